This design comes from an exercise in tuning for small area, a short achievable clock period and few clock cycles per item on the open sky130 flow, not from production work. In this exercise RTL edits were held to simulation tests only and were not proved equivalent to the original. Runs are listed by start time; runs that overlapped did not see each other's results, and the first one shown may already differ from the original design. Not every run is shown, and edits may drop behaviour that the tests do not exercise.

[flow/design.v]
package mtdr_pkg;
    localparam int DEF_MAX_ROWS  = 8;
    localparam int DEF_MAX_COLS  = 8;
    localparam int DEF_CELL_BITS = 16;
    localparam int OUT_W      = 23;
    localparam int CFG_IDX_W  = 1;
    localparam int CFG_DATA_W = 4;
    localparam int IDX_W  = 5;
    localparam int ADDR_W = 10;
    localparam logic [CFG_IDX_W-1:0] REG_ROW_COUNT = 1'b0;
    localparam logic [CFG_IDX_W-1:0] REG_COL_COUNT = 1'b1;
    typedef struct packed {
        logic              wr_en;
        logic [ADDR_W-1:0] wr_addr;
        logic              rd_en;
        logic [ADDR_W-1:0] rd_addr;
        logic              clr_max;
        logic              clr_col;
        logic              acc_col;
        logic              rect;
        logic              first;
        logic [IDX_W-1:0]  row_top;
        logic [IDX_W-1:0]  row_bot;
        logic [IDX_W-1:0]  col_lft;
        logic [IDX_W-1:0]  col_rgt;
        logic              rpre;
        logic              rsuf;
        logic              cpre;
        logic              csuf;
        logic [IDX_W-1:0]  pidx;
        logic              load_out;
        logic              no_pair;
    } t_cmd;
endpackage
module mtdr_ctrl #(
    parameter int MAX_ROWS = mtdr_pkg::DEF_MAX_ROWS,
    parameter int MAX_COLS = mtdr_pkg::DEF_MAX_COLS
) (
    input  logic                             i_clk,
    input  logic                             i_rst_n,
    input  logic                             i_in_valid,
    input  logic                             i_last_cell,
    output logic                             o_in_ready,
    input  logic                             i_out_ready,
    output logic                             o_out_valid,
    input  logic                             i_cfg_valid,
    input  logic [mtdr_pkg::CFG_IDX_W-1:0]   i_cfg_index,
    input  logic [mtdr_pkg::CFG_DATA_W-1:0]  i_cfg_data,
    output logic                             o_cfg_ready,
    output mtdr_pkg::t_cmd                   o_cmd
);
    localparam int CAP = MAX_ROWS * MAX_COLS;
    localparam int LW  = $clog2(CAP + 1);
    localparam int RW  = (MAX_ROWS > 1) ? $clog2(MAX_ROWS) : 1;
    localparam int CW  = (MAX_COLS > 1) ? $clog2(MAX_COLS) : 1;
    localparam int PW  = (RW > CW) ? RW : CW;
    localparam logic [3:0] S_IDLE   = 4'd0;
    localparam logic [3:0] S_CLRMAX = 4'd1;
    localparam logic [3:0] S_CLRCOL = 4'd2;
    localparam logic [3:0] S_RD     = 4'd3;
    localparam logic [3:0] S_ACC    = 4'd4;
    localparam logic [3:0] S_RECT   = 4'd5;
    localparam logic [3:0] S_RPRE   = 4'd6;
    localparam logic [3:0] S_RSUF   = 4'd7;
    localparam logic [3:0] S_CPRE   = 4'd8;
    localparam logic [3:0] S_CSUF   = 4'd9;
    localparam logic [3:0] S_DONE   = 4'd10;
    logic [3:0]            r_state, n_state;
    logic [mtdr_pkg::CFG_DATA_W-1:0] r_rows_cfg, n_rows_cfg, r_cols_cfg, n_cols_cfg;
    logic [RW-1:0]         r_rows_m1, n_rows_m1, r_i, n_i, r_k, n_k;
    logic [CW-1:0]         r_cols_m1, n_cols_m1, r_j, n_j, r_l, n_l, r_c, n_c;
    logic [PW-1:0]         r_p, n_p;
    logic [LW-1:0]         r_load, n_load;
    logic                  r_out_valid, n_out_valid;
    logic                  in_acc;
    assign o_in_ready  = (r_state == S_IDLE);
    assign o_cfg_ready = 1'b1;
    assign o_out_valid = r_out_valid;
    assign in_acc      = i_in_valid && (r_state == S_IDLE);
    always_ff @(posedge i_clk) begin
        if (!i_rst_n) begin
            r_state     <= S_IDLE;
            r_rows_cfg  <= mtdr_pkg::CFG_DATA_W'(8);
            r_cols_cfg  <= mtdr_pkg::CFG_DATA_W'(8);
            r_rows_m1   <= '0;
            r_cols_m1   <= '0;
            r_i         <= '0;
            r_k         <= '0;
            r_j         <= '0;
            r_l         <= '0;
            r_c         <= '0;
            r_p         <= '0;
            r_load      <= '0;
            r_out_valid <= 1'b0;
        end else begin
            r_state     <= n_state;
            r_rows_cfg  <= n_rows_cfg;
            r_cols_cfg  <= n_cols_cfg;
            r_rows_m1   <= n_rows_m1;
            r_cols_m1   <= n_cols_m1;
            r_i         <= n_i;
            r_k         <= n_k;
            r_j         <= n_j;
            r_l         <= n_l;
            r_c         <= n_c;
            r_p         <= n_p;
            r_load      <= n_load;
            r_out_valid <= n_out_valid;
        end
    end
    always_comb begin
        n_state     = r_state;
        n_rows_cfg  = r_rows_cfg;
        n_cols_cfg  = r_cols_cfg;
        n_rows_m1   = r_rows_m1;
        n_cols_m1   = r_cols_m1;
        n_i         = r_i;
        n_k         = r_k;
        n_j         = r_j;
        n_l         = r_l;
        n_c         = r_c;
        n_p         = r_p;
        n_load      = r_load;
        n_out_valid = r_out_valid;
        o_cmd       = '0;
        o_cmd.wr_addr = mtdr_pkg::ADDR_W'(r_load);
        o_cmd.rd_addr = mtdr_pkg::ADDR_W'(int'(r_k) * (int'(r_cols_m1) + 1) + int'(r_c));
        o_cmd.row_top = mtdr_pkg::IDX_W'(r_i);
        o_cmd.row_bot = mtdr_pkg::IDX_W'(r_k);
        o_cmd.col_lft = mtdr_pkg::IDX_W'(r_j);
        o_cmd.col_rgt = mtdr_pkg::IDX_W'(r_l);
        o_cmd.pidx    = mtdr_pkg::IDX_W'(r_p);
        if (i_cfg_valid) begin
            unique case (i_cfg_index)
                mtdr_pkg::REG_ROW_COUNT: n_rows_cfg = i_cfg_data;
                mtdr_pkg::REG_COL_COUNT: n_cols_cfg = i_cfg_data;
                default:       n_rows_cfg = r_rows_cfg;
            endcase
        end
        if (r_out_valid && i_out_ready) begin
            n_out_valid = 1'b0;
        end
        unique case (r_state)
            S_IDLE: begin
                if (in_acc) begin
                    if (int'(r_load) < CAP) begin
                        o_cmd.wr_en = 1'b1;
                        n_load      = r_load + LW'(1);
                    end
                    if (i_last_cell) begin
                        n_load = '0;
                        if (r_rows_cfg == '0) begin
                            n_rows_m1 = '0;
                        end else if (int'(r_rows_cfg) > MAX_ROWS) begin
                            n_rows_m1 = RW'(MAX_ROWS - 1);
                        end else begin
                            n_rows_m1 = RW'(int'(r_rows_cfg) - 1);
                        end
                        if (r_cols_cfg == '0) begin
                            n_cols_m1 = '0;
                        end else if (int'(r_cols_cfg) > MAX_COLS) begin
                            n_cols_m1 = CW'(MAX_COLS - 1);
                        end else begin
                            n_cols_m1 = CW'(int'(r_cols_cfg) - 1);
                        end
                        n_state = S_CLRMAX;
                    end
                end
            end
            S_CLRMAX: begin
                o_cmd.clr_max = 1'b1;
                n_i           = '0;
                n_state       = S_CLRCOL;
            end
            S_CLRCOL: begin
                o_cmd.clr_col = 1'b1;
                n_k           = r_i;
                n_c           = '0;
                n_state       = S_RD;
            end
            S_RD: begin
                o_cmd.rd_en = 1'b1;
                n_state     = S_ACC;
            end
            S_ACC: begin
                o_cmd.acc_col = 1'b1;
                o_cmd.col_rgt = mtdr_pkg::IDX_W'(r_c);
                if (r_c == r_cols_m1) begin
                    n_j     = '0;
                    n_l     = '0;
                    n_state = S_RECT;
                end else begin
                    n_c     = r_c + CW'(1);
                    n_state = S_RD;
                end
            end
            S_RECT: begin
                o_cmd.rect  = 1'b1;
                o_cmd.first = (r_l == r_j);
                if (r_l != r_cols_m1) begin
                    n_l = r_l + CW'(1);
                end else if (r_j != r_cols_m1) begin
                    n_j = r_j + CW'(1);
                    n_l = r_j + CW'(1);
                end else if (r_k != r_rows_m1) begin
                    n_k     = r_k + RW'(1);
                    n_c     = '0;
                    n_state = S_RD;
                end else if (r_i != r_rows_m1) begin
                    n_i     = r_i + RW'(1);
                    n_state = S_CLRCOL;
                end else begin
                    n_p     = '0;
                    n_state = S_RPRE;
                end
            end
            S_RPRE: begin
                o_cmd.rpre  = 1'b1;
                o_cmd.first = (r_p == '0);
                if (r_p != PW'(r_rows_m1)) begin
                    n_p = r_p + PW'(1);
                end else if (r_rows_m1 == '0) begin
                    n_p     = '0;
                    n_state = S_CPRE;
                end else begin
                    n_state = S_RSUF;
                end
            end
            S_RSUF: begin
                o_cmd.rsuf  = 1'b1;
                o_cmd.first = (r_p == PW'(r_rows_m1));
                if (r_p == PW'(1)) begin
                    n_p     = '0;
                    n_state = S_CPRE;
                end else begin
                    n_p = r_p - PW'(1);
                end
            end
            S_CPRE: begin
                o_cmd.cpre  = 1'b1;
                o_cmd.first = (r_p == '0);
                if (r_p != PW'(r_cols_m1)) begin
                    n_p = r_p + PW'(1);
                end else if (r_cols_m1 == '0) begin
                    n_state = S_DONE;
                end else begin
                    n_state = S_CSUF;
                end
            end
            S_CSUF: begin
                o_cmd.csuf  = 1'b1;
                o_cmd.first = (r_p == PW'(r_cols_m1));
                if (r_p == PW'(1)) begin
                    n_state = S_DONE;
                end else begin
                    n_p = r_p - PW'(1);
                end
            end
            S_DONE: begin
                if (!r_out_valid || i_out_ready) begin
                    o_cmd.load_out = 1'b1;
                    o_cmd.no_pair  = (r_rows_m1 == '0) && (r_cols_m1 == '0);
                    n_out_valid    = 1'b1;
                    n_state        = S_IDLE;
                end
            end
            default: n_state = S_IDLE;
        endcase
    end
endmodule
module mtdr_dp #(
    parameter int MAX_ROWS  = mtdr_pkg::DEF_MAX_ROWS,
    parameter int MAX_COLS  = mtdr_pkg::DEF_MAX_COLS,
    parameter int CELL_BITS = mtdr_pkg::DEF_CELL_BITS
) (
    input  logic                               i_clk,
    input  logic signed [CELL_BITS-1:0]        i_cell_value,
    input  mtdr_pkg::t_cmd                     i_cmd,
    output logic signed [mtdr_pkg::OUT_W-1:0]  o_best_sum,
    output logic                               o_no_pair
);
    localparam int CAP    = MAX_ROWS * MAX_COLS;
    localparam int AW     = (CAP > 1) ? $clog2(CAP) : 1;
    localparam int RW     = (MAX_ROWS > 1) ? $clog2(MAX_ROWS) : 1;
    localparam int CW     = (MAX_COLS > 1) ? $clog2(MAX_COLS) : 1;
    localparam int PW     = (RW > CW) ? RW : CW;
    localparam int SUM_W  = CELL_BITS + AW + 1;
    localparam int PAIR_W = SUM_W + 1;
    localparam int EXT_W  = ((PAIR_W > mtdr_pkg::OUT_W) ? PAIR_W : mtdr_pkg::OUT_W) + 1;
    localparam logic signed [SUM_W-1:0]  SUM_MIN  = {1'b1, {(SUM_W-1){1'b0}}};
    localparam logic signed [PAIR_W-1:0] PAIR_MIN = {1'b1, {(PAIR_W-1){1'b0}}};
    localparam logic signed [EXT_W-1:0]  SAT_HI   = EXT_W'((64'sd1 <<< (mtdr_pkg::OUT_W - 1)) - 64'sd1);
    localparam logic signed [EXT_W-1:0]  SAT_LO   = EXT_W'(-(64'sd1 <<< (mtdr_pkg::OUT_W - 1)));
    logic signed [CELL_BITS-1:0] mem [CAP];
    logic signed [CELL_BITS-1:0] r_rdata;
    logic signed [SUM_W-1:0]     r_col [MAX_COLS];
    logic signed [SUM_W-1:0]     r_top [MAX_ROWS];
    logic signed [SUM_W-1:0]     r_bot [MAX_ROWS];
    logic signed [SUM_W-1:0]     r_lft [MAX_COLS];
    logic signed [SUM_W-1:0]     r_rgt [MAX_COLS];
    logic signed [SUM_W-1:0]     r_acc;
    logic signed [SUM_W-1:0]     r_run;
    logic signed [PAIR_W-1:0]    r_best;
    logic signed [mtdr_pkg::OUT_W-1:0]     r_best_sum;
    logic                        r_no_pair;
    logic [RW-1:0]            ri, rk, rp, rpm1;
    logic [CW-1:0]            cj, cl, cp, cpm1;
    logic [PW-1:0]            pm1;
    logic signed [SUM_W-1:0]  acc_n;
    logic signed [SUM_W-1:0]  run_src, run_n;
    logic signed [SUM_W-1:0]  pair_lhs;
    logic signed [PAIR_W-1:0] cand;
    logic signed [EXT_W-1:0]  best_x;
    assign ri   = i_cmd.row_top[RW-1:0];
    assign rk   = i_cmd.row_bot[RW-1:0];
    assign cj   = i_cmd.col_lft[CW-1:0];
    assign cl   = i_cmd.col_rgt[CW-1:0];
    assign rp   = i_cmd.pidx[RW-1:0];
    assign cp   = i_cmd.pidx[CW-1:0];
    assign pm1  = i_cmd.pidx[PW-1:0] - PW'(1);
    assign rpm1 = pm1[RW-1:0];
    assign cpm1 = pm1[CW-1:0];
    assign acc_n = (i_cmd.first ? SUM_W'(0) : r_acc) + r_col[cl];
    always_comb begin
        priority if (i_cmd.rpre) begin
            run_src  = r_bot[rp];
            pair_lhs = r_bot[rp];
        end else if (i_cmd.rsuf) begin
            run_src  = r_top[rp];
            pair_lhs = r_bot[rpm1];
        end else if (i_cmd.cpre) begin
            run_src  = r_rgt[cp];
            pair_lhs = r_rgt[cp];
        end else begin
            run_src  = r_lft[cp];
            pair_lhs = r_rgt[cpm1];
        end
        run_n = (i_cmd.first || run_src > r_run) ? run_src : r_run;
        cand  = PAIR_W'(pair_lhs) + PAIR_W'(run_n);
    end
    assign best_x = EXT_W'(r_best);
    always_ff @(posedge i_clk) begin
        if (i_cmd.wr_en) begin
            mem[i_cmd.wr_addr[AW-1:0]] <= i_cell_value;
        end
        if (i_cmd.rd_en) begin
            r_rdata <= mem[i_cmd.rd_addr[AW-1:0]];
        end
    end
    always_ff @(posedge i_clk) begin
        if (i_cmd.clr_max) begin
            for (int n = 0; n < MAX_ROWS; n++) begin
                r_top[n] <= SUM_MIN;
                r_bot[n] <= SUM_MIN;
            end
            for (int n = 0; n < MAX_COLS; n++) begin
                r_lft[n] <= SUM_MIN;
                r_rgt[n] <= SUM_MIN;
            end
            r_best <= PAIR_MIN;
        end
        if (i_cmd.clr_col) begin
            for (int n = 0; n < MAX_COLS; n++) begin
                r_col[n] <= '0;
            end
        end
        if (i_cmd.acc_col) begin
            r_col[cl] <= r_col[cl] + SUM_W'(r_rdata);
        end
        if (i_cmd.rect) begin
            r_acc <= acc_n;
            if (acc_n > r_top[ri]) begin
                r_top[ri] <= acc_n;
            end
            if (acc_n > r_bot[rk]) begin
                r_bot[rk] <= acc_n;
            end
            if (acc_n > r_lft[cj]) begin
                r_lft[cj] <= acc_n;
            end
            if (acc_n > r_rgt[cl]) begin
                r_rgt[cl] <= acc_n;
            end
        end
        if (i_cmd.rpre) begin
            r_run     <= run_n;
            r_bot[rp] <= run_n;
        end
        if (i_cmd.cpre) begin
            r_run     <= run_n;
            r_rgt[cp] <= run_n;
        end
        if (i_cmd.rsuf || i_cmd.csuf) begin
            r_run <= run_n;
            if (cand > r_best) begin
                r_best <= cand;
            end
        end
        if (i_cmd.load_out) begin
            r_no_pair <= i_cmd.no_pair;
            if (i_cmd.no_pair) begin
                r_best_sum <= '0;
            end else if (best_x > SAT_HI) begin
                r_best_sum <= mtdr_pkg::OUT_W'(SAT_HI);
            end else if (best_x < SAT_LO) begin
                r_best_sum <= mtdr_pkg::OUT_W'(SAT_LO);
            end else begin
                r_best_sum <= mtdr_pkg::OUT_W'(best_x);
            end
        end
    end
    assign o_best_sum = r_best_sum;
    assign o_no_pair  = r_no_pair;
endmodule
module max_two_disjoint_rect_sum #(
    parameter int MAX_ROWS  = mtdr_pkg::DEF_MAX_ROWS,
    parameter int MAX_COLS  = mtdr_pkg::DEF_MAX_COLS,
    parameter int CELL_BITS = mtdr_pkg::DEF_CELL_BITS
) (
    input  logic                               i_clk,
    input  logic                               i_rst_n,
    input  logic                               i_in_valid,
    output logic                               o_in_ready,
    input  logic signed [CELL_BITS-1:0]        i_in_cell_value,
    input  logic                               i_in_last_cell,
    output logic                               o_out_valid,
    input  logic                               i_out_ready,
    output logic signed [mtdr_pkg::OUT_W-1:0]  o_out_best_sum,
    output logic                               o_out_no_pair,
    input  logic                               i_cfg_valid,
    output logic                               o_cfg_ready,
    input  logic [mtdr_pkg::CFG_IDX_W-1:0]     i_cfg_index,
    input  logic [mtdr_pkg::CFG_DATA_W-1:0]    i_cfg_data
);
    mtdr_pkg::t_cmd cmd;
    mtdr_ctrl #(
        .MAX_ROWS (MAX_ROWS),
        .MAX_COLS (MAX_COLS)
    ) u_ctrl (
        .i_clk       (i_clk),
        .i_rst_n     (i_rst_n),
        .i_in_valid  (i_in_valid),
        .i_last_cell (i_in_last_cell),
        .o_in_ready  (o_in_ready),
        .i_out_ready (i_out_ready),
        .o_out_valid (o_out_valid),
        .i_cfg_valid (i_cfg_valid),
        .i_cfg_index (i_cfg_index),
        .i_cfg_data  (i_cfg_data),
        .o_cfg_ready (o_cfg_ready),
        .o_cmd       (cmd)
    );
    mtdr_dp #(
        .MAX_ROWS  (MAX_ROWS),
        .MAX_COLS  (MAX_COLS),
        .CELL_BITS (CELL_BITS)
    ) u_dp (
        .i_clk        (i_clk),
        .i_cell_value (i_in_cell_value),
        .i_cmd        (cmd),
        .o_best_sum   (o_out_best_sum),
        .o_no_pair    (o_out_no_pair)
    );
endmodule
[flow/run.sh]
#!/bin/bash
# synth_recipe.tcl (not shown) runs the flow's synth.tcl, then flattens the netlist and writes it again
# the make line also repeats each setting of config.mk as NAME=value (left out here)
make -C /OpenROAD-flow-scripts/flow DESIGN_CONFIG=/design/flow/config.mk WORK_HOME=/design/flow/orfs CLKGATE_MAP_FILE= SYNTH_SCRIPT=/design/flow/synth_recipe.tcl finish
[flow/config.mk]
export PLATFORM = sky130hd
export DESIGN_NAME = max_two_disjoint_rect_sum
export DESIGN_NICKNAME = max_two_disjoint_rect_sum
export VERILOG_FILES = /design/flow/design.v
export SDC_FILE = /design/flow/constraint.sdc
export NUM_CORES = 4
export LEC_CHECK = 0
export CAP_MARGIN = 20
export CORE_MARGIN = 2
export CORE_UTILIZATION = 40
export SLEW_MARGIN = 20
[flow/constraint.sdc]
create_clock -name core_clock -period 10.0 [get_ports {i_clk}]
set_input_delay 2.0000 -clock core_clock [delete_from_list [all_inputs] [get_ports {i_clk}]]
set_output_delay 2.0000 -clock core_clock [all_outputs]
set_load 0.01 [all_outputs]
==> results of run 1 <==
final timing paths:
path | startpoint | end | cells past startpoint
worst max-delay path | u_ctrl.r_state[3] | u_dp.r_bot[6][18] | 28
worst min register to register | u_ctrl.r_cols_cfg[3] | u_ctrl.r_cols_cfg[3] | 2
worst max register to register | u_ctrl.r_state[3] | u_dp.r_bot[6][18] | 28
worst min-delay path | u_ctrl.r_cols_cfg[3] | u_ctrl.r_cols_cfg[3] | 2
cell usage in the layout, fill, tap and decap left out, types with 39 or more instances in the layout:
cell type	n
o21a_1	39
mux2i_1	211
nor2b_1	58
nand2_1	594
buf_4	318
nor2_1	1126
mux2_2	41
a21o_1	87
inv_1	119
nand3_1	209
clkbuf_16	224
dfxtp_1	69
edfxtp_1	2030
nand2b_1	41
clkbuf_1	47
a31oi_1	39
ha_1	227
o21ai_0	115
xor2_1	44
mux4_2	728
clkinv_1	44
a21oi_1	182
flip-flops by register name (all words and copies together), names as in the netlist, 7 cells and up, named ones only:
signal,count
u_ctrl.r_load,7
u_dp.mem,1024
u_dp.r_acc,23
u_dp.r_best,24
u_dp.r_best_sum,23
u_dp.r_bot,184
u_dp.r_col,184
u_dp.r_lft,184
u_dp.r_rdata,16
u_dp.r_rgt,184
u_dp.r_run,23
u_dp.r_top,184
stage by stage:
stage | worst slack [ns] | utilization (%) | instance area (um^2) | std cells
floorplan | 1.31 | - | 103000 | 7038
global placement | 0.456 | 42.4 | 109000 | 10321
detailed placement | 0.508 | 42.4 | 109000 | 10321
CTS | 0.436 | 45.3 | 116000 | 10725
global route | 0.0228 | 45.3 | 116000 | 10727
finish | 0.511 | 45.3 | 116000 | 10730
layout make-up:
cell class                      instances  area [um^2]  area share [%]
Clock inverter                        126         1390            1.19
Timing Repair Buffer                  386         3300            2.84
Clock buffer                          278         5880            5.06
Antenna cell                            5         12.5          0.0108
Multi-Input combinational cell       4320        38300            33.0
Tap cell                             3384         4230            3.64
Inverter                              121          454           0.391
Sequential cell                      2110        62600            53.9
worst min-delay path: stages, from the launching register on:
cell     delay, ns
dfxtp_1       0.31
nand2_1       0.05
nand3_1       0.06
cell families after synthesis:
| logic type | after synthesis | synth area share (%) |
|---|---|---|
| DFF | 2110 | 60.8 |
| other | 1 | 0.00364 |
| AOI/OAI and AO/OA | 705 | 4.62 |
| xor gates and xnor gates | 100 | 0.873 |
| muxes | 1006 | 18.9 |
| and+or+nand+nor | 2267 | 9.43 |
| buffers and inverters | 608 | 2.46 |
| adders and majority gates | 241 | 2.97 |
metal layers:
layer | part of all wire [%] | wire length (um) | GRT usage (%) | vias up
met3 | 9.6 | 30300 | 4.90 | 609
li1 | - | - | - | 27301
met2 | 46 | 144000 | 36.8 | 3406
met5 | 0.029 | 93 | 0 | -
met4 | 4.4 | 13900 | 9.50 | 14
met1 | 40 | 127000 | 32.9 | 33600
==> out/results.txt, run 1 <==
Status -> timing/DRC/antenna clean
Crit path max fanout -> 30
Initial antenna violation count -> 20
Vias -> 64930
Congestion Overflow GR -> 0
Die W -> 511 um
Reg clk slew, reported paths -> 0.06 ns
Synth area leaders -> edfxtp_1 59%, mux4_2 16%, nor2_1 4.1%
CTS Hold Bufs -> 0
Count leader, synth -> edfxtp_1
Final setup vio count -> 0
Fin crit share -> 94.9%
Setup crit end kind -> register
Worst Clk Skew -> 0.141 ns
Mapped cell area -> 103000 um^2
Post-Syn Instances -> 7038
Syn Nets -> 7302
Filler instances -> 22405
Synth Register Bits -> 2110
# Post-CTS Setup Buffers -> 0
# nets final -> 7427
Routability congestion estimate -> 0.977
Worst path required time -> 10.59 ns
Share of cells above drive strength 1 -> 21.8%
Max Fclk -> 105 MHz
Clock sink total -> 2110
Starting Density -> 40.1%
Synthesis-to-layout area growth -> 12.8%
WP buf/inv -> 5
Most common library cells after synthesis -> 2030 x edfxtp_1, 1127 x nor2_1, 728 x mux4_2
Clk buf depth -> 3
Drt drc -> 0
Crit-path slowest cell -> nor4b_4
Clock Latency Late Sink -> 0.95 ns
Seq/Total Area, Yosys -> 60.8%
Avg WL per Cell -> 29.4 um
Drt initial violations -> 7806
CTS tree -> done
Syn Area/Cell -> 14.6 um^2
Worst-Margin Slew -> 1.17 ns
FP Rows -> 186
Vias per cell -> 6.05
Clock root cell -> clkbuf_16
Max-Slew Margin vs Limit -> 21.8%
Setup TNS -> 0 ns
Fin crit period -> 9.49 ns
Top FF cell, synth -> edfxtp_1
Post-synth EDFFs -> 2030
Die H -> 511 um
Final hold violations -> 0
Netlist cell types -> 99
RSZ-0062 raised after global routing -> no
Flop-to-flop setup slack -> 0.51 ns
H-tree lvl count -> 4
Hpwl dp -> 204000 um
Vias in the first global route -> 63873
CP top delay family -> simple AND/OR/NAND/NOR gates
Critical Path Source Type -> register
Worst hold margin -> 0.477 ns
Crit path DAT -> 10.08 ns
Yosys warns -> 2
Critical path's largest stage delay -> 0.86 ns
Port bufs -> 52
First-pass GRT wire length -> 454000 um
Worst Setup Path Type -> register to register
Synth area leader -> edfxtp_1
Full die area -> 261000 um^2
Router iterations before antenna repair -> 8
Num CTS Buffers -> 224
Post_cts resized -> 0
Post-synth top area share -> 59.2%
Total Routing Usage GR -> 23.8%
Max-cap violations -> 0
Final Max Slew Viols -> 0
Io pins -> 54
Aggregate routed wire length -> 316000 um
Post-synth ARST share -> 0%
Largest net degree at the start of global routing -> 116
Final ANT Viol Nets -> 0
Worst hold path class -> register to register
Core ar. -> 256000 um^2
Testbench counts, summed over its fixed seeds: cycles 155,827, grids 128.
Power of run 1 is not shown: the default activity estimate is doubtful for this run.
==> run 2, diff against run 1 <==
==> flow/design.v (replaced) <==
package mtdr_pkg;
    localparam int DEF_MAX_ROWS  = 8;
    localparam int DEF_MAX_COLS  = 8;
    localparam int DEF_CELL_BITS = 16;
    localparam int OUT_W      = 23;
    localparam int CFG_IDX_W  = 1;
    localparam int CFG_DATA_W = 4;
    localparam int IDX_W  = 5;
    localparam int ADDR_W = 10;
    localparam logic [CFG_IDX_W-1:0] REG_ROW_COUNT = 1'b0;
    localparam logic [CFG_IDX_W-1:0] REG_COL_COUNT = 1'b1;
    typedef struct packed {
        logic              wr_en;
        logic [ADDR_W-1:0] wr_addr;
        logic              rd_en;
        logic [ADDR_W-1:0] rd_addr;
        logic              clr_max;
        logic              clr_col;
        logic              acc_col;
        logic              rect;
        logic              first;
        logic [IDX_W-1:0]  row_top;
        logic [IDX_W-1:0]  row_bot;
        logic [IDX_W-1:0]  col_lft;
        logic [IDX_W-1:0]  col_rgt;
        logic              rpre;
        logic              rsuf;
        logic              cpre;
        logic              csuf;
        logic [IDX_W-1:0]  pidx;
        logic              load_out;
        logic              no_pair;
    } t_cmd;
endpackage
module max_two_disjoint_rect_sum #(
    parameter int MAX_ROWS  = mtdr_pkg::DEF_MAX_ROWS,
    parameter int MAX_COLS  = mtdr_pkg::DEF_MAX_COLS,
    parameter int CELL_BITS = mtdr_pkg::DEF_CELL_BITS
) (
    input  logic                               i_clk,
    input  logic                               i_rst_n,
    input  logic                               i_in_valid,
    output logic                               o_in_ready,
    input  logic signed [CELL_BITS-1:0]        i_in_cell_value,
    input  logic                               i_in_last_cell,
    output logic                               o_out_valid,
    input  logic                               i_out_ready,
    output logic signed [mtdr_pkg::OUT_W-1:0]  o_out_best_sum,
    output logic                               o_out_no_pair,
    input  logic                               i_cfg_valid,
    output logic                               o_cfg_ready,
    input  logic [mtdr_pkg::CFG_IDX_W-1:0]     i_cfg_index,
    input  logic [mtdr_pkg::CFG_DATA_W-1:0]    i_cfg_data
);
    localparam int SW = 19;    
    localparam int KW = 22;    
    localparam int PW = 23;    
    function automatic logic [2:0] clamp_m1(input logic [3:0] n);
        if (n == 4'd0)  clamp_m1 = 3'd0;
        else if (n[3])  clamp_m1 = 3'd7;
        else            clamp_m1 = n[2:0] - 3'd1;
    endfunction
    function automatic logic gtk(input logic [KW-1:0] a, input logic [KW-1:0] b);
        gtk = {~a[KW-1], a[KW-2:0]} > {~b[KW-1], b[KW-2:0]};
    endfunction
    function automatic logic gtp(input logic [PW-1:0] a, input logic [PW-1:0] b);
        gtp = {~a[PW-1], a[PW-2:0]} > {~b[PW-1], b[PW-2:0]};
    endfunction
    function automatic logic [KW:0] vmax(input logic [KW:0] a, input logic [KW:0] b);
        if (!b[KW])                         vmax = a;
        else if (!a[KW])                    vmax = b;
        else if (gtk(b[KW-1:0], a[KW-1:0])) vmax = b;
        else                                vmax = a;
    endfunction
    function automatic logic [PW:0] pmax(input logic [PW:0] a, input logic [PW:0] b);
        if (!b[PW])                         pmax = a;
        else if (!a[PW])                    pmax = b;
        else if (gtp(b[PW-1:0], a[PW-1:0])) pmax = b;
        else                                pmax = a;
    endfunction
    logic [3:0] cfg_rows, cfg_cols;
    assign o_cfg_ready = 1'b1;
    always_ff @(posedge i_clk) begin
        if (!i_rst_n) begin
            cfg_rows <= 4'd8;
            cfg_cols <= 4'd8;
        end else if (i_cfg_valid) begin
            if (i_cfg_index == 1'b0) cfg_rows <= i_cfg_data;
            else                     cfg_cols <= i_cfg_data;
        end
    end
    logic       in_act, in_done, in_slot;
    logic [2:0] in_row, in_col, in_rm1, in_cm1;
    logic [1:0] sfull;
    logic [1:0][2:0] s_row, s_cm1, s_rm1;
    logic [1:0][7:0][15:0] rb;
    logic       in_disc, in_fire, wr_cell, row_end;
    logic [2:0] cur_rm1, cur_cm1, cur_row, cur_col;
    assign in_disc    = in_act & in_done;
    assign o_in_ready = in_disc | ~sfull[in_slot];
    assign in_fire    = i_in_valid & o_in_ready;
    assign cur_rm1    = in_act ? in_rm1 : clamp_m1(cfg_rows);
    assign cur_cm1    = in_act ? in_cm1 : clamp_m1(cfg_cols);
    assign cur_row    = in_act ? in_row : 3'd0;
    assign cur_col    = in_act ? in_col : 3'd0;
    assign wr_cell    = in_fire & ~in_disc;
    assign row_end    = wr_cell & (cur_col == cur_cm1);
    logic       eng_clr;      
    logic       eng_cslot;
    always_ff @(posedge i_clk) begin
        if (!i_rst_n) begin
            in_act  <= 1'b0;
            in_done <= 1'b0;
            in_slot <= 1'b0;
            in_row  <= 3'd0;
            in_col  <= 3'd0;
        end else if (in_fire) begin
            if (i_in_last_cell) begin
                in_act  <= 1'b0;
                in_done <= 1'b0;
                in_row  <= 3'd0;
                in_col  <= 3'd0;
            end else begin
                in_act <= 1'b1;
                if (wr_cell) begin
                    if (row_end) begin
                        in_col <= 3'd0;
                        in_row <= cur_row + 3'd1;
                        if (cur_row == cur_rm1) in_done <= 1'b1;
                    end else begin
                        in_col <= cur_col + 3'd1;
                    end
                end
            end
            if (row_end) in_slot <= ~in_slot;
        end
    end
    always_ff @(posedge i_clk) begin
        if (in_fire && !in_act) begin
            in_rm1 <= cur_rm1;
            in_cm1 <= cur_cm1;
        end
    end
    always_ff @(posedge i_clk) begin
        if (wr_cell) rb[in_slot][cur_col] <= i_in_cell_value;
        if (row_end) begin
            s_row[in_slot] <= cur_row;
            s_cm1[in_slot] <= cur_cm1;
            s_rm1[in_slot] <= cur_rm1;
        end
    end
    always_ff @(posedge i_clk) begin
        if (!i_rst_n) begin
            sfull <= 2'b00;
        end else begin
            for (int s = 0; s < 2; s++) begin
                if (row_end && in_slot == s[0])            sfull[s] <= 1'b1;
                else if (eng_clr && eng_cslot == s[0])     sfull[s] <= 1'b0;
            end
        end
    end
    logic [1:0]        fcnt;       
    logic [1:0]        rpend;      
    logic [PW:0]       q0, q1;     
    logic              push;
    logic [PW:0]       push_d;
    logic              pop;
    assign o_out_valid    = (fcnt != 2'd0);
    assign o_out_best_sum = q0[PW-1:0];
    assign o_out_no_pair  = q0[PW];
    assign pop            = o_out_valid & i_out_ready;
    always_ff @(posedge i_clk) begin
        if (!i_rst_n) begin
            fcnt <= 2'd0;
        end else begin
            fcnt <= fcnt + {1'b0, push} - {1'b0, pop};
        end
    end
    always_ff @(posedge i_clk) begin
        if (pop) begin
            q0 <= (push && fcnt == 2'd1) ? push_d : q1;
        end else if (push && fcnt == 2'd0) begin
            q0 <= push_d;
        end
        if (push && ((fcnt == 2'd1 && !pop) || (fcnt == 2'd2))) q1 <= push_d;
    end
    logic       busy, dir, has1, has2, fin, cslot, eslot;
    logic [2:0] k, mm1;
    logic [2:0] r1, c1m1;             
    logic [2:0] c2m1, r2rm1;          
    logic [2:0] r2;
    logic       p2v;                  
    logic [2:0] p2r, p2c, p2rm1;
    logic [2:0] wcnt;
    logic [1:0] lastcnt;              
    logic       free, p2fin, rdy1, credit, waitok, start, take1, take2;
    logic [2:0] n1c, n1r, n1rm1, nm1, rowsteps;
    assign free   = ~busy | (k == mm1);
    assign p2fin  = (p2r == p2rm1);
    assign rdy1   = sfull[eslot];
    assign credit = ({1'b0, fcnt} + {1'b0, rpend}) <= 3'd1;
    assign waitok = in_act & ~in_done & (in_row == 3'd0) & ((in_cm1 - in_col) < p2c) & (wcnt != 3'd7);
    assign n1c    = s_cm1[eslot];
    assign n1r    = s_row[eslot];
    assign n1rm1  = s_rm1[eslot];
    always_comb begin
        start = 1'b0;
        take1 = 1'b0;
        take2 = 1'b0;
        if (free) begin
            if (p2v && !p2fin) begin
                start = rdy1;
                take1 = 1'b1;
                take2 = 1'b1;
            end else if (p2v) begin
                if (credit && lastcnt != 2'd0 && (rdy1 || !waitok)) begin
                    start = 1'b1;
                    take1 = rdy1;
                    take2 = 1'b1;
                end
            end else begin
                start = rdy1;
                take1 = 1'b1;
            end
        end
        rowsteps = (take2 && p2fin && p2rm1 != 3'd0) ? (p2rm1 - 3'd1) : 3'd0;
        nm1 = 3'd0;
        if (take1 && n1c > nm1)      nm1 = n1c;
        if (take2 && p2c > nm1)      nm1 = p2c;
        if (rowsteps > nm1)          nm1 = rowsteps;
    end
    assign eng_clr   = busy & has1 & (k == mm1);
    assign eng_cslot = cslot;
    always_ff @(posedge i_clk) begin
        if (!i_rst_n) begin
            busy  <= 1'b0;
            dir   <= 1'b0;
            eslot <= 1'b0;
            p2v   <= 1'b0;
            k     <= 3'd0;
            wcnt  <= 3'd0;
            has1  <= 1'b0;
            has2  <= 1'b0;
            fin   <= 1'b0;
        end else begin
            if (start) begin
                busy <= 1'b1;
                k    <= 3'd0;
                dir  <= ~dir;
                has1 <= take1;
                has2 <= take2;
                fin  <= take2 & p2fin;
                p2v  <= take1;
                if (take1) eslot <= ~eslot;
                wcnt <= 3'd0;
            end else if (busy) begin
                if (k == mm1) busy <= 1'b0;
                else          k    <= k + 3'd1;
            end else if (p2v && p2fin && wcnt != 3'd7) begin
                wcnt <= wcnt + 3'd1;
            end
        end
    end
    always_ff @(posedge i_clk) begin
        if (start) begin
            mm1   <= nm1;
            cslot <= eslot;
            r1    <= n1r;
            c1m1  <= n1c;
            r2    <= p2r;
            c2m1  <= p2c;
            r2rm1 <= p2rm1;
            if (take1) begin
                p2r   <= n1r;
                p2c   <= n1c;
                p2rm1 <= n1rm1;
            end
        end
    end
    always_ff @(posedge i_clk) begin
        if (!i_rst_n) begin
            rpend   <= 2'd0;
            lastcnt <= 2'd0;
        end else begin
            rpend   <= rpend + {1'b0, start & take2 & p2fin} - {1'b0, push};
            lastcnt <= lastcnt + {1'b0, in_fire & i_in_last_cell} - {1'b0, start & take2 & p2fin};
        end
    end
    logic [2:0] v;
    logic       a_act1, a_act2, a_first1, a_last1, a_first2, a_rowc, a_fstart, a_flast;
    logic [15:0] xa;
    assign v        = dir ? (mm1 - k) : k;
    assign a_act1   = busy & has1 & (v <= c1m1);
    assign a_act2   = busy & has2 & (v <= c2m1);
    assign a_first1 = a_act1 & (dir ? (v == c1m1) : (v == 3'd0));
    assign a_last1  = a_act1 & (dir ? (v == 3'd0) : (v == c1m1));
    assign a_first2 = a_act2 & (dir ? (v == c2m1) : (v == 3'd0));
    assign a_rowc   = busy & has2 & fin & (k < r2rm1);
    assign a_fstart = busy & has2 & fin & (k == 3'd0);
    assign a_flast  = busy & has2 & fin & (k == mm1);
    assign xa       = rb[cslot][v];
    logic [7:0][7:0][SW-1:0] cs;      
    logic [7:0][KW-1:0]      rr1, rr2;
    logic [7:0][SW-1:0]      old_v, new_v;
    logic [7:0][KW-1:0]      rr1_n, rr2_n;
    always_comb begin
        for (int a = 0; a < 8; a++) begin
            old_v[a] = cs[a][v];
            new_v[a] = ((r1 == a[2:0]) ? {SW{1'b0}} : old_v[a]) + {{(SW-16){xa[15]}}, xa};
            rr1_n[a] = {{(KW-SW){new_v[a][SW-1]}}, new_v[a]} + ((a_first1 || rr1[a][KW-1]) ? {KW{1'b0}} : rr1[a]);
            rr2_n[a] = {{(KW-SW){old_v[a][SW-1]}}, old_v[a]} + ((a_first2 || rr2[a][KW-1]) ? {KW{1'b0}} : rr2[a]);
        end
    end
    always_ff @(posedge i_clk) begin
        for (int a = 0; a < 8; a++) begin
            for (int c = 0; c < 8; c++) begin
                if (a_act1 && v == c[2:0]) cs[a][c] <= new_v[a];
            end
            if (a_act1) rr1[a] <= rr1_n[a];
            if (a_act2) rr2[a] <= rr2_n[a];
        end
    end
    logic       b_act1, b_act2, b_first1, b_last1, b_first2, b_rowc, b_fstart, b_flast;
    logic       b_fin, b_dir, b_fresh, b_fvalid;
    logic [2:0] b_r1, b_r2, b_v, b_q;
    always_ff @(posedge i_clk) begin
        if (!i_rst_n) begin
            b_act1 <= 1'b0; b_act2 <= 1'b0; b_rowc <= 1'b0; b_fstart <= 1'b0; b_flast <= 1'b0;
        end else begin
            b_act1 <= a_act1; b_act2 <= a_act2; b_rowc <= a_rowc; b_fstart <= a_fstart; b_flast <= a_flast;
        end
    end
    always_ff @(posedge i_clk) begin
        b_first1 <= a_first1;
        b_last1  <= a_last1;
        b_first2 <= a_first2;
        b_fin    <= fin;
        b_dir    <= dir;
        b_fresh  <= (r1 <= 3'd1);
        b_fvalid <= (r2rm1 != 3'd0);
        b_r1     <= r1;
        b_r2     <= r2;
        b_v      <= v;
        b_q      <= k + 3'd1;
    end
    logic [7:1][KW-1:0] top;
    logic [7:1][KW-1:0] pb;
    always_ff @(posedge i_clk) begin
        for (int a = 1; a < 8; a++) begin
            if (b_act1 && a[2:0] <= b_r1) begin
                if ((a[2:0] == b_r1 && b_first1) || gtk(rr1[a], top[a])) top[a] <= rr1[a];
            end
        end
    end
    logic [KW-1:0] top_q, pb_q;
    always_comb begin
        top_q = '0;
        pb_q  = '0;
        for (int a = 1; a < 8; a++) begin
            if (c_q == a[2:0]) begin
                top_q = top[a];
                pb_q  = pb[a];
            end
        end
    end
    logic [3:0][KW:0] l1_1;
    logic [3:0][KW:0] l1_2;
    logic [KW:0] c_p1a, c_p1b, c_p2a, c_p2b;
    always_comb begin
        for (int j = 0; j < 4; j++) begin
            l1_1[j] = vmax({b_act1 && (2*j) <= b_r1, rr1[2*j]}, {b_act1 && (2*j+1) <= b_r1, rr1[2*j+1]});
            l1_2[j] = vmax({b_act2 && (2*j) <= b_r2, rr2[2*j]}, {b_act2 && (2*j+1) <= b_r2, rr2[2*j+1]});
        end
    end
    always_ff @(posedge i_clk) begin
        c_p1a <= vmax(l1_1[0], l1_1[1]);
        c_p1b <= vmax(l1_1[2], l1_1[3]);
        c_p2a <= vmax(l1_2[0], l1_2[1]);
        c_p2b <= vmax(l1_2[2], l1_2[3]);
    end
    logic       c_act1, c_act2, c_first1, c_last1, c_first2, c_rowc, c_fstart, c_flast;
    logic       c_fin, c_dir, c_fresh, c_fvalid;
    logic [2:0] c_r1, c_v;
    logic [2:0] c_q;
    logic [PW-1:0] c_candr;
    assign c_candr = {top_q[KW-1], top_q} + {pb_q[KW-1], pb_q};
    always_ff @(posedge i_clk) begin
        if (!i_rst_n) begin
            c_act1 <= 1'b0; c_act2 <= 1'b0; c_rowc <= 1'b0; c_fstart <= 1'b0; c_flast <= 1'b0;
        end else begin
            c_act1 <= b_act1; c_act2 <= b_act2; c_rowc <= b_rowc; c_fstart <= b_fstart; c_flast <= b_flast;
        end
    end
    always_ff @(posedge i_clk) begin
        c_first1 <= b_first1;
        c_last1  <= b_last1;
        c_first2 <= b_first2;
        c_fin    <= b_fin;
        c_dir    <= b_dir;
        c_fresh  <= b_fresh;
        c_fvalid <= b_fvalid;
        c_r1     <= b_r1;
        c_v      <= b_v;
        c_q      <= b_q;
    end
    logic [KW:0] m1_c, m2_c, mall_c;
    always_comb begin
        m1_c   = vmax(c_p1a, c_p1b);
        m2_c   = vmax(c_p2a, c_p2b);
        mall_c = c_fin ? m1_c : vmax(m1_c, m2_c);
    end
    logic       d_act1, d_act2, d_first1, d_last1, d_first2, d_rowc, d_fstart, d_flast;
    logic       d_fin, d_dir, d_fresh, d_fvalid;
    logic [2:0] d_r1, d_v;
    logic [PW-1:0] d_candr;
    logic [KW-1:0] d_m1, d_m2, d_mall;
    always_ff @(posedge i_clk) begin
        if (!i_rst_n) begin
            d_act1 <= 1'b0; d_act2 <= 1'b0; d_rowc <= 1'b0; d_fstart <= 1'b0; d_flast <= 1'b0;
        end else begin
            d_act1 <= c_act1; d_act2 <= c_act2; d_rowc <= c_rowc; d_fstart <= c_fstart; d_flast <= c_flast;
        end
    end
    always_ff @(posedge i_clk) begin
        d_first1 <= c_first1;
        d_last1  <= c_last1;
        d_first2 <= c_first2;
        d_fin    <= c_fin;
        d_dir    <= c_dir;
        d_fresh  <= c_fresh;
        d_fvalid <= c_fvalid;
        d_r1     <= c_r1;
        d_v      <= c_v;
        d_candr  <= c_candr;
        d_m1     <= m1_c[KW-1:0];
        d_m2     <= m2_c[KW-1:0];
        d_mall   <= mall_c[KW-1:0];
    end
    logic [6:0][KW-1:0] rgt;
    logic [7:1][KW-1:0] lft;
    logic [KW-1:0] rgt_v, lft_v, ca_same, ca_other;
    logic          d_upd;
    always_comb begin
        rgt_v = '0;
        lft_v = '0;
        for (int c = 0; c < 7; c++) if (d_v == c[2:0]) rgt_v = rgt[c];
        for (int c = 1; c < 8; c++) if (d_v == c[2:0]) lft_v = lft[c];
        ca_same  = d_dir ? lft_v : rgt_v;
        ca_other = d_dir ? rgt_v : lft_v;
    end
    assign d_upd = d_act1 | (d_act2 & ~d_fin);
    always_ff @(posedge i_clk) begin
        if (d_upd && (d_fresh || gtk(d_mall, ca_same))) begin
            for (int c = 0; c < 7; c++) if (!d_dir && d_v == c[2:0]) rgt[c] <= d_mall;
            for (int c = 1; c < 8; c++) if (d_dir && d_v == c[2:0])  lft[c] <= d_mall;
        end
    end
    logic [KW-1:0] best;
    logic [KW-1:0] best_n;
    always_comb begin
        best_n = best;
        if ((d_r1 == 3'd0 && d_first1) || gtk(d_m1, best)) best_n = d_m1;
    end
    always_ff @(posedge i_clk) begin
        if (d_act1) best <= best_n;
    end
    always_ff @(posedge i_clk) begin
        for (int a = 1; a < 8; a++) begin
            if (d_act1 && d_last1 && d_r1 == a[2:0] - 3'd1) pb[a] <= best_n;
        end
    end
    logic [KW-1:0] rm;
    logic [KW:0]          rm_n;
    logic [PW-1:0] candc_d;
    always_comb begin
        rm_n = vmax({~d_first2, rm}, {d_fvalid, ca_same});
        rm_n = vmax(rm_n, {1'b1, d_m2});
        candc_d = {rm[KW-1], rm} + {ca_other[KW-1], ca_other};
    end
    always_ff @(posedge i_clk) begin
        if (d_act2 && d_fin) rm <= rm_n[KW-1:0];
    end
    logic       e_candv, e_rowc, e_fstart, e_flast;
    logic [PW-1:0] e_candc, e_candr;
    always_ff @(posedge i_clk) begin
        if (!i_rst_n) begin
            e_candv <= 1'b0; e_rowc <= 1'b0; e_fstart <= 1'b0; e_flast <= 1'b0;
        end else begin
            e_candv <= d_act2 & d_fin & ~d_first2;
            e_rowc <= d_rowc; e_fstart <= d_fstart; e_flast <= d_flast;
        end
    end
    always_ff @(posedge i_clk) begin
        e_candc <= candc_d;
        e_candr <= d_candr;
    end
    logic [PW:0] ans_r, ans_c;
    always_ff @(posedge i_clk) begin
        if (e_fstart) begin
            ans_r <= {e_rowc, e_candr};
            ans_c <= {e_candv, e_candc};
        end else begin
            ans_r <= pmax(ans_r, {e_rowc, e_candr});
            ans_c <= pmax(ans_c, {e_candv, e_candc});
        end
    end
    logic f_flast;
    logic [PW:0] ans;
    always_ff @(posedge i_clk) begin
        if (!i_rst_n) f_flast <= 1'b0;
        else          f_flast <= e_flast;
    end
    assign ans    = pmax(ans_r, ans_c);
    assign push   = f_flast;
    assign push_d = ans[PW] ? {1'b0, ans[PW-1:0]} : {1'b1, {PW{1'b0}}};
endmodule
==> out/results.txt, run 2 <==
Mapped cell area -> 228000 um^2
Post-synth top area share -> 34.6%
Netlist cell types -> 97
Io pins -> 54
# nets final -> 22842
Worst hold path class -> register to register
Drt initial violations -> 22801
Full die area -> 577000 um^2
Synth area leader -> edfxtp_1
Avg WL per Cell -> 35.1 um
Congestion Overflow GR -> 0
Fin crit share -> 97.0%
Fin crit period -> 9.70 ns
Multiplexer share of the synthesized area -> 33.3%
Worst-Margin Slew -> 1.29 ns
Most common library cells after synthesis -> 3316 x mux2i_1, 2632 x edfxtp_1, 1649 x mux4_2
Final Max Slew Viols -> 0
Vias in the first global route -> 178430
Max-cap violations -> 0
Post-Place Worst Slack -> -0.0751 ns
Synth area leaders -> edfxtp_1 35%, mux4_2 16%, mux2i_1 15%
Max Fclk -> 103 MHz
Compound-Gate Fraction of Synth Area -> 8.38%
Syn Area/Cell -> 12.0 um^2
Drt drc -> 0
CP top delay family -> compound AO/OA/AOI/OAI gates
WP buf/inv -> 7
Clock Latency Late Sink -> 1.07 ns
Final ANT Viol Nets -> 0
Vias -> 186221
Largest net degree at the start of global routing -> 119
Vias per cell -> 6.32
Final instance area -> 275000 um^2
Status -> timing/DRC/antenna clean
Final setup vio count -> 0
Worst Clk Skew -> 0.123 ns
Die W -> 760 um
Top FF cell, synth -> edfxtp_1
Seq/Total Area, Yosys -> 37.5%
Routability congestion estimate -> 1.05
Synthesized-area fraction occupied by adder cells -> 6.89%
Core ar. -> 569000 um^2
Largest family of logic cells by synthesized area -> multiplexers
Final hold violations -> 0
Biggest regs -> cs (1216), rb (256)
Critical path's largest stage delay -> 0.61 ns
Crit path DAT -> 10.49 ns
Worst path required time -> 10.79 ns
Clk buf depth -> 4
Cell Area, Placed -> 262000 um^2
Post-synthesis simple-gate area fraction -> 7.94%
CTS Hold Bufs -> 0
Clock sink total -> 2964
Post-synth ARST share -> 0%
Post-Syn Instances -> 19053
Hpwl dp -> 824000 um
Final setup margin -> 0.302 ns
Port bufs -> 52
Max reg flops -> 1216
Starting Density -> 40.1%
Clock root cell -> clkbuf_16
RSZ-0062 raised after global routing -> yes
Initial antenna violation count -> 124
Total Routing Usage GR -> 34.5%
Post-synth EDFFs -> 2632
Aggregate routed wire length -> 1030000 um
Num CTS Buffers -> 341
Worst Setup Path Type -> register to register
Critical Path Source Type -> register
Share of cells above drive strength 1 -> 29.8%
Reg clk slew, reported paths -> 0.06 ns
Crit path max fanout -> 73
Die H -> 760 um
FP Rows -> 277
Synthesis-to-layout area growth -> 20.3%
Most frequent cells in the layout -> 3284 x mux2i_1, 3191 x buf_4, 2632 x edfxtp_1, 1649 x mux4_2, 1324 x nand2_1
Most common cell on crit path -> ha_4
Crit-path slowest cell -> a21oi_1
Max-Slew Margin vs Limit -> 14.3%
XOR/XNOR share of the synthesized area -> 1.98%
CTS tree -> done
Router iterations before antenna repair -> 6
Syn Nets -> 20320
Setup crit end kind -> register
First-pass GRT wire length -> 1420000 um
Synth Register Bits -> 2964
Count leader, synth -> mux2i_1
H-tree lvl count -> 5
Commonest non-fill, non-tap cell in the layout -> mux2i_1
Yosys warns -> 1
==> run 2: layout make-up <==
class	instances	area, um^2
fillers	51241	294000
multi-input cells	13932	136000
flip-flops and latches	2964	85700
repair buffers	3443	28300
well taps	7533	9430
clock buffers	439	9350
inverters	893	3450
clock inverters	190	2210
diodes	83	208
==> run 2: metal layers <==
layer	global-route usage, %	part of all wire, %	vias up
li1	-	-	79440
met1	44.1	39	94719
met2	53.2	44	9809
met3	8.10	9.3	2195
met4	21.3	7.5	58
met5	0	0.037	-
==> run 2: kinds of logic after synthesis <==
kind of cell	count (synthesis)
flip-flops	2964
XOR/XNOR	504
adder cells (fa/ha/maj)	1240
buffers and inverters	2157
AO/OA/AOI/OAI	2913
AND/OR/NAND/NOR	3803
other	1
multiplexers	5471
==> run 2: through the flow <==
stage	hold WS (ns)	instances	setup TNS [ns]	util (%)
final	0.285	29477	0	48.3
after floorplan	0.310	19053	-98.19	-
after CTS	0.269	29358	0	48.1
after global routing	0.279	29416	-0.0262	48.2
after global placement	0.311	28728	-0.168	46.1
after detailed placement	0.312	28729	-0.148	46.1
==> run 2: repair_timing <==
action                                  4_1_cts  5_1_grt
setup buffers                                 0       20
pin swaps                                     0       24
endpoints found under the setup margin        6       28
gates cloned                                  0        2
resized for setup                             3       82
==> run 2: path summary, 6_finish.rpt <==
kind | startpoint | end | slack (ns) | cells past startpoint
worst min register to register | b_first2 | c_first2 | 0.29 | 0
worst min-delay path | b_first2 | c_first2 | 0.29 | 0
worst max-delay path | mm1[0] | rr1[151] | 0.30 | 44
worst max register to register | mm1[0] | rr1[151] | 0.30 | 44
Testbench counts for the RTL of run 2, summed over its fixed seeds: cycles 6,388, grids 128.
Power of run 2 is not shown: the default activity estimate is doubtful for this run.
==> run 3, diff against run 2 <==
--- a/flow/design.v
+++ b/flow/design.v
@@ -97,7 +97,7 @@
     logic       in_disc, in_fire, wr_cell, row_end;
     logic [2:0] cur_rm1, cur_cm1, cur_row, cur_col;
     assign in_disc    = in_act & in_done;
-    assign o_in_ready = in_disc | ~sfull[in_slot];
+    assign o_in_ready = in_disc | ~sfull[in_slot] | (eng_last & (eng_cslot == in_slot));
     assign in_fire    = i_in_valid & o_in_ready;
     assign cur_rm1    = in_act ? in_rm1 : clamp_m1(cfg_rows);
     assign cur_cm1    = in_act ? in_cm1 : clamp_m1(cfg_cols);
@@ -107,6 +107,7 @@
     assign row_end    = wr_cell & (cur_col == cur_cm1);
     logic       eng_clr;      
     logic       eng_cslot;
+    logic       eng_last;     
     always_ff @(posedge i_clk) begin
         if (!i_rst_n) begin
             in_act  <= 1'b0;
@@ -141,12 +142,29 @@
             in_cm1 <= cur_cm1;
         end
     end
+    logic        w_en;
+    logic [15:0] w_x;
+    logic [15:0] w_sel;     
     always_ff @(posedge i_clk) begin
-        if (wr_cell) rb[in_slot][cur_col] <= i_in_cell_value;
-        if (row_end) begin
-            s_row[in_slot] <= cur_row;
-            s_cm1[in_slot] <= cur_cm1;
-            s_rm1[in_slot] <= cur_rm1;
+        if (!i_rst_n) w_en <= 1'b0;
+        else          w_en <= wr_cell;
+    end
+    always_ff @(posedge i_clk) begin
+        w_x <= i_in_cell_value;
+        for (int sl = 0; sl < 2; sl++)
+            for (int c = 0; c < 8; c++)
+                w_sel[sl*8+c] <= (in_slot == sl[0]) && (cur_col == c[2:0]);
+    end
+    always_ff @(posedge i_clk) begin
+        for (int sl = 0; sl < 2; sl++) begin
+            for (int c = 0; c < 8; c++) begin
+                if (w_en && w_sel[sl*8+c]) rb[sl][c] <= w_x;
+            end
+            if (row_end && in_slot == sl[0]) begin
+                s_row[sl] <= cur_row;
+                s_cm1[sl] <= cur_cm1;
+                s_rm1[sl] <= cur_rm1;
+            end
         end
     end
     always_ff @(posedge i_clk) begin
@@ -193,16 +211,19 @@
     logic [2:0] p2r, p2c, p2rm1;
     logic [2:0] wcnt;
     logic [1:0] lastcnt;              
+    logic       st_last, st_act1, st_act2, st_first1, st_last1, st_first2, st_rowc, st_fstart;
+    logic [2:0] st_v;
+    logic [7:0] st_vh;
     logic       free, p2fin, rdy1, credit, waitok, start, take1, take2;
     logic [2:0] n1c, n1r, n1rm1, nm1, rowsteps;
-    assign free   = ~busy | (k == mm1);
+    assign free   = ~busy | st_last;
     assign p2fin  = (p2r == p2rm1);
     assign rdy1   = sfull[eslot];
     assign credit = ({1'b0, fcnt} + {1'b0, rpend}) <= 3'd1;
     assign waitok = in_act & ~in_done & (in_row == 3'd0) & ((in_cm1 - in_col) < p2c) & (wcnt != 3'd7);
-    assign n1c    = s_cm1[eslot];
-    assign n1r    = s_row[eslot];
-    assign n1rm1  = s_rm1[eslot];
+    assign n1c    = eslot ? s_cm1[1] : s_cm1[0];
+    assign n1r    = eslot ? s_row[1] : s_row[0];
+    assign n1rm1  = eslot ? s_rm1[1] : s_rm1[0];
     always_comb begin
         start = 1'b0;
         take1 = 1'b0;
@@ -229,47 +250,98 @@
         if (take2 && p2c > nm1)      nm1 = p2c;
         if (rowsteps > nm1)          nm1 = rowsteps;
     end
-    assign eng_clr   = busy & has1 & (k == mm1);
+    assign eng_clr   = busy & has1 & st_last;
+    assign eng_last  = eng_clr;
     assign eng_cslot = cslot;
+    logic       busy_n, dir_n, has1_n, has2_n, fin_n;
+    logic [2:0] k_n, mm1_n, c1m1_n, c2m1_n, r2rm1_n, v_n;
+    logic [7:0] vh_n;
+    always_comb begin
+        busy_n  = busy;
+        dir_n   = dir;
+        has1_n  = has1;
+        has2_n  = has2;
+        fin_n   = fin;
+        k_n     = k;
+        mm1_n   = mm1;
+        c1m1_n  = c1m1;
+        c2m1_n  = c2m1;
+        r2rm1_n = r2rm1;
+        v_n     = st_v;
+        vh_n    = st_vh;
+        if (start) begin
+            busy_n  = 1'b1;
+            dir_n   = ~dir;
+            has1_n  = take1;
+            has2_n  = take2;
+            fin_n   = take2 & p2fin;
+            k_n     = 3'd0;
+            mm1_n   = nm1;
+            c1m1_n  = n1c;
+            c2m1_n  = p2c;
+            r2rm1_n = p2rm1;
+            v_n     = dir ? 3'd0 : nm1;
+            vh_n    = dir ? 8'd1 : (8'd1 << nm1);
+        end else if (busy) begin
+            if (st_last) begin
+                busy_n = 1'b0;
+            end else begin
+                k_n  = k + 3'd1;
+                v_n  = dir ? st_v - 3'd1 : st_v + 3'd1;
+                vh_n = dir ? {1'b0, st_vh[7:1]} : {st_vh[6:0], 1'b0};
+            end
+        end
+    end
     always_ff @(posedge i_clk) begin
         if (!i_rst_n) begin
-            busy  <= 1'b0;
-            dir   <= 1'b0;
-            eslot <= 1'b0;
-            p2v   <= 1'b0;
-            k     <= 3'd0;
-            wcnt  <= 3'd0;
-            has1  <= 1'b0;
-            has2  <= 1'b0;
-            fin   <= 1'b0;
+            busy      <= 1'b0;
+            dir       <= 1'b0;
+            eslot     <= 1'b0;
+            p2v       <= 1'b0;
+            wcnt      <= 3'd0;
+            has1      <= 1'b0;
+            has2      <= 1'b0;
+            fin       <= 1'b0;
+            st_last   <= 1'b0;
+            st_act1   <= 1'b0;
+            st_act2   <= 1'b0;
+            st_rowc   <= 1'b0;
+            st_fstart <= 1'b0;
         end else begin
+            busy      <= busy_n;
+            dir       <= dir_n;
+            has1      <= has1_n;
+            has2      <= has2_n;
+            fin       <= fin_n;
+            st_last   <= busy_n & (k_n == mm1_n);
+            st_act1   <= busy_n & has1_n & (v_n <= c1m1_n);
+            st_act2   <= busy_n & has2_n & (v_n <= c2m1_n);
+            st_rowc   <= busy_n & fin_n & (k_n < r2rm1_n);
+            st_fstart <= busy_n & fin_n & (k_n == 3'd0);
             if (start) begin
-                busy <= 1'b1;
-                k    <= 3'd0;
-                dir  <= ~dir;
-                has1 <= take1;
-                has2 <= take2;
-                fin  <= take2 & p2fin;
                 p2v  <= take1;
-                if (take1) eslot <= ~eslot;
                 wcnt <= 3'd0;
-            end else if (busy) begin
-                if (k == mm1) busy <= 1'b0;
-                else          k    <= k + 3'd1;
-            end else if (p2v && p2fin && wcnt != 3'd7) begin
+                if (take1) eslot <= ~eslot;
+            end else if (!busy && p2v && p2fin && wcnt != 3'd7) begin
                 wcnt <= wcnt + 3'd1;
             end
         end
     end
     always_ff @(posedge i_clk) begin
+        k         <= k_n;
+        mm1       <= mm1_n;
+        c1m1      <= c1m1_n;
+        c2m1      <= c2m1_n;
+        r2rm1     <= r2rm1_n;
+        st_v      <= v_n;
+        st_vh     <= vh_n;
+        st_first1 <= (dir_n ? (v_n == c1m1_n) : (v_n == 3'd0));
+        st_last1  <= (dir_n ? (v_n == 3'd0) : (v_n == c1m1_n));
+        st_first2 <= (dir_n ? (v_n == c2m1_n) : (v_n == 3'd0));
         if (start) begin
-            mm1   <= nm1;
             cslot <= eslot;
             r1    <= n1r;
-            c1m1  <= n1c;
             r2    <= p2r;
-            c2m1  <= p2c;
-            r2rm1 <= p2rm1;
             if (take1) begin
                 p2r   <= n1r;
                 p2c   <= n1c;
@@ -289,23 +361,29 @@
     logic [2:0] v;
     logic       a_act1, a_act2, a_first1, a_last1, a_first2, a_rowc, a_fstart, a_flast;
     logic [15:0] xa;
-    assign v        = dir ? (mm1 - k) : k;
-    assign a_act1   = busy & has1 & (v <= c1m1);
-    assign a_act2   = busy & has2 & (v <= c2m1);
-    assign a_first1 = a_act1 & (dir ? (v == c1m1) : (v == 3'd0));
-    assign a_last1  = a_act1 & (dir ? (v == 3'd0) : (v == c1m1));
-    assign a_first2 = a_act2 & (dir ? (v == c2m1) : (v == 3'd0));
-    assign a_rowc   = busy & has2 & fin & (k < r2rm1);
-    assign a_fstart = busy & has2 & fin & (k == 3'd0);
-    assign a_flast  = busy & has2 & fin & (k == mm1);
-    assign xa       = rb[cslot][v];
+    assign v        = st_v;
+    assign a_act1   = st_act1;
+    assign a_act2   = st_act2;
+    assign a_first1 = st_act1 & st_first1;
+    assign a_last1  = st_act1 & st_last1;
+    assign a_first2 = st_act2 & st_first2;
+    assign a_rowc   = st_rowc;
+    assign a_fstart = st_fstart;
+    assign a_flast  = busy & fin & st_last;
+    always_comb begin
+        xa = '0;
+        for (int sl = 0; sl < 2; sl++)
+            for (int c = 0; c < 8; c++)
+                xa = xa | (rb[sl][c] & {16{cslot == sl[0] && st_vh[c]}});
+    end
     logic [7:0][7:0][SW-1:0] cs;      
     logic [7:0][KW-1:0]      rr1, rr2;
     logic [7:0][SW-1:0]      old_v, new_v;
     logic [7:0][KW-1:0]      rr1_n, rr2_n;
     always_comb begin
         for (int a = 0; a < 8; a++) begin
-            old_v[a] = cs[a][v];
+            old_v[a] = '0;
+            for (int c = 0; c < 8; c++) old_v[a] = old_v[a] | (cs[a][c] & {SW{st_vh[c]}});
             new_v[a] = ((r1 == a[2:0]) ? {SW{1'b0}} : old_v[a]) + {{(SW-16){xa[15]}}, xa};
             rr1_n[a] = {{(KW-SW){new_v[a][SW-1]}}, new_v[a]} + ((a_first1 || rr1[a][KW-1]) ? {KW{1'b0}} : rr1[a]);
             rr2_n[a] = {{(KW-SW){old_v[a][SW-1]}}, old_v[a]} + ((a_first2 || rr2[a][KW-1]) ? {KW{1'b0}} : rr2[a]);
@@ -314,7 +392,7 @@
     always_ff @(posedge i_clk) begin
         for (int a = 0; a < 8; a++) begin
             for (int c = 0; c < 8; c++) begin
-                if (a_act1 && v == c[2:0]) cs[a][c] <= new_v[a];
+                if (a_act1 && st_vh[c]) cs[a][c] <= new_v[a];
             end
             if (a_act1) rr1[a] <= rr1_n[a];
             if (a_act2) rr2[a] <= rr2_n[a];
@@ -357,10 +435,8 @@
         top_q = '0;
         pb_q  = '0;
         for (int a = 1; a < 8; a++) begin
-            if (c_q == a[2:0]) begin
-                top_q = top[a];
-                pb_q  = pb[a];
-            end
+            top_q = top_q | (top[a] & {KW{c_q == a[2:0]}});
+            pb_q  = pb_q  | (pb[a]  & {KW{c_q == a[2:0]}});
         end
     end
     logic [3:0][KW:0] l1_1;
@@ -378,6 +454,8 @@
         c_p2a <= vmax(l1_2[0], l1_2[1]);
         c_p2b <= vmax(l1_2[2], l1_2[3]);
     end
+    logic [6:0][KW-1:0] rgt;
+    logic [7:1][KW-1:0] lft;
     logic       c_act1, c_act2, c_first1, c_last1, c_first2, c_rowc, c_fstart, c_flast;
     logic       c_fin, c_dir, c_fresh, c_fvalid;
     logic [2:0] c_r1, c_v;
@@ -403,17 +481,23 @@
         c_v      <= b_v;
         c_q      <= b_q;
     end
-    logic [KW:0] m1_c, m2_c, mall_c;
+    logic [KW:0]   m1_c, m2_c, mall_c, fm2_c;
+    logic [KW-1:0] f_c;
     always_comb begin
+        f_c = '0;
+        for (int c = 0; c < 7; c++) f_c = f_c | (rgt[c] & {KW{~c_dir && c_v == c[2:0]}});
+        for (int c = 1; c < 8; c++) f_c = f_c | (lft[c] & {KW{c_dir && c_v == c[2:0]}});
         m1_c   = vmax(c_p1a, c_p1b);
         m2_c   = vmax(c_p2a, c_p2b);
         mall_c = c_fin ? m1_c : vmax(m1_c, m2_c);
+        fm2_c  = vmax({c_fvalid, f_c}, m2_c);
     end
     logic       d_act1, d_act2, d_first1, d_last1, d_first2, d_rowc, d_fstart, d_flast;
     logic       d_fin, d_dir, d_fresh, d_fvalid;
     logic [2:0] d_r1, d_v;
     logic [PW-1:0] d_candr;
-    logic [KW-1:0] d_m1, d_m2, d_mall;
+    logic [KW-1:0] d_m1, d_mall;
+    logic [KW:0]   d_fm2;
     always_ff @(posedge i_clk) begin
         if (!i_rst_n) begin
             d_act1 <= 1'b0; d_act2 <= 1'b0; d_rowc <= 1'b0; d_fstart <= 1'b0; d_flast <= 1'b0;
@@ -433,18 +517,16 @@
         d_v      <= c_v;
         d_candr  <= c_candr;
         d_m1     <= m1_c[KW-1:0];
-        d_m2     <= m2_c[KW-1:0];
+        d_fm2    <= fm2_c;
         d_mall   <= mall_c[KW-1:0];
     end
-    logic [6:0][KW-1:0] rgt;
-    logic [7:1][KW-1:0] lft;
     logic [KW-1:0] rgt_v, lft_v, ca_same, ca_other;
     logic          d_upd;
     always_comb begin
         rgt_v = '0;
         lft_v = '0;
-        for (int c = 0; c < 7; c++) if (d_v == c[2:0]) rgt_v = rgt[c];
-        for (int c = 1; c < 8; c++) if (d_v == c[2:0]) lft_v = lft[c];
+        for (int c = 0; c < 7; c++) rgt_v = rgt_v | (rgt[c] & {KW{d_v == c[2:0]}});
+        for (int c = 1; c < 8; c++) lft_v = lft_v | (lft[c] & {KW{d_v == c[2:0]}});
         ca_same  = d_dir ? lft_v : rgt_v;
         ca_other = d_dir ? rgt_v : lft_v;
     end
@@ -473,8 +555,7 @@
     logic [KW:0]          rm_n;
     logic [PW-1:0] candc_d;
     always_comb begin
-        rm_n = vmax({~d_first2, rm}, {d_fvalid, ca_same});
-        rm_n = vmax(rm_n, {1'b1, d_m2});
+        rm_n = vmax({~d_first2, rm}, d_fm2);
         candc_d = {rm[KW-1], rm} + {ca_other[KW-1], ca_other};
     end
     always_ff @(posedge i_clk) begin
==> out/results.txt, run 3 <==
Status -> timing/DRC/antenna clean
# Post-CTS Setup Buffers -> 0
Routability congestion estimate -> 0.937
Congestion Overflow GR -> 0
Hpwl dp -> 341000 um
Worst Setup Path Type -> register to register
Synth area leader -> edfxtp_1
Setup TNS -> 0 ns
Netlist cell types -> 101
Die W -> 617 um
GRT busiest layer -> met2
Max reg flops -> 1216
Post-synth top area share -> 52.4%
RSZ-0062 raised after global routing -> no
Drt drc -> 0
Filler instances -> 33501
Seq/Total Area, Yosys -> 57.6%
Crit path DAT -> 8.84 ns
Reg-to-reg startpoint -> st_vh[7]
Router iterations before antenna repair -> 8
Post_cts resized -> 0
Drt initial violations -> 11637
Synth Register Bits -> 3017
Met2 usage in global routing -> 40.6%
Count leader, synth -> edfxtp_1
Full die area -> 381000 um^2
Worst path required time -> 10.72 ns
H-tree lvl count -> 5
Io pins -> 54
Min-delay src -> c_fresh
# nets final -> 13323
Critical path's largest stage delay -> 1.11 ns
Commonest non-fill, non-tap cell in the layout -> edfxtp_1
Critical Path Source Type -> register
Post-synthesis simple-gate area fraction -> 8.49%
Clk buf depth -> 4
Flop-to-flop setup slack -> 1.87 ns
Vias in the first global route -> 102298
Aggregate routed wire length -> 494000 um
Post-synth EDFFs -> 2628
Worst hold path class -> register to register
Mapped cell area -> 150000 um^2
XOR/XNOR share of the synthesized area -> 2.86%
Fin crit share -> 81.3%
Final ANT Viol Nets -> 0
Avg WL per Cell -> 28.4 um
Crit path from -> st_vh[7]
Post-synth ARST share -> 0%
Crit-path slowest cell -> edfxtp_1
CP Cell Sequence -> a22oi_1, nand2_1, a2111oi_0, o21ai_2, inv_1, fa_1, inv_1, a21oi_1, maj3_1, o211ai_1, a31o_2, xor2_1, ha_1, and3_1, a21oi_1, o21ai_0, o41ai_1, o21ai_0, o41ai_1, o21bai_1, a21oi_1, xnor2_1
Largest family of logic cells by synthesized area -> compound AO/OA/AOI/OAI gates
Clock Latency Late Sink -> 0.96 ns
Port bufs -> 52
Multiplexer share of the synthesized area -> 4.62%
Post-Syn Instances -> 11905
CTS Hold Bufs -> 0
Largest net degree at the start of global routing -> 133
Vias per cell -> 5.96
Synthesis-to-layout area growth -> 12.2%
Starting Density -> 40.1%
Most common cell on crit path -> a21oi_1
Initial antenna violation count -> 40
Worst Clk Skew -> 0.0917 ns
Synthesized-area fraction occupied by adder cells -> 10.3%
CTS tree -> done
Final hold violations -> 0
Reg clk slew, reported paths -> 0.07 ns
First-pass GRT wire length -> 706000 um
Fin crit period -> 8.13 ns
Core ar. -> 375000 um^2
Max Fclk -> 123 MHz
Final setup vio count -> 0
Max-Slew Margin vs Limit -> 15.6%
Setup crit end kind -> register
Worst-Margin Slew -> 1.25 ns
Num CTS Buffers -> 326
Synth area leaders -> edfxtp_1 52%, ha_1 9.9%, dfxtp_1 5.2%
Crit path max fanout -> 17
Final Max Slew Viols -> 0
Share of cells above drive strength 1 -> 8.35%
Most frequent cells in the layout -> 2628 x edfxtp_1, 1193 x ha_1, 855 x inv_1, 845 x a22oi_1, 541 x a21oi_1
Most common library cells after synthesis -> 2628 x edfxtp_1, 1193 x ha_1, 855 x inv_1
Top FF cell, synth -> edfxtp_1
Syn Area/Cell -> 12.6 um^2
Syn Nets -> 13150
Compound-Gate Fraction of Synth Area -> 12.8%
Die H -> 617 um
Max-cap violations -> 0
Clock root cell -> clkbuf_16
Clock sink total -> 3017
FP Rows -> 225
Vias -> 103408
Grt met3 use -> 3.98%
Yosys warns -> 1
Biggest regs -> cs (1216), rb (256)
Total Routing Usage GR -> 25.2%
Met1 GRT Util -> 33.3%
-- run 3: changes by cell type after synthesis, sizes merged, moves of 176 or more --
cell	change
mux2i	-2852
mux4	-1605
nand2	-927
a22oi	+790
buf	-612
mux2	-389
clkbuf	-227
nor2	-226
a21oi	-213
o21ai	-176
-- run 3: cell families (layout without fill, tap and decap cells) --
| family | after synthesis | count (layout) |
|---|---|---|
| flops | 3017 | 3017 |
| compound gates | 2803 | 2803 |
| simple gates | 2459 | 2459 |
| buf+inv | 1285 | 1726 |
| fa+ha+maj | 1231 | 1231 |
| mux | 625 | 625 |
| xor+xnor | 484 | 484 |
| other cells | 1 | 19 |
-- run 3: final timing paths --
| kind | end | cells past startpoint |
|---|---|---|
| setup reg to reg | rr1[108] | 22 |
| hold / removal | d_fresh | 0 |
| hold reg to reg | d_fresh | 0 |
| setup / recovery | rr1[108] | 22 |
-- run 3: routing by layer --
metal | routed length [um] | part of all wire [%]
met2 | 226000 | 46
met4 | 25200 | 5.1
met5 | 70 | 0.014
met3 | 39100 | 7.9
met1 | 203000 | 41
-- run 3: per-stage QoR --
stage	worst slack, ns	instances	utilization [%]	cell area [um^2]	hold WS (ns)
final	1.87	17358	45.0	169000	0.259
after CTS	2.03	17337	45.0	169000	0.264
after floorplan	0.761	11905	-	150000	0.310
after detailed placement	2.02	16741	42.1	158000	0.312
after global routing	1.50	17342	45.0	169000	0.276
after global placement	2.13	16738	42.1	158000	0.313
-- run 3: cell type report --
cell class / count / area, um^2 / area share (%)
clock inverters: 183 / 1900 / 1.13
diodes: 18 / 45.0 / 0.0267
inverters: 860 / 3230 / 1.91
repair buffers: 270 / 2350 / 1.40
clock buffers: 413 / 8910 / 5.28
well taps: 4994 / 6250 / 3.70
flip-flops and latches: 3017 / 86700 / 51.4
multi-input cells: 7603 / 59300 / 35.2
-- run 3: critical path: cells and delay by family (launching register included) --
kind	cells	cell delay (ns)
buffers and inverters	2	0.57
adders and majority gates	3	1.39
xor gates and xnor gates	2	0.88
AOI/OAI and AO/OA	13	3.60
DFF	1	1.11
and+or+nand+nor	2	0.32
Testbench counts for the RTL of run 3, summed over its fixed seeds: cycles 6,101, grids 128.
Power of run 3 is not shown: the default activity estimate is doubtful for this run.
==> run 4, diff against run 3 <==
--- a/flow/config.mk
+++ b/flow/config.mk
@@ -5,7 +5,9 @@
 export SDC_FILE = /design/flow/constraint.sdc
 export NUM_CORES = 4
 export LEC_CHECK = 0
+export ABC_CLOCK_PERIOD_IN_PS = 3000
 export CAP_MARGIN = 20
 export CORE_MARGIN = 2
 export CORE_UTILIZATION = 40
+export SETUP_SLACK_MARGIN = 5
 export SLEW_MARGIN = 20
==> out/results.txt, run 4 <==
Status -> timing/DRC/antenna clean
# nets final -> 14217
Post-synth top area share -> 52.4%
Vias per cell -> 6.01
Worst hold margin -> 0.322 ns
Filler instances -> 31400
Syn Nets -> 13150
Io pins -> 54
Crit path max fanout -> 4
Post-Place Worst Slack -> 1.90 ns
Worst Setup Path Type -> register to register
Die W -> 617 um
Cell Area, Placed -> 159000 um^2
Critical path's largest stage delay -> 0.47 ns
Vias in the first global route -> 107123
Fin crit period -> 6.08 ns
Mapped cell area -> 150000 um^2
CP top delay family -> compound AO/OA/AOI/OAI gates
Worst Clk Skew -> 0.0705 ns
Drt drc -> 0
Fin crit share -> 60.8%
Clock root cell -> clkbuf_16
Port bufs -> 52
Crit path DAT -> 6.77 ns
Netlist cell types -> 101
RSZ-0062 raised after global routing -> yes
Synth Register Bits -> 3017
Setup TNS -> 0 ns
Core ar. -> 375000 um^2
Top FF cell, synth -> edfxtp_1
Critical Path Source Type -> register
Synth area leader -> edfxtp_1
Setup crit end kind -> register
Routability congestion estimate -> 0.963
Router iterations before antenna repair -> 8
Max reg flops -> 1216
CTS tree -> done
H-tree lvl count -> 5
Clock sink total -> 3017
Syn Area/Cell -> 12.6 um^2
Post-synth ARST share -> 0%
Reg clk slew, reported paths -> 0.06 ns
Most common library cells after synthesis -> 2628 x edfxtp_1, 1193 x ha_1, 855 x inv_1
Drt initial violations -> 13176
Clk buf depth -> 4
Share of cells above drive strength 1 -> 22.9%
Synth area leaders -> edfxtp_1 52%, ha_1 9.9%, dfxtp_1 5.2%
Total Routing Usage GR -> 26.7%
Post-synth EDFFs -> 2628
Die H -> 617 um
WP buf/inv -> 7
Worst hold path class -> register to register
Seq/Total Area, Yosys -> 57.6%
Worst path required time -> 10.68 ns
Yosys warns -> 1
Biggest regs -> cs (1216), rb (256)
Most frequent cells in the layout -> 2628 x edfxtp_1, 1037 x ha_1, 834 x a22oi_1, 818 x inv_1, 727 x buf_4
Final hold violations -> 0
Final Max Slew Viols -> 0
First-pass GRT wire length -> 748000 um
FP Rows -> 225
Vias -> 109777
Congestion Overflow GR -> 0
Clock Latency Late Sink -> 0.97 ns
Max-cap violations -> 0
Num CTS Buffers -> 335
Final instance area -> 188000 um^2
Max Fclk -> 164 MHz
Final setup margin -> 3.92 ns
Starting Density -> 40.1%
Final setup vio count -> 0
Avg WL per Cell -> 29.2 um
Full die area -> 381000 um^2
Largest net degree at the start of global routing -> 120
Commonest non-fill, non-tap cell in the layout -> edfxtp_1
Final ANT Viol Nets -> 0
Worst-Margin Slew -> 1.16 ns
Crit-path slowest cell -> edfxtp_1
Post-Syn Instances -> 11905
Aggregate routed wire length -> 534000 um
Most common cell on crit path -> buf_12
Synthesis-to-layout area growth -> 25.2%
Max-Slew Margin vs Limit -> 22.4%
Initial antenna violation count -> 33
Count leader, synth -> edfxtp_1
Hpwl dp -> 337000 um
## run 4: final timing paths
kind / startpoint / end / slack, ns / depth (start not counted)
hold / removal: d_candr[0] / e_candr[0] / 0.32 / 0
hold reg to reg: d_candr[0] / e_candr[0] / 0.32 / 0
setup / recovery: st_vh[2] / rr1[108] / 3.92 / 26
setup reg to reg: st_vh[2] / rr1[108] / 3.92 / 26
## run 4: layer usage
metal / up-vias / routed length (um) / part of all wire [%] / track usage, %
li1: 47683 / - / - / -
met4: 10 / 32600 / 6.1 / 14.3
met2: 5762 / 238000 / 44 / 41.3
met5: - / 61 / 0.011 / 0
met3: 1226 / 51200 / 9.6 / 4.88
met1: 55096 / 212000 / 40 / 35.7
## run 4: cell type report
| cell class | count | area, um^2 | area share [%] |
|---|---|---|---|
| clock buffer | 419 | 9050 | 4.80 |
| clock inverter | 194 | 2150 | 1.14 |
| tap | 4994 | 6250 | 3.32 |
| sequential | 3017 | 86800 | 46.1 |
| timing repair buffer | 1141 | 12400 | 6.58 |
| multi-input combinational | 7617 | 68500 | 36.3 |
| antenna | 14 | 35.0 | 0.0186 |
| inverter | 860 | 3280 | 1.74 |
## run 4: repair_timing
action	CTS	global route
hold buffers	0	0
endpoints found under the setup margin	1319	728
setup buffers	551	251
cloned	58	10
resized for setup	1223	630
pin swaps	340	477
## run 4: metrics by stage
step                utilization (%)  std cells
finish                         50.2      18256
global route                   50.2      18243
CTS                            48.7      17981
detailed placement             42.4      16759
global placement               42.4      16754
floorplan                         -      11905
## run 4: cell families (layout without fill, tap and decap cells)
kind of cell / after synthesis / in the layout / synth area share (%)
compound gates: 2803 / 2804 / 12.8
xor+xnor: 484 / 484 / 2.86
fa+ha+maj: 1231 / 1231 / 10.3
buf+inv: 1285 / 2614 / 3.25
flops: 3017 / 3017 / 57.6
mux: 625 / 625 / 4.62
other cells: 1 / 15 / 0.00249
simple gates: 2459 / 2472 / 8.49
Power of run 4 is not shown: the default activity estimate is doubtful for this run.
==> run 5, diff against run 4 <==
--- a/flow/design.v
+++ b/flow/design.v
@@ -97,7 +97,8 @@
     logic       in_disc, in_fire, wr_cell, row_end;
     logic [2:0] cur_rm1, cur_cm1, cur_row, cur_col;
     assign in_disc    = in_act & in_done;
-    assign o_in_ready = in_disc | ~sfull[in_slot] | (eng_last & (eng_cslot == in_slot));
+    logic rdy_r;
+    assign o_in_ready = rdy_r;
     assign in_fire    = i_in_valid & o_in_ready;
     assign cur_rm1    = in_act ? in_rm1 : clamp_m1(cfg_rows);
     assign cur_cm1    = in_act ? in_cm1 : clamp_m1(cfg_cols);
@@ -108,6 +109,23 @@
     logic       eng_clr;      
     logic       eng_cslot;
     logic       eng_last;     
+    logic       eng_last_n, eng_cslot_n;
+    logic       rf_end, rf_done, rdy0, rdy1_if;
+    logic [1:0] sf0, sf1;
+    always_comb begin
+        sf0 = sfull;
+        for (int sl = 0; sl < 2; sl++) if (eng_clr && eng_cslot == sl[0]) sf0[sl] = 1'b0;
+        rf_end  = ~in_disc & (cur_col == cur_cm1);
+        rf_done = in_done | (rf_end & (cur_row == cur_rm1));
+        sf1 = sf0;
+        if (rf_end) sf1[in_slot] = 1'b1;
+        rdy0 = (in_act & in_done) | ~sf0[in_slot] | (eng_last_n & (eng_cslot_n == in_slot));
+        rdy1_if = (~i_in_last_cell & rf_done) | ~sf1[in_slot ^ rf_end] | (eng_last_n & (eng_cslot_n == (in_slot ^ rf_end)));
+    end
+    always_ff @(posedge i_clk) begin
+        if (!i_rst_n) rdy_r <= 1'b1;
+        else          rdy_r <= in_fire ? rdy1_if : rdy0;
+    end
     always_ff @(posedge i_clk) begin
         if (!i_rst_n) begin
             in_act  <= 1'b0;
@@ -183,15 +201,18 @@
     logic              push;
     logic [PW:0]       push_d;
     logic              pop;
-    assign o_out_valid    = (fcnt != 2'd0);
+    logic ov_r;
+    assign o_out_valid    = ov_r;
     assign o_out_best_sum = q0[PW-1:0];
     assign o_out_no_pair  = q0[PW];
     assign pop            = o_out_valid & i_out_ready;
     always_ff @(posedge i_clk) begin
         if (!i_rst_n) begin
             fcnt <= 2'd0;
+            ov_r <= 1'b0;
         end else begin
             fcnt <= fcnt + {1'b0, push} - {1'b0, pop};
+            ov_r <= push | fcnt[1] | (fcnt[0] & ~pop);
         end
     end
     always_ff @(posedge i_clk) begin
@@ -250,9 +271,11 @@
         if (take2 && p2c > nm1)      nm1 = p2c;
         if (rowsteps > nm1)          nm1 = rowsteps;
     end
-    assign eng_clr   = busy & has1 & st_last;
-    assign eng_last  = eng_clr;
-    assign eng_cslot = cslot;
+    assign eng_clr     = busy & has1 & st_last;
+    assign eng_last    = eng_clr;
+    assign eng_cslot   = cslot;
+    assign eng_last_n  = busy_n & has1_n & (k_n == mm1_n);
+    assign eng_cslot_n = start ? eslot : cslot;
     logic       busy_n, dir_n, has1_n, has2_n, fin_n;
     logic [2:0] k_n, mm1_n, c1m1_n, c2m1_n, r2rm1_n, v_n;
     logic [7:0] vh_n;
@@ -377,16 +400,12 @@
                 xa = xa | (rb[sl][c] & {16{cslot == sl[0] && st_vh[c]}});
     end
     logic [7:0][7:0][SW-1:0] cs;      
-    logic [7:0][KW-1:0]      rr1, rr2;
     logic [7:0][SW-1:0]      old_v, new_v;
-    logic [7:0][KW-1:0]      rr1_n, rr2_n;
     always_comb begin
         for (int a = 0; a < 8; a++) begin
             old_v[a] = '0;
             for (int c = 0; c < 8; c++) old_v[a] = old_v[a] | (cs[a][c] & {SW{st_vh[c]}});
             new_v[a] = ((r1 == a[2:0]) ? {SW{1'b0}} : old_v[a]) + {{(SW-16){xa[15]}}, xa};
-            rr1_n[a] = {{(KW-SW){new_v[a][SW-1]}}, new_v[a]} + ((a_first1 || rr1[a][KW-1]) ? {KW{1'b0}} : rr1[a]);
-            rr2_n[a] = {{(KW-SW){old_v[a][SW-1]}}, old_v[a]} + ((a_first2 || rr2[a][KW-1]) ? {KW{1'b0}} : rr2[a]);
         end
     end
     always_ff @(posedge i_clk) begin
@@ -394,8 +413,45 @@
             for (int c = 0; c < 8; c++) begin
                 if (a_act1 && st_vh[c]) cs[a][c] <= new_v[a];
             end
-            if (a_act1) rr1[a] <= rr1_n[a];
-            if (a_act2) rr2[a] <= rr2_n[a];
+        end
+    end
+    logic       a2_act1, a2_act2, a2_first1, a2_last1, a2_first2, a2_rowc, a2_fstart, a2_flast;
+    logic       a2_fin, a2_dir, a2_fresh, a2_fvalid;
+    logic [2:0] a2_r1, a2_r2, a2_v, a2_q;
+    logic [7:0][SW-1:0] a2_nv, a2_ov;
+    logic [7:0][KW-1:0] rr1, rr2, rr1_n, rr2_n;
+    always_ff @(posedge i_clk) begin
+        if (!i_rst_n) begin
+            a2_act1 <= 1'b0; a2_act2 <= 1'b0; a2_rowc <= 1'b0; a2_fstart <= 1'b0; a2_flast <= 1'b0;
+        end else begin
+            a2_act1 <= a_act1; a2_act2 <= a_act2; a2_rowc <= a_rowc; a2_fstart <= a_fstart; a2_flast <= a_flast;
+        end
+    end
+    always_ff @(posedge i_clk) begin
+        a2_first1 <= a_first1;
+        a2_last1  <= a_last1;
+        a2_first2 <= a_first2;
+        a2_fin    <= fin;
+        a2_dir    <= dir;
+        a2_fresh  <= (r1 <= 3'd1);
+        a2_fvalid <= (r2rm1 != 3'd0);
+        a2_r1     <= r1;
+        a2_r2     <= r2;
+        a2_v      <= v;
+        a2_q      <= k + 3'd1;
+        a2_nv     <= new_v;
+        a2_ov     <= old_v;
+    end
+    always_comb begin
+        for (int a = 0; a < 8; a++) begin
+            rr1_n[a] = {{(KW-SW){a2_nv[a][SW-1]}}, a2_nv[a]} + ((a2_first1 || rr1[a][KW-1]) ? {KW{1'b0}} : rr1[a]);
+            rr2_n[a] = {{(KW-SW){a2_ov[a][SW-1]}}, a2_ov[a]} + ((a2_first2 || rr2[a][KW-1]) ? {KW{1'b0}} : rr2[a]);
+        end
+    end
+    always_ff @(posedge i_clk) begin
+        for (int a = 0; a < 8; a++) begin
+            rr1[a] <= rr1_n[a];      
+            rr2[a] <= rr2_n[a];
         end
     end
     logic       b_act1, b_act2, b_first1, b_last1, b_first2, b_rowc, b_fstart, b_flast;
@@ -405,21 +461,21 @@
         if (!i_rst_n) begin
             b_act1 <= 1'b0; b_act2 <= 1'b0; b_rowc <= 1'b0; b_fstart <= 1'b0; b_flast <= 1'b0;
         end else begin
-            b_act1 <= a_act1; b_act2 <= a_act2; b_rowc <= a_rowc; b_fstart <= a_fstart; b_flast <= a_flast;
+            b_act1 <= a2_act1; b_act2 <= a2_act2; b_rowc <= a2_rowc; b_fstart <= a2_fstart; b_flast <= a2_flast;
         end
     end
     always_ff @(posedge i_clk) begin
-        b_first1 <= a_first1;
-        b_last1  <= a_last1;
-        b_first2 <= a_first2;
-        b_fin    <= fin;
-        b_dir    <= dir;
-        b_fresh  <= (r1 <= 3'd1);
-        b_fvalid <= (r2rm1 != 3'd0);
-        b_r1     <= r1;
-        b_r2     <= r2;
-        b_v      <= v;
-        b_q      <= k + 3'd1;
+        b_first1 <= a2_first1;
+        b_last1  <= a2_last1;
+        b_first2 <= a2_first2;
+        b_fin    <= a2_fin;
+        b_dir    <= a2_dir;
+        b_fresh  <= a2_fresh;
+        b_fvalid <= a2_fvalid;
+        b_r1     <= a2_r1;
+        b_r2     <= a2_r2;
+        b_v      <= a2_v;
+        b_q      <= a2_q;
     end
     logic [7:1][KW-1:0] top;
     logic [7:1][KW-1:0] pb;
@@ -531,11 +587,21 @@
         ca_other = d_dir ? rgt_v : lft_v;
     end
     assign d_upd = d_act1 | (d_act2 & ~d_fin);
+    logic          e_wr, e_dir;
+    logic [7:0]    e_vh;
+    logic [KW-1:0] e_mall;
     always_ff @(posedge i_clk) begin
-        if (d_upd && (d_fresh || gtk(d_mall, ca_same))) begin
-            for (int c = 0; c < 7; c++) if (!d_dir && d_v == c[2:0]) rgt[c] <= d_mall;
-            for (int c = 1; c < 8; c++) if (d_dir && d_v == c[2:0])  lft[c] <= d_mall;
-        end
+        if (!i_rst_n) e_wr <= 1'b0;
+        else          e_wr <= d_upd && (d_fresh || gtk(d_mall, ca_same));
+    end
+    always_ff @(posedge i_clk) begin
+        e_dir  <= d_dir;
+        e_mall <= d_mall;
+        for (int c = 0; c < 8; c++) e_vh[c] <= (d_v == c[2:0]);
+    end
+    always_ff @(posedge i_clk) begin
+        for (int c = 0; c < 7; c++) if (e_wr && !e_dir && e_vh[c]) rgt[c] <= e_mall;
+        for (int c = 1; c < 8; c++) if (e_wr && e_dir && e_vh[c])  lft[c] <= e_mall;
     end
     logic [KW-1:0] best;
     logic [KW-1:0] best_n;
--- a/flow/config.mk
+++ b/flow/config.mk
@@ -5,7 +5,6 @@
 export SDC_FILE = /design/flow/constraint.sdc
 export NUM_CORES = 4
 export LEC_CHECK = 0
-export ABC_CLOCK_PERIOD_IN_PS = 3000
 export CAP_MARGIN = 20
 export CORE_MARGIN = 2
 export CORE_UTILIZATION = 40
==> out/results.txt, run 5 <==
First-pass GRT wire length -> 692000 um
Fin crit share -> 51.6%
Max reg flops -> 1216
Status -> timing/DRC/antenna clean
Syn Nets -> 13683
# nets final -> 14053
Worst-Margin Slew -> 1.12 ns
Post-synth ARST share -> 0%
Max Fclk -> 194 MHz
CP Cell Sequence -> ha_4, fa_1, nor2_2, o21ai_2, o211a_4, or3_4, ha_4, a31oi_2, o21ai_2, a21oi_4, mux2i_1, ha_1, nor2b_4, o21ai_2, nand2_1, nor4_2, mux2i_2, a221oi_2, a221oi_4, a31oi_2, mux2i_1, o32a_1
Setup crit end kind -> register
Post-synth top area share -> 44.3%
Final hold violations -> 0
Crit path DAT -> 6.01 ns
Filler instances -> 34408
Critical path's largest stage delay -> 0.47 ns
Seq/Total Area, Yosys -> 58.6%
Worst hold path class -> register to register
Commonest non-fill, non-tap cell in the layout -> edfxtp_1
Die W -> 625 um
Worst Clk Skew -> 0.105 ns
Share of cells above drive strength 1 -> 11.2%
CTS tree -> done
Clock sink total -> 3379
Vias in the first global route -> 100571
Drt drc -> 0
Mapped cell area -> 154000 um^2
Biggest regs -> cs (1216), rb (256)
Drt initial violations -> 10548
Synth area leaders -> edfxtp_1 44%, dfxtp_1 14%, ha_1 9.7%
Worst path required time -> 10.85 ns
Num CTS Buffers -> 358
Syn Area/Cell -> 12.4 um^2
Clk buf depth -> 4
Routability congestion estimate -> 0.988
Post-synth EDFFs -> 2275
FP Rows -> 228
Reg clk slew, reported paths -> 0.06 ns
Router iterations before antenna repair -> 6
Initial antenna violation count -> 30
Most common cell on crit path -> o21ai_2
Final Max Slew Viols -> 0
Final setup vio count -> 0
Aggregate routed wire length -> 487000 um
Critical Path Source Type -> register
Synth Register Bits -> 3379
Avg WL per Cell -> 26.8 um
Die H -> 625 um
Vias -> 104513
Crit path max fanout -> 5
Worst Setup Path Type -> register to register
Max-cap violations -> 0
Most frequent cells in the layout -> 2275 x edfxtp_1, 1180 x ha_1, 1051 x dfxtp_1, 893 x a22oi_1, 832 x inv_1
Clock root cell -> clkbuf_16
Yosys warns -> 1
Largest net degree at the start of global routing -> 108
Hpwl dp -> 326000 um
Netlist cell types -> 97
Max-Slew Margin vs Limit -> 24.2%
Count leader, synth -> edfxtp_1
Top FF cell, synth -> edfxtp_1
Synthesis-to-layout area growth -> 15.2%
Port bufs -> 52
RSZ-0062 raised after global routing -> yes
Fin crit period -> 5.16 ns
Crit path from -> fcnt[0]
Most common library cells after synthesis -> 2275 x edfxtp_1, 1201 x ha_1, 1104 x dfxtp_1
Synth area leader -> edfxtp_1
Full die area -> 391000 um^2
Final ANT Viol Nets -> 0
Clock Latency Late Sink -> 0.98 ns
Setup TNS -> 0 ns
Reg-to-reg startpoint -> fcnt[0]
Starting Density -> 40.1%
Crit-path slowest cell -> fa_1
Total Routing Usage GR -> 23.9%
H-tree lvl count -> 5
Vias per cell -> 5.75
Post-Syn Instances -> 12426
Congestion Overflow GR -> 0
Core ar. -> 385000 um^2
Min-delay src -> b_q[0]
Io pins -> 54
-- run 5: cell types whose count changed in the layout (fill, tap and decap cells not counted), moves of 114 or more --
cell	before	now
buf_6	162	24
nor2_1	392	506
a21oi_1	358	518
edfxtp_1	2628	2275
ha_1	1037	1180
a21oi_2	145	29
dfxtp_1	349	1051
buf_4	727	282
-- run 5: stage by stage --
step | hold slack [ns] | cell area [um^2] | util (%) | setup WS [ns] | std cells
final | 0.321 | 178000 | 46.2 | 4.84 | 18170
after global routing | 0.331 | 178000 | 46.2 | 4.66 | 18163
after CTS | 0.324 | 176000 | 45.7 | 4.82 | 18063
after detailed placement | 0.312 | 162000 | 42.1 | 3.47 | 17321
after global placement | 0.310 | 162000 | 42.1 | 3.15 | 17319
after floorplan | 0.310 | 154000 | - | 4.99 | 12426
-- run 5: cells by family after synthesis --
logic type      Yosys count  share of synthesized area (%)
flops                  3379                           58.6
compound gates         2891                           13.0
other cells               1                        0.00243
fa+ha+maj              1230                           10.1
simple gates           2644                           8.90
buf+inv                1275                           3.12
xor+xnor                462                           2.62
mux                     544                           3.71
-- run 5: path summary, 6_finish.rpt --
check	end	slack [ns]	cells after the start
setup reg to reg	rdy_r	4.84	22
hold reg to reg	c_q[0]	0.32	0
hold / removal	c_q[0]	0.32	0
setup / recovery	rdy_r	4.84	22
-- run 5: timing repair --
item                       4_1_cts  5_1_grt
cloned                           7       18
gates resized for setup        260      225
setup endpoints to repair      836      616
hold buffers                     0        0
pin swaps                       55       57
setup buffers                   70       79
-- run 5: per-layer routing --
metal	track usage, %	vias to the layer above	part of all wire [%]
met2	38.9	3982	46
li1	-	47715	-
met3	3.39	873	7.5
met4	8.49	14	4.0
met1	32.6	51929	43
met5	0	-	0.021
-- run 5: final cells by class --
class                           count  area, um^2  area share (%)
Clock inverter                    178        1710           0.962
Tap cell                         5060        6330            3.56
Antenna cell                        9        22.5          0.0127
Sequential cell                  3379       90500            50.9
Timing Repair Buffer              436        4650            2.62
Clock buffer                      487       10000            5.63
Multi-Input combinational cell   7772       61300            34.5
Inverter                          849        3190            1.80
-- run 5: critical path, delay by kind of cell, from the launching register on --
kind                     cells  cell delay [ns]
AO/OA/AOI/OAI               10             1.99
adder cells (fa/ha/maj)      4             1.12
multiplexers                 3             0.52
flip-flops                   1             0.35
AND/OR/NAND/NOR              5             1.07
Testbench counts for the RTL of run 5, summed over its fixed seeds: cycles 6,109, grids 128.
Power of run 5 is not shown: the default activity estimate is doubtful for this run.
==> run 6, diff against run 5 <==
--- a/flow/design.v
+++ b/flow/design.v
@@ -315,6 +315,38 @@
             end
         end
     end
+    logic stn_last, stn_act1, stn_act2, stn_rowc, stn_fstart, stn_first1, stn_last1, stn_first2;
+    logic [2:0] cv_n;
+    always_comb begin
+        cv_n = dir ? st_v - 3'd1 : st_v + 3'd1;
+        if (start) begin
+            stn_last   = (nm1 == 3'd0);
+            stn_rowc   = take2 & p2fin & (p2rm1 != 3'd0);
+            stn_fstart = take2 & p2fin;
+            if (dir) begin       
+                stn_act1   = take1;
+                stn_act2   = take2;
+                stn_first1 = 1'b1;
+                stn_last1  = (n1c == 3'd0);
+                stn_first2 = 1'b1;
+            end else begin       
+                stn_act1   = take1 & (nm1 <= n1c);
+                stn_act2   = take2 & (nm1 <= p2c);
+                stn_first1 = (nm1 == n1c);
+                stn_last1  = (nm1 == 3'd0);
+                stn_first2 = (nm1 == p2c);
+            end
+        end else begin
+            stn_last   = busy & ~st_last & (k + 3'd1 == mm1);
+            stn_rowc   = busy & ~st_last & fin & (k + 3'd1 < r2rm1);
+            stn_fstart = 1'b0;
+            stn_act1   = busy & ~st_last & has1 & (cv_n <= c1m1);
+            stn_act2   = busy & ~st_last & has2 & (cv_n <= c2m1);
+            stn_first1 = dir ? (cv_n == c1m1) : (cv_n == 3'd0);
+            stn_last1  = dir ? (cv_n == 3'd0) : (cv_n == c1m1);
+            stn_first2 = dir ? (cv_n == c2m1) : (cv_n == 3'd0);
+        end
+    end
     always_ff @(posedge i_clk) begin
         if (!i_rst_n) begin
             busy      <= 1'b0;
@@ -336,11 +368,11 @@
             has1      <= has1_n;
             has2      <= has2_n;
             fin       <= fin_n;
-            st_last   <= busy_n & (k_n == mm1_n);
-            st_act1   <= busy_n & has1_n & (v_n <= c1m1_n);
-            st_act2   <= busy_n & has2_n & (v_n <= c2m1_n);
-            st_rowc   <= busy_n & fin_n & (k_n < r2rm1_n);
-            st_fstart <= busy_n & fin_n & (k_n == 3'd0);
+            st_last   <= stn_last;
+            st_act1   <= stn_act1;
+            st_act2   <= stn_act2;
+            st_rowc   <= stn_rowc;
+            st_fstart <= stn_fstart;
             if (start) begin
                 p2v  <= take1;
                 wcnt <= 3'd0;
@@ -358,9 +390,9 @@
         r2rm1     <= r2rm1_n;
         st_v      <= v_n;
         st_vh     <= vh_n;
-        st_first1 <= (dir_n ? (v_n == c1m1_n) : (v_n == 3'd0));
-        st_last1  <= (dir_n ? (v_n == 3'd0) : (v_n == c1m1_n));
-        st_first2 <= (dir_n ? (v_n == c2m1_n) : (v_n == 3'd0));
+        st_first1 <= stn_first1;
+        st_last1  <= stn_last1;
+        st_first2 <= stn_first2;
         if (start) begin
             cslot <= eslot;
             r1    <= n1r;
@@ -454,29 +486,26 @@
             rr2[a] <= rr2_n[a];
         end
     end
-    logic       b_act1, b_act2, b_first1, b_last1, b_first2, b_rowc, b_fstart, b_flast;
-    logic       b_fin, b_dir, b_fresh, b_fvalid;
-    logic [2:0] b_r1, b_r2, b_v, b_q;
+    localparam int CW_ACT1 = 0, CW_ACT2 = 1, CW_FIRST1 = 2, CW_LAST1 = 3, CW_FIRST2 = 4, CW_ROWC = 5,
+                   CW_FSTART = 6, CW_FLAST = 7, CW_FIN = 8, CW_DIR = 9, CW_FRESH = 10, CW_FVALID = 11,
+                   CW_R1 = 12, CW_R2 = 15, CW_V = 18, CW_Q = 21, CW_N = 24;
+    logic [CW_N-1:0] cw_a2, cw_b1, cw_b2, cw_c1, cw_c2, cw_d;
+    assign cw_a2 = {a2_q, a2_v, a2_r2, a2_r1, a2_fvalid, a2_fresh, a2_dir, a2_fin, a2_flast, a2_fstart,
+                    a2_rowc, a2_first2, a2_last1, a2_first1, a2_act2, a2_act1};
     always_ff @(posedge i_clk) begin
         if (!i_rst_n) begin
-            b_act1 <= 1'b0; b_act2 <= 1'b0; b_rowc <= 1'b0; b_fstart <= 1'b0; b_flast <= 1'b0;
+            cw_b1 <= '0; cw_b2 <= '0; cw_c1 <= '0; cw_c2 <= '0; cw_d <= '0;
         end else begin
-            b_act1 <= a2_act1; b_act2 <= a2_act2; b_rowc <= a2_rowc; b_fstart <= a2_fstart; b_flast <= a2_flast;
+            cw_b1 <= cw_a2; cw_b2 <= cw_b1; cw_c1 <= cw_b2; cw_c2 <= cw_c1; cw_d <= cw_c2;
         end
     end
-    always_ff @(posedge i_clk) begin
-        b_first1 <= a2_first1;
-        b_last1  <= a2_last1;
-        b_first2 <= a2_first2;
-        b_fin    <= a2_fin;
-        b_dir    <= a2_dir;
-        b_fresh  <= a2_fresh;
-        b_fvalid <= a2_fvalid;
-        b_r1     <= a2_r1;
-        b_r2     <= a2_r2;
-        b_v      <= a2_v;
-        b_q      <= a2_q;
-    end
+    logic       b_act1, b_act2, b_first1;
+    logic [2:0] b_r1, b_r2;
+    assign b_act1   = cw_b1[CW_ACT1];
+    assign b_act2   = cw_b1[CW_ACT2];
+    assign b_first1 = cw_b1[CW_FIRST1];
+    assign b_r1     = cw_b1[CW_R1 +: 3];
+    assign b_r2     = cw_b1[CW_R2 +: 3];
     logic [7:1][KW-1:0] top;
     logic [7:1][KW-1:0] pb;
     always_ff @(posedge i_clk) begin
@@ -486,18 +515,7 @@
             end
         end
     end
-    logic [KW-1:0] top_q, pb_q;
-    always_comb begin
-        top_q = '0;
-        pb_q  = '0;
-        for (int a = 1; a < 8; a++) begin
-            top_q = top_q | (top[a] & {KW{c_q == a[2:0]}});
-            pb_q  = pb_q  | (pb[a]  & {KW{c_q == a[2:0]}});
-        end
-    end
-    logic [3:0][KW:0] l1_1;
-    logic [3:0][KW:0] l1_2;
-    logic [KW:0] c_p1a, c_p1b, c_p2a, c_p2b;
+    logic [3:0][KW:0] l1_1, l1_2, b2_l1, b2_l2;
     always_comb begin
         for (int j = 0; j < 4; j++) begin
             l1_1[j] = vmax({b_act1 && (2*j) <= b_r1, rr1[2*j]}, {b_act1 && (2*j+1) <= b_r1, rr1[2*j+1]});
@@ -505,84 +523,87 @@
         end
     end
     always_ff @(posedge i_clk) begin
-        c_p1a <= vmax(l1_1[0], l1_1[1]);
-        c_p1b <= vmax(l1_1[2], l1_1[3]);
-        c_p2a <= vmax(l1_2[0], l1_2[1]);
-        c_p2b <= vmax(l1_2[2], l1_2[3]);
+        b2_l1 <= l1_1;
+        b2_l2 <= l1_2;
     end
-    logic [6:0][KW-1:0] rgt;
-    logic [7:1][KW-1:0] lft;
-    logic       c_act1, c_act2, c_first1, c_last1, c_first2, c_rowc, c_fstart, c_flast;
-    logic       c_fin, c_dir, c_fresh, c_fvalid;
-    logic [2:0] c_r1, c_v;
-    logic [2:0] c_q;
-    logic [PW-1:0] c_candr;
-    assign c_candr = {top_q[KW-1], top_q} + {pb_q[KW-1], pb_q};
-    always_ff @(posedge i_clk) begin
-        if (!i_rst_n) begin
-            c_act1 <= 1'b0; c_act2 <= 1'b0; c_rowc <= 1'b0; c_fstart <= 1'b0; c_flast <= 1'b0;
-        end else begin
-            c_act1 <= b_act1; c_act2 <= b_act2; c_rowc <= b_rowc; c_fstart <= b_fstart; c_flast <= b_flast;
-        end
+    logic [KW:0]   c1_p1a, c1_p1b, c1_p2a, c1_p2b;
+    logic [KW-1:0] top_q, c1_topq, c2_topq;
+    always_comb begin
+        top_q = '0;
+        for (int a = 1; a < 8; a++) top_q = top_q | (top[a] & {KW{cw_b2[CW_Q +: 3] == a[2:0]}});
     end
     always_ff @(posedge i_clk) begin
-        c_first1 <= b_first1;
-        c_last1  <= b_last1;
-        c_first2 <= b_first2;
-        c_fin    <= b_fin;
-        c_dir    <= b_dir;
-        c_fresh  <= b_fresh;
-        c_fvalid <= b_fvalid;
-        c_r1     <= b_r1;
-        c_v      <= b_v;
-        c_q      <= b_q;
+        c1_p1a  <= vmax(b2_l1[0], b2_l1[1]);
+        c1_p1b  <= vmax(b2_l1[2], b2_l1[3]);
+        c1_p2a  <= vmax(b2_l2[0], b2_l2[1]);
+        c1_p2b  <= vmax(b2_l2[2], b2_l2[3]);
+        c1_topq <= top_q;
+        c2_topq <= c1_topq;
     end
-    logic [KW:0]   m1_c, m2_c, mall_c, fm2_c;
+    logic [6:0][KW-1:0] rgt;
+    logic [7:1][KW-1:0] lft;
     logic [KW-1:0] f_c;
+    logic [KW:0]   c2_m1, c2_m2, c2_f;
     always_comb begin
         f_c = '0;
-        for (int c = 0; c < 7; c++) f_c = f_c | (rgt[c] & {KW{~c_dir && c_v == c[2:0]}});
-        for (int c = 1; c < 8; c++) f_c = f_c | (lft[c] & {KW{c_dir && c_v == c[2:0]}});
-        m1_c   = vmax(c_p1a, c_p1b);
-        m2_c   = vmax(c_p2a, c_p2b);
-        mall_c = c_fin ? m1_c : vmax(m1_c, m2_c);
-        fm2_c  = vmax({c_fvalid, f_c}, m2_c);
-    end
-    logic       d_act1, d_act2, d_first1, d_last1, d_first2, d_rowc, d_fstart, d_flast;
-    logic       d_fin, d_dir, d_fresh, d_fvalid;
-    logic [2:0] d_r1, d_v;
-    logic [PW-1:0] d_candr;
-    logic [KW-1:0] d_m1, d_mall;
-    logic [KW:0]   d_fm2;
+        for (int c = 0; c < 7; c++) f_c = f_c | (rgt[c] & {KW{~cw_c1[CW_DIR] && cw_c1[CW_V +: 3] == c[2:0]}});
+        for (int c = 1; c < 8; c++) f_c = f_c | (lft[c] & {KW{cw_c1[CW_DIR] && cw_c1[CW_V +: 3] == c[2:0]}});
+    end
     always_ff @(posedge i_clk) begin
-        if (!i_rst_n) begin
-            d_act1 <= 1'b0; d_act2 <= 1'b0; d_rowc <= 1'b0; d_fstart <= 1'b0; d_flast <= 1'b0;
-        end else begin
-            d_act1 <= c_act1; d_act2 <= c_act2; d_rowc <= c_rowc; d_fstart <= c_fstart; d_flast <= c_flast;
-        end
+        c2_m1 <= vmax(c1_p1a, c1_p1b);
+        c2_m2 <= vmax(c1_p2a, c1_p2b);
+        c2_f  <= {cw_c1[CW_FVALID], f_c};
+    end
+    logic          c2_act1, c2_first1, c2_last1, c2_fin;
+    logic [2:0]    c2_r1, c2_q;
+    assign c2_act1   = cw_c2[CW_ACT1];
+    assign c2_first1 = cw_c2[CW_FIRST1];
+    assign c2_last1  = cw_c2[CW_LAST1];
+    assign c2_fin    = cw_c2[CW_FIN];
+    assign c2_r1     = cw_c2[CW_R1 +: 3];
+    assign c2_q      = cw_c2[CW_Q +: 3];
+    logic [KW-1:0] best, best_n, pb_q;
+    logic [PW-1:0] candr_c2;
+    always_comb begin
+        best_n = best;
+        if ((c2_r1 == 3'd0 && c2_first1) || gtk(c2_m1[KW-1:0], best)) best_n = c2_m1[KW-1:0];
+        pb_q = '0;
+        for (int a = 1; a < 8; a++) pb_q = pb_q | (pb[a] & {KW{c2_q == a[2:0]}});
+        candr_c2 = {c2_topq[KW-1], c2_topq} + {pb_q[KW-1], pb_q};
     end
     always_ff @(posedge i_clk) begin
-        d_first1 <= c_first1;
-        d_last1  <= c_last1;
-        d_first2 <= c_first2;
-        d_fin    <= c_fin;
-        d_dir    <= c_dir;
-        d_fresh  <= c_fresh;
-        d_fvalid <= c_fvalid;
-        d_r1     <= c_r1;
-        d_v      <= c_v;
-        d_candr  <= c_candr;
-        d_m1     <= m1_c[KW-1:0];
-        d_fm2    <= fm2_c;
-        d_mall   <= mall_c[KW-1:0];
+        if (c2_act1) best <= best_n;
+        for (int a = 1; a < 8; a++) begin
+            if (c2_act1 && c2_last1 && c2_r1 == a[2:0] - 3'd1) pb[a] <= best_n;
+        end
     end
+    logic [KW-1:0] d_mall;
+    logic [KW:0]   d_fm2;
+    logic [PW-1:0] d_candr;
+    logic [7:0]    d_vh;
+    always_ff @(posedge i_clk) begin
+        d_mall  <= c2_fin ? c2_m1[KW-1:0] : vmax(c2_m1, c2_m2);
+        d_fm2   <= vmax(c2_f, c2_m2);
+        d_candr <= candr_c2;
+        for (int c = 0; c < 8; c++) d_vh[c] <= (cw_c2[CW_V +: 3] == c[2:0]);
+    end
+    logic       d_act1, d_act2, d_first2, d_rowc, d_fstart, d_flast, d_fin, d_dir, d_fresh;
+    assign d_act1   = cw_d[CW_ACT1];
+    assign d_act2   = cw_d[CW_ACT2];
+    assign d_first2 = cw_d[CW_FIRST2];
+    assign d_rowc   = cw_d[CW_ROWC];
+    assign d_fstart = cw_d[CW_FSTART];
+    assign d_flast  = cw_d[CW_FLAST];
+    assign d_fin    = cw_d[CW_FIN];
+    assign d_dir    = cw_d[CW_DIR];
+    assign d_fresh  = cw_d[CW_FRESH];
     logic [KW-1:0] rgt_v, lft_v, ca_same, ca_other;
     logic          d_upd;
     always_comb begin
         rgt_v = '0;
         lft_v = '0;
-        for (int c = 0; c < 7; c++) rgt_v = rgt_v | (rgt[c] & {KW{d_v == c[2:0]}});
-        for (int c = 1; c < 8; c++) lft_v = lft_v | (lft[c] & {KW{d_v == c[2:0]}});
+        for (int c = 0; c < 7; c++) rgt_v = rgt_v | (rgt[c] & {KW{d_vh[c]}});
+        for (int c = 1; c < 8; c++) lft_v = lft_v | (lft[c] & {KW{d_vh[c]}});
         ca_same  = d_dir ? lft_v : rgt_v;
         ca_other = d_dir ? rgt_v : lft_v;
     end
@@ -597,28 +618,14 @@
     always_ff @(posedge i_clk) begin
         e_dir  <= d_dir;
         e_mall <= d_mall;
-        for (int c = 0; c < 8; c++) e_vh[c] <= (d_v == c[2:0]);
+        e_vh   <= d_vh;
     end
     always_ff @(posedge i_clk) begin
         for (int c = 0; c < 7; c++) if (e_wr && !e_dir && e_vh[c]) rgt[c] <= e_mall;
         for (int c = 1; c < 8; c++) if (e_wr && e_dir && e_vh[c])  lft[c] <= e_mall;
     end
-    logic [KW-1:0] best;
-    logic [KW-1:0] best_n;
-    always_comb begin
-        best_n = best;
-        if ((d_r1 == 3'd0 && d_first1) || gtk(d_m1, best)) best_n = d_m1;
-    end
-    always_ff @(posedge i_clk) begin
-        if (d_act1) best <= best_n;
-    end
-    always_ff @(posedge i_clk) begin
-        for (int a = 1; a < 8; a++) begin
-            if (d_act1 && d_last1 && d_r1 == a[2:0] - 3'd1) pb[a] <= best_n;
-        end
-    end
     logic [KW-1:0] rm;
-    logic [KW:0]          rm_n;
+    logic [KW:0]   rm_n;
     logic [PW-1:0] candc_d;
     always_comb begin
         rm_n = vmax({~d_first2, rm}, d_fm2);
==> out/results.txt, run 6 <==
Final Max Slew Viols -> 0
Most common library cells after synthesis -> 2287 x edfxtp_1, 1408 x dfxtp_1, 1211 x ha_1
Clock root cell -> clkbuf_16
H-tree lvl count -> 5
Synth area leader -> edfxtp_1
Router iterations before antenna repair -> 7
Min-delay src -> d_candr[10]
Drt drc -> 0
Share of cells above drive strength 1 -> 8.41%
Critical Path Source Type -> register
Post-Syn Instances -> 14658
Fin crit share -> 48.9%
Top FF cell, synth -> edfxtp_1
Drt initial violations -> 13560
Post-synth EDFFs -> 2287
Biggest regs -> cs (1216), rb (256)
Post-synth ARST share -> 0%
Aggregate routed wire length -> 530000 um
Syn Nets -> 15925
Max-Slew Margin vs Limit -> 22.4%
Mapped cell area -> 171000 um^2
Num CTS Buffers -> 388
Seq/Total Area, Yosys -> 56.7%
Worst Setup Path Type -> register to register
Count leader, synth -> edfxtp_1
Worst hold path class -> register to register
First-pass GRT wire length -> 762000 um
Die H -> 658 um
RSZ-0062 raised after global routing -> yes
Synthesis-to-layout area growth -> 12.6%
Most common cell on crit path -> o21ai_2
Post-synth top area share -> 40.2%
Worst path required time -> 10.94 ns
Final ANT Viol Nets -> 0
Synth area leaders -> edfxtp_1 40%, dfxtp_1 16%, ha_1 8.9%
Total Routing Usage GR -> 23.4%
Worst Clk Skew -> 0.118 ns
Fin crit period -> 4.89 ns
Met2 usage in global routing -> 36.1%
Netlist cell types -> 99
Final setup vio count -> 0
Met1 GRT Util -> 32.5%
Grt met3 use -> 3.55%
Crit path DAT -> 5.83 ns
Core ar. -> 426000 um^2
Avg WL per Cell -> 25.6 um
CTS Hold Bufs -> 0
Crit path max fanout -> 6
FP Rows -> 240
Io pins -> 54
Vias in the first global route -> 113270
Vias per cell -> 5.83
# nets final -> 15908
Setup crit end kind -> register
Final core utilization -> 45.1%
Status -> timing/DRC/antenna clean
Hpwl dp -> 353000 um
Final hold violations -> 0
Commonest non-fill, non-tap cell in the layout -> edfxtp_1
Reg clk slew, reported paths -> 0.06 ns
Starting Density -> 40.1%
Crit-path slowest cell -> fa_1
Setup TNS -> 0 ns
Reg-to-reg startpoint -> fcnt[0]
Largest net degree at the start of global routing -> 108
Port bufs -> 52
Max reg flops -> 1216
Max Fclk -> 205 MHz
Congestion Overflow GR -> 0
Critical path's largest stage delay -> 0.45 ns
CTS tree -> done
Clock Latency Late Sink -> 1.06 ns
GRT busiest layer -> met2
Yosys warns -> 1
Worst-Margin Slew -> 1.16 ns
Syn Area/Cell -> 11.7 um^2
Full die area -> 432000 um^2
Clock sink total -> 3695
Most frequent cells in the layout -> 2287 x edfxtp_1, 1393 x dfxtp_1, 1206 x ha_1, 870 x a22oi_1, 845 x inv_1
Die W -> 658 um
Max-cap violations -> 0
Routability congestion estimate -> 0.943
Clk buf depth -> 4
Crit path from -> fcnt[0]
Initial antenna violation count -> 32
Vias -> 120491
Synth Register Bits -> 3695
==> run 6: final timing paths <==
kind,end,cells past startpoint,slack [ns]
setup / recovery,st_act1,27,5.11
hold / removal,e_candr[10],0,0.32
setup reg to reg,st_act1,27,5.11
hold reg to reg,e_candr[10],0,0.32
==> run 6: cell type report <==
| cell class | count | area, um^2 |
|---|---|---|
| inverters | 849 | 3190 |
| diodes | 12 | 30.0 |
| well taps | 5687 | 7120 |
| clock buffers | 537 | 10900 |
| clock inverters | 193 | 2320 |
| repair buffers | 272 | 2650 |
| multi-input cells | 9435 | 69300 |
| flip-flops and latches | 3695 | 96900 |
| fillers | 38854 | 234000 |
==> run 6: per-layer routing <==
layer / part of all wire [%] / routed length [um]
met5: 0.010 / 55
met4: 5.4 / 28600
met3: 7.6 / 40500
met2: 44 / 232000
met1: 43 / 228000
==> run 6: repair_timing <==
item	4_1_cts	5_1_grt
pin swaps	19	24
cloned	1	4
resized for setup	53	83
setup buffers	26	10
setup endpoints to repair	402	226
==> run 6: cell families after synthesis <==
group	count (synthesis)	share of synthesized area [%]
muxes	289	2.00
and+or+nand+nor	3932	11.9
adders and majority gates	1240	9.21
buffers and inverters	1528	3.37
AOI/OAI and AO/OA	3515	14.5
DFF	3695	56.7
other	1	0.00219
xor gates and xnor gates	458	2.35
==> run 6: critical path, delay by kind of cell, from the launching register on <==
kind / cells / cell delay [ns]
buffers and inverters: 2 / 0.15
flip-flops: 1 / 0.35
AO/OA/AOI/OAI: 12 / 1.98
AND/OR/NAND/NOR: 8 / 0.97
adder cells (fa/ha/maj): 5 / 1.37
==> run 6: metrics by stage <==
stage / hold WS [ns] / instance area (um^2) / setup slack (ns) / std cells
2_1_floorplan: 0.310 / 171000 / 5.02 / 14658
3_3_place_gp: 0.310 / 178000 / 4.16 / 19894
3_5_place_dp: 0.312 / 178000 / 4.24 / 19894
4_1_cts: 0.312 / 192000 / 4.92 / 20651
5_1_grt: 0.321 / 192000 / 4.89 / 20671
6_report: 0.316 / 192000 / 5.11 / 20680
Testbench counts for the RTL of run 6, summed over its fixed seeds: cycles 6,127, grids 128.
Power of run 6 is not shown: the default activity estimate is doubtful for this run.
==> run 7, diff against run 6 <==
--- a/flow/design.v
+++ b/flow/design.v
@@ -196,7 +196,6 @@
         end
     end
     logic [1:0]        fcnt;       
-    logic [1:0]        rpend;      
     logic [PW:0]       q0, q1;     
     logic              push;
     logic [PW:0]       push_d;
@@ -238,37 +237,25 @@
     logic       free, p2fin, rdy1, credit, waitok, start, take1, take2;
     logic [2:0] n1c, n1r, n1rm1, nm1, rowsteps;
     assign free   = ~busy | st_last;
-    assign p2fin  = (p2r == p2rm1);
+    logic       p2fin_r;              
+    logic [2:0] p2rs;                 
+    logic [1:0] tot;                  
+    assign p2fin  = p2fin_r;
     assign rdy1   = sfull[eslot];
-    assign credit = ({1'b0, fcnt} + {1'b0, rpend}) <= 3'd1;
+    assign credit = ~tot[1];
     assign waitok = in_act & ~in_done & (in_row == 3'd0) & ((in_cm1 - in_col) < p2c) & (wcnt != 3'd7);
     assign n1c    = eslot ? s_cm1[1] : s_cm1[0];
     assign n1r    = eslot ? s_row[1] : s_row[0];
     assign n1rm1  = eslot ? s_rm1[1] : s_rm1[0];
     always_comb begin
-        start = 1'b0;
-        take1 = 1'b0;
-        take2 = 1'b0;
-        if (free) begin
-            if (p2v && !p2fin) begin
-                start = rdy1;
-                take1 = 1'b1;
-                take2 = 1'b1;
-            end else if (p2v) begin
-                if (credit && lastcnt != 2'd0 && (rdy1 || !waitok)) begin
-                    start = 1'b1;
-                    take1 = rdy1;
-                    take2 = 1'b1;
-                end
-            end else begin
-                start = rdy1;
-                take1 = 1'b1;
-            end
-        end
-        rowsteps = (take2 && p2fin && p2rm1 != 3'd0) ? (p2rm1 - 3'd1) : 3'd0;
+        take1 = rdy1;
+        take2 = p2v;
+        if (p2v && p2fin) start = free & credit & (lastcnt != 2'd0) & (rdy1 | ~waitok);
+        else              start = free & rdy1;
+        rowsteps = (p2v && p2fin) ? p2rs : 3'd0;
         nm1 = 3'd0;
-        if (take1 && n1c > nm1)      nm1 = n1c;
-        if (take2 && p2c > nm1)      nm1 = p2c;
+        if (rdy1 && n1c > nm1)       nm1 = n1c;
+        if (p2v && p2c > nm1)        nm1 = p2c;
         if (rowsteps > nm1)          nm1 = rowsteps;
     end
     assign eng_clr     = busy & has1 & st_last;
@@ -398,18 +385,20 @@
             r1    <= n1r;
             r2    <= p2r;
             if (take1) begin
-                p2r   <= n1r;
-                p2c   <= n1c;
-                p2rm1 <= n1rm1;
+                p2r     <= n1r;
+                p2c     <= n1c;
+                p2rm1   <= n1rm1;
+                p2fin_r <= (n1r == n1rm1);
+                p2rs    <= (n1rm1 != 3'd0) ? n1rm1 - 3'd1 : 3'd0;
             end
         end
     end
     always_ff @(posedge i_clk) begin
         if (!i_rst_n) begin
-            rpend   <= 2'd0;
+            tot     <= 2'd0;
             lastcnt <= 2'd0;
         end else begin
-            rpend   <= rpend + {1'b0, start & take2 & p2fin} - {1'b0, push};
+            tot     <= tot + {1'b0, start & take2 & p2fin} - {1'b0, pop};
             lastcnt <= lastcnt + {1'b0, in_fire & i_in_last_cell} - {1'b0, start & take2 & p2fin};
         end
     end
@@ -432,18 +421,52 @@
                 xa = xa | (rb[sl][c] & {16{cslot == sl[0] && st_vh[c]}});
     end
     logic [7:0][7:0][SW-1:0] cs;      
-    logic [7:0][SW-1:0]      old_v, new_v;
+    logic [7:0][SW-1:0]      old_v, new_v, p_ov;
+    logic [15:0]             p_x;
+    logic [7:0]              p_vh;
+    logic                    p_act1, p_act2, p_first1, p_last1, p_first2, p_rowc, p_fstart, p_flast;
+    logic                    p_fin, p_dir, p_fresh, p_fvalid;
+    logic [2:0]              p_r1, p_r2, p_v, p_q;
+    logic                    byp;
+    assign byp = p_act1 & |(p_vh & st_vh);
+    always_comb begin
+        for (int a = 0; a < 8; a++)
+            new_v[a] = ((p_r1 == a[2:0]) ? {SW{1'b0}} : p_ov[a]) + {{(SW-16){p_x[15]}}, p_x};
+    end
     always_comb begin
         for (int a = 0; a < 8; a++) begin
             old_v[a] = '0;
             for (int c = 0; c < 8; c++) old_v[a] = old_v[a] | (cs[a][c] & {SW{st_vh[c]}});
-            new_v[a] = ((r1 == a[2:0]) ? {SW{1'b0}} : old_v[a]) + {{(SW-16){xa[15]}}, xa};
+            if (byp) old_v[a] = new_v[a];
+        end
+    end
+    always_ff @(posedge i_clk) begin
+        if (!i_rst_n) begin
+            p_act1 <= 1'b0; p_act2 <= 1'b0; p_rowc <= 1'b0; p_fstart <= 1'b0; p_flast <= 1'b0;
+        end else begin
+            p_act1 <= a_act1; p_act2 <= a_act2; p_rowc <= a_rowc; p_fstart <= a_fstart; p_flast <= a_flast;
         end
     end
     always_ff @(posedge i_clk) begin
+        p_ov     <= old_v;
+        p_x      <= xa;
+        p_vh     <= st_vh;
+        p_first1 <= a_first1;
+        p_last1  <= a_last1;
+        p_first2 <= a_first2;
+        p_fin    <= fin;
+        p_dir    <= dir;
+        p_fresh  <= (r1 <= 3'd1);
+        p_fvalid <= (r2rm1 != 3'd0);
+        p_r1     <= r1;
+        p_r2     <= r2;
+        p_v      <= v;
+        p_q      <= k + 3'd1;
+    end
+    always_ff @(posedge i_clk) begin
         for (int a = 0; a < 8; a++) begin
             for (int c = 0; c < 8; c++) begin
-                if (a_act1 && st_vh[c]) cs[a][c] <= new_v[a];
+                if (p_act1 && p_vh[c]) cs[a][c] <= new_v[a];
             end
         end
     end
@@ -456,23 +479,23 @@
         if (!i_rst_n) begin
             a2_act1 <= 1'b0; a2_act2 <= 1'b0; a2_rowc <= 1'b0; a2_fstart <= 1'b0; a2_flast <= 1'b0;
         end else begin
-            a2_act1 <= a_act1; a2_act2 <= a_act2; a2_rowc <= a_rowc; a2_fstart <= a_fstart; a2_flast <= a_flast;
+            a2_act1 <= p_act1; a2_act2 <= p_act2; a2_rowc <= p_rowc; a2_fstart <= p_fstart; a2_flast <= p_flast;
         end
     end
     always_ff @(posedge i_clk) begin
-        a2_first1 <= a_first1;
-        a2_last1  <= a_last1;
-        a2_first2 <= a_first2;
-        a2_fin    <= fin;
-        a2_dir    <= dir;
-        a2_fresh  <= (r1 <= 3'd1);
-        a2_fvalid <= (r2rm1 != 3'd0);
-        a2_r1     <= r1;
-        a2_r2     <= r2;
-        a2_v      <= v;
-        a2_q      <= k + 3'd1;
+        a2_first1 <= p_first1;
+        a2_last1  <= p_last1;
+        a2_first2 <= p_first2;
+        a2_fin    <= p_fin;
+        a2_dir    <= p_dir;
+        a2_fresh  <= p_fresh;
+        a2_fvalid <= p_fvalid;
+        a2_r1     <= p_r1;
+        a2_r2     <= p_r2;
+        a2_v      <= p_v;
+        a2_q      <= p_q;
         a2_nv     <= new_v;
-        a2_ov     <= old_v;
+        a2_ov     <= p_ov;
     end
     always_comb begin
         for (int a = 0; a < 8; a++) begin
==> out/results.txt, run 7 <==
Post-Syn Instances -> 13224
Crit-path slowest cell -> dfxtp_4
Fin crit share -> 45.9%
Status -> timing/DRC/antenna clean
Port bufs -> 52
Share of cells above drive strength 1 -> 10.1%
Final Max Slew Viols -> 0
Reg clk slew, reported paths -> 0.07 ns
Count leader, synth -> edfxtp_1
Final hold violations -> 0
RSZ-0062 raised after global routing -> yes
Vias per cell -> 5.64
Reg-to-reg startpoint -> eslot
Io pins -> 54
Worst Clk Skew -> 0.0800 ns
Setup crit end kind -> register
# nets final -> 14648
Syn Area/Cell -> 12.7 um^2
Syn Nets -> 14489
R2R depth -> 20
Clock sink total -> 3899
Critical Path Source Type -> register
Commonest non-fill, non-tap cell in the layout -> edfxtp_1
Vias -> 108545
Max Fclk -> 218 MHz
Min-delay src -> cw_c1[11]
Worst path required time -> 10.86 ns
Avg WL per Cell -> 25.4 um
Final ANT Viol Nets -> 0
Synth area leader -> edfxtp_1
Crit path DAT -> 5.44 ns
Mapped cell area -> 168000 um^2
Most common library cells after synthesis -> 2291 x edfxtp_1, 1608 x dfxtp_1, 1210 x ha_1
Flop-to-flop setup slack -> 5.41 ns
Worst hold path class -> register to register
Top FF cell, synth -> edfxtp_1
Max-cap violations -> 0
Max reg flops -> 1216
Worst hold margin -> 0.265 ns
Most frequent cells in the layout -> 2291 x edfxtp_1, 1588 x dfxtp_1, 1210 x ha_1, 860 x inv_1, 570 x a21oi_1
Router iterations before antenna repair -> 6
Num CTS Buffers -> 406
FP Rows -> 237
Post-synth ARST share -> 0%
Worst-Margin Slew -> 1.18 ns
Crit path max fanout -> 16
Hold Crit Depth -> 0
Hold EP -> c2_f[22]
Full die area -> 425000 um^2
Final setup vio count -> 0
Yosys warns -> 1
Final core utilization -> 45.4%
Core ar. -> 417000 um^2
Drt drc -> 0
Worst Setup Path Type -> register to register
Drt initial violations -> 11048
Post-synth EDFFs -> 2291
Fin crit period -> 4.59 ns
Starting Density -> 40.2%
Congestion Overflow GR -> 0
Vias in the first global route -> 104048
Initial antenna violation count -> 34
Die H -> 652 um
Die W -> 652 um
Synth area leaders -> edfxtp_1 41%, dfxtp_1 19%, ha_1 9.0%
Clock Latency Late Sink -> 1.01 ns
H-tree lvl count -> 5
Total Routing Usage GR -> 22.3%
Filler instances -> 37330
Synth Register Bits -> 3899
Worst reg2reg path endpoint -> st_act2
CTS tree -> done
Critical path's largest stage delay -> 0.46 ns
Post-synth top area share -> 41.0%
CP Cell Sequence -> nand2_1, o21ai_1, nand2_1, ha_1, nor2b_1, o21ai_0, a21oi_1, mux2_2, ha_1, nor2b_1, o21ai_0, nand2b_1, and2_1, mux2i_4, ha_1, nor2b_1, o21a_1, o21ai_0, nand3_1, a21boi_0
First-pass GRT wire length -> 707000 um
Aggregate routed wire length -> 489000 um
Biggest regs -> cs (1216), rb (256)
Synthesis-to-layout area growth -> 12.8%
Largest net degree at the start of global routing -> 124
Clock root cell -> clkbuf_16
Hpwl dp -> 328000 um
Setup TNS -> 0 ns
Clk buf depth -> 4
Seq/Total Area, Yosys -> 60.1%
Routability congestion estimate -> 0.903
Netlist cell types -> 100
Max-Slew Margin vs Limit -> 21.6%
==> run 7: worst max-delay path, delay by kind of cell (launching register included) <==
kind	cells	cell delay [ns]
mux	2	0.81
compound gates	7	1.22
fa+ha+maj	3	0.94
simple gates	8	1.07
flops	1	0.46
==> run 7: cells by family after synthesis <==
| family | count (synthesis) | share of synthesized area (%) |
|---|---|---|
| simple gates | 2614 | 8.06 |
| xor+xnor | 458 | 2.39 |
| buf+inv | 1333 | 3.01 |
| mux | 553 | 3.75 |
| other cells | 1 | 0.00223 |
| compound gates | 3128 | 13.3 |
| flops | 3899 | 60.1 |
| fa+ha+maj | 1238 | 9.35 |
==> run 7: cell type report <==
class | instances | area (um^2) | area share [%]
Clock buffer | 579 | 11900 | 6.27
Antenna cell | 14 | 35.0 | 0.0185
Multi-Input combinational cell | 7992 | 62300 | 32.9
Sequential cell | 3899 | 101000 | 53.3
Timing Repair Buffer | 222 | 1980 | 1.05
Tap cell | 5497 | 6880 | 3.63
Clock inverter | 186 | 2070 | 1.09
Inverter | 862 | 3240 | 1.71
==> run 7: what timing repair did <==
item	4_1_cts	5_1_grt
hold buffers	0	0
pin swaps	0	0
setup buffers	0	0
setup endpoints to repair	2	13
gates resized for setup	2	3
==> run 7: worst max-delay path by stage <==
| stage | start | end | slack, ns |
|---|---|---|---|
| floorplan | p_act1 | cs[0] | 5.44 |
| global placement | eslot | st_act2 | 4.69 |
| detailed placement | eslot | st_act2 | 4.86 |
| CTS | eslot | st_act2 | 5.23 |
| global route | eslot | st_act2 | 4.98 |
| finish | eslot | st_act2 | 5.41 |
==> run 7: per-layer routing <==
metal	vias to the layer above	GRT usage (%)	part of all wire (%)
li1	50154	-	-
met1	53810	31.2	44
met2	3810	35.7	46
met3	765	3.10	6.7
met4	6	7.00	3.5
met5	-	0	0.0053
==> run 7: per-stage QoR <==
step,instance area (um^2),setup WS (ns),instances
finish,189000,5.41,19251
global route,189000,4.98,19238
CTS,189000,5.23,19236
detailed placement,175000,4.86,18471
global placement,175000,4.69,18466
floorplan,168000,5.44,13224
Testbench counts for the RTL of run 7, summed over its fixed seeds: cycles 6,136, grids 128.
Power of run 7 is not shown: the default activity estimate is doubtful for this run.
==> run 8, diff against run 7 <==
--- a/flow/config.mk
+++ b/flow/config.mk
@@ -5,6 +5,7 @@
 export SDC_FILE = /design/flow/constraint.sdc
 export NUM_CORES = 4
 export LEC_CHECK = 0
+export ABC_AREA = 1
 export CAP_MARGIN = 20
 export CORE_MARGIN = 2
 export CORE_UTILIZATION = 40
==> out/results.txt, run 8 <==
Clock sink total -> 3899
Seq/Total Area, Yosys -> 59.3%
Port bufs -> 52
Post-synth EDFFs -> 2291
Critical path's largest stage delay -> 0.81 ns
Avg WL per Cell -> 22.6 um
Crit path max fanout -> 38
Count leader, synth -> nand2_1
Crit path DAT -> 5.36 ns
Post-synth ARST share -> 0%
Final setup vio count -> 0
Share of cells above drive strength 1 -> 5.34%
Compound-Gate Fraction of Synth Area -> 10.1%
Total Routing Usage GR -> 23.0%
FP Rows -> 239
# nets final -> 17823
CTS tree -> done
Reg clk slew, reported paths -> 0.06 ns
Crit path from -> d_vh[1]
Router iterations before antenna repair -> 6
Largest net degree at the start of global routing -> 115
Worst hold path class -> register to register
Final Max Slew Viols -> 0
Critical Path Source Type -> register
Post_cts resized -> 0
Drt initial violations -> 12207
Setup crit end kind -> register
Most common library cells after synthesis -> 3366 x nand2_1, 2291 x edfxtp_1, 1962 x inv_1
Status -> timing/DRC/antenna clean
CP top delay family -> compound AO/OA/AOI/OAI gates
RSZ-0062 raised after global routing -> no
H-tree lvl count -> 5
Largest family of logic cells by synthesized area -> simple AND/OR/NAND/NOR gates
Hpwl dp -> 352000 um
Clock Latency Late Sink -> 0.99 ns
Vias per cell -> 5.32
Max Fclk -> 225 MHz
Mapped cell area -> 170000 um^2
Max reg flops -> 1216
CTS Hold Bufs -> 0
Worst hold margin -> 0.290 ns
Setup TNS -> 0 ns
XOR/XNOR share of the synthesized area -> 2.67%
Yosys warns -> 1
Synth area leader -> edfxtp_1
Num CTS Buffers -> 401
Die W -> 656 um
Worst Clk Skew -> 0.0739 ns
Full die area -> 431000 um^2
Final hold violations -> 0
Crit-path slowest cell -> inv_2
Top FF cell, synth -> edfxtp_1
Worst Setup Path Type -> register to register
Vias -> 120164
Vias in the first global route -> 114323
Post-synth top area share -> 40.4%
Synth area leaders -> edfxtp_1 40%, dfxtp_1 19%, ha_1 8.9%
# Post-CTS Setup Buffers -> 0
Post-synthesis simple-gate area fraction -> 13.2%
Initial antenna violation count -> 30
Netlist cell types -> 60
First-pass GRT wire length -> 748000 um
Synthesis-to-layout area growth -> 12.4%
Post-Syn Instances -> 16402
Aggregate routed wire length -> 511000 um
Syn Nets -> 17667
Max-cap violations -> 0
Fin crit share -> 44.4%
Most common cell on crit path -> o21ai_0
WP buf/inv -> 1
Synth Register Bits -> 3899
Core ar. -> 424000 um^2
Biggest regs -> cs (1216), rb (256)
Syn Area/Cell -> 10.4 um^2
Max-Slew Margin vs Limit -> 20.1%
Worst-Margin Slew -> 1.20 ns
Die H -> 656 um
Routability congestion estimate -> 0.962
Io pins -> 54
Commonest non-fill, non-tap cell in the layout -> nand2_1
Reg-to-reg startpoint -> d_vh[1]
Final ANT Viol Nets -> 0
CP Cell Sequence -> inv_2, o22ai_1, a221oi_1, nand2_1, a221oi_1, o21ai_0, ha_1, fa_1, nand3_1, nand2_1, a21boi_0, o21ai_0, a21oi_1, o21ai_0, a21oi_1, xnor2_1
Drt drc -> 0
Fin crit period -> 4.44 ns
Synthesized-area fraction occupied by adder cells -> 9.22%
Most frequent cells in the layout -> 3363 x nand2_1, 2291 x edfxtp_1, 1951 x inv_1, 1594 x dfxtp_1, 1210 x ha_1
Min-delay src -> d_candr[5]
Multiplexer share of the synthesized area -> 0.0301%
Starting Density -> 40.2%
Clk buf depth -> 4
Clock root cell -> clkbuf_16
Congestion Overflow GR -> 0
Worst path required time -> 10.92 ns
==> run 8: cell count changes in the layout (fill, tap and decap cells not counted), sizes merged, moves of 423 or more <==
cell / delta
nand2: +2961
o21ai: +426
nand3: +426
nor2: +475
mux2: -423
inv: +1102
==> run 8: area by class of cell <==
cell class / count / area [um^2]
well taps: 5663 / 7090
multi-input cells: 10080 / 60400
clock inverters: 196 / 2070
flip-flops and latches: 3899 / 101000
repair buffers: 201 / 1730
inverters: 1975 / 7470
clock buffers: 563 / 11400
diodes: 22 / 55.1
fillers: 39541 / 232000
==> run 8: path summary, 6_finish.rpt <==
kind,to,slack (ns),cells after the start
max,e_candc[16],5.56,16
min reg2reg,e_candr[5],0.29,0
min,e_candr[5],0.29,0
max reg2reg,e_candc[16],5.56,16
==> run 8: cell families (layout without fill, tap and decap cells) <==
logic type | count (synthesis) | after routing
other | 1 | 23
flip-flops | 3899 | 3899
adder cells (fa/ha/maj) | 1238 | 1238
buffers and inverters | 2423 | 2935
XOR/XNOR | 518 | 518
multiplexers | 5 | 5
AND/OR/NAND/NOR | 5496 | 5496
AO/OA/AOI/OAI | 2822 | 2822
==> run 8: routing by layer <==
metal,vias up,share of wire [%],global-route usage [%]
li1,57113,-,-
met1,57900,45,33.1
met2,4421,44,36.1
met3,726,7.3,2.95
met4,4,3.2,7.01
met5,-,0.0055,0
==> run 8: per-stage QoR <==
step	util [%]	setup WS [ns]	instances	instance area, um^2
global placement	41.9	5.65	21814	178000
CTS	45.1	5.61	22574	191000
finish	45.1	5.56	22599	191000
global route	45.1	5.13	22596	191000
detailed placement	41.9	5.63	21815	178000
floorplan	-	5.57	16402	170000
Power of run 8 is not shown: the default activity estimate is doubtful for this run.
==> run 9, diff against run 8 <==
--- a/flow/config.mk
+++ b/flow/config.mk
@@ -5,9 +5,8 @@
 export SDC_FILE = /design/flow/constraint.sdc
 export NUM_CORES = 4
 export LEC_CHECK = 0
-export ABC_AREA = 1
 export CAP_MARGIN = 20
 export CORE_MARGIN = 2
-export CORE_UTILIZATION = 40
+export CORE_UTILIZATION = 55
 export SETUP_SLACK_MARGIN = 5
 export SLEW_MARGIN = 20
==> out/results.txt, run 9 <==
Post-synth EDFFs -> 2291
Max-Slew Margin vs Limit -> 17.7%
Yosys warns -> 1
Netlist cell types -> 100
Synthesis-to-layout area growth -> 11.7%
Max Fclk -> 209 MHz
Starting Density -> 55.4%
Post-Place Worst Slack -> 4.72 ns
Vias -> 111106
Worst Setup Path Type -> register to register
Num CTS Buffers -> 403
Initial antenna violation count -> 49
CTS tree -> done
Count leader, synth -> edfxtp_1
Most frequent cells in the layout -> 2291 x edfxtp_1, 1580 x dfxtp_1, 1210 x ha_1, 859 x inv_1, 568 x a21oi_1
Reg clk slew, reported paths -> 0.06 ns
Setup TNS -> 0 ns
Congestion Overflow GR -> 0
Final Max Slew Viols -> 0
Synth area leader -> edfxtp_1
Seq/Total Area, Yosys -> 60.1%
Final setup margin -> 5.21 ns
Post-Syn Instances -> 13224
Worst hold path class -> register to register
Router iterations before antenna repair -> 9
Final instance area -> 188000 um^2
# nets final -> 14655
Vias in the first global route -> 109376
Reg-to-reg startpoint -> in_cm1[0]
FP Rows -> 202
Cell Area, Placed -> 173000 um^2
Full die area -> 310000 um^2
Max-cap violations -> 0
Worst-Margin Slew -> 1.24 ns
First-pass GRT wire length -> 735000 um
Drt initial violations -> 11988
Status -> timing/DRC/antenna clean
Clk buf depth -> 4
Routability congestion estimate -> 0.922
Clock sink total -> 3899
Top FF cell, synth -> edfxtp_1
Syn Area/Cell -> 12.7 um^2
Worst Clk Skew -> 0.0717 ns
Largest net degree at the start of global routing -> 122
Worst path required time -> 10.67 ns
Die W -> 557 um
Final ANT Viol Nets -> 0
Final core utilization -> 61.8%
Crit path DAT -> 5.47 ns
Drt drc -> 0
Synth Register Bits -> 3899
Clock root cell -> clkbuf_16
Die H -> 557 um
Synth area leaders -> edfxtp_1 41%, dfxtp_1 19%, ha_1 9.0%
Clock Latency Late Sink -> 0.98 ns
Share of cells above drive strength 1 -> 10.3%
Fin crit share -> 47.9%
Biggest regs -> cs (1216), rb (256)
Port bufs -> 52
Commonest non-fill, non-tap cell in the layout -> edfxtp_1
CTS Hold Bufs -> 0
Most common library cells after synthesis -> 2291 x edfxtp_1, 1608 x dfxtp_1, 1210 x ha_1
Core ar. -> 303000 um^2
Vias per cell -> 6.26
Post-synth ARST share -> 0%
Mapped cell area -> 168000 um^2
Post-synth top area share -> 41.0%
Syn Nets -> 14489
Crit path from -> in_cm1[0]
Io pins -> 54
Total Routing Usage GR -> 32.3%
Critical Path Source Type -> register
Min-delay src -> p_r2[1]
Final setup vio count -> 0
Fin crit period -> 4.79 ns
Aggregate routed wire length -> 509000 um
RSZ-0062 raised after global routing -> yes
Avg WL per Cell -> 28.7 um
Crit path max fanout -> 36
Hpwl dp -> 340000 um
H-tree lvl count -> 5
Max reg flops -> 1216
Setup crit end kind -> register
Final hold violations -> 0
run 9: cell types whose count changed in the layout (fill, tap and decap cells not counted), sizes merged, moves of 218 or more:
cell   previous run  this run
a22oi            17       381
and2             15       420
a21o             31       355
mux2              1       424
a22o             55       290
nor2           1020       545
xor2            364       104
nor2b             0       218
a21oi           958       578
inv            1987       886
o21ai           779       353
nand2          3372       411
nand3           653       227
run 9: cells by family after synthesis:
logic type | synth area share, %
other | 0.00223
AOI/OAI and AO/OA | 13.3
adders and majority gates | 9.35
and+or+nand+nor | 8.06
DFF | 60.1
xor gates and xnor gates | 2.39
muxes | 3.75
buffers and inverters | 3.01
run 9: final timing paths:
check | endpoint | slack [ns] | cells past startpoint
worst max-delay path | st_vh[4] | 5.21 | 13
worst min-delay path | a2_r2[1] | 0.32 | 0
worst max register to register | st_vh[4] | 5.21 | 13
worst min register to register | a2_r2[1] | 0.32 | 0
run 9: repair_timing:
action / in CTS / in global routing
endpoints found under the setup margin: 7 / 27
resized for setup: 2 / 2
pin swaps: 0 / 1
setup buffers: 0 / 4
run 9: stage by stage:
step                      hold slack, ns  instances
after global placement             0.313      16953
after CTS                          0.311      17712
after floorplan                    0.310      13224
final                              0.317      17750
after global routing               0.310      17724
after detailed placement           0.312      16953
run 9: cell type report:
cell class,instances,area (um^2)
well taps,3978,4980
diodes,28,70.1
clock inverters,181,2130
clock buffers,578,11800
multi-input cells,7992,62300
repair buffers,232,2040
flip-flops and latches,3899,101000
inverters,862,3240
fillers,23314,116000
run 9: layer usage:
metal / global-route usage (%) / vias up / part of all wire, %
li1: - / 50122 / -
met1: 43.8 / 55371 / 42
met2: 52.1 / 4634 / 46
met3: 4.27 / 969 / 7.2
met4: 14.0 / 10 / 4.8
met5: 0 / - / 0.012
run 9: critical path: stages, from the launching register on:
cell,delay (ns)
edfxtp_1,0.36
inv_1,0.10
ha_1,0.15
inv_1,0.05
fa_1,0.38
xor2_1,0.17
ha_1,0.19
nor4_1,0.43
a41oi_4,0.32
a31oi_4,0.86
clkinv_2,0.75
and3_1,0.37
a221oi_1,0.30
a21oi_1,0.07
Power of run 9 is not shown: the default activity estimate is doubtful for this run.
==> run 10, diff against run 9 <==
--- a/flow/design.v
+++ b/flow/design.v
@@ -302,12 +302,22 @@
             end
         end
     end
+    logic n1_top, p2_top, nm1_zero, ge12, ge21, ge1r, ge2r;
+    always_comb begin
+        ge12     = eslot ? (s_cm1[1] >= p2c) : (s_cm1[0] >= p2c);
+        ge21     = eslot ? (p2c >= s_cm1[1]) : (p2c >= s_cm1[0]);
+        ge1r     = eslot ? (s_cm1[1] >= p2rs) : (s_cm1[0] >= p2rs);
+        ge2r     = (p2c >= p2rs);
+        n1_top   = (~p2v | ge12) & (~(p2v & p2fin) | ge1r);
+        p2_top   = (~rdy1 | ge21) & (~p2fin | ge2r);
+        nm1_zero = (~rdy1 | n1c == 3'd0) & (~p2v | p2c == 3'd0) & (~(p2v & p2fin) | p2rs == 3'd0);
+    end
     logic stn_last, stn_act1, stn_act2, stn_rowc, stn_fstart, stn_first1, stn_last1, stn_first2;
     logic [2:0] cv_n;
     always_comb begin
         cv_n = dir ? st_v - 3'd1 : st_v + 3'd1;
         if (start) begin
-            stn_last   = (nm1 == 3'd0);
+            stn_last   = nm1_zero;
             stn_rowc   = take2 & p2fin & (p2rm1 != 3'd0);
             stn_fstart = take2 & p2fin;
             if (dir) begin       
@@ -317,11 +327,11 @@
                 stn_last1  = (n1c == 3'd0);
                 stn_first2 = 1'b1;
             end else begin       
-                stn_act1   = take1 & (nm1 <= n1c);
-                stn_act2   = take2 & (nm1 <= p2c);
-                stn_first1 = (nm1 == n1c);
-                stn_last1  = (nm1 == 3'd0);
-                stn_first2 = (nm1 == p2c);
+                stn_act1   = rdy1 & n1_top;
+                stn_act2   = p2v & p2_top;
+                stn_first1 = n1_top;
+                stn_last1  = nm1_zero;
+                stn_first2 = p2_top;
             end
         end else begin
             stn_last   = busy & ~st_last & (k + 3'd1 == mm1);
@@ -427,11 +437,12 @@
     logic                    p_act1, p_act2, p_first1, p_last1, p_first2, p_rowc, p_fstart, p_flast;
     logic                    p_fin, p_dir, p_fresh, p_fvalid;
     logic [2:0]              p_r1, p_r2, p_v, p_q;
+    logic [7:0]              p_fresh_lane;     
     logic                    byp;
     assign byp = p_act1 & |(p_vh & st_vh);
     always_comb begin
         for (int a = 0; a < 8; a++)
-            new_v[a] = ((p_r1 == a[2:0]) ? {SW{1'b0}} : p_ov[a]) + {{(SW-16){p_x[15]}}, p_x};
+            new_v[a] = (p_fresh_lane[a] ? {SW{1'b0}} : p_ov[a]) + {{(SW-16){p_x[15]}}, p_x};
     end
     always_comb begin
         for (int a = 0; a < 8; a++) begin
@@ -459,6 +470,7 @@
         p_fresh  <= (r1 <= 3'd1);
         p_fvalid <= (r2rm1 != 3'd0);
         p_r1     <= r1;
+        for (int a = 0; a < 8; a++) p_fresh_lane[a] <= (r1 == a[2:0]);
         p_r2     <= r2;
         p_v      <= v;
         p_q      <= k + 3'd1;
--- a/flow/config.mk
+++ b/flow/config.mk
@@ -5,8 +5,9 @@
 export SDC_FILE = /design/flow/constraint.sdc
 export NUM_CORES = 4
 export LEC_CHECK = 0
+export ABC_AREA = 1
 export CAP_MARGIN = 20
 export CORE_MARGIN = 2
-export CORE_UTILIZATION = 55
+export CORE_UTILIZATION = 40
 export SETUP_SLACK_MARGIN = 5
 export SLEW_MARGIN = 20
==> out/results.txt, run 10 <==
Status -> timing/DRC/antenna clean
Post-Place Worst Slack -> 5.92 ns
Biggest regs -> cs (1216), rb (256)
CTS tree -> done
Most frequent cells in the layout -> 3209 x nand2_1, 2291 x edfxtp_1, 1905 x inv_1, 1603 x dfxtp_1, 1219 x ha_1
Post-synth EDFFs -> 2291
Area of the multi-input gates -> 60700 um^2
Num CTS Buffers -> 407
Drt drc -> 0
Top FF cell, synth -> edfxtp_1
H-tree lvl count -> 5
CTS Hold Bufs -> 0
Max reg flops -> 1216
Worst path required time -> 10.93 ns
Clock sink total -> 3907
Setup TNS -> 0 ns
# nets final -> 17811
Commonest non-fill, non-tap cell in the layout -> nand2_1
Final ANT Viol Nets -> 0
Vias per cell -> 5.33
Avg WL per Cell -> 22.9 um
Clock root cell -> clkbuf_16
Io pins -> 54
Full die area -> 431000 um^2
Critical Path Source Type -> register
Total Routing Usage GR -> 23.3%
Share of cells above drive strength 1 -> 5.56%
Reg clk slew, reported paths -> 0.06 ns
Post-synth top area share -> 40.4%
Seq/Total Area, Yosys -> 59.4%
Largest net degree at the start of global routing -> 109
Max-Slew Margin vs Limit -> 19.4%
Core ar. -> 424000 um^2
Crit path max fanout -> 31
CP top delay family -> compound AO/OA/AOI/OAI gates
Netlist cell types -> 65
Crit-path slowest cell -> a2111oi_0
Syn Nets -> 17631
Clock Latency Late Sink -> 1.01 ns
Initial antenna violation count -> 34
Post-Syn Instances -> 16357
Synthesis-to-layout area growth -> 12.6%
Worst Clk Skew -> 0.0839 ns
Sequential cell area -> 101000 um^2
Synth area leader -> edfxtp_1
# Post-CTS Setup Buffers -> 0
Flop-to-flop setup slack -> 5.74 ns
Post_cts resized -> 0
CP Cell Sequence -> clkinv_1, buf_4, o22ai_1, a2111oi_0, o21ai_0, ha_1, a21oi_1, a21boi_0, o21ai_0, a21oi_1, o21ai_0, a21oi_1, xnor2_1
Crit path DAT -> 5.19 ns
Post-synth ARST share -> 0%
Synth area leaders -> edfxtp_1 40%, dfxtp_1 19%, ha_1 9.0%
Router iterations before antenna repair -> 6
Vias -> 120358
Starting Density -> 40.2%
Die W -> 657 um
Fin crit period -> 4.26 ns
Count leader, synth -> nand2_1
Critical path's largest stage delay -> 0.57 ns
Setup crit end kind -> register
Max Fclk -> 235 MHz
Die H -> 657 um
Max-cap violations -> 0
Aggregate routed wire length -> 518000 um
RSZ-0062 raised after global routing -> no
Port bufs -> 52
FP Rows -> 239
Hpwl dp -> 358000 um
Worst Setup Path Type -> register to register
Final Max Slew Viols -> 0
Final hold violations -> 0
Filler instances -> 39533
First-pass GRT wire length -> 756000 um
Most common library cells after synthesis -> 3210 x nand2_1, 2291 x edfxtp_1, 1914 x inv_1
Syn Area/Cell -> 10.4 um^2
Routability congestion estimate -> 0.941
Worst-Margin Slew -> 1.21 ns
Mapped cell area -> 170000 um^2
Final setup margin -> 5.74 ns
Worst hold path class -> register to register
Fin crit share -> 42.6%
Clk buf depth -> 4
Vias in the first global route -> 115103
Congestion Overflow GR -> 0
Drt initial violations -> 11510
Synth Register Bits -> 3907
Final setup vio count -> 0
WP buf/inv -> 2
Yosys warns -> 1
## run 10: final timing paths
| kind | startpoint | endpoint | cells past startpoint |
|---|---|---|---|
| max | d_vh[1] | e_candc[16] | 13 |
| min | d_candr[14] | e_candr[14] | 0 |
| max reg2reg | d_vh[1] | e_candc[16] | 13 |
| min reg2reg | d_candr[14] | e_candr[14] | 0 |
## run 10: per-stage QoR
| stage | util [%] | instance area (um^2) | hold WS [ns] | instances |
|---|---|---|---|---|
| 2_1_floorplan | - | 170000 | 0.310 | 16357 |
| 3_3_place_gp | 42.0 | 178000 | 0.310 | 21789 |
| 3_5_place_dp | 42.0 | 178000 | 0.312 | 21791 |
| 4_1_cts | 45.2 | 192000 | 0.319 | 22563 |
| 5_1_grt | 45.2 | 192000 | 0.321 | 22565 |
| 6_report | 45.2 | 192000 | 0.317 | 22576 |
## run 10: kinds of logic (layout without fill, tap and decap cells)
kind of cell             after synthesis  after routing  synth area share [%]
flip-flops                          3907           3907                  59.4
multiplexers                          13             13                0.0771
buffers and inverters               2362           2905                  5.25
XOR/XNOR                             516            516                  2.65
adder cells (fa/ha/maj)             1247           1247                  9.28
AO/OA/AOI/OAI                       2859           2859                  10.3
other                                  1             14               0.00220
AND/OR/NAND/NOR                     5452           5452                  13.1
## run 10: cell type report
| cell class | count | share of cell area, % |
|---|---|---|
| flip-flops and latches | 3907 | 52.7 |
| multi-input cells | 10088 | 31.6 |
| clock buffers | 583 | 6.13 |
| inverters | 1924 | 3.80 |
| well taps | 5663 | 3.69 |
| clock inverters | 189 | 1.07 |
| repair buffers | 209 | 0.939 |
| diodes | 13 | 0.0170 |
## run 10: per-layer routing
metal / vias up / wire length [um] / GRT usage [%] / share of wire [%]
met2: 4482 / 233000 / 37.2 / 45
met1: 58019 / 224000 / 31.9 / 43
met5: - / 39 / 0 / 0.0075
li1: 56964 / - / - / -
met3: 887 / 38900 / 3.70 / 7.5
met4: 6 / 21200 / 8.64 / 4.1
Testbench counts for the RTL of run 10, summed over its fixed seeds: cycles 6,136, grids 128.
Power of run 10 is not shown: the default activity estimate is doubtful for this run.
==> run 11, diff against run 10 <==
--- a/flow/design.v
+++ b/flow/design.v
@@ -661,16 +661,15 @@
     end
     logic [KW-1:0] rm;
     logic [KW:0]   rm_n;
-    logic [PW-1:0] candc_d;
     always_comb begin
         rm_n = vmax({~d_first2, rm}, d_fm2);
-        candc_d = {rm[KW-1], rm} + {ca_other[KW-1], ca_other};
     end
     always_ff @(posedge i_clk) begin
         if (d_act2 && d_fin) rm <= rm_n[KW-1:0];
     end
     logic       e_candv, e_rowc, e_fstart, e_flast;
-    logic [PW-1:0] e_candc, e_candr;
+    logic [KW-1:0] e_rm, e_oth;
+    logic [PW-1:0] e_candr;
     always_ff @(posedge i_clk) begin
         if (!i_rst_n) begin
             e_candv <= 1'b0; e_rowc <= 1'b0; e_fstart <= 1'b0; e_flast <= 1'b0;
@@ -680,24 +679,38 @@
         end
     end
     always_ff @(posedge i_clk) begin
-        e_candc <= candc_d;
+        e_rm    <= rm;
+        e_oth   <= ca_other;
         e_candr <= d_candr;
     end
+    logic          x_candv, x_rowc, x_fstart, x_flast;
+    logic [PW-1:0] x_candc, x_candr;
+    always_ff @(posedge i_clk) begin
+        if (!i_rst_n) begin
+            x_candv <= 1'b0; x_rowc <= 1'b0; x_fstart <= 1'b0; x_flast <= 1'b0;
+        end else begin
+            x_candv <= e_candv; x_rowc <= e_rowc; x_fstart <= e_fstart; x_flast <= e_flast;
+        end
+    end
+    always_ff @(posedge i_clk) begin
+        x_candc <= {e_rm[KW-1], e_rm} + {e_oth[KW-1], e_oth};
+        x_candr <= e_candr;
+    end
     logic [PW:0] ans_r, ans_c;
     always_ff @(posedge i_clk) begin
-        if (e_fstart) begin
-            ans_r <= {e_rowc, e_candr};
-            ans_c <= {e_candv, e_candc};
+        if (x_fstart) begin
+            ans_r <= {x_rowc, x_candr};
+            ans_c <= {x_candv, x_candc};
         end else begin
-            ans_r <= pmax(ans_r, {e_rowc, e_candr});
-            ans_c <= pmax(ans_c, {e_candv, e_candc});
+            ans_r <= pmax(ans_r, {x_rowc, x_candr});
+            ans_c <= pmax(ans_c, {x_candv, x_candc});
         end
     end
     logic f_flast;
     logic [PW:0] ans;
     always_ff @(posedge i_clk) begin
         if (!i_rst_n) f_flast <= 1'b0;
-        else          f_flast <= e_flast;
+        else          f_flast <= x_flast;
     end
     assign ans    = pmax(ans_r, ans_c);
     assign push   = f_flast;
==> out/results.txt, run 11 <==
Worst Clk Skew -> 0.0651 ns
WP buf/inv -> 1
Final hold violations -> 0
Die W -> 661 um
Max-Slew Margin vs Limit -> 17.4%
Max-cap violations -> 0
Setup crit end kind -> primary output
Commonest non-fill, non-tap cell in the layout -> nand2_1
Clock sink total -> 3978
Critical path's largest stage delay -> 0.60 ns
Core ar. -> 430000 um^2
Final ANT Viol Nets -> 0
Vias per cell -> 5.34
CTS tree -> done
Post_cts resized -> 0
Synth area leaders -> edfxtp_1 40%, dfxtp_1 20%, ha_1 8.8%
Netlist cell types -> 73
Avg WL per Cell -> 23.2 um
Crit path DAT -> 2.03 ns
# Post-CTS Setup Buffers -> 0
Sequential cell area -> 103000 um^2
RSZ-0062 raised after global routing -> no
Share of cells above drive strength 1 -> 6.03%
Total Routing Usage GR -> 23.6%
Worst-Margin Slew -> 1.24 ns
CP top delay family -> buffers and inverters
Mapped cell area -> 173000 um^2
Fin crit period -> 4.03 ns
Setup TNS -> 0 ns
Final Max Slew Viols -> 0
Routability congestion estimate -> 0.929
Largest net degree at the start of global routing -> 111
Die H -> 661 um
First-pass GRT wire length -> 768000 um
Router iterations before antenna repair -> 8
Post-Syn Instances -> 16555
Most common library cells after synthesis -> 3353 x nand2_1, 2291 x edfxtp_1, 1931 x inv_1
Port bufs -> 52
Crit-path slowest cell -> clkdlybuf4s50_1
Worst hold path class -> register to register
Syn Nets -> 17829
Post-synth top area share -> 39.8%
Status -> timing/DRC/antenna clean
CTS Hold Bufs -> 0
Initial antenna violation count -> 39
# nets final -> 17991
Clk buf depth -> 4
Most frequent cells in the layout -> 3352 x nand2_1, 2291 x edfxtp_1, 1921 x inv_1, 1674 x dfxtp_1, 1219 x ha_1
Count leader, synth -> nand2_1
Yosys warns -> 1
Synth Register Bits -> 3978
Congestion Overflow GR -> 0
Vias -> 121739
Full die area -> 437000 um^2
Fin crit share -> 40.3%
Reg clk slew, reported paths -> 0.06 ns
Top FF cell, synth -> edfxtp_1
Io pins -> 54
Clock Latency Late Sink -> 0.98 ns
Area of the multi-input gates -> 61200 um^2
Crit path max fanout -> 2
Vias in the first global route -> 116438
Filler instances -> 39963
Worst Setup Path Type -> register to primary output
FP Rows -> 241
H-tree lvl count -> 5
Syn Area/Cell -> 10.4 um^2
Max reg flops -> 1216
Post-synth ARST share -> 0%
Synthesis-to-layout area growth -> 12.2%
Hpwl dp -> 365000 um
Max Fclk -> 248 MHz
CP Cell Sequence -> clkdlybuf4s50_1
Final setup vio count -> 0
Critical Path Source Type -> register
Post-synth EDFFs -> 2291
Clock root cell -> clkbuf_16
Worst path required time -> 8.00 ns
Starting Density -> 40.1%
Drt initial violations -> 12292
Num CTS Buffers -> 401
Synth area leader -> edfxtp_1
Seq/Total Area, Yosys -> 59.4%
Drt drc -> 0
Biggest regs -> cs (1216), rb (256)
Aggregate routed wire length -> 528000 um
## run 11: final cells by class
| class | count | share of cell area [%] |
|---|---|---|
| well taps | 5710 | 3.69 |
| clock inverters | 190 | 0.998 |
| multi-input cells | 10164 | 31.6 |
| clock buffers | 564 | 6.07 |
| diodes | 17 | 0.0219 |
| flip-flops and latches | 3978 | 52.9 |
| repair buffers | 202 | 0.869 |
| inverters | 1970 | 3.85 |
## run 11: through the flow
step                util, %  area, um^2  hold slack [ns]  worst slack, ns  instances
floorplan                 -      173000            0.310             5.57      16555
global placement       41.8      180000            0.310             5.83      22023
detailed placement     41.8      180000            0.312             5.76      22023
CTS                    45.0      194000            0.305             5.91      22777
global route           45.0      194000            0.315             5.57      22782
finish                 45.0      194000            0.312             5.97      22795
## run 11: worst paths after layout
kind,cells after the start,from,slack [ns],end
max,1,ov_r,5.97,o_out_valid
min,0,e_candr[1],0.31,x_candr[1]
max reg2reg,27,eslot,6.03,rdy_r
min reg2reg,0,e_candr[1],0.31,x_candr[1]
## run 11: cell families (layout without fill, tap and decap cells)
family                     Yosys count  count (layout)  synth area share (%)
and+or+nand+nor                   5601            5601                  13.4
DFF                               3978            3978                  59.4
AOI/OAI and AO/OA                 2793            2793                  9.99
buffers and inverters             2413            2926                  5.36
adders and majority gates         1247            1247                  9.16
xor gates and xnor gates           515             515                  2.64
muxes                                7               7                0.0413
other                                1              18               0.00217
## run 11: layer usage
metal	wire, um	track usage, %	share of wire, %	up-vias
li1	-	-	-	57578
met1	224000	31.5	42	58762
met2	242000	38.5	46	4437
met3	37200	3.08	7.0	948
met4	25500	10.3	4.8	14
met5	108	0	0.020	-
Testbench counts for the RTL of run 11, summed over its fixed seeds: cycles 6,145, grids 128.
Power of run 11 is not shown: the default activity estimate is doubtful for this run.
==> run 12, diff against run 11 <==
--- a/flow/design.v
+++ b/flow/design.v
@@ -485,7 +485,7 @@
     logic       a2_act1, a2_act2, a2_first1, a2_last1, a2_first2, a2_rowc, a2_fstart, a2_flast;
     logic       a2_fin, a2_dir, a2_fresh, a2_fvalid;
     logic [2:0] a2_r1, a2_r2, a2_v, a2_q;
-    logic [7:0][SW-1:0] a2_nv, a2_ov;
+    logic [7:0][SW-1:0] a2_nv;
     logic [7:0][KW-1:0] rr1, rr2, rr1_n, rr2_n;
     always_ff @(posedge i_clk) begin
         if (!i_rst_n) begin
@@ -507,12 +507,11 @@
         a2_v      <= p_v;
         a2_q      <= p_q;
         a2_nv     <= new_v;
-        a2_ov     <= p_ov;
     end
     always_comb begin
         for (int a = 0; a < 8; a++) begin
             rr1_n[a] = {{(KW-SW){a2_nv[a][SW-1]}}, a2_nv[a]} + ((a2_first1 || rr1[a][KW-1]) ? {KW{1'b0}} : rr1[a]);
-            rr2_n[a] = {{(KW-SW){a2_ov[a][SW-1]}}, a2_ov[a]} + ((a2_first2 || rr2[a][KW-1]) ? {KW{1'b0}} : rr2[a]);
+            rr2_n[a] = {{(KW-SW){p_ov[a][SW-1]}}, p_ov[a]} + ((p_first2 || rr2[a][KW-1]) ? {KW{1'b0}} : rr2[a]);
         end
     end
     always_ff @(posedge i_clk) begin
@@ -550,16 +549,19 @@
             end
         end
     end
-    logic [3:0][KW:0] l1_1, l1_2, b2_l1, b2_l2;
+    logic [3:0][KW:0] l1_1, l1_2, b2_l1, b1_l2;
+    logic [KW:0]      b2_p2a, b2_p2b;
     always_comb begin
         for (int j = 0; j < 4; j++) begin
             l1_1[j] = vmax({b_act1 && (2*j) <= b_r1, rr1[2*j]}, {b_act1 && (2*j+1) <= b_r1, rr1[2*j+1]});
-            l1_2[j] = vmax({b_act2 && (2*j) <= b_r2, rr2[2*j]}, {b_act2 && (2*j+1) <= b_r2, rr2[2*j+1]});
+            l1_2[j] = vmax({a2_act2 && (2*j) <= a2_r2, rr2[2*j]}, {a2_act2 && (2*j+1) <= a2_r2, rr2[2*j+1]});
         end
     end
     always_ff @(posedge i_clk) begin
         b2_l1 <= l1_1;
-        b2_l2 <= l1_2;
+        b1_l2  <= l1_2;
+        b2_p2a <= vmax(b1_l2[0], b1_l2[1]);
+        b2_p2b <= vmax(b1_l2[2], b1_l2[3]);
     end
     logic [KW:0]   c1_p1a, c1_p1b, c1_p2a, c1_p2b;
     logic [KW-1:0] top_q, c1_topq, c2_topq;
@@ -570,8 +572,8 @@
     always_ff @(posedge i_clk) begin
         c1_p1a  <= vmax(b2_l1[0], b2_l1[1]);
         c1_p1b  <= vmax(b2_l1[2], b2_l1[3]);
-        c1_p2a  <= vmax(b2_l2[0], b2_l2[1]);
-        c1_p2b  <= vmax(b2_l2[2], b2_l2[3]);
+        c1_p2a  <= b2_p2a;
+        c1_p2b  <= b2_p2b;
         c1_topq <= top_q;
         c2_topq <= c1_topq;
     end
==> out/results.txt, run 12 <==
Worst-Margin Slew -> 1.19 ns
Full die area -> 431000 um^2
Final instance area -> 192000 um^2
Hpwl dp -> 359000 um
Fin cells -> 22622
Drt drc -> 0
Crit path max fanout -> 21
Aggregate routed wire length -> 523000 um
Synth area leaders -> edfxtp_1 40%, dfxtp_1 19%, ha_1 9.0%
Commonest non-fill, non-tap cell in the layout -> nand2_1
Vias in the first global route -> 115576
Port bufs -> 52
Post_cts resized -> 0
Synthesized-area fraction occupied by adder cells -> 9.29%
Io pins -> 54
Final hold violations -> 0
Vias -> 120782
Synth area leader -> edfxtp_1
XOR/XNOR share of the synthesized area -> 2.66%
Filler instances -> 39610
Worst hold path class -> register to register
Status -> timing/DRC/antenna clean
Critical path's largest stage delay -> 0.93 ns
Starting Density -> 40.2%
Core ar. -> 424000 um^2
CTS Hold Bufs -> 0
Crit path DAT -> 4.86 ns
Final setup margin -> 5.98 ns
Worst path required time -> 10.84 ns
Max-cap violations -> 0
Worst Clk Skew -> 0.0956 ns
Post-synth EDFFs -> 2291
Reg clk slew, reported paths -> 0.06 ns
Dpl cells -> 21842
Largest family of logic cells by synthesized area -> simple AND/OR/NAND/NOR gates
H-tree lvl count -> 5
Max reg flops -> 1216
Clock root cell -> clkbuf_16
Fin crit share -> 40.2%
Top FF cell, synth -> edfxtp_1
Syn Area/Cell -> 10.4 um^2
Multiplexer share of the synthesized area -> 0.0655%
Seq/Total Area, Yosys -> 59.0%
Largest net degree at the start of global routing -> 133
Synthesis-to-layout area growth -> 12.6%
Avg WL per Cell -> 23.1 um
Yosys warns -> 1
Mapped cell area -> 170000 um^2
Biggest regs -> cs (1216), rb (256)
FP Rows -> 239
RSZ-0062 raised after global routing -> no
Post-Syn Instances -> 16431
Congestion Overflow GR -> 0
Post-Place Worst Slack -> 5.16 ns
Drt initial violations -> 12200
Num CTS Buffers -> 401
Most frequent cells in the layout -> 3408 x nand2_1, 2291 x edfxtp_1, 1912 x inv_1, 1564 x dfxtp_1, 1219 x ha_1
Netlist cell types -> 70
Post-synth ARST share -> 0%
Clock sink total -> 3869
Share of cells above drive strength 1 -> 5.71%
Post-synth top area share -> 40.4%
CP Cell Sequence -> buf_4, nor2_1, inv_1, nor2_1, ha_1, a21oi_1, o21ai_0, nand2_1, nand2_1, a21oi_1, o21ai_2, a21boi_0, o21ai_0, xor2_1
Post-synthesis simple-gate area fraction -> 13.7%
Vias per cell -> 5.34
Compound-Gate Fraction of Synth Area -> 9.97%
Final Max Slew Viols -> 0
Router iterations before antenna repair -> 6
Final ANT Viol Nets -> 0
CP top delay family -> compound AO/OA/AOI/OAI gates
CTS tree -> done
Most common library cells after synthesis -> 3410 x nand2_1, 2291 x edfxtp_1, 1922 x inv_1
Worst Setup Path Type -> register to register
Syn Nets -> 17705
Routability congestion estimate -> 0.955
Fin crit period -> 4.02 ns
Clock Latency Late Sink -> 1.02 ns
# nets final -> 17859
Max-Slew Margin vs Limit -> 20.8%
Crit-path slowest cell -> dfxtp_1
Die H -> 656 um
Die W -> 656 um
Initial antenna violation count -> 47
First-pass GRT wire length -> 762000 um
WP buf/inv -> 2
Final setup vio count -> 0
Cell Area, Placed -> 177000 um^2
Setup crit end kind -> register
# Post-CTS Setup Buffers -> 0
Max Fclk -> 249 MHz
Setup TNS -> 0 ns
Clk buf depth -> 4
Total Routing Usage GR -> 23.6%
Synth Register Bits -> 3869
Critical Path Source Type -> register
Count leader, synth -> nand2_1
[run 12: cell types whose count changed in the layout (fill, tap and decap cells not counted), sizes merged, moves of 13 or more]
cell	previous run	this run
dfxtp	1687	1578
nand3	586	675
nand2	3363	3418
nor2	1126	1078
inv	1994	1947
o21ai	770	741
a21oi	956	930
nand4	269	243
a31oi	136	161
a21boi	39	20
nor4	52	39
[run 12: layer usage]
| layer | wire length, um | share of wire (%) | global-route usage [%] |
|---|---|---|---|
| met1 | 225000 | 43 | 32.0 |
| met2 | 236000 | 45 | 37.8 |
| met3 | 37200 | 7.1 | 3.26 |
| met4 | 24400 | 4.7 | 9.89 |
| met5 | 94 | 0.018 | 0 |
[run 12: cell families (layout without fill, tap and decap cells)]
group / Yosys count / count (layout)
and+or+nand+nor: 5654 / 5654
DFF: 3869 / 3869
buffers and inverters: 2385 / 2896
muxes: 11 / 11
other: 1 / 18
AOI/OAI and AO/OA: 2747 / 2747
xor gates and xnor gates: 517 / 517
adders and majority gates: 1247 / 1247
[run 12: final timing paths]
kind | from | end | slack (ns) | cells past startpoint
max reg2reg | a2_first1 | rr1[16] | 5.98 | 14
min | e_candr[0] | x_candr[0] | 0.32 | 0
max | a2_first1 | rr1[16] | 5.98 | 14
min reg2reg | e_candr[0] | x_candr[0] | 0.32 | 0
[run 12: layout make-up]
cell class	count	area [um^2]	area share (%)
flip-flops and latches	3869	100000	52.4
multi-input cells	10177	61000	31.8
clock buffers	574	11800	6.17
inverters	1933	7320	3.82
well taps	5663	7090	3.70
clock inverters	186	2220	1.16
repair buffers	203	1750	0.915
diodes	17	42.5	0.0222
[run 12: per-stage QoR]
stage	hold WS [ns]	util (%)
floorplan	0.310	-
global route	0.326	45.2
global placement	0.310	41.9
finish	0.319	45.2
CTS	0.316	45.2
detailed placement	0.312	41.9
Testbench counts for the RTL of run 12, summed over its fixed seeds: cycles 6,145, grids 128.
Power of run 12 is not shown: the default activity estimate is doubtful for this run.
==> run 13, diff against run 12 <==
--- a/flow/config.mk
+++ b/flow/config.mk
@@ -6,8 +6,8 @@
 export NUM_CORES = 4
 export LEC_CHECK = 0
 export ABC_AREA = 1
-export CAP_MARGIN = 20
+export CAP_MARGIN = 10
 export CORE_MARGIN = 2
 export CORE_UTILIZATION = 40
 export SETUP_SLACK_MARGIN = 5
-export SLEW_MARGIN = 20
+export SLEW_MARGIN = 10
==> out/results.txt, run 13 <==
Status -> timing/DRC/antenna clean
Netlist cell types -> 70
Post-synth EDFFs -> 2291
Filler instances -> 39627
Fin crit period -> 4.00 ns
CTS Hold Bufs -> 0
Clock root cell -> clkbuf_16
Aggregate routed wire length -> 523000 um
Share of cells above drive strength 1 -> 5.68%
Die W -> 656 um
Vias per cell -> 5.33
Critical Path Source Type -> register
Met2 usage in global routing -> 37.9%
Worst-Margin Slew -> 1.26 ns
# nets final -> 17855
Vias in the first global route -> 115587
Worst hold path class -> register to register
Clock Latency Late Sink -> 0.99 ns
Post_cts resized -> 0
Crit path max fanout -> 21
Max Fclk -> 250 MHz
Top FF cell, synth -> edfxtp_1
Port bufs -> 52
Router iterations before antenna repair -> 6
Die H -> 656 um
Synthesis-to-layout area growth -> 12.4%
Syn Area/Cell -> 10.4 um^2
Clk buf depth -> 4
Yosys warns -> 1
Largest net degree at the start of global routing -> 133
Met1 GRT Util -> 32.1%
Hpwl dp -> 359000 um
Most frequent cells in the layout -> 3409 x nand2_1, 2291 x edfxtp_1, 1912 x inv_1, 1564 x dfxtp_1, 1219 x ha_1
Total Routing Usage GR -> 23.6%
Starting Density -> 40.2%
Post-synth top area share -> 40.4%
Max-cap violations -> 0
Worst Clk Skew -> 0.0908 ns
Max reg flops -> 1216
Vias -> 120582
Biggest regs -> cs (1216), rb (256)
Commonest non-fill, non-tap cell in the layout -> nand2_1
# Post-CTS Setup Buffers -> 0
Post-synth ARST share -> 0%
Worst path required time -> 10.83 ns
Hold Crit Depth -> 0
Synth area leaders -> edfxtp_1 40%, dfxtp_1 19%, ha_1 9.0%
Post-Syn Instances -> 16431
Drt drc -> 0
Num CTS Buffers -> 399
Full die area -> 431000 um^2
Area of the multi-input gates -> 60900 um^2
Most common library cells after synthesis -> 3410 x nand2_1, 2291 x edfxtp_1, 1922 x inv_1
Io pins -> 54
FP Rows -> 239
Final core utilization -> 45.1%
R2R depth -> 14
Seq/Total Area, Yosys -> 59.0%
GRT busiest layer -> met2
Congestion Overflow GR -> 0
Mapped cell area -> 170000 um^2
Sequential cell area -> 100000 um^2
Grt met3 use -> 3.18%
Synth area leader -> edfxtp_1
Final setup vio count -> 0
Fin crit share -> 40.0%
Setup TNS -> 0 ns
Initial antenna violation count -> 42
H-tree lvl count -> 5
Final hold violations -> 0
Final ANT Viol Nets -> 0
Max-Slew Margin vs Limit -> 16.1%
Core ar. -> 424000 um^2
RSZ-0062 raised after global routing -> no
Avg WL per Cell -> 23.1 um
CTS tree -> done
Clock sink total -> 3869
Routability congestion estimate -> 0.955
Count leader, synth -> nand2_1
Setup crit end kind -> register
Final Max Slew Viols -> 0
Crit path DAT -> 4.83 ns
Reg clk slew, reported paths -> 0.06 ns
Worst Setup Path Type -> register to register
First-pass GRT wire length -> 762000 um
Syn Nets -> 17705
Drt initial violations -> 11995
Synth Register Bits -> 3869
==> run 13: cell counts after synthesis <==
No cell type changed its count.
==> run 13: cells by family (layout without fill, tap and decap cells) <==
logic type               after synthesis  in the layout  share of synthesized area, %
XOR/XNOR                             517            517                          2.66
multiplexers                          11             11                        0.0655
flip-flops                          3869           3869                          59.0
AND/OR/NAND/NOR                     5654           5654                          13.7
buffers and inverters               2385           2885                          5.34
adder cells (fa/ha/maj)             1247           1247                          9.29
other                                  1             14                       0.00220
AO/OA/AOI/OAI                       2747           2747                          9.97
==> run 13: worst paths after layout <==
kind,start,end,slack (ns)
worst max register to register,a2_first1,rr1[16],6.00
worst min-delay path,e_candr[19],x_candr[19],0.30
worst max-delay path,a2_first1,rr1[16],6.00
worst min register to register,e_candr[19],x_candr[19],0.30
==> run 13: worst max-delay path, cell delays in order, from the launching register on <==
cell,delay [ns]
dfxtp_1,0.92
buf_4,0.33
nor2_1,0.07
inv_1,0.51
nor2_1,0.09
ha_1,0.37
a21oi_1,0.19
o21ai_0,0.15
nand2_1,0.08
nand2_1,0.05
a21oi_1,0.23
o21ai_2,0.10
a21boi_0,0.36
o21ai_0,0.19
xor2_1,0.17
==> run 13: final cells by class <==
| class | count | area share [%] |
|---|---|---|
| clock buffers | 570 | 6.18 |
| clock inverters | 181 | 0.962 |
| repair buffers | 201 | 0.921 |
| inverters | 1933 | 3.83 |
| flip-flops and latches | 3869 | 52.5 |
| diodes | 13 | 0.0170 |
| multi-input cells | 10177 | 31.9 |
| well taps | 5663 | 3.71 |
==> run 13: through the flow <==
step / setup WS, ns / instances / cell area [um^2] / hold slack [ns]
6_report: 6.00 / 22607 / 191000 / 0.299
5_1_grt: 5.69 / 22597 / 191000 / 0.307
4_1_cts: 5.94 / 22592 / 191000 / 0.304
3_3_place_gp: 5.16 / 21841 / 177000 / 0.310
2_1_floorplan: 5.57 / 16431 / 170000 / 0.310
3_5_place_dp: 5.18 / 21841 / 177000 / 0.312
==> run 13: metal layers <==
layer	vias to the layer above	part of all wire, %
met1	58054	43
li1	57224	-
met2	4315	45
met4	14	4.5
met5	-	0.016
met3	975	7.2
Power of run 13 is not shown: the default activity estimate is doubtful for this run.

-- static timing again, ports no longer ideal --
The flow's constraints put no driver on any port. The routed layouts listed below were extracted and timed again, unchanged, in two steps. Step 1: set_driving_cell puts a clkbuf_16 on i_clk and a buf_2 on each other input, an assumption about the parent block. Step 2 also shifts input and output timing later by t, the mid clock arrival at the registers, as if the neighbouring blocks saw the same clock. a / b / c = ideal ports / drivers / drivers and shift; a / b = the first two.
run	shift t [ns]	slack for setup (ns)	worst setup path at the end	worst slew at a driven data input, ns
run 1	0.968	0.511 / 0.511 / 0.511	register to register	0.25
run 2	1.155	0.302 / 0.302 / 0.302	register to register	0.21
run 3	1.025	1.875 / 1.875 / 1.875	register to register	0.07
run 4	1.042	3.917 / 3.917 / 3.917	register to register	0.06
run 5	1.036	4.839 / 4.839 / 4.839	register to register	0.07
run 6	1.107	5.115 / 5.115 / 5.115	register to register	0.06
run 7	1.070	5.414 / 5.414 / 5.414	register to register	0.04
run 8	1.072	5.560 / 5.560 / 5.560	register to register	0.08
run 9	1.057	5.206 / 5.206 / 5.206	register to register	0.08
run 10	1.080	5.737 / 5.737 / 5.737	register to register	0.04
run 11	1.072	5.970 / 5.851 / 5.761	input to register	0.06
run 12	1.071	5.980 / 5.872 / 5.253	input to register	0.04
run 13	1.059	6.001 / 5.925 / 5.330	input to register	0.04
After both steps every run listed still meets setup and hold. For run 12, which loses most, drivers alone change the setup slack by -0.108 ns; drivers and shift together by -0.727 ns.
